Background: an optimization exercise with open tools, aiming at small area, a short achievable clock period and few clock cycles per item. Do not read the settings as production practice. The RTL was checked by simulation tests, not by an equivalence proof against the original design. The runs stand in the order in which they began. Some may have run side by side, so a run need not build on the results above it, and the first need not be the original design. Not every run is shown, and edits may drop behaviour that the tests do not exercise. Power figures rest on the tool's default switching activity, not on a simulated workload.

$ cat config.mk
export PLATFORM = sky130hd
export DESIGN_NAME = nearest_path_segment_search_top
export DESIGN_NICKNAME = nearest_path_segment_search_top
export VERILOG_FILES = /design/flow/design.v
export SDC_FILE = /design/flow/constraint.sdc
export NUM_CORES = 4
export LEC_CHECK = 0
export CAP_MARGIN = 20
export CORE_MARGIN = 2
export CORE_UTILIZATION = 40
export SLEW_MARGIN = 20
$ cat constraint.sdc
create_clock -name core_clock -period 10.0 [get_ports {clk}]
set_input_delay 2.0000 -clock core_clock [delete_from_list [all_inputs] [get_ports {clk}]]
set_output_delay 2.0000 -clock core_clock [all_outputs]
set_load 0.01 [all_outputs]
$ cat design.v
`timescale 1ns / 1ps
package nps_pkg;
    localparam int PATH_DEPTH_DEF  = 64;
    localparam int COORD_WIDTH_DEF = 24;
    localparam int PATH_LEN_W  = 7;
    localparam int LOOKAHEAD_W = 23;
    localparam int CFG_DATA_W  = 23;
    localparam int INDEX_W     = 6;
    localparam int RATIO_FRAC  = 16;
    localparam int RATIO_W     = 32;
    localparam logic [LOOKAHEAD_W-1:0] LOOKAHEAD_RST = 23'd256;
    localparam logic OP_WRITE = 1'b0;
    localparam logic OP_QUERY = 1'b1;
    localparam logic CFG_PATH_LENGTH = 1'b0;
    localparam logic CFG_LOOKAHEAD   = 1'b1;
endpackage
`timescale 1ns / 1ps
module nps_ram #(
    parameter int WIDTH = 48,
    parameter int DEPTH = 64
) (
    input  logic                     clk,
    input  logic                     we,
    input  logic [$clog2(DEPTH)-1:0] waddr,
    input  logic [WIDTH-1:0]         wdata,
    input  logic [$clog2(DEPTH)-1:0] raddr,
    output logic [WIDTH-1:0]         rdata
);
    logic [WIDTH-1:0] mem [DEPTH];
    always_ff @(posedge clk)
    begin
        if (we)
        begin
            mem[waddr] <= wdata;
        end
        rdata <= mem[raddr];
    end
endmodule
`timescale 1ns / 1ps
module nps_dist #(
    parameter int COORD_WIDTH = nps_pkg::COORD_WIDTH_DEF
) (
    input  logic                          clk,
    input  logic                          rst_n,
    input  logic                          start,
    input  logic signed [COORD_WIDTH-1:0] ax,
    input  logic signed [COORD_WIDTH-1:0] ay,
    input  logic signed [COORD_WIDTH-1:0] bx,
    input  logic signed [COORD_WIDTH-1:0] by,
    output logic                          done,
    output logic [COORD_WIDTH:0]          root
);
    localparam int MW  = COORD_WIDTH + 1;
    localparam int RW  = 2 * MW;
    localparam int RMW = MW + 3;
    localparam int CNW = $clog2(MW + 1);
    localparam logic [1:0] P_IDLE = 2'd0;
    localparam logic [1:0] P_SQ   = 2'd1;
    localparam logic [1:0] P_SUM  = 2'd2;
    localparam logic [1:0] P_ROOT = 2'd3;
    logic [1:0]            phase_reg;
    logic [CNW-1:0]        cnt_reg;
    logic                  done_reg;
    logic [MW-1:0]         mx_reg, my_reg, root_reg;
    logic [RW-1:0]         sx_reg, sy_reg, rad_reg;
    logic [RMW-1:0]        rem_reg;
    logic signed [MW-1:0]  dx, dy;
    logic [RMW-1:0]        rem_shift, trial;
    assign dx = {ax[COORD_WIDTH-1], ax} - {bx[COORD_WIDTH-1], bx};
    assign dy = {ay[COORD_WIDTH-1], ay} - {by[COORD_WIDTH-1], by};
    assign rem_shift = {rem_reg[RMW-3:0], rad_reg[RW-1:RW-2]};
    assign trial     = RMW'({root_reg, 2'b01});
    assign done = done_reg;
    assign root = root_reg;
    always_ff @(posedge clk or negedge rst_n)
    begin
        if (!rst_n)
        begin
            phase_reg <= P_IDLE;
            done_reg  <= 1'b0;
            cnt_reg   <= '0;
        end
        else
        begin
            done_reg <= 1'b0;
            case (phase_reg)
                P_IDLE:
                begin
                    if (start)
                    begin
                        mx_reg    <= dx[MW-1] ? MW'(-dx) : MW'(dx);
                        my_reg    <= dy[MW-1] ? MW'(-dy) : MW'(dy);
                        phase_reg <= P_SQ;
                    end
                end
                P_SQ:
                begin
                    sx_reg    <= RW'(mx_reg) * RW'(mx_reg);
                    sy_reg    <= RW'(my_reg) * RW'(my_reg);
                    phase_reg <= P_SUM;
                end
                P_SUM:
                begin
                    rad_reg   <= sx_reg + sy_reg;
                    rem_reg   <= '0;
                    root_reg  <= '0;
                    cnt_reg   <= CNW'(MW - 1);
                    phase_reg <= P_ROOT;
                end
                P_ROOT:
                begin
                    rad_reg <= {rad_reg[RW-3:0], 2'b00};
                    if (rem_shift >= trial)
                    begin
                        rem_reg  <= rem_shift - trial;
                        root_reg <= {root_reg[MW-2:0], 1'b1};
                    end
                    else
                    begin
                        rem_reg  <= rem_shift;
                        root_reg <= {root_reg[MW-2:0], 1'b0};
                    end
                    if (cnt_reg == '0)
                    begin
                        done_reg  <= 1'b1;
                        phase_reg <= P_IDLE;
                    end
                    else
                    begin
                        cnt_reg <= cnt_reg - 1'b1;
                    end
                end
                default:
                begin
                    phase_reg <= P_IDLE;
                end
            endcase
        end
    end
endmodule
`timescale 1ns / 1ps
module nps_div #(
    parameter int COORD_WIDTH = nps_pkg::COORD_WIDTH_DEF
) (
    input  logic                              clk,
    input  logic                              rst_n,
    input  logic                              start,
    input  logic [COORD_WIDTH+1:0]            num,
    input  logic [COORD_WIDTH:0]              den,
    output logic                              done,
    output logic [nps_pkg::RATIO_W-1:0]       quo
);
    localparam int DSW = COORD_WIDTH + 1;
    localparam int QW  = COORD_WIDTH + 2 + nps_pkg::RATIO_FRAC;
    localparam int QXW = (QW > nps_pkg::RATIO_W) ? QW : nps_pkg::RATIO_W;
    localparam int CNW = $clog2(QW + 1);
    localparam logic [QXW-1:0] RMAX = QXW'(64'hFFFF_FFFF);
    logic           busy_reg, done_reg;
    logic [CNW-1:0] cnt_reg;
    logic [QW-1:0]  dvd_reg, q_reg;
    logic [DSW-1:0] den_reg, rem_reg;
    logic [DSW:0]   r;
    logic [QXW-1:0] qx;
    assign r  = {rem_reg, dvd_reg[QW-1]};
    assign qx = QXW'(q_reg);
    assign done = done_reg;
    assign quo  = (qx > RMAX) ? {nps_pkg::RATIO_W{1'b1}} : nps_pkg::RATIO_W'(qx);
    always_ff @(posedge clk or negedge rst_n)
    begin
        if (!rst_n)
        begin
            busy_reg <= 1'b0;
            done_reg <= 1'b0;
            cnt_reg  <= '0;
        end
        else
        begin
            done_reg <= 1'b0;
            if (!busy_reg)
            begin
                if (start)
                begin
                    dvd_reg  <= {num, {nps_pkg::RATIO_FRAC{1'b0}}};
                    den_reg  <= den;
                    rem_reg  <= '0;
                    q_reg    <= '0;
                    cnt_reg  <= CNW'(QW - 1);
                    busy_reg <= 1'b1;
                end
            end
            else
            begin
                dvd_reg <= {dvd_reg[QW-2:0], 1'b0};
                if (r >= {1'b0, den_reg})
                begin
                    rem_reg <= DSW'(r - {1'b0, den_reg});
                    q_reg   <= {q_reg[QW-2:0], 1'b1};
                end
                else
                begin
                    rem_reg <= DSW'(r);
                    q_reg   <= {q_reg[QW-2:0], 1'b0};
                end
                if (cnt_reg == '0)
                begin
                    busy_reg <= 1'b0;
                    done_reg <= 1'b1;
                end
                else
                begin
                    cnt_reg <= cnt_reg - 1'b1;
                end
            end
        end
    end
endmodule
`timescale 1ns / 1ps
module nearest_path_segment_search_top #(
    parameter int PATH_DEPTH  = nps_pkg::PATH_DEPTH_DEF,
    parameter int COORD_WIDTH = nps_pkg::COORD_WIDTH_DEF
) (
    input  logic                              clk,
    input  logic                              rst_n,
    input  logic                              cfg_we,
    input  logic                              cfg_index,
    input  logic [nps_pkg::CFG_DATA_W-1:0]    cfg_data,
    input  logic                              in_valid,
    output logic                              in_ready,
    input  logic                              opcode,
    input  logic [nps_pkg::INDEX_W-1:0]       point_index,
    input  logic signed [COORD_WIDTH-1:0]     coord_x,
    input  logic signed [COORD_WIDTH-1:0]     coord_y,
    output logic                              out_valid,
    input  logic                              out_ready,
    output logic [nps_pkg::INDEX_W-1:0]       target_index
);
    localparam int AW  = $clog2(PATH_DEPTH);
    localparam int NW  = AW + 1;
    localparam int CW  = COORD_WIDTH;
    localparam int DSW = CW + 1;
    localparam int SMW = CW + 2;
    localparam int LW  = (DSW > nps_pkg::LOOKAHEAD_W) ? DSW : nps_pkg::LOOKAHEAD_W;
    localparam logic [3:0] S_IDLE = 4'd0;
    localparam logic [3:0] S_LDA  = 4'd1;
    localparam logic [3:0] S_CAPA = 4'd2;
    localparam logic [3:0] S_WDI  = 4'd3;
    localparam logic [3:0] S_LDB  = 4'd4;
    localparam logic [3:0] S_CAPB = 4'd5;
    localparam logic [3:0] S_WDJ  = 4'd6;
    localparam logic [3:0] S_WDIJ = 4'd7;
    localparam logic [3:0] S_WDIV = 4'd8;
    localparam logic [3:0] S_NEXT = 4'd9;
    localparam logic [3:0] S_OUT  = 4'd10;
    logic [3:0]                 state_reg;
    logic [nps_pkg::PATH_LEN_W-1:0]      path_length_reg;
    logic [nps_pkg::LOOKAHEAD_W-1:0]     lookahead_reg;
    logic [NW-1:0]              n_reg, seg_reg, best_end_reg, result_reg;
    logic [AW-1:0]              rd_addr_reg;
    logic                       found_reg, out_valid_reg;
    logic [nps_pkg::RATIO_W-1:0]         best_ratio_reg;
    logic [nps_pkg::INDEX_W-1:0]         target_reg;
    logic signed [CW-1:0]       rx_reg, ry_reg, ax_reg, ay_reg, bx_reg, by_reg;
    logic [DSW-1:0]             di_reg, dj_reg;
    logic                       accept, ram_we, more;
    logic [NW-1:0]              n_in;
    logic [2*CW-1:0]            rdata;
    logic signed [CW-1:0]       rd_x, rd_y, d_ax, d_ay, d_bx, d_by;
    logic                       dist_start, dist_done, div_done;
    logic [DSW-1:0]             dist_root;
    logic [SMW-1:0]             sum, num;
    logic [nps_pkg::RATIO_W-1:0]         ratio;
    logic                       out_load;
    assign in_ready     = (state_reg == S_IDLE);
    assign accept       = in_valid && in_ready;
    assign out_valid    = out_valid_reg;
    assign target_index = target_reg;
    assign n_in = (32'(path_length_reg) > PATH_DEPTH) ? NW'(PATH_DEPTH)
                                                     : NW'(path_length_reg);
    assign ram_we = accept && (opcode == nps_pkg::OP_WRITE) && (32'(point_index) < PATH_DEPTH);
    nps_ram #(
        .WIDTH (2 * CW),
        .DEPTH (PATH_DEPTH)
    ) u_ram (
        .clk   (clk),
        .we    (ram_we),
        .waddr (AW'(point_index)),
        .wdata ({coord_x, coord_y}),
        .raddr (rd_addr_reg),
        .rdata (rdata)
    );
    assign rd_x = rdata[2*CW-1:CW];
    assign rd_y = rdata[CW-1:0];
    assign dist_start = (state_reg == S_CAPA) || (state_reg == S_CAPB)
                     || ((state_reg == S_WDJ) && dist_done);
    assign d_ax = (state_reg == S_WDJ) ? ax_reg : rd_x;
    assign d_ay = (state_reg == S_WDJ) ? ay_reg : rd_y;
    assign d_bx = (state_reg == S_WDJ) ? bx_reg : rx_reg;
    assign d_by = (state_reg == S_WDJ) ? by_reg : ry_reg;
    nps_dist #(
        .COORD_WIDTH (CW)
    ) u_dist (
        .clk   (clk),
        .rst_n (rst_n),
        .start (dist_start),
        .ax    (d_ax),
        .ay    (d_ay),
        .bx    (d_bx),
        .by    (d_by),
        .done  (dist_done),
        .root  (dist_root)
    );
    assign sum = SMW'(di_reg) + SMW'(dj_reg);
    assign num = (sum > SMW'(dist_root)) ? (sum - SMW'(dist_root)) : '0;
    nps_div #(
        .COORD_WIDTH (CW)
    ) u_div (
        .clk   (clk),
        .rst_n (rst_n),
        .start ((state_reg == S_WDIJ) && dist_done && (dist_root != '0)),
        .num   (num),
        .den   (dist_root),
        .done  (div_done),
        .quo   (ratio)
    );
    assign more = ((NW + 1)'(seg_reg) + (NW + 1)'(2)) < (NW + 1)'(n_reg);
    assign out_load = (state_reg == S_OUT) && (!out_valid_reg || out_ready);
    always_ff @(posedge clk or negedge rst_n)
    begin
        if (!rst_n)
        begin
            path_length_reg <= '0;
            lookahead_reg   <= nps_pkg::LOOKAHEAD_RST;
        end
        else if (cfg_we)
        begin
            case (cfg_index)
                nps_pkg::CFG_PATH_LENGTH: path_length_reg <= cfg_data[nps_pkg::PATH_LEN_W-1:0];
                nps_pkg::CFG_LOOKAHEAD:   lookahead_reg   <= cfg_data[nps_pkg::LOOKAHEAD_W-1:0];
                default:         ;
            endcase
        end
    end
    always_ff @(posedge clk or negedge rst_n)
    begin
        if (!rst_n)
        begin
            out_valid_reg <= 1'b0;
        end
        else if (out_load)
        begin
            out_valid_reg <= 1'b1;
            target_reg    <= nps_pkg::INDEX_W'(result_reg);
        end
        else if (out_ready)
        begin
            out_valid_reg <= 1'b0;
        end
    end
    always_ff @(posedge clk or negedge rst_n)
    begin
        if (!rst_n)
        begin
            state_reg   <= S_IDLE;
            found_reg   <= 1'b0;
            rd_addr_reg <= '0;
        end
        else
        begin
            case (state_reg)
                S_IDLE:
                begin
                    if (accept && (opcode == nps_pkg::OP_QUERY))
                    begin
                        rx_reg      <= coord_x;
                        ry_reg      <= coord_y;
                        n_reg       <= n_in;
                        seg_reg     <= '0;
                        found_reg   <= 1'b0;
                        rd_addr_reg <= '0;
                        if (n_in < NW'(2))
                        begin
                            result_reg <= '0;
                            state_reg  <= S_OUT;
                        end
                        else
                        begin
                            state_reg <= S_LDA;
                        end
                    end
                end
                S_LDA:
                begin
                    state_reg <= S_CAPA;
                end
                S_CAPA:
                begin
                    ax_reg    <= rd_x;
                    ay_reg    <= rd_y;
                    state_reg <= S_WDI;
                end
                S_WDI:
                begin
                    if (dist_done)
                    begin
                        di_reg      <= dist_root;
                        rd_addr_reg <= AW'(seg_reg + 1'b1);
                        state_reg   <= S_LDB;
                    end
                end
                S_LDB:
                begin
                    state_reg <= S_CAPB;
                end
                S_CAPB:
                begin
                    bx_reg    <= rd_x;
                    by_reg    <= rd_y;
                    state_reg <= S_WDJ;
                end
                S_WDJ:
                begin
                    if (dist_done)
                    begin
                        dj_reg    <= dist_root;
                        state_reg <= S_WDIJ;
                    end
                end
                S_WDIJ:
                begin
                    if (dist_done)
                    begin
                        state_reg <= (dist_root == '0) ? S_NEXT : S_WDIV;
                    end
                end
                S_WDIV:
                begin
                    if (div_done)
                    begin
                        if (!found_reg || (ratio < best_ratio_reg))
                        begin
                            found_reg      <= 1'b1;
                            best_ratio_reg <= ratio;
                            if ((LW'(dj_reg) < LW'(lookahead_reg)) && more)
                            begin
                                best_end_reg <= seg_reg + NW'(2);
                            end
                            else
                            begin
                                best_end_reg <= seg_reg + NW'(1);
                            end
                        end
                        state_reg <= S_NEXT;
                    end
                end
                S_NEXT:
                begin
                    ax_reg  <= bx_reg;
                    ay_reg  <= by_reg;
                    di_reg  <= dj_reg;
                    seg_reg <= seg_reg + 1'b1;
                    if (more)
                    begin
                        rd_addr_reg <= AW'(seg_reg + NW'(2));
                        state_reg   <= S_LDB;
                    end
                    else
                    begin
                        result_reg <= found_reg ? best_end_reg : (n_reg - 1'b1);
                        state_reg  <= S_OUT;
                    end
                end
                S_OUT:
                begin
                    if (out_load)
                    begin
                        state_reg <= S_IDLE;
                    end
                end
                default:
                begin
                    state_reg <= S_IDLE;
                end
            endcase
        end
    end
endmodule
$ cat run.sh
#!/bin/bash
# synth_recipe.tcl (not shown) runs the flow's synth.tcl, then flattens the netlist and writes it again
# the make line also repeats each setting of config.mk as NAME=value (left out here)
make -C /OpenROAD-flow-scripts/flow DESIGN_CONFIG=/design/flow/config.mk WORK_HOME=/design/flow/orfs CLKGATE_MAP_FILE= SYNTH_SCRIPT=/design/flow/synth_recipe.tcl finish
==> tab_implementation.tex, run 1 <==
\begin{tabular}{lr}
\hline
Metric & Value \\
\hline
\multicolumn{2}{l}{\textbf{Timing}} \\
Tcrit/Tclk final & 0.8085 \\
Endpoints failing hold & 0 \\
Transition time at the pin with the least slew margin & roughly 1.2 ns \\
Largest clock skew in the final design & around 0.14 ns \\
Max-slew violation count & 0 \\
Setup tns final & 0 ns \\
Max frequency & 123.7 MHz \\
Minimum setup slack in the final design & $\sim$1.9 ns \\
Relative slew slack & 0.2151 \\
Shortest clock period the worst path allows after layout & 8.085 ns \\
Setup repair after global routing missed its margin & no \\
Hold Slack & 0.4148 ns \\
Finish-stage setup viols & 0 \\
\multicolumn{2}{l}{\textbf{Pwr}} \\
Highest ir drop seen on vdd & roughly 0.15 mV \\
Power Density & 155.8 mW/mm2 \\
Leakage component of the power & approximately 76 nW \\
PnR Total Power & 33.30 mW \\
\multicolumn{2}{l}{\textbf{Worst hold path}} \\
Worst Hold Endpoint & target\_reg[5] \\
Hold depth & 0 \\
Launch instance of the worst min-delay path & result\_reg[5] \\
Path class of the lowest-slack min-delay path & reg -> reg \\
\multicolumn{2}{l}{\textbf{Routing}} \\
Routed wire per std cell & $\sim$25 um \\
Met2 Wirelength & approximately 230000 um \\
Mean number of vias per cell & between 5 and 6 \\
Iteration count of the initial detailed-routing pass & 8 \\
DRC & 0 \\
Routed vias & between 100k and 150k \\
Antenna-violating nets left & 0 \\
Uppermost layer routed & met5 \\
Wire length on met1 & about 200000 um \\
Total wire length after detailed routing & roughly 480000 um \\
Wire length on met3 & between 30000 and 40000 um \\
Number of DRC violations after detailed-routing iteration 0 & around 9800 \\
\multicolumn{2}{l}{\textbf{Critical path}} \\
Setup slack of the most critical reg-to-reg path & 1.91 ns \\
Worst Path Required & 10.68 ns \\
Worst flop-to-flop path startpoint & u\_dist.mx\_reg[9] \\
Crit start category & register \\
Critical path arrival & 8.77 ns \\
Endpoint of the lowest-slack register-to-register path & u\_dist.sx\_reg[47] \\
FF-to-FF path depth & 24 \\
WS Path Type & reg -> reg \\
CP endpoint kind & register \\
Biggest fanout along the worst timing path & 22 \\
\multicolumn{2}{l}{\textbf{Synthesis}} \\
Count of unique library cells instantiated by Yosys & 97 \\
Synthesized area divided by synthesized cell count & between 15 and 20 um2 \\
Cell count after synthesis & between 10000 and 15000 \\
Most instantiated cells after synthesis & sky130\_fd\_sc\_hd\_\_edfxtp\_1, sky130\_fd\_sc\_hd\_\_inv\_1, sky130\_fd\_sc\_hd\_\_mux4\_2 \\
Top-area cell type share of the netlist area & 0.5804 \\
Most repeated cell in the gate-level netlist after synthesis & sky130\_fd\_sc\_hd\_\_edfxtp\_1 \\
Summed instance area of the synthesized netlist & 0.1913 mm2 \\
Share of synthesized flip-flops with an asynchronous set or reset & 0.01525 \\
Count of state elements after synthesis & around 3800 \\
Number of flops mapped to enable cells by yosys & roughly 3700 \\
Warnings, synthesis & 4 \\
Biggest area contributors in the synthesized netlist & sky130\_fd\_sc\_hd\_\_edfxtp\_1, sky130\_fd\_sc\_hd\_\_mux4\_2, sky130\_fd\_sc\_hd\_\_fa\_1 \\
Yosys top cell by area & sky130\_fd\_sc\_hd\_\_edfxtp\_1 \\
Most used flip-flop cell after synthesis & sky130\_fd\_sc\_hd\_\_edfxtp\_1 \\
Sequential area share after synthesis & 0.5930 \\
\multicolumn{2}{l}{\textbf{Layout}} \\
Fin area & roughly 0.21 mm2 \\
Final nets & around 14000 \\
Growth of design area from synthesis to finish & 11.73\% \\
Share of final-layout standard cells stronger than drive strength 1 & 0.1674 \\
Fillers & slightly above 40000 \\
Largest register FFs & 3072 \\
\multicolumn{2}{l}{\textbf{CTS}} \\
H-tree lvl count & 5 \\
Clock slew at the register clock pins of the worst setup and hold paths & about 0.070 ns \\
Number of hold buffers added after CTS & 0 \\
Clock buffer count from CTS & between 300 and 400 \\
Bufs on Longest Clock Path & 4 \\
Postcts setup bufs & 0 \\
CTS tree & built \\
Post-CTS Resized & 0 \\
Clock insertion delay at the later pin of the skew report & about 1.0 ns \\
Sinks on the clock net & 3803 \\
CTS root buf & sky130\_fd\_sc\_hd\_\_clkbuf\_16 \\
\multicolumn{2}{l}{\textbf{Run}} \\
Total of max-cap violations & 0 \\
\multicolumn{2}{l}{\textbf{GRT}} \\
Total track usage & 0.1974 \\
Global-route congestion overflow total & 0 \\
Vias in the first global route & between 100k and 150k \\
Largest net degree at the start of global routing & 130 \\
Antenna violations before repair & 39 \\
First-pass GRT wire length & approximately 700000 um \\
\multicolumn{2}{l}{\textbf{Die}} \\
Vertical die dimension & 695.5 um \\
Total die area & 0.4837 mm2 \\
Rows & roughly 250 \\
Core footprint & 0.4755 mm2 \\
I/O pin total & 92 \\
DIE WIDTH & roughly 700 um \\
Initial core utilization & 0.4023 \\
\multicolumn{2}{l}{\textbf{Place}} \\
Worst slack after detailed placement & about 1.9 ns \\
Detailed-placement wirelength estimate & slightly above 300000 um \\
Number of buffers added on ports & 91 \\
Final weighted congestion in routability-driven placement & between 0.8 and 0.9 \\
Total cell area at the placement stage & $\sim$0.2 mm2 \\
\multicolumn{2}{l}{\textbf{Run status}} \\
Status & timing/DRC/antenna clean \\
\hline
\end{tabular}
[power by group]
group	total, mW	leakage [nW]	switching [mW]	internal, mW
clock network	14.6	6.21	6.36	8.25
registers	17.7	34.3	0.0656	17.6
logic	1.03	35.9	0.661	0.374
total	33.3	76.4	7.09	26.2
[cells by family (layout without fill, tap and decap cells)]
group / count (synthesis) / count (layout) / synth area share
flip-flops: 3803 / 3803 / 0.5930
buffers and inverters: 1986 / 2552 / 0.03908
AND/OR/NAND/NOR: 1977 / 1977 / 0.04924
adder cells (fa/ha/maj): 1580 / 1580 / 0.1402
multiplexers: 1183 / 1183 / 0.1278
AO/OA/AOI/OAI: 1056 / 1056 / 0.03567
XOR/XNOR: 328 / 328 / 0.01502
other: 0 / 14 / 0
[how the worst max path moves through the flow]
stage,slack (ns),start,cells past startpoint,to
global placement,2.01,u_dist.mx_reg[9],24,u_dist.sx_reg[47]
CTS,1.93,u_dist.my_reg[2],25,u_dist.sy_reg[46]
global route,1.58,u_dist.my_reg[2],26,u_dist.sy_reg[48]
finish,1.91,u_dist.mx_reg[9],24,u_dist.sx_reg[47]
detailed placement,1.93,u_dist.my_reg[2],25,u_dist.sy_reg[46]
floorplan,2.67,u_dist.mx_reg[18],27,u_dist.sx_reg[47]
[cells in the final DEF, fill, tap and decap left out, types with 23 or more instances in the layout]
master and n:
sky130_fd_sc_hd__dfxtp_1 48, sky130_fd_sc_hd__or2_2 45, sky130_fd_sc_hd__nor2_1 305, sky130_fd_sc_hd__inv_1 1526, sky130_fd_sc_hd__o31ai_1 32, sky130_fd_sc_hd__clkbuf_16 385, sky130_fd_sc_hd__nand3_1 89, sky130_fd_sc_hd__dfrtp_1 50
sky130_fd_sc_hd__clkinv_1 70, sky130_fd_sc_hd__ha_1 641, sky130_fd_sc_hd__edfxtp_1 3697, sky130_fd_sc_hd__buf_4 231, sky130_fd_sc_hd__bufinv_16 39, sky130_fd_sc_hd__mux4_2 998, sky130_fd_sc_hd__nor3_1 64, sky130_fd_sc_hd__a21oi_1 295
sky130_fd_sc_hd__and3_1 30, sky130_fd_sc_hd__a21o_1 169, sky130_fd_sc_hd__a211oi_1 31, sky130_fd_sc_hd__and2_1 313, sky130_fd_sc_hd__a31oi_1 36, sky130_fd_sc_hd__nor4_1 23, sky130_fd_sc_hd__o21a_1 47, sky130_fd_sc_hd__clkinv_2 67
sky130_fd_sc_hd__nor2b_1 84, sky130_fd_sc_hd__xor2_1 107, sky130_fd_sc_hd__mux2i_1 89, sky130_fd_sc_hd__nand4_1 41, sky130_fd_sc_hd__nand2_1 782, sky130_fd_sc_hd__mux2_2 95, sky130_fd_sc_hd__clkbuf_1 84, sky130_fd_sc_hd__o21ai_0 235
sky130_fd_sc_hd__nor2_4 65, sky130_fd_sc_hd__fa_1 938, sky130_fd_sc_hd__clkdlybuf4s50_1 42, sky130_fd_sc_hd__nand2b_1 53, sky130_fd_sc_hd__o21bai_1 33, sky130_fd_sc_hd__xnor2_1 221
[routing by layer]
| layer | GRT usage | vias to the layer above |
|---|---|---|
| met3 | 0.03661 | 631 |
| met5 | 0 | - |
| li1 | - | 44264 |
| met2 | 0.3229 | 3234 |
| met4 | 0.04814 | 14 |
| met1 | 0.2741 | 53611 |
[layout make-up]
type                       count  area (um2)  share of cell area
clock inverter               229        2763             0.01293
clock buffer                 477       10060             0.04707
antenna                       14       35.03           0.0001639
multi-input combinational   6124       70950              0.3320
timing repair buffer         318        2733             0.01279
tap                         6375        7976             0.03732
inverter                    1528        5736             0.02684
sequential                  3803      113500              0.5309
[critical path, cell delays in order, from the launching register on]
cell	delay [ns]
sky130_fd_sc_hd__edfxtp_1	1.09
sky130_fd_sc_hd__inv_1	0.33
sky130_fd_sc_hd__nor2_1	0.24
sky130_fd_sc_hd__fa_1	0.47
sky130_fd_sc_hd__fa_1	0.53
sky130_fd_sc_hd__inv_1	0.05
sky130_fd_sc_hd__fa_1	0.45
sky130_fd_sc_hd__fa_1	0.51
sky130_fd_sc_hd__inv_1	0.05
sky130_fd_sc_hd__fa_1	0.48
sky130_fd_sc_hd__fa_1	0.48
sky130_fd_sc_hd__inv_1	0.04
sky130_fd_sc_hd__fa_1	0.47
sky130_fd_sc_hd__inv_1	0.04
sky130_fd_sc_hd__ha_1	0.36
sky130_fd_sc_hd__and4_1	0.26
sky130_fd_sc_hd__nand3_1	0.12
sky130_fd_sc_hd__nor2_1	0.12
sky130_fd_sc_hd__a22oi_1	0.17
sky130_fd_sc_hd__nand4_1	0.16
sky130_fd_sc_hd__a21oi_1	0.15
sky130_fd_sc_hd__o31a_1	0.40
sky130_fd_sc_hd__or3_1	0.41
sky130_fd_sc_hd__a311o_1	0.29
sky130_fd_sc_hd__xnor2_1	0.13
[stage by stage]
step	utilization	instances
floorplan	-	11913
global placement	0.4222	18147
detailed placement	0.4222	18147
CTS	0.4492	18853
global route	0.4494	18855
finish	0.4495	18868
Testbench counts, summed over its fixed seeds: cycles 1,105,604, queries 192.
==> run 2: too many edits to list; what changed since run 1 <==
design.v: 486 -> 4624 lines; modules unchanged: 0
  nps_ram: edited, 21 -> 47 lines
  nps_dist: edited, 101 -> 87 lines
  nps_sqsum: new, 4000 lines, shown in part
  nps_div: edited, 75 -> 105 lines
  nearest_path_segment_search_top: edited, 269 -> 364 lines
  code outside the modules changed too, not shown
==> module nps_ram as of run 2 <==
module nps_ram #(
    parameter int WIDTH = 48,
    parameter int DEPTH = 64
) (
    input  logic                     clk,
    input  logic                     rst_n,
    input  logic                     we,
    input  logic [$clog2(DEPTH)-1:0] waddr,
    input  logic [WIDTH-1:0]         wdata,
    output logic [$clog2(DEPTH)-1:0] pos,
    output logic [WIDTH-1:0]         head,
    output logic [WIDTH-1:0]         prev
);
    localparam int AW = $clog2(DEPTH);
    logic [DEPTH-1:0][WIDTH-1:0] mem;
    logic [AW-1:0]    pos_reg;
    logic [AW-1:0]    wslot;
    assign wslot = waddr - pos_reg - AW'(1);
    assign pos   = pos_reg;
    assign head  = mem[0];
    assign prev  = mem[DEPTH-1];
    always_ff @(posedge clk or negedge rst_n)
    begin
        if (!rst_n)
        begin
            pos_reg <= '0;
        end
        else
        begin
            pos_reg <= pos_reg + AW'(1);
        end
    end
    always_ff @(posedge clk)
    begin
        for (int j = 0; j < DEPTH; j++)
        begin
            if (we && (wslot == AW'(j)))
            begin
                mem[j] <= wdata;
            end
            else
            begin
                mem[j] <= mem[(j + 1) % DEPTH];
            end
        end
    end
endmodule
==> module nps_dist as of run 2 <==
module nps_dist #(
    parameter logic [24:0] REGM = 25'h1FFFFFF
) (
    input  logic               clk,
    input  logic signed [23:0] ax,
    input  logic signed [23:0] ay,
    input  logic signed [23:0] bx,
    input  logic signed [23:0] by,
    output logic [24:0]        root
);
    localparam int NS = 25;
    logic [24:0] dx, dy;
    logic [49:0] rad;
    always_ff @(posedge clk)
    begin
        dx <= 25'({ax[23], ax} - {bx[23], bx});
        dy <= 25'({ay[23], ay} - {by[23], by});
    end
    nps_sqsum u_sq (
        .clk (clk),
        .dx  (dx),
        .dy  (dy),
        .rad (rad)
    );
    for (genvar j = 0; j < NS; j++)
    begin : g_st
        logic [j+1:0]      rem_o;
        logic [j:0]        root_o;
        logic [49-2*j:0]   rad_i;
        logic [j+2:0]      rs;
        logic [j+2:0]      trial;
        logic [j+3:0]      diff;
        logic              ge;
        logic [j+1:0]      rem_c;
        logic [j:0]        root_c;
        if (j == 0)
        begin : g_first
            assign rad_i = rad;
            assign rs    = 3'(rad_i[49:48]);
            assign trial = 3'd1;
        end
        else
        begin : g_next
            assign rad_i = g_st[j-1].g_mid.rad_n;
            assign rs    = {g_st[j-1].rem_o, rad_i[49-2*j:48-2*j]};
            assign trial = {1'b0, g_st[j-1].root_o, 2'b01};
        end
        assign diff   = {1'b0, rs} - {1'b0, trial};
        assign ge     = !diff[j+3];
        assign rem_c  = ge ? diff[j+1:0] : rs[j+1:0];
        if (j == 0)
        begin : g_r0
            assign root_c = ge;
        end
        else
        begin : g_rn
            assign root_c = {g_st[j-1].root_o, ge};
        end
        if (j == NS - 1)
        begin : g_last
            always_ff @(posedge clk)
            begin
                root_o <= root_c;
            end
        end
        else
        begin : g_mid
            logic [47-2*j:0] rad_n;
            if (REGM[j])
            begin : g_reg
                always_ff @(posedge clk)
                begin
                    root_o <= root_c;
                    rem_o  <= rem_c;
                    rad_n  <= rad_i[47-2*j:0];
                end
            end
            else
            begin : g_comb
                assign root_o = root_c;
                assign rem_o  = rem_c;
                assign rad_n  = rad_i[47-2*j:0];
            end
        end
    end
    assign root = g_st[NS-1].root_o;
endmodule
==> module nps_sqsum as of run 2, first 116 of 4000 lines <==
module nps_sqsum (
    input  logic        clk,
    input  logic [24:0] dx,
    input  logic [24:0] dy,
    output logic [49:0] rad
);
    logic p1;
    logic p2;
    logic p3;
    logic p4;
    logic p5;
    logic p6;
    logic p7;
    logic p8;
    logic p9;
    logic p10;
    logic p11;
    logic p12;
    logic p13;
    logic p14;
    logic p15;
    logic p16;
    logic p17;
    logic p18;
    logic p19;
    logic p20;
    logic p21;
    logic p22;
    logic p23;
    logic p24;
    logic p25;
    logic p26;
    logic p27;
    logic p28;
    logic p29;
    logic p30;
    logic p31;
    logic p32;
    logic p33;
    logic p34;
    logic p35;
    logic p36;
    logic p37;
    logic p38;
    logic p39;
    logic p40;
    logic p41;
    logic p42;
    logic p43;
    logic p44;
    logic p45;
    logic p46;
    logic p47;
    logic p48;
    logic p49;
    logic p50;
    logic p51;
    logic p52;
    logic p53;
    logic p54;
    logic p55;
    logic p56;
    logic p57;
    logic p58;
    logic p59;
    logic p60;
    logic p61;
    logic p62;
    logic p63;
    logic p64;
    logic p65;
    logic p66;
    logic p67;
    logic p68;
    logic p69;
    logic p70;
    logic p71;
    logic p72;
    logic p73;
    logic p74;
    logic p75;
    logic p76;
    logic p77;
    logic p78;
    logic p79;
    logic p80;
    logic p81;
    logic p82;
    logic p83;
    logic p84;
    logic p85;
    logic p86;
    logic p87;
    logic p88;
    logic p89;
    logic p90;
    logic p91;
    logic p92;
    logic p93;
    logic p94;
    logic p95;
    logic p96;
    logic p97;
    logic p98;
    logic p99;
    logic p100;
    logic p101;
    logic p102;
    logic p103;
    logic p104;
    logic p105;
    logic p106;
    logic p107;
    logic p108;
    logic p109;
    logic p110;
==> module nps_div as of run 2 <==
module nps_div #(
    parameter int NL = 1,
    parameter int KD = 2,
    parameter int SW = 1
) (
    input  logic                   clk,
    input  logic [24:0]            den,
    input  logic [NL-1:0][9:0]     rem0,
    input  logic [NL-1:0][15:0]    dvd,
    input  logic [NL-1:0]          sat,
    input  logic [NL-1:0][SW-1:0]  side_in,
    output logic [NL-1:0][31:0]    quo,
    output logic [NL-1:0][SW-1:0]  side_out
);
    localparam int NS = 32;
    for (genvar j = 0; j < NS; j++)
    begin : g_st
        localparam int QI = (j > 16) ? j : 16;
        localparam int QO = (j + 1 > 16) ? j + 1 : 16;
        localparam bit RG = ((j + 1) % KD == 0) || (j == NS - 1);
        logic [24:0] den_i, den_o;
        if (j == 0)
        begin : g_d0
            assign den_i = den;
        end
        else
        begin : g_dn
            assign den_i = g_st[j-1].den_o;
        end
        if (RG)
        begin : g_dr
            always_ff @(posedge clk)
            begin
                den_o <= den_i;
            end
        end
        else
        begin : g_dc
            assign den_o = den_i;
        end
        for (genvar l = 0; l < NL; l++)
        begin : g_ln
            logic [24:0]    rem_i, rem_c, rem_o;
            logic [QI-1:0]  qd_i;
            logic [QO-1:0]  qd_c, qd_o;
            logic           sat_i, sat_o;
            logic [SW-1:0]  side_i, side_o;
            logic [25:0]    r;
            logic [26:0]    diff;
            logic           ge;
            if (j == 0)
            begin : g_i0
                assign rem_i  = 25'(rem0[l]);
                assign qd_i   = dvd[l];
                assign sat_i  = sat[l];
                assign side_i = side_in[l];
            end
            else
            begin : g_in
                assign rem_i  = g_st[j-1].g_ln[l].rem_o;
                assign qd_i   = g_st[j-1].g_ln[l].qd_o;
                assign sat_i  = g_st[j-1].g_ln[l].sat_o;
                assign side_i = g_st[j-1].g_ln[l].side_o;
            end
            if (j < 16)
            begin : g_b
                assign r    = {rem_i, qd_i[15]};
                assign qd_c = {qd_i[14:0], ge};
            end
            else
            begin : g_z
                assign r    = {rem_i, 1'b0};
                assign qd_c = {qd_i, ge};
            end
            assign diff  = {1'b0, r} - {2'b0, den_i};
            assign ge    = !diff[26];
            assign rem_c = ge ? diff[24:0] : r[24:0];
            if (RG)
            begin : g_r
                always_ff @(posedge clk)
                begin
                    qd_o   <= qd_c;
                    sat_o  <= sat_i;
                    side_o <= side_i;
                    if (j < NS - 1)
                    begin
                        rem_o <= rem_c;
                    end
                end
            end
            else
            begin : g_c
                assign qd_o   = qd_c;
                assign sat_o  = sat_i;
                assign side_o = side_i;
                assign rem_o  = rem_c;
            end
        end
    end
    for (genvar l = 0; l < NL; l++)
    begin : g_out
        assign quo[l]      = g_st[NS-1].g_ln[l].sat_o ? 32'hFFFF_FFFF : g_st[NS-1].g_ln[l].qd_o;
        assign side_out[l] = g_st[NS-1].g_ln[l].side_o;
    end
endmodule
==> module nearest_path_segment_search_top as of run 2 <==
module nearest_path_segment_search_top #(
    parameter int PATH_DEPTH  = nps_pkg::PATH_DEPTH_DEF,
    parameter int COORD_WIDTH = nps_pkg::COORD_WIDTH_DEF,
    parameter int NL          = 2,
    parameter logic [24:0] REGM = 25'b1111111111111111111101010,
    parameter int KD          = 1
) (
    input  logic                              clk,
    input  logic                              rst_n,
    input  logic                              cfg_we,
    input  logic                              cfg_index,
    input  logic [nps_pkg::CFG_DATA_W-1:0]    cfg_data,
    input  logic                              in_valid,
    output logic                              in_ready,
    input  logic                              opcode,
    input  logic [nps_pkg::INDEX_W-1:0]       point_index,
    input  logic signed [COORD_WIDTH-1:0]     coord_x,
    input  logic signed [COORD_WIDTH-1:0]     coord_y,
    output logic                              out_valid,
    input  logic                              out_ready,
    output logic [nps_pkg::INDEX_W-1:0]       target_index
);
    localparam int CW    = COORD_WIDTH;
    localparam int NQ    = NL + 2;                       
    localparam int QCW   = $clog2(NQ + 1);
    localparam int LAST  = 64;                           
    localparam int D_DST = 4 + ones24(REGM);              
    localparam int D_DIV = (32 + KD - 1) / KD;           
    localparam int D_ALL = D_DST + 1 + D_DIV;            
    function automatic int ones24(input logic [24:0] m);
        int c;
        c = 0;
        for (int i = 0; i < 24; i++)
        begin
            c = c + int'(m[i]);
        end
        ones24 = c;
    endfunction
    logic [nps_pkg::PATH_LEN_W-1:0]  path_length_reg;
    logic [nps_pkg::LOOKAHEAD_W-1:0] lookahead_reg;
    logic [6:0]                      n;
    always_ff @(posedge clk or negedge rst_n)
    begin
        if (!rst_n)
        begin
            path_length_reg <= '0;
            lookahead_reg   <= nps_pkg::LOOKAHEAD_RST;
        end
        else if (cfg_we)
        begin
            case (cfg_index)
                nps_pkg::CFG_PATH_LENGTH: path_length_reg <= cfg_data[nps_pkg::PATH_LEN_W-1:0];
                nps_pkg::CFG_LOOKAHEAD:   lookahead_reg   <= cfg_data[nps_pkg::LOOKAHEAD_W-1:0];
                default:         ;
            endcase
        end
    end
    assign n = (path_length_reg > 7'd64) ? 7'd64 : path_length_reg;
    logic                 in_ready_reg;
    logic                 iv, iop;
    logic [5:0]           iidx;
    logic signed [CW-1:0] ix, iy;
    logic                 accept;
    assign in_ready = in_ready_reg;
    assign accept   = in_valid && in_ready_reg;
    logic [NL-1:0]        busy, busy_n;
    logic [NL-1:0][6:0]   hcnt, hcnt_n;
    logic [NL-1:0]        avail, avail_n;
    logic [NL-1:0]        sel;
    logic                 fire, fire_q, fire_w;
    logic [QCW-1:0]       outst, outst_n;
    logic                 iv_n, iop_n, fire_n;
    logic                 pop;
    always_comb
    begin
        for (int l = 0; l < NL; l++)
        begin
            avail[l] = !busy[l] || (hcnt[l] == 7'(LAST));
        end
        sel = '0;
        for (int l = NL - 1; l >= 0; l--)
        begin
            if (avail[l])
            begin
                sel    = '0;
                sel[l] = 1'b1;
            end
        end
    end
    assign fire_q = iv && iop && (|avail) && (outst < QCW'(NQ));
    assign fire_w = iv && !iop && (&avail);
    assign fire   = fire_q || fire_w;
    always_comb
    begin
        for (int l = 0; l < NL; l++)
        begin
            if (fire_q && sel[l])
            begin
                busy_n[l] = 1'b1;
                hcnt_n[l] = '0;
            end
            else if (busy[l] && (hcnt[l] != 7'(LAST)))
            begin
                busy_n[l] = 1'b1;
                hcnt_n[l] = hcnt[l] + 7'd1;
            end
            else
            begin
                busy_n[l] = 1'b0;
                hcnt_n[l] = '0;
            end
            avail_n[l] = !busy_n[l] || (hcnt_n[l] == 7'(LAST));
        end
        iv_n    = accept ? 1'b1 : (fire ? 1'b0 : iv);
        iop_n   = accept ? opcode : iop;
        outst_n = outst + QCW'(fire_q) - QCW'(pop);
        fire_n  = iv_n && (iop_n ? ((|avail_n) && (outst_n < QCW'(NQ))) : (&avail_n));
    end
    always_ff @(posedge clk or negedge rst_n)
    begin
        if (!rst_n)
        begin
            in_ready_reg <= 1'b0;
            iv           <= 1'b0;
            iop          <= 1'b0;
            busy         <= '0;
            hcnt         <= '0;
            outst        <= '0;
        end
        else
        begin
            in_ready_reg <= !iv_n || fire_n;
            iv           <= iv_n;
            iop          <= iop_n;
            busy         <= busy_n;
            hcnt         <= hcnt_n;
            outst        <= outst_n;
        end
    end
    always_ff @(posedge clk)
    begin
        if (accept)
        begin
            iidx <= point_index;
            ix   <= coord_x;
            iy   <= coord_y;
        end
    end
    logic [5:0]        pos;
    logic [2*CW-1:0]   head, prev;
    nps_ram #(
        .WIDTH (2 * CW),
        .DEPTH (PATH_DEPTH)
    ) u_ram (
        .clk   (clk),
        .rst_n (rst_n),
        .we    (fire_w),
        .waddr (iidx),
        .wdata ({ix, iy}),
        .pos   (pos),
        .head  (head),
        .prev  (prev)
    );
    logic [24:0] len;
    nps_dist #(
        .REGM (REGM)
    ) u_len (
        .clk  (clk),
        .ax   (head[2*CW-1:CW]),
        .ay   (head[CW-1:0]),
        .bx   (prev[2*CW-1:CW]),
        .by   (prev[CW-1:0]),
        .root (len)
    );
    logic [NL-1:0][CW-1:0] rx, ry;
    logic [NL-1:0][24:0]   dj, di;
    always_ff @(posedge clk)
    begin
        for (int l = 0; l < NL; l++)
        begin
            if (fire_q && sel[l])
            begin
                rx[l] <= ix;
                ry[l] <= iy;
            end
        end
        di <= dj;
    end
    for (genvar l = 0; l < NL; l++)
    begin : g_lane
        nps_dist #(
            .REGM (REGM)
        ) u_dj (
            .clk  (clk),
            .ax   (head[2*CW-1:CW]),
            .ay   (head[CW-1:0]),
            .bx   (rx[l]),
            .by   (ry[l]),
            .root (dj[l])
        );
    end
    logic [24:0]              den_r;
    logic                     lnz_r;
    logic [NL-1:0][26:0]      d3_r;
    logic [NL-1:0]            fl_r;
    logic [NL-1:0][25:0]      num;
    logic [NL-1:0][9:0]       rem0;
    logic [NL-1:0][15:0]      dvd;
    logic [NL-1:0]            sat;
    logic [NL-1:0][1:0]       side_r;
    logic [NL-1:0][31:0]      quo;
    logic [NL-1:0][1:0]       side_q;
    always_ff @(posedge clk)
    begin
        den_r <= len;
        lnz_r <= (len != '0);
        for (int l = 0; l < NL; l++)
        begin
            d3_r[l] <= 27'(di[l]) + 27'(dj[l]) - 27'(len);
            fl_r[l] <= (25'(dj[l]) < 25'(lookahead_reg));
        end
    end
    always_comb
    begin
        for (int l = 0; l < NL; l++)
        begin
            num[l]    = d3_r[l][26] ? 26'd0 : d3_r[l][25:0];
            rem0[l]   = num[l][25:16];
            dvd[l]    = num[l][15:0];
            sat[l]    = (den_r[24:10] == '0) && (num[l][25:16] >= den_r[9:0]);
            side_r[l] = {lnz_r, fl_r[l]};
        end
    end
    nps_div #(
        .NL (NL),
        .KD (KD),
        .SW (2)
    ) u_div (
        .clk      (clk),
        .den      (den_r),
        .rem0     (rem0),
        .dvd      (dvd),
        .sat      (sat),
        .side_in  (side_r),
        .quo      (quo),
        .side_out (side_q)
    );
    logic [5:0]                  tpos;
    logic [NL-1:0][D_ALL-1:0]    mark;
    logic [NL-1:0]               tact;
    logic [NL-1:0][6:0]          tcnt;
    logic [NL-1:0]               emit;
    logic [NL-1:0]               found;
    logic [NL-1:0][31:0]         best_ratio;
    logic [NL-1:0][5:0]          best_pos;
    logic [NL-1:0][5:0]          best_end;
    logic [6:0]                  tp7;
    logic                        seg_ok;
    assign tp7    = {1'b0, tpos};
    assign seg_ok = (tpos != 6'd0) && (tp7 < n);
    always_ff @(posedge clk or negedge rst_n)
    begin
        if (!rst_n)
        begin
            mark <= '0;
            tpos <= 6'(64 - (D_ALL % 64));
            tact <= '0;
            tcnt <= '0;
            emit <= '0;
        end
        else
        begin
            tpos <= tpos + 6'd1;
            for (int l = 0; l < NL; l++)
            begin
                mark[l] <= {mark[l][D_ALL-2:0], busy[l] && (hcnt[l] == 7'd0)};
                emit[l] <= tact[l] && (tcnt[l] == 7'(LAST));
                if (mark[l][D_ALL-1])
                begin
                    tact[l] <= 1'b1;
                    tcnt[l] <= 7'd1;
                end
                else if (tact[l])
                begin
                    tcnt[l] <= tcnt[l] + 7'd1;
                    if (tcnt[l] == 7'(LAST))
                    begin
                        tact[l] <= 1'b0;
                    end
                end
            end
        end
    end
    always_ff @(posedge clk)
    begin
        for (int l = 0; l < NL; l++)
        begin
            if (mark[l][D_ALL-1])
            begin
                found[l] <= 1'b0;
            end
            else if (tact[l] && seg_ok && side_q[l][1]
                     && (!found[l] || (quo[l] < best_ratio[l])
                         || ((quo[l] == best_ratio[l]) && (tpos < best_pos[l]))))
            begin
                found[l]      <= 1'b1;
                best_ratio[l] <= quo[l];
                best_pos[l]   <= tpos;
                best_end[l]   <= (side_q[l][0] && ((tp7 + 7'd1) < n)) ? (tpos + 6'd1) : tpos;
            end
        end
    end
    logic [5:0]           res;
    logic                 push;
    logic [NQ-1:0][5:0]   q;
    logic [QCW-1:0]       qcnt, qcnt_n;
    logic                 out_valid_reg;
    logic [QCW-1:0]       wpos;
    always_comb
    begin
        res  = '0;
        push = 1'b0;
        for (int l = 0; l < NL; l++)
        begin
            if (emit[l])
            begin
                push = 1'b1;
                res  = found[l] ? best_end[l] : ((n == 7'd0) ? 6'd0 : 6'(n - 7'd1));
            end
        end
    end
    assign pop       = out_valid_reg && out_ready;
    assign qcnt_n    = qcnt + QCW'(push) - QCW'(pop);
    assign wpos      = qcnt - QCW'(pop);
    assign out_valid = out_valid_reg;
    assign target_index = q[0];
    always_ff @(posedge clk or negedge rst_n)
    begin
        if (!rst_n)
        begin
            qcnt          <= '0;
            out_valid_reg <= 1'b0;
        end
        else
        begin
            qcnt          <= qcnt_n;
            out_valid_reg <= (qcnt_n != '0);
        end
    end
    always_ff @(posedge clk)
    begin
        for (int i = 0; i < NQ; i++)
        begin
            if (push && (wpos == QCW'(i)))
            begin
                q[i] <= res;
            end
            else if (pop)
            begin
                q[i] <= (i + 1 < NQ) ? q[(i + 1 < NQ) ? i + 1 : i] : q[i];
            end
        end
    end
endmodule
--- a/config.mk
+++ b/config.mk
@@ -6,6 +6,8 @@
 export NUM_CORES = 4
 export LEC_CHECK = 0
+export ABC_CLOCK_PERIOD_IN_PS = 3500
 export CAP_MARGIN = 20
 export CORE_MARGIN = 2
 export CORE_UTILIZATION = 40
+export SETUP_SLACK_MARGIN = 5
 export SLEW_MARGIN = 20
==> run 2 against run 1 <==
  * Clock skew decreased by 0.017 ns
  * First-iteration DRC count increased by 71%
  * Synthesized cell count increased to 3.7 times the previous value
  * Synthesized area increased to 2.5 times the previous value
  * Final cell count increased to 3.3 times the previous value
  * Flip-flop and latch count increased by 7662
  * Maximum frequency increased by 65%
  * Wire length increased to 2.6 times the previous value
  * Count of clock-buffer cells in the layout increased by 1231
  * Non-clock buffer count increased by 125
  * Die area increased to 2.5 times the previous value
  * Critical path depth decreased by 13
  * Critical endpoint is now g_lane[0].u_dj.u_sq.r1834
==> tab_implementation.tex, run 2 <==
\begin{tabular}{lr}
\hline
Metric & Value \\
\hline
\multicolumn{2}{l}{\textbf{Timing}} \\
Hold Slack & roughly 0.23 ns \\
Max frequency & 204.4 MHz \\
Tcrit/Tclk final & 0.4893 \\
Endpoints failing hold & 0 \\
Largest clock skew in the final design & $\sim$0.12 ns \\
Shortest clock period the worst path allows after layout & approximately 5 ns \\
Setup tns final & 0 ns \\
Relative slew slack & 0.08598 \\
Setup repair after global routing missed its margin & yes \\
Finish-stage setup viols & 0 \\
Max-slew violation count & 0 \\
Transition time at the pin with the least slew margin & between 1 and 1.5 ns \\
\multicolumn{2}{l}{\textbf{Synthesis}} \\
Cell count after synthesis & 44633 \\
Top-area cell type share of the netlist area & 0.4545 \\
Share of synthesized cell area in full adder, half adder and majority cells & 0.1577 \\
Synthesized area divided by synthesized cell count & around 11 um2 \\
Warnings, synthesis & 5 \\
Multiplexer share of the synthesized area & 0.09198 \\
Biggest area contributors in the synthesized netlist & sky130\_fd\_sc\_hd\_\_dfxtp\_1, sky130\_fd\_sc\_hd\_\_mux2\_2, sky130\_fd\_sc\_hd\_\_ha\_1 \\
Most instantiated cells after synthesis & sky130\_fd\_sc\_hd\_\_dfxtp\_1, sky130\_fd\_sc\_hd\_\_inv\_1, sky130\_fd\_sc\_hd\_\_mux2\_2 \\
Most repeated cell in the gate-level netlist after synthesis & sky130\_fd\_sc\_hd\_\_dfxtp\_1 \\
Sequential area share after synthesis & 0.4812 \\
Yosys top cell by area & sky130\_fd\_sc\_hd\_\_dfxtp\_1 \\
Most used flip-flop cell after synthesis & sky130\_fd\_sc\_hd\_\_dfxtp\_1 \\
Dominant combinational cell family by area after synthesis & adder cells \\
Number of flops mapped to enable cells by yosys & between 200 and 300 \\
Share of synthesized flip-flops with an asynchronous set or reset & 0.01762 \\
Count of unique library cells instantiated by Yosys & between 100 and 150 \\
Post-synthesis simple-gate area fraction & 0.08551 \\
Xor/xnor share of the synthesized area & 0.03874 \\
Count of state elements after synthesis & $\sim$11000 \\
Summed instance area of the synthesized netlist & 0.4845 mm2 \\
Share of the synthesized area in compound gates (AO/OA/AOI/OAI) & 0.09826 \\
\multicolumn{2}{l}{\textbf{CTS}} \\
Number of hold buffers added after CTS & 0 \\
Clock insertion delay at the later pin of the skew report & roughly 1.3 ns \\
Clock buffer count from CTS & $\sim$1300 \\
Sinks on the clock net & 11465 \\
CTS root buf & sky130\_fd\_sc\_hd\_\_clkbuf\_16 \\
CTS tree & built \\
Clock slew at the register clock pins of the worst setup and hold paths & roughly 0.060 ns \\
Bufs on Longest Clock Path & 6 \\
H-tree lvl count & 7 \\
\multicolumn{2}{l}{\textbf{Layout}} \\
Most frequent standard cell in the layout excluding fill and tap cells & sky130\_fd\_sc\_hd\_\_dfxtp\_1 \\
Growth of design area from synthesis to finish & 12.79\% \\
Number of standard cells in the final layout excluding fillers & roughly 62000 \\
Commonest cells after routing, fill and taps aside & sky130\_fd\_sc\_hd\_\_dfxtp\_1, sky130\_fd\_sc\_hd\_\_inv\_1, sky130\_fd\_sc\_hd\_\_mux2\_2 \\
Largest register FFs & approximately 3100 \\
Final nets & roughly 50000 \\
Share of final-layout standard cells stronger than drive strength 1 & 0.1679 \\
Register bank with the most flops & u\_ram.mem \\
\multicolumn{2}{l}{\textbf{Critical path}} \\
Critical Path Start & g\_lane[0].u\_dj.dx[24] \\
WS Path Type & reg -> reg \\
Worst Path Required & $\sim$11 ns \\
Crit start category & register \\
Critical path arrival & a little under 6 ns \\
Biggest fanout along the worst timing path & 24 \\
Worst flop-to-flop path startpoint & g\_lane[0].u\_dj.dx[24] \\
CP endpoint kind & register \\
\multicolumn{2}{l}{\textbf{Routing}} \\
DRC & 0 \\
Routed wire per std cell & $\sim$20 um \\
Total wire length after detailed routing & $\sim$1300000 um \\
Routed vias & about 310k \\
Uppermost layer routed & met5 \\
Mean number of vias per cell & approximately 5.0 \\
Wire length on met1 & $\sim$570000 um \\
Wire length on met3 & approximately 40000 um \\
Number of DRC violations after detailed-routing iteration 0 & between 15000 and 20000 \\
Met2 Wirelength & 602400 um \\
Iteration count of the initial detailed-routing pass & 6 \\
Antenna-violating nets left & 0 \\
\multicolumn{2}{l}{\textbf{Die}} \\
Rows & approximately 400 \\
Core footprint & about 1.2 mm2 \\
DIE WIDTH & around 1100 um \\
Total die area & about 1.2 mm2 \\
I/O pin total & about 90 \\
Vertical die dimension & $\sim$1100 um \\
Initial core utilization & 0.4009 \\
\multicolumn{2}{l}{\textbf{Worst hold path}} \\
Launch instance of the worst min-delay path & u\_div.g\_st[27].den\_o[5] \\
Path class of the lowest-slack min-delay path & reg -> reg \\
\multicolumn{2}{l}{\textbf{Run status}} \\
Status & timing/DRC/antenna clean \\
\multicolumn{2}{l}{\textbf{GRT}} \\
Global-route congestion overflow total & 0 \\
Total track usage & 0.1999 \\
Antenna violations before repair & 67 \\
Vias in the first global route & between 300k and 400k \\
First-pass GRT wire length & 1917000 um \\
Largest net degree at the start of global routing & $\sim$110 \\
\multicolumn{2}{l}{\textbf{Place}} \\
Detailed-placement wirelength estimate & 912200 um \\
Number of buffers added on ports & between 90 and 100 \\
Cell count after placement & around 60000 \\
Final weighted congestion in routability-driven placement & 0.8779 \\
\multicolumn{2}{l}{\textbf{Run}} \\
Total of max-cap violations & 0 \\
\hline
\end{tabular}
run 2: final timing paths:
check                      slack (ns)                         to  cells past startpoint
min in group asynchronous        0.64          lookahead_reg[10]                      1
max reg2reg                      5.11  g_lane[0].u_dj.u_sq.r1834                     11
min                              0.23    u_div.g_st[28].den_o[5]                      0
max in group asynchronous        7.46                    mark[2]                      3
max                              5.11  g_lane[0].u_dj.u_sq.r1834                     11
min reg2reg                      0.23    u_div.g_st[28].den_o[5]                      0
run 2: critical path, cell delays in order, from the launching register on:
cell	delay, ns
sky130_fd_sc_hd__dfxtp_4	0.46
sky130_fd_sc_hd__buf_8	0.21
sky130_fd_sc_hd__ha_1	0.24
sky130_fd_sc_hd__buf_4	0.26
sky130_fd_sc_hd__or2_2	0.35
sky130_fd_sc_hd__fa_1	0.54
sky130_fd_sc_hd__fa_1	0.56
sky130_fd_sc_hd__inv_1	0.06
sky130_fd_sc_hd__fa_1	0.51
sky130_fd_sc_hd__fa_1	0.54
sky130_fd_sc_hd__fa_1	0.56
sky130_fd_sc_hd__fa_1	0.49
run 2: cell families (layout without fill, tap and decap cells):
logic type / after synthesis / after routing
AOI/OAI and AO/OA: 7508 / 7508
xor gates and xnor gates: 2143 / 2143
adders and majority gates: 5069 / 5069
buffers and inverters: 5859 / 7111
DFF: 11465 / 11465
muxes: 3969 / 3969
other: 1 / 84
and+or+nand+nor: 8619 / 8620
run 2: metrics by stage:
step                  util  setup WS, ns  instance area [um2]
global placement    0.4162         4.129               503100
CTS                 0.4517         5.000               545900
detailed placement  0.4163         4.132               503100
global route        0.4521         4.874               546400
floorplan                -         5.095               484600
finish              0.4522         5.107               546500
run 2: final cells by class:
cell class	instances	area (um2)
flip-flops and latches	11465	233200
well taps	16037	20070
multi-input cells	27323	229900
clock inverters	504	6315
diodes	70	175.2
inverters	4456	16730
clock buffers	1708	36350
fillers	110721	662100
repair buffers	443	3771
run 2: timing repair:
action	4_1_cts	5_1_grt
pin swaps	1	4
setup endpoints to repair	1357	153
setup buffers	3	11
cloned	0	2
resized for setup	37	43
run 2: layer usage:
| metal | up-vias | global-route usage |
|---|---|---|
| met5 | - | 0 |
| met4 | 6 | 0.06707 |
| met3 | 2072 | 0.02040 |
| met2 | 5606 | 0.3474 |
| met1 | 150373 | 0.2600 |
| li1 | 150409 | - |
Testbench counts for the RTL of run 2, summed over its fixed seeds: cycles 10,368, queries 192.
Power of run 2 is not shown: default switching activity piles up to over one toggle a cycle in this logic, so the estimate is an artifact.
==> run 3: changes to the inputs <==
--- a/design.v
+++ b/design.v
@@ -33,5 +33,7 @@
     logic [AW-1:0]    pos_reg;
     logic [AW-1:0]    wslot;
-    assign wslot = waddr - pos_reg - AW'(1);
+    logic [DEPTH-1:0] wsel;
+    logic [WIDTH-1:0] wdata_r;
+    assign wslot = waddr - pos_reg - AW'(2);
     assign pos   = pos_reg;
     assign head  = mem[0];
@@ -50,9 +52,17 @@
     always_ff @(posedge clk)
     begin
+        wdata_r <= wdata;
         for (int j = 0; j < DEPTH; j++)
         begin
-            if (we && (wslot == AW'(j)))
+            wsel[j] <= we && (wslot == AW'(j));
+        end
+    end
+    always_ff @(posedge clk)
+    begin
+        for (int j = 0; j < DEPTH; j++)
+        begin
+            if (wsel[j])
             begin
-                mem[j] <= wdata;
+                mem[j] <= wdata_r;
             end
             else
@@ -4155,5 +4165,4 @@
 module nps_div #(
     parameter int NL = 1,
-    parameter int KD = 2,
     parameter int SW = 1
 ) (
@@ -4167,29 +4176,25 @@
     output logic [NL-1:0][SW-1:0]  side_out
 );
-    localparam int NS = 32;
-    for (genvar j = 0; j < NS; j++)
+    localparam int NS = 16;
+    for (genvar k = 0; k < NS; k++)
     begin : g_st
-        localparam int QI = (j > 16) ? j : 16;
-        localparam int QO = (j + 1 > 16) ? j + 1 : 16;
-        localparam bit RG = ((j + 1) % KD == 0) || (j == NS - 1);
+        localparam int QI = (2 * k > 16) ? 2 * k : 16;
+        localparam int QO = (2 * k + 2 > 16) ? 2 * k + 2 : 16;
         logic [24:0] den_i, den_o;
-        if (j == 0)
+        logic [26:0] den3_i, den3_o;
+        if (k == 0)
         begin : g_d0
-            assign den_i = den;
+            assign den_i  = den;
+            assign den3_i = 27'(den) + {1'b0, den, 1'b0};
         end
         else
         begin : g_dn
-            assign den_i = g_st[j-1].den_o;
-        end
-        if (RG)
-        begin : g_dr
-            always_ff @(posedge clk)
-            begin
-                den_o <= den_i;
-            end
+            assign den_i  = g_st[k-1].den_o;
+            assign den3_i = g_st[k-1].den3_o;
         end
-        else
-        begin : g_dc
-            assign den_o = den_i;
+        always_ff @(posedge clk)
+        begin
+            den_o  <= den_i;
+            den3_o <= den3_i;
         end
         for (genvar l = 0; l < NL; l++)
@@ -4200,8 +4205,9 @@
             logic           sat_i, sat_o;
             logic [SW-1:0]  side_i, side_o;
-            logic [25:0]    r;
-            logic [26:0]    diff;
-            logic           ge;
-            if (j == 0)
+            logic [26:0]    r;
+            logic [27:0]    d1, d2, d3;
+            logic           ge1, ge2, ge3;
+            logic [1:0]     q;
+            if (k == 0)
             begin : g_i0
                 assign rem_i  = 25'(rem0[l]);
@@ -4212,42 +4218,37 @@
             else
             begin : g_in
-                assign rem_i  = g_st[j-1].g_ln[l].rem_o;
-                assign qd_i   = g_st[j-1].g_ln[l].qd_o;
-                assign sat_i  = g_st[j-1].g_ln[l].sat_o;
-                assign side_i = g_st[j-1].g_ln[l].side_o;
+                assign rem_i  = g_st[k-1].g_ln[l].rem_o;
+                assign qd_i   = g_st[k-1].g_ln[l].qd_o;
+                assign sat_i  = g_st[k-1].g_ln[l].sat_o;
+                assign side_i = g_st[k-1].g_ln[l].side_o;
             end
-            if (j < 16)
+            if (k < 8)
             begin : g_b
-                assign r    = {rem_i, qd_i[15]};
-                assign qd_c = {qd_i[14:0], ge};
+                assign r    = {rem_i, qd_i[15:14]};
+                assign qd_c = {qd_i[13:0], q};
             end
             else
             begin : g_z
-                assign r    = {rem_i, 1'b0};
-                assign qd_c = {qd_i, ge};
+                assign r    = {rem_i, 2'b00};
+                assign qd_c = {qd_i, q};
             end
-            assign diff  = {1'b0, r} - {2'b0, den_i};
-            assign ge    = !diff[26];
-            assign rem_c = ge ? diff[24:0] : r[24:0];
-            if (RG)
-            begin : g_r
-                always_ff @(posedge clk)
+            assign d1  = {1'b0, r} - {3'b0, den_i};
+            assign d2  = {1'b0, r} - {2'b0, den_i, 1'b0};
+            assign d3  = {1'b0, r} - {1'b0, den3_i};
+            assign ge1 = !d1[27];
+            assign ge2 = !d2[27];
+            assign ge3 = !d3[27];
+            assign q   = ge3 ? 2'd3 : (ge2 ? 2'd2 : (ge1 ? 2'd1 : 2'd0));
+            assign rem_c = ge3 ? d3[24:0] : (ge2 ? d2[24:0] : (ge1 ? d1[24:0] : r[24:0]));
+            always_ff @(posedge clk)
+            begin
+                qd_o   <= qd_c;
+                sat_o  <= sat_i;
+                side_o <= side_i;
+                if (k < NS - 1)
                 begin
-                    qd_o   <= qd_c;
-                    sat_o  <= sat_i;
-                    side_o <= side_i;
-                    if (j < NS - 1)
-                    begin
-                        rem_o <= rem_c;
-                    end
+                    rem_o <= rem_c;
                 end
             end
-            else
-            begin : g_c
-                assign qd_o   = qd_c;
-                assign sat_o  = sat_i;
-                assign side_o = side_i;
-                assign rem_o  = rem_c;
-            end
         end
     end
@@ -4263,6 +4264,5 @@
     parameter int COORD_WIDTH = nps_pkg::COORD_WIDTH_DEF,
     parameter int NL          = 2,
-    parameter logic [24:0] REGM = 25'b1111111111111111111101010,
-    parameter int KD          = 1
+    parameter logic [24:0] REGM = 25'b1111111111111111101010100
 ) (
     input  logic                              clk,
@@ -4286,5 +4286,5 @@
     localparam int LAST  = 64;                           
     localparam int D_DST = 4 + ones24(REGM);              
-    localparam int D_DIV = (32 + KD - 1) / KD;           
+    localparam int D_DIV = 16;                           
     localparam int D_ALL = D_DST + 1 + D_DIV;            
     function automatic int ones24(input logic [24:0] m);
@@ -4494,5 +4494,4 @@
     nps_div #(
         .NL (NL),
-        .KD (KD),
         .SW (2)
     ) u_div (
==> run 3 against run 2 <==
  * Critical path depth rose by 2
  * Sequential share of layout area fell by 5.8 points
  * Count of clock-buffer cells in the layout fell by 172
  * Still clean on timing, DRC and antenna
  * Highest routed layer unchanged
  * Setup slack improved by 0.0094 ns
  * Critical path type unchanged
==> tab_implementation.tex, run 3 <==
\begin{tabular}{lr}
\hline
Metric & Value \\
\hline
\multicolumn{2}{l}{\textbf{Synthesis}} \\
Most repeated cell in the gate-level netlist after synthesis & sky130\_fd\_sc\_hd\_\_dfxtp\_1 \\
Cell count after synthesis & around 48000 \\
Most instantiated cells after synthesis & sky130\_fd\_sc\_hd\_\_dfxtp\_1, sky130\_fd\_sc\_hd\_\_inv\_1, sky130\_fd\_sc\_hd\_\_ha\_1 \\
Number of flops mapped to enable cells by yosys & 262 \\
Synthesized area divided by synthesized cell count & roughly 10 um2 \\
Count of unique library cells instantiated by Yosys & around 110 \\
Count of state elements after synthesis & between 9000 and 10000 \\
Share of synthesized flip-flops with an asynchronous set or reset & 0.01710 \\
Biggest area contributors in the synthesized netlist & sky130\_fd\_sc\_hd\_\_dfxtp\_1, sky130\_fd\_sc\_hd\_\_ha\_1, sky130\_fd\_sc\_hd\_\_mux2\_2 \\
Yosys top cell by area & sky130\_fd\_sc\_hd\_\_dfxtp\_1 \\
Top-area cell type share of the netlist area & 0.3860 \\
Summed instance area of the synthesized netlist & $\sim$0.48 mm2 \\
Warnings, synthesis & 5 \\
Sequential area share after synthesis & 0.4110 \\
Most used flip-flop cell after synthesis & sky130\_fd\_sc\_hd\_\_dfxtp\_1 \\
\multicolumn{2}{l}{\textbf{Layout}} \\
Fillers & approximately 110k \\
Largest register FFs & 3072 \\
Commonest cells after routing, fill and taps aside & sky130\_fd\_sc\_hd\_\_dfxtp\_1, sky130\_fd\_sc\_hd\_\_inv\_1, sky130\_fd\_sc\_hd\_\_ha\_1 \\
Growth of design area from synthesis to finish & 11.69\% \\
Most frequent standard cell in the layout excluding fill and tap cells & sky130\_fd\_sc\_hd\_\_dfxtp\_1 \\
Final nets & roughly 54000 \\
Footprint of the flip-flops and latches & about 0.2 mm2 \\
Share of final-layout standard cells stronger than drive strength 1 & 0.1381 \\
Combined area of the multi-input logic cells & between 0.2 and 0.3 mm2 \\
Register bank with the most flops & u\_ram.mem \\
\multicolumn{2}{l}{\textbf{Routing}} \\
Number of DRC violations after detailed-routing iteration 0 & 22051 \\
Total wire length after detailed routing & about 1300000 um \\
Antenna-violating nets left & 0 \\
Iteration count of the initial detailed-routing pass & 6 \\
Routed wire per std cell & roughly 20 um \\
Mean number of vias per cell & 5.164 \\
Routed vias & approximately 330k \\
DRC & 0 \\
\multicolumn{2}{l}{\textbf{Worst hold path}} \\
Path class of the lowest-slack min-delay path & reg -> reg \\
\multicolumn{2}{l}{\textbf{Timing}} \\
Finish-stage setup viols & 0 \\
Setup tns final & 0 ns \\
Largest clock skew in the final design & roughly 0.1 ns \\
Max frequency & $\sim$200 MHz \\
Endpoints failing hold & 0 \\
Tcrit/Tclk final & 0.4883 \\
Setup repair after global routing missed its margin & yes \\
Transition time at the pin with the least slew margin & 1.170 ns \\
Max-slew violation count & 0 \\
Shortest clock period the worst path allows after layout & 4.883 ns \\
Relative slew slack & 0.2103 \\
\multicolumn{2}{l}{\textbf{CTS}} \\
Clock buffer count from CTS & 1126 \\
Clock slew at the register clock pins of the worst setup and hold paths & 0.06 ns \\
CTS tree & built \\
CTS root buf & sky130\_fd\_sc\_hd\_\_clkbuf\_16 \\
Sinks on the clock net & between 9000 and 10000 \\
Number of hold buffers added after CTS & 0 \\
Bufs on Longest Clock Path & 6 \\
H-tree lvl count & 7 \\
Clock insertion delay at the later pin of the skew report & between 1 and 1.5 ns \\
\multicolumn{2}{l}{\textbf{Place}} \\
Final weighted congestion in routability-driven placement & 0.9077 \\
Number of buffers added on ports & a little over 90 \\
Detailed-placement wirelength estimate & between 900000 and 1000000 um \\
\multicolumn{2}{l}{\textbf{Die}} \\
Core footprint & 1.199 mm2 \\
Initial core utilization & 0.4014 \\
DIE WIDTH & 1101 um \\
I/O pin total & 92 \\
Rows & roughly 400 \\
Vertical die dimension & $\sim$1100 um \\
Total die area & 1.211 mm2 \\
\multicolumn{2}{l}{\textbf{Critical path}} \\
CP endpoint kind & register \\
WS Path Type & reg -> reg \\
Biggest fanout along the worst timing path & 25 \\
Worst Path Required & around 11 ns \\
Crit start category & register \\
Critical path arrival & between 5 and 6 ns \\
\multicolumn{2}{l}{\textbf{GRT}} \\
Largest net degree at the start of global routing & 95 \\
Total track usage & 0.2079 \\
Global-route congestion overflow total & 0 \\
Antenna violations before repair & 95 \\
Vias in the first global route & 328977 \\
First-pass GRT wire length & roughly 2000000 um \\
\multicolumn{2}{l}{\textbf{Run}} \\
Total of max-cap violations & 0 \\
\multicolumn{2}{l}{\textbf{Run status}} \\
Status & timing/DRC/antenna clean \\
\hline
\end{tabular}
-- run 3: cell count changes after synthesis, moves of 224 or more --
| cell | delta |
|---|---|
| sky130_fd_sc_hd__dfxtp_1 | -1724 |
| sky130_fd_sc_hd__ha_1 | +789 |
| sky130_fd_sc_hd__nor2_1 | +725 |
| sky130_fd_sc_hd__a21oi_1 | +614 |
| sky130_fd_sc_hd__mux2_2 | -462 |
| sky130_fd_sc_hd__clkbuf_1 | +461 |
| sky130_fd_sc_hd__or2_2 | -387 |
| sky130_fd_sc_hd__xnor2_1 | +385 |
| sky130_fd_sc_hd__o21ai_0 | +335 |
| sky130_fd_sc_hd__nand2_1 | +333 |
| sky130_fd_sc_hd__a211oi_1 | +254 |
| sky130_fd_sc_hd__buf_2 | -243 |
| sky130_fd_sc_hd__o211ai_1 | +228 |
| sky130_fd_sc_hd__mux2i_1 | +224 |
-- run 3: critical path, cell delays in order (launching register included) --
cell                      delay, ns
sky130_fd_sc_hd__dfxtp_4       0.45
sky130_fd_sc_hd__buf_6         0.21
sky130_fd_sc_hd__ha_1          0.25
sky130_fd_sc_hd__buf_4         0.24
sky130_fd_sc_hd__or2_2         0.33
sky130_fd_sc_hd__fa_1          0.46
sky130_fd_sc_hd__fa_1          0.56
sky130_fd_sc_hd__inv_1         0.08
sky130_fd_sc_hd__fa_1          0.54
sky130_fd_sc_hd__inv_1         0.06
sky130_fd_sc_hd__fa_1          0.53
sky130_fd_sc_hd__inv_1         0.05
sky130_fd_sc_hd__fa_1          0.47
sky130_fd_sc_hd__fa_1          0.49
-- run 3: cells by family (layout without fill, tap and decap cells) --
group,after synthesis,count (layout),share of synthesized area
simple gates,10035,10036,0.09814
compound gates,9773,9776,0.1298
flops,9705,9705,0.4110
buf+inv,5900,6707,0.04630
fa+ha+maj,5867,5867,0.1797
mux,3714,3714,0.08609
xor+xnor,2688,2688,0.04894
other cells,0,44,0
-- run 3: metal layers --
layer,GRT usage,wire length [um],share of wire
met5,0,69,0.000053
met4,0.07330,51300,0.039
met3,0.02497,62840,0.048
met2,0.3490,600200,0.46
met1,0.2764,584600,0.45
-- run 3: final cells by class --
type	count	area share
Tap cell	15958	0.03716
Antenna cell	44	0.0002049
Clock inverter	370	0.008062
Inverter	4346	0.03037
Clock buffer	1536	0.05989
Timing Repair Buffer	455	0.007098
Multi-Input combinational cell	32081	0.4886
Sequential cell	9705	0.3686
-- run 3: final timing paths --
| kind | from | to | slack, ns | depth (start not counted) |
|---|---|---|---|---|
| max | g_lane[1].u_dj.dx[24] | g_lane[1].u_dj.u_sq.r1828 | 5.12 | 13 |
| min | u_div.g_st[2].g_ln[0].qd_o[1] | u_div.g_st[3].g_ln[0].qd_o[3] | 0.26 | 0 |
| max reg2reg | g_lane[1].u_dj.dx[24] | g_lane[1].u_dj.u_sq.r1828 | 5.12 | 13 |
| min reg2reg | u_div.g_st[2].g_ln[0].qd_o[1] | u_div.g_st[3].g_ln[0].qd_o[3] | 0.26 | 0 |
| max in group asynchronous | rst_n | u_ram.pos_reg[0] | 7.57 | 3 |
| min in group asynchronous | rst_n | lookahead_reg[12] | 0.72 | 1 |
-- run 3: stage by stage --
step	hold slack, ns	area [um2]	utilization	worst slack (ns)	cells
after floorplan	0.3096	481100	-	5.024	47682
after CTS	0.2542	536400	0.4475	4.978	64434
after global placement	0.3096	499700	0.4169	4.336	62520
final	0.2578	537300	0.4483	5.117	64495
after detailed placement	0.3121	499700	0.4169	4.311	62520
after global routing	0.2618	537200	0.4482	4.938	64469
-- run 3: repair_timing --
item                                    4_1_cts  5_1_grt
resized for setup                            36      135
endpoints found under the hold margin         0        0
gates cloned                                  2        3
endpoints found under the setup margin      111      376
pin swaps                                     2        8
setup buffers                                 6       14
Testbench counts for the RTL of run 3, summed over its fixed seeds: cycles 9,792, queries 192.
Power of run 3 is left out for the same reason.
==> run 4: changes to the inputs <==
==> flow/run.sh (new file) <==
#!/bin/bash
set -euo pipefail
cd "$(dirname "${BASH_SOURCE[0]}")/.."
bash standard.sh SETUP_SLACK_MARGIN=6.0 finish > flow_standard.log 2>&1
==> standard.sh (new file) <==
#!/bin/bash
# synth_recipe.tcl (not shown) runs the flow's synth.tcl, then flattens the netlist and writes it again
# the make line also repeats each setting of config.mk as NAME=value (left out here)
make -C /OpenROAD-flow-scripts/flow DESIGN_CONFIG=/design/flow/config.mk WORK_HOME=/design/flow/orfs CLKGATE_MAP_FILE= SYNTH_SCRIPT=/design/flow/synth_recipe.tcl "${@:-finish}"
--- a/config.mk
+++ b/config.mk
@@ -10,4 +10,3 @@
 export CORE_MARGIN = 2
 export CORE_UTILIZATION = 40
-export SETUP_SLACK_MARGIN = 5
 export SLEW_MARGIN = 20
removed: run.sh
==> run 4 against run 3 <==
  * Clock skew increased by 0.0089 ns
  * Still clean
  * First-iteration DRC count increased by 9.2%
  * Largest cell class unchanged
  * Wire length increased by 4.3%
  * Setup slack improved by 0.29 ns
  * Sequential share of layout area decreased by 1.4 points
  * Die area unchanged
==> tab_implementation.tex, run 4 <==
\begin{tabular}{lr}
\hline
Metric & Value \\
\hline
\multicolumn{2}{l}{\textbf{Timing}} \\
Max frequency & 217.5 MHz \\
Largest clock skew in the final design & approximately 0.11 ns \\
Setup repair after global routing missed its margin & yes \\
Max-slew violation count & 0 \\
Shortest clock period the worst path allows after layout & about 4.6 ns \\
Transition time at the pin with the least slew margin & 1.096 ns \\
Hold Slack & roughly 0.26 ns \\
Endpoints failing hold & 0 \\
Setup tns final & 0 ns \\
Tcrit/Tclk final & 0.4597 \\
Finish-stage setup viols & 0 \\
Relative slew slack & 0.2679 \\
\multicolumn{2}{l}{\textbf{Critical path}} \\
CP endpoint kind & register \\
Biggest fanout along the worst timing path & 8 \\
Crit start category & register \\
Worst Path Required & around 11 ns \\
Critical path arrival & 5.71 ns \\
WS Path Type & reg -> reg \\
\multicolumn{2}{l}{\textbf{CTS}} \\
H-tree lvl count & 7 \\
Clock insertion delay at the later pin of the skew report & roughly 1.3 ns \\
CTS root buf & sky130\_fd\_sc\_hd\_\_clkbuf\_16 \\
Bufs on Longest Clock Path & 6 \\
CTS tree & built \\
Sinks on the clock net & 9705 \\
Clock buffer count from CTS & about 1100 \\
Clock slew at the register clock pins of the worst setup and hold paths & 0.06 ns \\
\multicolumn{2}{l}{\textbf{Synthesis}} \\
Yosys top cell by area & sky130\_fd\_sc\_hd\_\_dfxtp\_1 \\
Count of unique library cells instantiated by Yosys & about 110 \\
Count of state elements after synthesis & 9705 \\
Most used flip-flop cell after synthesis & sky130\_fd\_sc\_hd\_\_dfxtp\_1 \\
Biggest area contributors in the synthesized netlist & sky130\_fd\_sc\_hd\_\_dfxtp\_1, sky130\_fd\_sc\_hd\_\_ha\_1, sky130\_fd\_sc\_hd\_\_mux2\_2 \\
Most instantiated cells after synthesis & sky130\_fd\_sc\_hd\_\_dfxtp\_1, sky130\_fd\_sc\_hd\_\_inv\_1, sky130\_fd\_sc\_hd\_\_ha\_1 \\
Sequential area share after synthesis & 0.4110 \\
Synthesized area divided by synthesized cell count & around 10 um2 \\
Cell count after synthesis & between 40000 and 50000 \\
Top-area cell type share of the netlist area & 0.3860 \\
Number of flops mapped to enable cells by yosys & about 260 \\
Most repeated cell in the gate-level netlist after synthesis & sky130\_fd\_sc\_hd\_\_dfxtp\_1 \\
Warnings, synthesis & 5 \\
Summed instance area of the synthesized netlist & roughly 0.48 mm2 \\
Share of synthesized flip-flops with an asynchronous set or reset & 0.01710 \\
\multicolumn{2}{l}{\textbf{Routing}} \\
Mean number of vias per cell & roughly 5.2 \\
Antenna-violating nets left & 0 \\
Routed wire per std cell & just over 20 um \\
Total wire length after detailed routing & approximately 1400000 um \\
Routed vias & about 340k \\
DRC & 0 \\
Iteration count of the initial detailed-routing pass & 8 \\
Number of DRC violations after detailed-routing iteration 0 & approximately 24000 \\
\multicolumn{2}{l}{\textbf{GRT}} \\
Antenna violations before repair & 91 \\
Total track usage & 0.2133 \\
Largest net degree at the start of global routing & 95 \\
Vias in the first global route & 334418 \\
Global-route congestion overflow total & 0 \\
First-pass GRT wire length & 2025000 um \\
\multicolumn{2}{l}{\textbf{Layout}} \\
Share of final-layout standard cells stronger than drive strength 1 & 0.1891 \\
Most frequent standard cell in the layout excluding fill and tap cells & sky130\_fd\_sc\_hd\_\_dfxtp\_1 \\
Growth of design area from synthesis to finish & 16.21\% \\
Largest register FFs & slightly above 3000 \\
Final nets & around 55000 \\
Fillers & between 100k and 150k \\
Commonest cells after routing, fill and taps aside & sky130\_fd\_sc\_hd\_\_dfxtp\_1, sky130\_fd\_sc\_hd\_\_inv\_1, sky130\_fd\_sc\_hd\_\_ha\_1 \\
Register bank with the most flops & u\_ram.mem \\
Fin area & around 0.56 mm2 \\
\multicolumn{2}{l}{\textbf{Die}} \\
I/O pin total & 92 \\
Core footprint & 1.199 mm2 \\
DIE WIDTH & 1101 um \\
Initial core utilization & 0.4014 \\
Rows & around 400 \\
Total die area & about 1.2 mm2 \\
Vertical die dimension & 1101 um \\
\multicolumn{2}{l}{\textbf{Place}} \\
Number of buffers added on ports & 91 \\
Final weighted congestion in routability-driven placement & 0.9223 \\
Total cell area at the placement stage & around 0.50 mm2 \\
Detailed-placement wirelength estimate & approximately 970000 um \\
\multicolumn{2}{l}{\textbf{Run status}} \\
Status & timing/DRC/antenna clean \\
\multicolumn{2}{l}{\textbf{Worst hold path}} \\
Path class of the lowest-slack min-delay path & reg -> reg \\
\multicolumn{2}{l}{\textbf{Run}} \\
Total of max-cap violations & 0 \\
\hline
\end{tabular}
## run 4: cell counts after synthesis
Identical to the previous run, type by type.
## run 4: layer usage
layer  share of wire  GRT usage  vias up
met5         0.00017          0        -
met4           0.047    0.08639       38
met3           0.055    0.02694     2814
met2            0.46     0.3536     9344
met1            0.44     0.2820   164197
li1                -          -   165382
## run 4: layout make-up
class	count	area, um2	area share
diodes	40	100.1	0.0001790
clock buffers	1545	31980	0.05721
clock inverters	351	4006	0.007166
inverters	4346	16430	0.02939
multi-input cells	32096	272200	0.4870
flip-flops and latches	9705	198400	0.3549
well taps	15958	19970	0.03571
repair buffers	1343	15930	0.02850
repair inverters	2	15.01	0.00002686
## run 4: path summary, 6_finish.rpt
| path | depth (start not counted) | startpoint | slack, ns | end |
|---|---|---|---|---|
| worst min-delay path | 0 | u_len.u_sq.rad[41] | 0.26 | u_len.g_st[2].g_mid.rad_n[41] |
| worst max-delay path | 13 | u_len.dx[24] | 5.40 | u_len.u_sq.r1825 |
| max in group asynchronous | 3 | rst_n | 7.44 | hcnt[0] |
| min in group asynchronous | 1 | rst_n | 0.71 | mark[77] |
| worst max register to register | 13 | u_len.dx[24] | 5.40 | u_len.u_sq.r1825 |
| worst min register to register | 0 | u_len.u_sq.rad[41] | 0.26 | u_len.g_st[2].g_mid.rad_n[41] |
## run 4: cell families (layout without fill, tap and decap cells)
family / Yosys count / after routing / synth area share
compound gates: 9773 / 9784 / 0.1298
xor+xnor: 2688 / 2688 / 0.04894
fa+ha+maj: 5867 / 5867 / 0.1797
buf+inv: 5900 / 7587 / 0.04630
flops: 9705 / 9705 / 0.4110
mux: 3714 / 3714 / 0.08609
other cells: 0 / 40 / 0
simple gates: 10035 / 10043 / 0.09814
## run 4: critical path: stages, from the launching register on
cell                      delay, ns
sky130_fd_sc_hd__dfxtp_4       0.41
sky130_fd_sc_hd__buf_12        0.17
sky130_fd_sc_hd__buf_12        0.12
sky130_fd_sc_hd__ha_4          0.34
sky130_fd_sc_hd__buf_6         0.13
sky130_fd_sc_hd__nor2_1        0.05
sky130_fd_sc_hd__fa_1          0.50
sky130_fd_sc_hd__inv_1         0.06
sky130_fd_sc_hd__fa_1          0.53
sky130_fd_sc_hd__inv_1         0.06
sky130_fd_sc_hd__fa_2          0.62
sky130_fd_sc_hd__fa_2          0.48
sky130_fd_sc_hd__fa_2          0.56
sky130_fd_sc_hd__fa_2          0.43
## run 4: metrics by stage
stage	std cells	utilization	setup slack, ns
6_report	65386	0.4664	5.403
5_1_grt	65351	0.4664	5.347
4_1_cts	65009	0.4592	5.457
3_5_place_dp	62471	0.4181	4.653
3_3_place_gp	62471	0.4180	4.711
2_1_floorplan	47682	-	5.319
## run 4: what timing repair did
action                                   CTS  global route
pin swaps                                509           658
endpoints found under the setup margin  1324          1436
gates cloned                              72            41
hold buffers                               0             0
gates resized for setup                 1631          1334
setup buffers                            570           295
Power of run 4 is left out for the same reason.
==> run 5: changes to the inputs <==
--- a/design.v
+++ b/design.v
@@ -4185,6 +4185,6 @@
         if (k == 0)
         begin : g_d0
-            assign den_i  = den;
-            assign den3_i = 27'(den) + {1'b0, den, 1'b0};
+            assign den_i  = ~den;
+            assign den3_i = ~(27'(den) + {1'b0, den, 1'b0});
         end
         else
@@ -4233,7 +4233,7 @@
                 assign qd_c = {qd_i, q};
             end
-            assign d1  = {1'b0, r} - {3'b0, den_i};
-            assign d2  = {1'b0, r} - {2'b0, den_i, 1'b0};
-            assign d3  = {1'b0, r} - {1'b0, den3_i};
+            assign d1  = {1'b0, r} + {3'b111, den_i} + 28'd1;
+            assign d2  = {1'b0, r} + {2'b11, den_i, 1'b1} + 28'd1;
+            assign d3  = {1'b0, r} + {1'b1, den3_i} + 28'd1;
             assign ge1 = !d1[27];
             assign ge2 = !d2[27];
@@ -4506,5 +4506,5 @@
     );
     logic [5:0]                  tpos;
-    logic [NL-1:0][D_ALL-1:0]    mark;
+    logic [NL-1:0]               mark;
     logic [NL-1:0]               tact;
     logic [NL-1:0][6:0]          tcnt;
@@ -4517,4 +4517,11 @@
     logic                        seg_ok;
     assign tp7    = {1'b0, tpos};
+    always_comb
+    begin
+        for (int l = 0; l < NL; l++)
+        begin
+            mark[l] = busy[l] && (hcnt[l] == 7'(D_ALL));
+        end
+    end
     assign seg_ok = (tpos != 6'd0) && (tp7 < n);
     always_ff @(posedge clk or negedge rst_n)
@@ -4522,5 +4529,4 @@
         if (!rst_n)
         begin
-            mark <= '0;
             tpos <= 6'(64 - (D_ALL % 64));
             tact <= '0;
@@ -4533,7 +4539,6 @@
             for (int l = 0; l < NL; l++)
             begin
-                mark[l] <= {mark[l][D_ALL-2:0], busy[l] && (hcnt[l] == 7'd0)};
                 emit[l] <= tact[l] && (tcnt[l] == 7'(LAST));
-                if (mark[l][D_ALL-1])
+                if (mark[l])
                 begin
                     tact[l] <= 1'b1;
@@ -4555,5 +4560,5 @@
         for (int l = 0; l < NL; l++)
         begin
-            if (mark[l][D_ALL-1])
+            if (mark[l])
             begin
                 found[l] <= 1'b0;
==> run.sh (new file) <==
#!/bin/bash
# synth_recipe.tcl (not shown) runs the flow's synth.tcl, then flattens the netlist and writes it again
# the make line also repeats each setting of config.mk as NAME=value (left out here)
make -C /OpenROAD-flow-scripts/flow DESIGN_CONFIG=/design/flow/config.mk WORK_HOME=/design/flow/orfs CLKGATE_MAP_FILE= SYNTH_SCRIPT=/design/flow/synth_recipe.tcl finish
--- a/config.mk
+++ b/config.mk
@@ -9,4 +9,8 @@
 export CAP_MARGIN = 20
 export CORE_MARGIN = 2
-export CORE_UTILIZATION = 40
+export CORE_UTILIZATION = 55
+export CTS_CLUSTER_DIAMETER = 100
+export CTS_CLUSTER_SIZE = 30
+export PLACE_DENSITY = 0.65
+export SETUP_SLACK_MARGIN = 5
 export SLEW_MARGIN = 20
removed: flow/run.sh
removed: standard.sh
==> run 5 against run 4 <==
  * Die area fell by 28%
  * Wire length fell by 3.5%
  * Via count fell by 3.0%
  * Sequential share of layout area rose by 3.3 points
  * Setup slack got worse by 0.33 ns
  * First-iteration DRC count fell by 3.1%
  * Non-clock buffer count fell by 851
  * Largest cell class unchanged
  * Register-to-register slack got worse by 0.33 ns
  * Design area fell by 9.6%
  * Flip-flop and latch count fell by 80
  * Maximum frequency fell by 6.6%
==> tab_implementation.tex, run 5 <==
\begin{tabular}{lr}
\hline
Metric & Value \\
\hline
\multicolumn{2}{l}{\textbf{Timing}} \\
Transition time at the pin with the least slew margin & 1.301 ns \\
Hold Slack & around 0.28 ns \\
Minimum setup slack in the final design & $\sim$5 ns \\
Max-slew violation count & 0 \\
Setup tns final & 0 ns \\
Endpoints failing hold & 0 \\
Setup repair after global routing missed its margin & yes \\
Largest clock skew in the final design & between 0.15 and 0.2 ns \\
Tcrit/Tclk final & 0.4923 \\
Max frequency & 203.1 MHz \\
Finish-stage setup viols & 0 \\
Shortest clock period the worst path allows after layout & around 5 ns \\
Relative slew slack & 0.1265 \\
\multicolumn{2}{l}{\textbf{Critical path}} \\
Most prevalent standard cell on the critical path & sky130\_fd\_sc\_hd\_\_o21ai\_0 \\
Worst Path Required & 10.91 ns \\
Biggest fanout along the worst timing path & 24 \\
Number of logic stages on the critical path including buffering & 17 \\
Crit start category & register \\
Kind of cell adding the most delay to the critical path & compound AO/OA/AOI/OAI gates \\
Max incr delay on CP & 0.48 ns \\
Number of buffer and inverter instances along the worst setup path & 4 \\
Critical Path Start & u\_div.g\_st[6].den\_o[0] \\
FF-to-FF path depth & 17 \\
Worst flop-to-flop path startpoint & u\_div.g\_st[6].den\_o[0] \\
Critical path arrival & a little under 6 ns \\
Highest-delay cell along the critical path & sky130\_fd\_sc\_hd\_\_o21ai\_0 \\
Cell-by-cell trace of the critical path & inv\_1 -> ha\_1 -> inv\_1 -> fa\_1 -> a211o\_1 -> a21oi\_1 -> a21oi\_1 -> o21ai\_0 -> a31oi\_1 -> a21o\_1 -> nand2\_1 -> o21ai\_0 -> a31o\_2 -> buf\_4 -> inv\_2 -> mux2i\_1 -> o21ai\_0 \\
CP endpoint kind & register \\
WS Path Type & reg -> reg \\
\multicolumn{2}{l}{\textbf{Die}} \\
Rows & 342 \\
Vertical die dimension & approximately 940 um \\
Initial core utilization & 0.5510 \\
Total die area & roughly 0.87 mm2 \\
Core footprint & 0.8657 mm2 \\
I/O pin total & 92 \\
DIE WIDTH & 935.3 um \\
\multicolumn{2}{l}{\textbf{Synthesis}} \\
Summed instance area of the synthesized netlist & between 0.4 and 0.5 mm2 \\
Count of unique library cells instantiated by Yosys & roughly 110 \\
Sequential area share after synthesis & 0.4104 \\
Most instantiated cells after synthesis & sky130\_fd\_sc\_hd\_\_dfxtp\_1, sky130\_fd\_sc\_hd\_\_ha\_1, sky130\_fd\_sc\_hd\_\_inv\_1 \\
Cell count after synthesis & about 47000 \\
Yosys top cell by area & sky130\_fd\_sc\_hd\_\_dfxtp\_1 \\
Synthesized area divided by synthesized cell count & 10.18 um2 \\
Top-area cell type share of the netlist area & 0.3894 \\
Count of state elements after synthesis & slightly below 10000 \\
Most used flip-flop cell after synthesis & sky130\_fd\_sc\_hd\_\_dfxtp\_1 \\
Most repeated cell in the gate-level netlist after synthesis & sky130\_fd\_sc\_hd\_\_dfxtp\_1 \\
Biggest area contributors in the synthesized netlist & sky130\_fd\_sc\_hd\_\_dfxtp\_1, sky130\_fd\_sc\_hd\_\_ha\_1, sky130\_fd\_sc\_hd\_\_mux2\_2 \\
Number of flops mapped to enable cells by yosys & $\sim$260 \\
Share of synthesized flip-flops with an asynchronous set or reset & 0.008935 \\
Warnings, synthesis & 5 \\
\multicolumn{2}{l}{\textbf{Routing}} \\
Routed wire per std cell & 22.52 um \\
Mean number of vias per cell & around 5.7 \\
Total wire length after detailed routing & around 1300000 um \\
Antenna-violating nets left & 0 \\
Iteration count of the initial detailed-routing pass & 7 \\
Routed vias & 331562 \\
DRC & 0 \\
Number of DRC violations after detailed-routing iteration 0 & about 23000 \\
\multicolumn{2}{l}{\textbf{Worst hold path}} \\
Path class of the lowest-slack min-delay path & reg -> reg \\
Hold depth & 0 \\
Launch instance of the worst min-delay path & g\_lane[1].u\_dj.g\_st[18].g\_mid.rad\_n[5] \\
\multicolumn{2}{l}{\textbf{GRT}} \\
Largest net degree at the start of global routing & 95 \\
Antenna violations before repair & approximately 110 \\
Global-route congestion overflow total & 0 \\
Vias in the first global route & around 330k \\
First-pass GRT wire length & $\sim$2000000 um \\
Total track usage & 0.2892 \\
\multicolumn{2}{l}{\textbf{Place}} \\
Worst slack after detailed placement & about 3.7 ns \\
Number of buffers added on ports & just over 90 \\
Detailed-placement wirelength estimate & about 1000000 um \\
Final weighted congestion in routability-driven placement & $\sim$0.95 \\
Total cell area at the placement stage & 0.4901 mm2 \\
\multicolumn{2}{l}{\textbf{Layout}} \\
Largest register FFs & around 3000 \\
Growth of design area from synthesis to finish & 5.958\% \\
Commonest cells after routing, fill and taps aside & sky130\_fd\_sc\_hd\_\_dfxtp\_1, sky130\_fd\_sc\_hd\_\_ha\_1, sky130\_fd\_sc\_hd\_\_inv\_1 \\
Final nets & about 52000 \\
Register bank with the most flops & u\_ram.mem \\
Most frequent standard cell in the layout excluding fill and tap cells & sky130\_fd\_sc\_hd\_\_dfxtp\_1 \\
Share of final-layout standard cells stronger than drive strength 1 & 0.1227 \\
Fin area & between 0.5 and 0.6 mm2 \\
\multicolumn{2}{l}{\textbf{CTS}} \\
Number of hold buffers added after CTS & 0 \\
Clock buffer count from CTS & approximately 420 \\
Bufs on Longest Clock Path & 4 \\
Sinks on the clock net & a little under 10000 \\
CTS root buf & sky130\_fd\_sc\_hd\_\_clkbuf\_16 \\
H-tree lvl count & 5 \\
Clock slew at the register clock pins of the worst setup and hold paths & approximately 0.10 ns \\
CTS tree & built \\
Clock insertion delay at the later pin of the skew report & 1.16 ns \\
\multicolumn{2}{l}{\textbf{Run}} \\
Total of max-cap violations & 0 \\
\multicolumn{2}{l}{\textbf{Run status}} \\
Status & timing/DRC/antenna clean \\
\hline
\end{tabular}
[run 5: cell count changes in the layout (fill, tap and decap cells not counted), sizes merged, moves of 95 or more]
cell	previous run	this run
a21oi	2798	2678
clkbuf	1581	475
buf	1173	401
xnor2	1709	1819
clkinv	185	90
inv	4366	3720
nand2	2320	2127
[run 5: through the flow]
step,utilization,std cells
detailed placement,0.5661,57259
global route,0.5837,58000
global placement,0.5661,57258
CTS,0.5823,57889
floorplan,-,46844
finish,0.5838,58030
[run 5: final cells by class]
cell class / instances / area (um2)
multi-input cells: 31976 / 263000
diodes: 114 / 285.3
inverters: 3672 / 13810
repair buffers: 492 / 4228
clock inverters: 153 / 2895
flip-flops and latches: 9625 / 196000
well taps: 11524 / 14420
fillers: 73409 / 360300
clock buffers: 474 / 10780
[run 5: kinds of logic after synthesis]
family,synth area share
muxes,0.08853
adders and majority gates,0.1803
AOI/OAI and AO/OA,0.1317
buffers and inverters,0.04145
xor gates and xnor gates,0.05174
DFF,0.4104
and+or+nand+nor,0.09592
[run 5: worst paths after layout]
| check | slack, ns | endpoint |
|---|---|---|
| max reg2reg | 5.08 | u_div.g_st[7].g_ln[0].rem_o[6] |
| max | 5.08 | u_div.g_st[7].g_ln[0].rem_o[6] |
| min in group asynchronous | 0.89 | path_length_reg[1] |
| min reg2reg | 0.28 | g_lane[1].u_dj.g_st[19].g_mid.rad_n[5] |
| min | 0.28 | g_lane[1].u_dj.g_st[19].g_mid.rad_n[5] |
| max in group asynchronous | 7.84 | hcnt[3] |
[run 5: layer usage]
metal | vias up | wire length, um | track usage
li1 | 159697 | - | -
met1 | 162127 | 585500 | 0.3922
met2 | 7951 | 609100 | 0.4869
met3 | 1775 | 66560 | 0.03364
met4 | 12 | 45540 | 0.08639
met5 | - | 70 | 0
[run 5: repair_timing]
action	CTS	global route
setup buffers	3	22
pin swaps	1	9
resized for setup	85	191
setup endpoints to repair	175	401
cloned	0	2
Testbench counts for the RTL of run 5, summed over its fixed seeds: cycles 9,792, queries 192.
Power of run 5 is left out for the same reason.
--- run 6: outline of the changes from run 5 ---
design.v: 4628 -> 4535 lines; modules unchanged: 3
  nps_dist: edited, 87 -> 90 lines
  nps_sqsum: edited, 4000 -> 3904 lines, shown in part
==> module nps_dist, changes in run 6 <==
@@ -12,8 +12,11 @@
     logic [24:0] dx, dy;
     logic [49:0] rad;
+    logic [24:0] ddx, ddy;
+    assign ddx = 25'({ax[23], ax} - {bx[23], bx});
+    assign ddy = 25'({ay[23], ay} - {by[23], by});
     always_ff @(posedge clk)
     begin
-        dx <= 25'({ax[23], ax} - {bx[23], bx});
-        dy <= 25'({ay[23], ay} - {by[23], by});
+        dx <= {ddx[24], ddx[23:0] ^ {24{ddx[24]}}};
+        dy <= {ddy[24], ddy[23:0] ^ {24{ddy[24]}}};
     end
     nps_sqsum u_sq (
==> module nps_sqsum, changes in run 6, first 104 of 4296 lines <==
@@ -605,52 +605,52 @@
     logic p599;
     logic p600;
-    logic p601;
-    logic p602;
-    logic p603;
-    logic p604;
-    logic p605;
-    logic p606;
-    logic p607;
-    logic p608;
-    logic p609;
-    logic p610;
-    logic p611;
-    logic p612;
-    logic p613;
-    logic p614;
-    logic p615;
-    logic p616;
-    logic p617;
-    logic p618;
-    logic p619;
-    logic p620;
-    logic p621;
-    logic p622;
-    logic p623;
-    logic p624;
-    logic p625;
-    logic p626;
-    logic p627;
-    logic p628;
-    logic p629;
-    logic p630;
-    logic p631;
-    logic p632;
-    logic p633;
-    logic p634;
-    logic p635;
-    logic p636;
-    logic p637;
-    logic p638;
-    logic p639;
-    logic p640;
-    logic p641;
-    logic p642;
-    logic p643;
-    logic p644;
-    logic p645;
-    logic p646;
-    logic p647;
-    logic p648;
+    logic w601;
+    logic w602;
+    logic w603;
+    logic w604;
+    logic w605;
+    logic w606;
+    logic w607;
+    logic w608;
+    logic w609;
+    logic w610;
+    logic w611;
+    logic w612;
+    logic w613;
+    logic w614;
+    logic w615;
+    logic w616;
+    logic w617;
+    logic w618;
+    logic w619;
+    logic w620;
+    logic w621;
+    logic w622;
+    logic w623;
+    logic w624;
+    logic w625;
+    logic w626;
+    logic w627;
+    logic w628;
+    logic w629;
+    logic w630;
+    logic w631;
+    logic w632;
+    logic w633;
+    logic w634;
+    logic w635;
+    logic w636;
+    logic w637;
+    logic w638;
+    logic w639;
+    logic w640;
+    logic w641;
+    logic w642;
+    logic w643;
+    logic w644;
+    logic w645;
+    logic w646;
+    logic w647;
+    logic w648;
     logic w649;
     logic w650;
@@ -1711,52 +1711,52 @@
     logic w1705;
     logic w1706;
removed: run.sh
==> flow/run.sh (new file) <==
#!/bin/bash
set -euo pipefail
cd "$(dirname "${BASH_SOURCE[0]}")/.."
bash standard.sh SETUP_SLACK_MARGIN=6.0 finish > flow_standard.log 2>&1
==> standard.sh (new file) <==
#!/bin/bash
# synth_recipe.tcl (not shown) runs the flow's synth.tcl, then flattens the netlist and writes it again
# the make line also repeats each setting of config.mk as NAME=value (left out here)
make -C /OpenROAD-flow-scripts/flow DESIGN_CONFIG=/design/flow/config.mk WORK_HOME=/design/flow/orfs CLKGATE_MAP_FILE= SYNTH_SCRIPT=/design/flow/synth_recipe.tcl "${@:-finish}"
--- a/config.mk
+++ b/config.mk
@@ -13,4 +13,3 @@
 export CTS_CLUSTER_SIZE = 30
 export PLACE_DENSITY = 0.65
-export SETUP_SLACK_MARGIN = 5
 export SLEW_MARGIN = 20
==> run 6 against run 5 <==
  * Still clean
  * Maximum frequency is 6.2% higher
  * Setup slack improved by 0.29 ns
  * Synthesized cell count is 1.3% higher
  * Worst hold slack lost 0.0047 ns
  * Via count increased by 4.2%
  * Count of clock-buffer cells in the layout rose by 4
  * Critical path depth fell by 1
  * Design area grew 4.5%
  * Wire length is 4.4% higher
  * Non-clock buffer count is 870 higher
  * Die area rose by 0.65%
==> tab_implementation.tex, run 6 <==
\begin{tabular}{lr}
\hline
Metric & Value \\
\hline
\multicolumn{2}{l}{\textbf{Synthesis}} \\
Warnings, synthesis & 5 \\
Multiplexer share of the synthesized area & 0.08536 \\
Dominant combinational cell family by area after synthesis & adder cells \\
Synthesized area divided by synthesized cell count & roughly 10 um2 \\
Most repeated cell in the gate-level netlist after synthesis & sky130\_fd\_sc\_hd\_\_dfxtp\_1 \\
Most used flip-flop cell after synthesis & sky130\_fd\_sc\_hd\_\_dfxtp\_1 \\
Sequential area share after synthesis & 0.4077 \\
Xor/xnor share of the synthesized area & 0.05314 \\
Top-area cell type share of the netlist area & 0.3868 \\
Count of state elements after synthesis & roughly 9600 \\
Biggest area contributors in the synthesized netlist & sky130\_fd\_sc\_hd\_\_dfxtp\_1, sky130\_fd\_sc\_hd\_\_ha\_1, sky130\_fd\_sc\_hd\_\_mux2\_2 \\
Share of synthesized cell area in full adder, half adder and majority cells & 0.1754 \\
Share of synthesized flip-flops with an asynchronous set or reset & 0.008935 \\
Yosys top cell by area & sky130\_fd\_sc\_hd\_\_dfxtp\_1 \\
Cell count after synthesis & 47462 \\
Count of unique library cells instantiated by Yosys & 100 \\
Most instantiated cells after synthesis & sky130\_fd\_sc\_hd\_\_dfxtp\_1, sky130\_fd\_sc\_hd\_\_ha\_1, sky130\_fd\_sc\_hd\_\_inv\_1 \\
Post-synthesis simple-gate area fraction & 0.1046 \\
Summed instance area of the synthesized netlist & roughly 0.48 mm2 \\
Number of flops mapped to enable cells by yosys & around 260 \\
Share of the synthesized area in compound gates (AO/OA/AOI/OAI) & 0.1337 \\
\multicolumn{2}{l}{\textbf{Critical path}} \\
WS Path Type & reg -> reg \\
Cell-by-cell trace of the critical path & buf\_12 -> nor2\_4 -> xnor2\_2 -> ha\_4 -> o22ai\_2 -> o31a\_1 -> or3\_4 -> a2111o\_1 -> or4b\_4 -> nand4bb\_4 -> or4\_4 -> or4\_4 -> a21oi\_4 -> buf\_12 -> nand2\_2 -> a31oi\_1 \\
Crit start category & register \\
Highest-delay cell along the critical path & sky130\_fd\_sc\_hd\_\_or4b\_4 \\
Worst Path Required & around 11 ns \\
CP endpoint kind & register \\
Biggest fanout along the worst timing path & 8 \\
Max incr delay on CP & 0.55 ns \\
Critical path arrival & between 5 and 6 ns \\
FF-to-FF path depth & 16 \\
\multicolumn{2}{l}{\textbf{CTS}} \\
Clock buffer count from CTS & approximately 420 \\
CTS tree & built \\
CTS root buf & sky130\_fd\_sc\_hd\_\_clkbuf\_16 \\
Sinks on the clock net & 9625 \\
Clock insertion delay at the later pin of the skew report & 1.18 ns \\
Clock slew at the register clock pins of the worst setup and hold paths & $\sim$0.11 ns \\
H-tree lvl count & 5 \\
Number of hold buffers added after CTS & 0 \\
Bufs on Longest Clock Path & 4 \\
\multicolumn{2}{l}{\textbf{Routing}} \\
Total wire length after detailed routing & $\sim$1400000 um \\
Mean number of vias per cell & between 5 and 6 \\
Iteration count of the initial detailed-routing pass & 6 \\
Antenna-violating nets left & 0 \\
DRC & 0 \\
Routed wire per std cell & approximately 23 um \\
Routed vias & 345338 \\
Number of DRC violations after detailed-routing iteration 0 & about 27000 \\
\multicolumn{2}{l}{\textbf{Timing}} \\
Largest clock skew in the final design & around 0.13 ns \\
Finish-stage setup viols & 0 \\
Max-slew violation count & 0 \\
Shortest clock period the worst path allows after layout & $\sim$4.6 ns \\
Endpoints failing hold & 0 \\
Transition time at the pin with the least slew margin & 1.316 ns \\
Setup tns final & 0 ns \\
Max frequency & about 220 MHz \\
Relative slew slack & 0.1166 \\
Tcrit/Tclk final & 0.4635 \\
Setup repair after global routing missed its margin & yes \\
\multicolumn{2}{l}{\textbf{Run status}} \\
Status & timing/DRC/antenna clean \\
\multicolumn{2}{l}{\textbf{Run}} \\
Total of max-cap violations & 0 \\
\multicolumn{2}{l}{\textbf{Die}} \\
Core footprint & 0.8712 mm2 \\
I/O pin total & 92 \\
Vertical die dimension & 938.3 um \\
Total die area & a little under 0.9 mm2 \\
DIE WIDTH & between 900 and 1000 um \\
Initial core utilization & 0.5511 \\
Rows & $\sim$340 \\
\multicolumn{2}{l}{\textbf{Place}} \\
Detailed-placement wirelength estimate & about 970000 um \\
Final weighted congestion in routability-driven placement & $\sim$0.94 \\
Number of buffers added on ports & 91 \\
\multicolumn{2}{l}{\textbf{Worst hold path}} \\
Path class of the lowest-slack min-delay path & reg -> reg \\
Hold depth & 0 \\
\multicolumn{2}{l}{\textbf{Layout}} \\
Final nets & around 53000 \\
Share of final-layout standard cells stronger than drive strength 1 & 0.1565 \\
Commonest cells after routing, fill and taps aside & sky130\_fd\_sc\_hd\_\_dfxtp\_1, sky130\_fd\_sc\_hd\_\_ha\_1, sky130\_fd\_sc\_hd\_\_mux2\_2 \\
Register bank with the most flops & u\_ram.mem \\
Growth of design area from synthesis to finish & 10.03\% \\
Fillers & about 73000 \\
Most frequent standard cell in the layout excluding fill and tap cells & sky130\_fd\_sc\_hd\_\_dfxtp\_1 \\
Largest register FFs & 3072 \\
\multicolumn{2}{l}{\textbf{GRT}} \\
Total track usage & 0.2938 \\
Vias in the first global route & between 300k and 400k \\
Antenna violations before repair & roughly 120 \\
Largest net degree at the start of global routing & between 90 and 100 \\
First-pass GRT wire length & just over 2000000 um \\
Global-route congestion overflow total & 0 \\
\hline
\end{tabular}
[run 6: path summary, 6_finish.rpt]
check                                           startpoint                               endpoint  slack (ns)
min in group asynchronous                            rst_n                      lookahead_reg[20]        0.79
worst min-delay path            g_lane[1].u_dj.u_sq.rad[4]  g_lane[1].u_dj.g_st[2].g_mid.rad_n[4]        0.27
worst max-delay path                              d3_r[26]        u_div.g_st[0].g_ln[0].rem_o[24]        5.37
max in group asynchronous                            rst_n                           in_ready_reg        7.85
worst max register to register                    d3_r[26]        u_div.g_st[0].g_ln[0].rem_o[24]        5.37
worst min register to register  g_lane[1].u_dj.u_sq.rad[4]  g_lane[1].u_dj.g_st[2].g_mid.rad_n[4]        0.27
[run 6: cell type report]
type | count | area (um2) | area share
tap | 11557 | 14460 | 0.02737
clock inverter | 159 | 2751 | 0.005209
inverter | 3475 | 13280 | 0.02514
sequential | 9625 | 196700 | 0.3723
multi-input combinational | 32743 | 273900 | 0.5185
timing repair buffer | 1362 | 16040 | 0.03036
antenna | 80 | 200.2 | 0.0003790
clock buffer | 478 | 10960 | 0.02075
[run 6: logic make-up after synthesis]
family | Yosys count
compound gates | 10092
xor+xnor | 2913
fa+ha+maj | 5696
buf+inv | 5118
flops | 9625
mux | 3667
simple gates | 10351
[run 6: metrics by stage]
| step | instance area (um2) | instances | utilization | hold slack [ns] | worst slack, ns |
|---|---|---|---|---|---|
| 6_report | 528200 | 59479 | 0.6063 | 0.2732 | 5.365 |
| 4_1_cts | 519000 | 58978 | 0.5957 | 0.2678 | 5.422 |
| 5_1_grt | 528200 | 59447 | 0.6062 | 0.2723 | 5.232 |
| 2_1_floorplan | 480500 | 47462 | - | 0.3095 | 5.068 |
| 3_3_place_gp | 493400 | 57854 | 0.5664 | 0.3096 | 3.867 |
| 3_5_place_dp | 493500 | 57856 | 0.5664 | 0.3121 | 3.893 |
[run 6: routing by layer]
metal | vias to the layer above | GRT usage | share of wire | routed length, um
met2 | 10520 | 0.4788 | 0.45 | 612600
met5 | - | 0 | 0.00010 | 141
met3 | 2472 | 0.03516 | 0.063 | 86190
met1 | 168363 | 0.4045 | 0.44 | 605100
met4 | 20 | 0.1048 | 0.044 | 59890
li1 | 163963 | - | - | -
[run 6: what timing repair did]
action                     4_1_cts  5_1_grt
setup endpoints to repair     1592     1613
pin swaps                      366      594
gates cloned                    89       73
resized for setup             1638     1239
setup buffers                  396      348
[run 6: worst max-delay path, delay by kind of cell (launching register included)]
| family | cells | cell delay [ns] |
|---|---|---|
| AND/OR/NAND/NOR | 7 | 2.25 |
| AO/OA/AOI/OAI | 5 | 1.18 |
| flip-flops | 1 | 0.47 |
| buffers and inverters | 2 | 0.32 |
| adder cells (fa/ha/maj) | 1 | 0.17 |
| XOR/XNOR | 1 | 0.16 |
Testbench counts for the RTL of run 6, summed over its fixed seeds: cycles 9,792, queries 192.
Power of run 6 is left out for the same reason.
==> run 7: changes to the inputs <==
==> design.v: back to that of run 5 <==
==> run.sh (new file) <==
#!/bin/bash
# synth_recipe.tcl (not shown) runs the flow's synth.tcl, then flattens the netlist and writes it again
# the make line also repeats each setting of config.mk as NAME=value (left out here)
make -C /OpenROAD-flow-scripts/flow DESIGN_CONFIG=/design/flow/config.mk WORK_HOME=/design/flow/orfs CLKGATE_MAP_FILE= SYNTH_SCRIPT=/design/flow/synth_recipe.tcl finish
--- a/config.mk
+++ b/config.mk
@@ -6,10 +6,12 @@
 export NUM_CORES = 4
 export LEC_CHECK = 0
+export ABC_AREA = 1
 export ABC_CLOCK_PERIOD_IN_PS = 3500
 export CAP_MARGIN = 20
 export CORE_MARGIN = 2
 export CORE_UTILIZATION = 55
-export CTS_CLUSTER_DIAMETER = 100
-export CTS_CLUSTER_SIZE = 30
+export CTS_CLUSTER_DIAMETER = 90
+export CTS_CLUSTER_SIZE = 25
 export PLACE_DENSITY = 0.65
+export SETUP_SLACK_MARGIN = 5
 export SLEW_MARGIN = 20
removed: flow/run.sh
removed: standard.sh
==> run 7 against run 6 <==
  * Still clean
  * Flip-flop and latch count is the same
  * Sequential share of layout area grew 1.1 points
  * Core utilization shrank 1.9 points
  * Register-to-register slack lost 0.32 ns
  * First-iteration DRC count grew 18%
  * Critical endpoint is now g_lane[0].u_dj.u_sq.r1831
  * Largest cell class unchanged
==> tab_implementation.tex, run 7 <==
\begin{tabular}{lr}
\hline
Metric & Value \\
\hline
\multicolumn{2}{l}{\textbf{Synthesis}} \\
Top-area cell type share of the netlist area & 0.3862 \\
Yosys top cell by area & sky130\_fd\_sc\_hd\_\_dfxtp\_1 \\
Synthesized area divided by synthesized cell count & between 9 and 10 um2 \\
Share of the synthesized area in compound gates (AO/OA/AOI/OAI) & 0.1122 \\
Count of state elements after synthesis & 9625 \\
Dominant combinational cell family by area after synthesis & adder cells \\
Number of flops mapped to enable cells by yosys & roughly 260 \\
Summed instance area of the synthesized netlist & around 0.48 mm2 \\
Biggest area contributors in the synthesized netlist & sky130\_fd\_sc\_hd\_\_dfxtp\_1, sky130\_fd\_sc\_hd\_\_ha\_1, sky130\_fd\_sc\_hd\_\_fa\_1 \\
Most instantiated cells after synthesis & sky130\_fd\_sc\_hd\_\_dfxtp\_1, sky130\_fd\_sc\_hd\_\_nand2\_1, sky130\_fd\_sc\_hd\_\_inv\_1 \\
Xor/xnor share of the synthesized area & 0.04968 \\
Cell count after synthesis & 52426 \\
Post-synthesis simple-gate area fraction & 0.1245 \\
Most used flip-flop cell after synthesis & sky130\_fd\_sc\_hd\_\_dfxtp\_1 \\
Multiplexer share of the synthesized area & 0.07078 \\
Share of synthesized cell area in full adder, half adder and majority cells & 0.1786 \\
Count of unique library cells instantiated by Yosys & 84 \\
Most repeated cell in the gate-level netlist after synthesis & sky130\_fd\_sc\_hd\_\_dfxtp\_1 \\
Sequential area share after synthesis & 0.4070 \\
Share of synthesized flip-flops with an asynchronous set or reset & 0.008935 \\
Warnings, synthesis & 5 \\
\multicolumn{2}{l}{\textbf{Routing}} \\
Iteration count of the initial detailed-routing pass & 12 \\
Routed wire per std cell & about 23 um \\
Mean number of vias per cell & 5.707 \\
Number of DRC violations after detailed-routing iteration 0 & between 30000 and 40000 \\
DRC & 0 \\
Antenna-violating nets left & 0 \\
Total wire length after detailed routing & approximately 1500000 um \\
Routed vias & 364487 \\
\multicolumn{2}{l}{\textbf{CTS}} \\
Bufs on Longest Clock Path & 4 \\
Clock slew at the register clock pins of the worst setup and hold paths & roughly 0.090 ns \\
Number of hold buffers added after CTS & 0 \\
Clock insertion delay at the later pin of the skew report & approximately 1.2 ns \\
Sinks on the clock net & 9625 \\
Clock buffer count from CTS & between 500 and 600 \\
H-tree lvl count & 6 \\
CTS tree & built \\
CTS root buf & sky130\_fd\_sc\_hd\_\_clkbuf\_16 \\
\multicolumn{2}{l}{\textbf{Timing}} \\
Largest clock skew in the final design & around 0.14 ns \\
Setup tns final & 0 ns \\
Relative slew slack & 0.1585 \\
Max frequency & between 200 and 250 MHz \\
Max-slew violation count & 0 \\
Tcrit/Tclk final & 0.4956 \\
Transition time at the pin with the least slew margin & between 1 and 1.5 ns \\
Shortest clock period the worst path allows after layout & between 4 and 5 ns \\
Setup repair after global routing missed its margin & yes \\
Endpoints failing hold & 0 \\
Finish-stage setup viols & 0 \\
\multicolumn{2}{l}{\textbf{Layout}} \\
Largest register FFs & between 3000 and 4000 \\
Commonest cells after routing, fill and taps aside & sky130\_fd\_sc\_hd\_\_dfxtp\_1, sky130\_fd\_sc\_hd\_\_nand2\_1, sky130\_fd\_sc\_hd\_\_inv\_1 \\
Final nets & a little under 60000 \\
Share of final-layout standard cells stronger than drive strength 1 & 0.09496 \\
Final core utilization & 0.5870 \\
Register bank with the most flops & u\_ram.mem \\
Growth of design area from synthesis to finish & 6.445\% \\
Fin area & slightly above 0.5 mm2 \\
Most frequent standard cell in the layout excluding fill and tap cells & sky130\_fd\_sc\_hd\_\_dfxtp\_1 \\
\multicolumn{2}{l}{\textbf{Critical path}} \\
Crit start category & register \\
Biggest fanout along the worst timing path & 25 \\
Critical Path Start & g\_lane[0].u\_dj.dy[24] \\
Worst Path Required & around 11 ns \\
Critical path arrival & 5.97 ns \\
Highest-delay cell along the critical path & sky130\_fd\_sc\_hd\_\_fa\_1 \\
WS Path Type & reg -> reg \\
Setup slack of the most critical reg-to-reg path & 5.04 ns \\
Max incr delay on CP & approximately 0.6 ns \\
CP endpoint kind & register \\
Worst flop-to-flop path startpoint & g\_lane[0].u\_dj.dy[24] \\
Cell-by-cell trace of the critical path & buf\_8 -> ha\_1 -> buf\_6 -> clkinvlp\_4 -> nand2\_1 -> fa\_1 -> fa\_1 -> inv\_1 -> fa\_1 -> fa\_1 -> fa\_1 -> fa\_1 \\
Most prevalent standard cell on the critical path & sky130\_fd\_sc\_hd\_\_fa\_1 \\
\multicolumn{2}{l}{\textbf{Worst hold path}} \\
Path class of the lowest-slack min-delay path & reg -> reg \\
Launch instance of the worst min-delay path & u\_len.u\_sq.rad[22] \\
\multicolumn{2}{l}{\textbf{Die}} \\
Vertical die dimension & about 940 um \\
Total die area & 0.8819 mm2 \\
DIE WIDTH & around 940 um \\
Initial core utilization & 0.5515 \\
Core footprint & around 0.87 mm2 \\
I/O pin total & about 90 \\
Rows & $\sim$340 \\
\multicolumn{2}{l}{\textbf{Place}} \\
Final weighted congestion in routability-driven placement & roughly 1.0 \\
Detailed-placement wirelength estimate & $\sim$1200000 um \\
Number of buffers added on ports & 91 \\
Total cell area at the placement stage & between 0.4 and 0.5 mm2 \\
\multicolumn{2}{l}{\textbf{GRT}} \\
Total track usage & 0.3246 \\
Largest net degree at the start of global routing & 95 \\
Vias in the first global route & between 300k and 400k \\
Global-route congestion overflow total & 0 \\
Antenna violations before repair & between 80 and 90 \\
First-pass GRT wire length & roughly 2200000 um \\
\multicolumn{2}{l}{\textbf{Run status}} \\
Status & timing/DRC/antenna clean \\
\multicolumn{2}{l}{\textbf{Run}} \\
Total of max-cap violations & 0 \\
\hline
\end{tabular}
run 7: cell count changes after synthesis, moves of 564 or more:
| cell | delta |
|---|---|
| sky130_fd_sc_hd__nor2b_1 | -564 |
| sky130_fd_sc_hd__inv_1 | +2206 |
| sky130_fd_sc_hd__nand3_1 | +1253 |
| sky130_fd_sc_hd__a21oi_1 | +1666 |
| sky130_fd_sc_hd__and2_1 | -1343 |
| sky130_fd_sc_hd__nand2_1 | +4524 |
| sky130_fd_sc_hd__xnor2_1 | -624 |
| sky130_fd_sc_hd__nor2_1 | +1003 |
| sky130_fd_sc_hd__a21o_1 | -823 |
run 7: worst max-delay path: cells and delay by family (launching register included):
kind | cells | cell delay, ns
fa+ha+maj | 7 | 3.51
buf+inv | 4 | 0.84
flops | 1 | 0.32
simple gates | 1 | 0.15
run 7: through the flow:
stage | worst slack (ns) | cells | hold WS, ns
after floorplan | 5.112 | 52426 | 0.3096
after global placement | 4.063 | 62895 | 0.3097
after detailed placement | 3.954 | 62896 | 0.3121
after CTS | 4.919 | 63690 | 0.2509
after global routing | 4.959 | 63844 | 0.2570
final | 5.044 | 63865 | 0.2453
run 7: path summary, 6_finish.rpt:
path                                                       to  cells after the start
worst max-delay path                g_lane[0].u_dj.u_sq.r1831                     12
worst min-delay path            u_len.g_st[2].g_mid.rad_n[22]                      0
worst max register to register      g_lane[0].u_dj.u_sq.r1831                     12
worst min register to register  u_len.g_st[2].g_mid.rad_n[22]                      0
max in group asynchronous                             hcnt[2]                      2
min in group asynchronous                   lookahead_reg[16]                      1
run 7: area by class of cell:
type	count	area, um2
Fill cell	74976	360100
Multi-Input combinational cell	35523	258300
Sequential cell	9625	196000
Inverter	5760	21860
Tap cell	11557	14460
Clock buffer	589	13690
Timing Repair Buffer	491	4055
Clock inverter	194	3222
Antenna cell	126	315.3
run 7: per-layer routing:
metal  vias to the layer above  part of all wire  track usage
li1                     173337                 -            -
met1                    175977              0.44       0.4456
met2                     12459              0.45       0.5220
met3                      2696             0.069      0.04804
met4                        18             0.044       0.1199
met5                         -          0.000085            0
run 7: what timing repair did:
action | CTS | global route
setup endpoints to repair | 97 | 87
setup buffers | 11 | 43
gates resized for setup | 106 | 79
cloned | 0 | 1
run 7: cell families after synthesis:
kind of cell / Yosys count
compound gates: 9600
xor+xnor: 2727
fa+ha+maj: 5825
buf+inv: 7278
flops: 9625
mux: 3023
simple gates: 14348
Testbench counts for the RTL of run 7, summed over its fixed seeds: cycles 9,792, queries 192.
Power of run 7 is not shown: the default activity estimate is doubtful for this run.
## Run 8: large edit since run 7, in outline
design.v: 4628 -> 4554 lines; modules unchanged: 1
  nps_dist: edited, 87 -> 90 lines
  nps_sqsum: edited, 4000 -> 3904 lines, shown in part
  nps_div: edited, 96 -> 105 lines
  nearest_path_segment_search_top: edited, 367 -> 377 lines
==> module nps_dist, changes in run 8 <==
@@ -12,8 +12,11 @@
     logic [24:0] dx, dy;
     logic [49:0] rad;
+    logic [24:0] ddx, ddy;
+    assign ddx = 25'({ax[23], ax} - {bx[23], bx});
+    assign ddy = 25'({ay[23], ay} - {by[23], by});
     always_ff @(posedge clk)
     begin
-        dx <= 25'({ax[23], ax} - {bx[23], bx});
-        dy <= 25'({ay[23], ay} - {by[23], by});
+        dx <= {ddx[24], ddx[23:0] ^ {24{ddx[24]}}};
+        dy <= {ddy[24], ddy[23:0] ^ {24{ddy[24]}}};
     end
     nps_sqsum u_sq (
==> module nps_sqsum, changes in run 8, first 104 of 4296 lines <==
@@ -605,52 +605,52 @@
     logic p599;
     logic p600;
-    logic p601;
-    logic p602;
-    logic p603;
-    logic p604;
-    logic p605;
-    logic p606;
-    logic p607;
-    logic p608;
-    logic p609;
-    logic p610;
-    logic p611;
-    logic p612;
-    logic p613;
-    logic p614;
-    logic p615;
-    logic p616;
-    logic p617;
-    logic p618;
-    logic p619;
-    logic p620;
-    logic p621;
-    logic p622;
-    logic p623;
-    logic p624;
-    logic p625;
-    logic p626;
-    logic p627;
-    logic p628;
-    logic p629;
-    logic p630;
-    logic p631;
-    logic p632;
-    logic p633;
-    logic p634;
-    logic p635;
-    logic p636;
-    logic p637;
-    logic p638;
-    logic p639;
-    logic p640;
-    logic p641;
-    logic p642;
-    logic p643;
-    logic p644;
-    logic p645;
-    logic p646;
-    logic p647;
-    logic p648;
+    logic w601;
+    logic w602;
+    logic w603;
+    logic w604;
+    logic w605;
+    logic w606;
+    logic w607;
+    logic w608;
+    logic w609;
+    logic w610;
+    logic w611;
+    logic w612;
+    logic w613;
+    logic w614;
+    logic w615;
+    logic w616;
+    logic w617;
+    logic w618;
+    logic w619;
+    logic w620;
+    logic w621;
+    logic w622;
+    logic w623;
+    logic w624;
+    logic w625;
+    logic w626;
+    logic w627;
+    logic w628;
+    logic w629;
+    logic w630;
+    logic w631;
+    logic w632;
+    logic w633;
+    logic w634;
+    logic w635;
+    logic w636;
+    logic w637;
+    logic w638;
+    logic w639;
+    logic w640;
+    logic w641;
+    logic w642;
+    logic w643;
+    logic w644;
+    logic w645;
+    logic w646;
+    logic w647;
+    logic w648;
     logic w649;
     logic w650;
@@ -1711,52 +1711,52 @@
     logic w1705;
     logic w1706;
==> module nps_div as of run 8 <==
module nps_div #(
    parameter int NL = 1,
    parameter int KD = 2,
    parameter int SW = 1
) (
    input  logic                   clk,
    input  logic [24:0]            den,
    input  logic [NL-1:0][9:0]     rem0,
    input  logic [NL-1:0][15:0]    dvd,
    input  logic [NL-1:0]          sat,
    input  logic [NL-1:0][SW-1:0]  side_in,
    output logic [NL-1:0][31:0]    quo,
    output logic [NL-1:0][SW-1:0]  side_out
);
    localparam int NS = 32;
    for (genvar j = 0; j < NS; j++)
    begin : g_st
        localparam int QI = (j > 16) ? j : 16;
        localparam int QO = (j + 1 > 16) ? j + 1 : 16;
        localparam bit RG = ((j + 1) % KD == 0) || (j == NS - 1);
        logic [24:0] den_i, den_o;
        if (j == 0)
        begin : g_d0
            assign den_i = ~den;
        end
        else
        begin : g_dn
            assign den_i = g_st[j-1].den_o;
        end
        if (RG)
        begin : g_dr
            always_ff @(posedge clk)
            begin
                den_o <= den_i;
            end
        end
        else
        begin : g_dc
            assign den_o = den_i;
        end
        for (genvar l = 0; l < NL; l++)
        begin : g_ln
            logic [24:0]    rem_i, rem_c, rem_o;
            logic [QI-1:0]  qd_i;
            logic [QO-1:0]  qd_c, qd_o;
            logic           sat_i, sat_o;
            logic [SW-1:0]  side_i, side_o;
            logic [25:0]    r;
            logic [26:0]    diff;
            logic           ge;
            if (j == 0)
            begin : g_i0
                assign rem_i  = 25'(rem0[l]);
                assign qd_i   = dvd[l];
                assign sat_i  = sat[l];
                assign side_i = side_in[l];
            end
            else
            begin : g_in
                assign rem_i  = g_st[j-1].g_ln[l].rem_o;
                assign qd_i   = g_st[j-1].g_ln[l].qd_o;
                assign sat_i  = g_st[j-1].g_ln[l].sat_o;
                assign side_i = g_st[j-1].g_ln[l].side_o;
            end
            if (j < 16)
            begin : g_b
                assign r    = {rem_i, qd_i[15]};
                assign qd_c = {qd_i[14:0], ge};
            end
            else
            begin : g_z
                assign r    = {rem_i, 1'b0};
                assign qd_c = {qd_i, ge};
            end
            assign diff  = {1'b0, r} + {2'b11, den_i} + 27'd1;
            assign ge    = !diff[26];
            assign rem_c = ge ? diff[24:0] : r[24:0];
            if (RG)
            begin : g_r
                always_ff @(posedge clk)
                begin
                    qd_o   <= qd_c;
                    sat_o  <= sat_i;
                    side_o <= side_i;
                    if (j < NS - 1)
                    begin
                        rem_o <= rem_c;
                    end
                end
            end
            else
            begin : g_c
                assign qd_o   = qd_c;
                assign sat_o  = sat_i;
                assign side_o = side_i;
                assign rem_o  = rem_c;
            end
        end
    end
    for (genvar l = 0; l < NL; l++)
    begin : g_out
        assign quo[l]      = g_st[NS-1].g_ln[l].sat_o ? 32'hFFFF_FFFF : g_st[NS-1].g_ln[l].qd_o;
        assign side_out[l] = g_st[NS-1].g_ln[l].side_o;
    end
endmodule
==> module nearest_path_segment_search_top, changes in run 8 <==
@@ -3,5 +3,6 @@
     parameter int COORD_WIDTH = nps_pkg::COORD_WIDTH_DEF,
     parameter int NL          = 2,
-    parameter logic [24:0] REGM = 25'b1111111111111111101010100
+    parameter logic [24:0] REGM = 25'b1111111111111111101010100,
+    parameter int KD          = 1
 ) (
     input  logic                              clk,
@@ -25,5 +26,5 @@
     localparam int LAST  = 64;                           
     localparam int D_DST = 4 + ones24(REGM);              
-    localparam int D_DIV = 16;                           
+    localparam int D_DIV = (32 + KD - 1) / KD;           
     localparam int D_ALL = D_DST + 1 + D_DIV;            
     function automatic int ones24(input logic [24:0] m);
@@ -207,7 +208,8 @@
     logic [NL-1:0][15:0]      dvd;
     logic [NL-1:0]            sat;
-    logic [NL-1:0][1:0]       side_r;
+    logic [NL-1:0][2:0]       side_r;
     logic [NL-1:0][31:0]      quo;
-    logic [NL-1:0][1:0]       side_q;
+    logic [NL-1:0][2:0]       side_q;
+    logic [NL-1:0][31:0]      ratio;
     always_ff @(posedge clk)
     begin
@@ -225,13 +227,14 @@
         begin
             num[l]    = d3_r[l][26] ? 26'd0 : d3_r[l][25:0];
-            rem0[l]   = num[l][25:16];
-            dvd[l]    = num[l][15:0];
+            rem0[l]   = d3_r[l][25:16];
+            dvd[l]    = d3_r[l][15:0];
             sat[l]    = (den_r[24:10] == '0) && (num[l][25:16] >= den_r[9:0]);
-            side_r[l] = {lnz_r, fl_r[l]};
+            side_r[l] = {d3_r[l][26], lnz_r, fl_r[l]};
         end
     end
     nps_div #(
         .NL (NL),
-        .SW (2)
+        .KD (KD),
+        .SW (3)
     ) u_div (
         .clk      (clk),
@@ -295,4 +298,11 @@
         end
     end
+    always_comb
+    begin
+        for (int l = 0; l < NL; l++)
+        begin
+            ratio[l] = side_q[l][2] ? 32'd0 : quo[l];
+        end
+    end
     always_ff @(posedge clk)
     begin
@@ -304,9 +314,9 @@
             end
             else if (tact[l] && seg_ok && side_q[l][1]
-                     && (!found[l] || (quo[l] < best_ratio[l])
-                         || ((quo[l] == best_ratio[l]) && (tpos < best_pos[l]))))
+                     && (!found[l] || (ratio[l] < best_ratio[l])
+                         || ((ratio[l] == best_ratio[l]) && (tpos < best_pos[l]))))
             begin
                 found[l]      <= 1'b1;
-                best_ratio[l] <= quo[l];
+                best_ratio[l] <= ratio[l];
                 best_pos[l]   <= tpos;
                 best_end[l]   <= (side_q[l][0] && ((tp7 + 7'd1) < n)) ? (tpos + 6'd1) : tpos;
removed: run.sh
==> flow/run.sh (new file) <==
#!/bin/bash
set -euo pipefail
cd "$(dirname "${BASH_SOURCE[0]}")/.."
bash standard.sh SETUP_SLACK_MARGIN=6.2 finish > flow_standard.log 2>&1
==> standard.sh (new file) <==
#!/bin/bash
# synth_recipe.tcl (not shown) runs the flow's synth.tcl, then flattens the netlist and writes it again
# the make line also repeats each setting of config.mk as NAME=value (left out here)
make -C /OpenROAD-flow-scripts/flow DESIGN_CONFIG=/design/flow/config.mk WORK_HOME=/design/flow/orfs CLKGATE_MAP_FILE= SYNTH_SCRIPT=/design/flow/synth_recipe.tcl "${@:-finish}"
--- a/config.mk
+++ b/config.mk
@@ -6,12 +6,10 @@
 export NUM_CORES = 4
 export LEC_CHECK = 0
-export ABC_AREA = 1
 export ABC_CLOCK_PERIOD_IN_PS = 3500
 export CAP_MARGIN = 20
 export CORE_MARGIN = 2
-export CORE_UTILIZATION = 55
+export CORE_UTILIZATION = 60
 export CTS_CLUSTER_DIAMETER = 90
 export CTS_CLUSTER_SIZE = 25
-export PLACE_DENSITY = 0.65
-export SETUP_SLACK_MARGIN = 5
+export PLACE_DENSITY = 0.7
 export SLEW_MARGIN = 20
==> run 8 against run 7 <==
  * Still clean
  * Global-route usage down 4.1 points
  * Final cell count down 13%
  * First-iteration DRC count down 35%
  * Count of clock-buffer cells in the layout up 50
  * Maximum frequency up 21%
  * Core utilization up 8.0 points
  * Synthesized cell count down 17%
  * Register-to-register slack better by 0.85 ns
  * Clock skew down 0.056 ns
  * Die area down 9.5%
  * Sequential share of layout area up 5.2 points
  * Setup slack better by 0.85 ns
  * Critical endpoint is now g_lane[0].u_dj.u_sq.r1771
  * Highest routed layer unchanged
==> tab_implementation.tex, run 8 <==
\begin{tabular}{lr}
\hline
Metric & Value \\
\hline
\multicolumn{2}{l}{\textbf{Run status}} \\
Status & timing/DRC/antenna clean \\
\multicolumn{2}{l}{\textbf{Synthesis}} \\
Warnings, synthesis & 5 \\
Count of unique library cells instantiated by Yosys & approximately 110 \\
Cell count after synthesis & 43751 \\
Sequential area share after synthesis & 0.4795 \\
Share of synthesized flip-flops with an asynchronous set or reset & 0.007666 \\
Number of flops mapped to enable cells by yosys & 262 \\
Count of state elements after synthesis & between 10000 and 15000 \\
Most used flip-flop cell after synthesis & sky130\_fd\_sc\_hd\_\_dfxtp\_1 \\
Most repeated cell in the gate-level netlist after synthesis & sky130\_fd\_sc\_hd\_\_dfxtp\_1 \\
Top-area cell type share of the netlist area & 0.4584 \\
Summed instance area of the synthesized netlist & 0.4747 mm2 \\
Yosys top cell by area & sky130\_fd\_sc\_hd\_\_dfxtp\_1 \\
Most instantiated cells after synthesis & sky130\_fd\_sc\_hd\_\_dfxtp\_1, sky130\_fd\_sc\_hd\_\_mux2\_2, sky130\_fd\_sc\_hd\_\_inv\_1 \\
Synthesized area divided by synthesized cell count & 10.85 um2 \\
Biggest area contributors in the synthesized netlist & sky130\_fd\_sc\_hd\_\_dfxtp\_1, sky130\_fd\_sc\_hd\_\_mux2\_2, sky130\_fd\_sc\_hd\_\_ha\_1 \\
\multicolumn{2}{l}{\textbf{GRT}} \\
Largest net degree at the start of global routing & 95 \\
Global-route congestion overflow total & 0 \\
Total track usage & 0.2834 \\
Antenna violations before repair & 69 \\
First-pass GRT wire length & $\sim$1800000 um \\
Vias in the first global route & 311642 \\
\multicolumn{2}{l}{\textbf{Timing}} \\
Tcrit/Tclk final & 0.4111 \\
Max-slew violation count & 0 \\
Setup tns final & 0 ns \\
Setup repair after global routing missed its margin & yes \\
Transition time at the pin with the least slew margin & roughly 1.4 ns \\
Max frequency & roughly 240 MHz \\
Endpoints failing hold & 0 \\
Finish-stage setup viols & 0 \\
Largest clock skew in the final design & 0.08627 ns \\
Shortest clock period the worst path allows after layout & 4.111 ns \\
Relative slew slack & 0.07673 \\
\multicolumn{2}{l}{\textbf{Worst hold path}} \\
Hold depth & 0 \\
Worst Hold Endpoint & u\_len.g\_st[6].g\_mid.rad\_n[30] \\
Path class of the lowest-slack min-delay path & reg -> reg \\
Launch instance of the worst min-delay path & u\_len.g\_st[4].g\_mid.rad\_n[30] \\
\multicolumn{2}{l}{\textbf{Critical path}} \\
Crit start category & register \\
Setup slack of the most critical reg-to-reg path & about 6 ns \\
FF-to-FF path depth & 13 \\
Worst flop-to-flop path startpoint & g\_lane[0].u\_dj.dx[12] \\
Biggest fanout along the worst timing path & 8 \\
WS Path Type & reg -> reg \\
Most prevalent standard cell on the critical path & sky130\_fd\_sc\_hd\_\_fa\_1 \\
CP endpoint kind & register \\
Critical path arrival & approximately 5.1 ns \\
Cell-by-cell trace of the critical path & buf\_12 -> nand2\_1 -> fa\_1 -> fa\_1 -> inv\_1 -> fa\_1 -> inv\_2 -> fa\_1 -> inv\_2 -> fa\_1 -> inv\_2 -> fa\_2 -> inv\_2 \\
Endpoint of the lowest-slack register-to-register path & g\_lane[0].u\_dj.u\_sq.r1771 \\
Max incr delay on CP & around 0.55 ns \\
Worst Path Required & about 11 ns \\
Highest-delay cell along the critical path & sky130\_fd\_sc\_hd\_\_fa\_1 \\
\multicolumn{2}{l}{\textbf{CTS}} \\
CTS root buf & sky130\_fd\_sc\_hd\_\_clkbuf\_16 \\
Clock insertion delay at the later pin of the skew report & about 1.2 ns \\
CTS tree & built \\
Sinks on the clock net & $\sim$11000 \\
Clock buffer count from CTS & between 500 and 600 \\
H-tree lvl count & 6 \\
Clock slew at the register clock pins of the worst setup and hold paths & 0.10 ns \\
Bufs on Longest Clock Path & 4 \\
\multicolumn{2}{l}{\textbf{Die}} \\
I/O pin total & slightly above 90 \\
DIE WIDTH & about 890 um \\
Initial core utilization & 0.6021 \\
Rows & around 330 \\
Vertical die dimension & 893.5 um \\
Total die area & about 0.80 mm2 \\
Core footprint & slightly below 0.8 mm2 \\
\multicolumn{2}{l}{\textbf{Routing}} \\
Iteration count of the initial detailed-routing pass & 9 \\
Number of DRC violations after detailed-routing iteration 0 & around 21000 \\
Routed wire per std cell & 21.37 um \\
Routed vias & $\sim$310k \\
Antenna-violating nets left & 0 \\
DRC & 0 \\
Total wire length after detailed routing & about 1200000 um \\
Mean number of vias per cell & around 5.6 \\
\multicolumn{2}{l}{\textbf{Layout}} \\
Largest register FFs & about 3100 \\
Fillers & between 50000 and 60000 \\
Fin area & about 0.53 mm2 \\
Final nets & 49489 \\
Share of final-layout standard cells stronger than drive strength 1 & 0.1787 \\
Footprint of the flip-flops and latches & 0.2284 mm2 \\
Register bank with the most flops & u\_ram.mem \\
Combined area of the multi-input logic cells & about 0.24 mm2 \\
Most frequent standard cell in the layout excluding fill and tap cells & sky130\_fd\_sc\_hd\_\_dfxtp\_1 \\
Final core utilization & 0.6667 \\
Commonest cells after routing, fill and taps aside & sky130\_fd\_sc\_hd\_\_dfxtp\_1, sky130\_fd\_sc\_hd\_\_mux2\_2, sky130\_fd\_sc\_hd\_\_inv\_1 \\
Growth of design area from synthesis to finish & 10.72\% \\
\multicolumn{2}{l}{\textbf{Run}} \\
Total of max-cap violations & 0 \\
\multicolumn{2}{l}{\textbf{Place}} \\
Final weighted congestion in routability-driven placement & 0.9094 \\
Detailed-placement wirelength estimate & 784700 um \\
Total cell area at the placement stage & around 0.5 mm2 \\
Number of buffers added on ports & 91 \\
\hline
\end{tabular}
run 8: cell types whose count changed after synthesis, moves of 900 or more:
cell                      before    now
sky130_fd_sc_hd__dfxtp_1    9277  10871
sky130_fd_sc_hd__inv_1      5668   3509
sky130_fd_sc_hd__nand3_1    1804    408
sky130_fd_sc_hd__ha_1       4094   3194
sky130_fd_sc_hd__and2_1       19   1027
sky130_fd_sc_hd__a21oi_1    4569   2446
sky130_fd_sc_hd__nand2_1    7201   2678
sky130_fd_sc_hd__nor2_1     3757   2342
run 8: timing repair:
action,in CTS,in global routing
resized for setup,1339,1281
endpoints found under the setup margin,2016,2357
hold buffers,0,0
setup buffers,744,319
cloned,116,44
pin swaps,505,739
run 8: cell type report:
cell class	count	area share
multi-input combinational	27678	0.4492
timing repair inverter	5	0.00007141
timing repair buffer	1495	0.03304
sequential	11219	0.4346
clock inverter	158	0.004775
inverter	3520	0.02547
clock buffer	639	0.02756
tap	10496	0.02498
antenna	64	0.0003047
run 8: worst max path at each step:
stage,start,end,cells after the start
5_1_grt,g_lane[0].u_dj.dx[1],g_lane[0].u_dj.u_sq.r1771,14
2_1_floorplan,g_lane[0].u_dj.dx[20],g_lane[0].u_dj.u_sq.r1771,14
4_1_cts,g_lane[0].u_dj.dx[15],g_lane[0].u_dj.u_sq.r1762,12
6_report,g_lane[0].u_dj.dx[12],g_lane[0].u_dj.u_sq.r1771,13
3_5_place_dp,u_div.g_st[4].den_o[0],u_div.g_st[5].g_ln[0].rem_o[1],16
3_3_place_gp,u_div.g_st[4].g_ln[0].qd_o[15],u_div.g_st[5].g_ln[0].rem_o[1],16
run 8: metal layers:
layer / wire length [um] / global-route usage / vias up
li1: - / - / 148794
met5: 110 / 0 / -
met4: 52650 / 0.1041 / 16
met1: 516500 / 0.3793 / 151509
met2: 549600 / 0.4760 / 8038
met3: 62210 / 0.03291 / 2313
run 8: logic make-up after synthesis:
logic type	synth area share
flops	0.4795
simple gates	0.08867
compound gates	0.1011
buf+inv	0.03952
fa+ha+maj	0.1573
mux	0.09318
xor+xnor	0.04062
other cells	0.000007899
run 8: worst max-delay path: cells and delay by family, from the launching register on:
kind	cells	cell delay, ns
buf+inv	6	0.37
fa+ha+maj	6	3.10
simple gates	1	0.08
flops	1	0.44
run 8: through the flow:
stage               hold slack [ns]  instances  worst slack, ns
finish                       0.2924      55274            5.889
global placement             0.3095      53183            4.947
CTS                          0.2680      54842            5.901
floorplan                    0.3095      43764            6.121
global route                 0.2797      55244            5.790
detailed placement           0.3121      53185            5.017
Testbench counts for the RTL of run 8, summed over its fixed seeds: cycles 10,304, queries 192.
Power of run 8 is not shown: default switching activity piles up to over one toggle a cycle in this logic, so the estimate is an artifact.
==> run 9: changes to the inputs <==
--- a/design.v
+++ b/design.v
@@ -4072,9 +4072,9 @@
 module nps_div #(
     parameter int NL = 1,
-    parameter int KD = 2,
     parameter int SW = 1
 ) (
     input  logic                   clk,
     input  logic [24:0]            den,
+    input  logic [26:0]            den3,
     input  logic [NL-1:0][9:0]     rem0,
     input  logic [NL-1:0][15:0]    dvd,
@@ -4084,29 +4084,25 @@
     output logic [NL-1:0][SW-1:0]  side_out
 );
-    localparam int NS = 32;
-    for (genvar j = 0; j < NS; j++)
+    localparam int NS = 16;
+    for (genvar k = 0; k < NS; k++)
     begin : g_st
-        localparam int QI = (j > 16) ? j : 16;
-        localparam int QO = (j + 1 > 16) ? j + 1 : 16;
-        localparam bit RG = ((j + 1) % KD == 0) || (j == NS - 1);
+        localparam int QI = (2 * k > 16) ? 2 * k : 16;
+        localparam int QO = (2 * k + 2 > 16) ? 2 * k + 2 : 16;
         logic [24:0] den_i, den_o;
-        if (j == 0)
+        logic [26:0] den3_i, den3_o;
+        if (k == 0)
         begin : g_d0
-            assign den_i = ~den;
+            assign den_i  = ~den;
+            assign den3_i = ~den3;
         end
         else
         begin : g_dn
-            assign den_i = g_st[j-1].den_o;
+            assign den_i  = g_st[k-1].den_o;
+            assign den3_i = g_st[k-1].den3_o;
         end
-        if (RG)
-        begin : g_dr
-            always_ff @(posedge clk)
-            begin
-                den_o <= den_i;
-            end
-        end
-        else
-        begin : g_dc
-            assign den_o = den_i;
+        always_ff @(posedge clk)
+        begin
+            den_o  <= den_i;
+            den3_o <= den3_i;
         end
         for (genvar l = 0; l < NL; l++)
@@ -4117,8 +4113,9 @@
             logic           sat_i, sat_o;
             logic [SW-1:0]  side_i, side_o;
-            logic [25:0]    r;
-            logic [26:0]    diff;
-            logic           ge;
-            if (j == 0)
+            logic [26:0]    r;
+            logic [27:0]    d1, d2, d3;
+            logic           ge1, ge2, ge3;
+            logic [1:0]     q;
+            if (k == 0)
             begin : g_i0
                 assign rem_i  = 25'(rem0[l]);
@@ -4129,42 +4126,37 @@
             else
             begin : g_in
-                assign rem_i  = g_st[j-1].g_ln[l].rem_o;
-                assign qd_i   = g_st[j-1].g_ln[l].qd_o;
-                assign sat_i  = g_st[j-1].g_ln[l].sat_o;
-                assign side_i = g_st[j-1].g_ln[l].side_o;
+                assign rem_i  = g_st[k-1].g_ln[l].rem_o;
+                assign qd_i   = g_st[k-1].g_ln[l].qd_o;
+                assign sat_i  = g_st[k-1].g_ln[l].sat_o;
+                assign side_i = g_st[k-1].g_ln[l].side_o;
             end
-            if (j < 16)
+            if (k < 8)
             begin : g_b
-                assign r    = {rem_i, qd_i[15]};
-                assign qd_c = {qd_i[14:0], ge};
+                assign r    = {rem_i, qd_i[15:14]};
+                assign qd_c = {qd_i[13:0], q};
             end
             else
             begin : g_z
-                assign r    = {rem_i, 1'b0};
-                assign qd_c = {qd_i, ge};
+                assign r    = {rem_i, 2'b00};
+                assign qd_c = {qd_i, q};
             end
-            assign diff  = {1'b0, r} + {2'b11, den_i} + 27'd1;
-            assign ge    = !diff[26];
-            assign rem_c = ge ? diff[24:0] : r[24:0];
-            if (RG)
-            begin : g_r
-                always_ff @(posedge clk)
+            assign d1  = {1'b0, r} + {3'b111, den_i} + 28'd1;
+            assign d2  = {1'b0, r} + {2'b11, den_i, 1'b1} + 28'd1;
+            assign d3  = {1'b0, r} + {1'b1, den3_i} + 28'd1;
+            assign ge1 = !d1[27];
+            assign ge2 = !d2[27];
+            assign ge3 = !d3[27];
+            assign q   = ge3 ? 2'd3 : (ge2 ? 2'd2 : (ge1 ? 2'd1 : 2'd0));
+            assign rem_c = ge3 ? d3[24:0] : (ge2 ? d2[24:0] : (ge1 ? d1[24:0] : r[24:0]));
+            always_ff @(posedge clk)
+            begin
+                qd_o   <= qd_c;
+                sat_o  <= sat_i;
+                side_o <= side_i;
+                if (k < NS - 1)
                 begin
-                    qd_o   <= qd_c;
-                    sat_o  <= sat_i;
-                    side_o <= side_i;
-                    if (j < NS - 1)
-                    begin
-                        rem_o <= rem_c;
-                    end
+                    rem_o <= rem_c;
                 end
             end
-            else
-            begin : g_c
-                assign qd_o   = qd_c;
-                assign sat_o  = sat_i;
-                assign side_o = side_i;
-                assign rem_o  = rem_c;
-            end
         end
     end
@@ -4180,6 +4172,5 @@
     parameter int COORD_WIDTH = nps_pkg::COORD_WIDTH_DEF,
     parameter int NL          = 2,
-    parameter logic [24:0] REGM = 25'b1111111111111111101010100,
-    parameter int KD          = 1
+    parameter logic [24:0] REGM = 25'b1111111111111111101010100
 ) (
     input  logic                              clk,
@@ -4203,5 +4194,5 @@
     localparam int LAST  = 64;                           
     localparam int D_DST = 4 + ones24(REGM);              
-    localparam int D_DIV = (32 + KD - 1) / KD;           
+    localparam int D_DIV = 16;                           
     localparam int D_ALL = D_DST + 1 + D_DIV;            
     function automatic int ones24(input logic [24:0] m);
@@ -4378,4 +4369,5 @@
     end
     logic [24:0]              den_r;
+    logic [26:0]              den3_r;
     logic                     lnz_r;
     logic [NL-1:0][26:0]      d3_r;
@@ -4392,4 +4384,5 @@
     begin
         den_r <= len;
+        den3_r <= 27'(len) + {1'b0, len, 1'b0};
         lnz_r <= (len != '0);
         for (int l = 0; l < NL; l++)
@@ -4412,9 +4405,9 @@
     nps_div #(
         .NL (NL),
-        .KD (KD),
         .SW (3)
     ) u_div (
         .clk      (clk),
         .den      (den_r),
+        .den3     (den3_r),
         .rem0     (rem0),
         .dvd      (dvd),
==> flow/run.sh (replaced) <==
#!/bin/bash
set -euo pipefail
cd "$(dirname "${BASH_SOURCE[0]}")/.."
bash standard.sh SETUP_SLACK_MARGIN=6.0 finish > flow_standard.log 2>&1
==> run 9 against run 8 <==
  * Still clean
  * Maximum frequency decreased by 0.80%
  * Die area increased by 0.54%
  * Final cell count increased by 4.7%
  * Register-to-register slack got worse by 0.03 ns
  * Count of clock-buffer cells in the layout decreased by 52
  * Wire length increased by 12%
  * Via count increased by 9.7%
  * Critical endpoint is now g_lane[1].u_dj.u_sq.r1783
  * Highest routed layer unchanged
==> tab_implementation.tex, run 9 <==
\begin{tabular}{lr}
\hline
Metric & Value \\
\hline
\multicolumn{2}{l}{\textbf{Synthesis}} \\
Sequential area share after synthesis & 0.4125 \\
Share of the synthesized area in compound gates (AO/OA/AOI/OAI) & 0.1305 \\
Summed instance area of the synthesized netlist & roughly 0.48 mm2 \\
Multiplexer share of the synthesized area & 0.08641 \\
Count of state elements after synthesis & around 9700 \\
Dominant combinational cell family by area after synthesis & adder cells \\
Share of synthesized cell area in full adder, half adder and majority cells & 0.1775 \\
Cell count after synthesis & 46828 \\
Share of synthesized flip-flops with an asynchronous set or reset & 0.008882 \\
Yosys top cell by area & sky130\_fd\_sc\_hd\_\_dfxtp\_1 \\
Synthesized area divided by synthesized cell count & around 10 um2 \\
Most used flip-flop cell after synthesis & sky130\_fd\_sc\_hd\_\_dfxtp\_1 \\
Number of flops mapped to enable cells by yosys & between 200 and 300 \\
Count of unique library cells instantiated by Yosys & 108 \\
Post-synthesis simple-gate area fraction & 0.1007 \\
Most repeated cell in the gate-level netlist after synthesis & sky130\_fd\_sc\_hd\_\_dfxtp\_1 \\
Biggest area contributors in the synthesized netlist & sky130\_fd\_sc\_hd\_\_dfxtp\_1, sky130\_fd\_sc\_hd\_\_ha\_1, sky130\_fd\_sc\_hd\_\_mux2\_2 \\
Most instantiated cells after synthesis & sky130\_fd\_sc\_hd\_\_dfxtp\_1, sky130\_fd\_sc\_hd\_\_ha\_1, sky130\_fd\_sc\_hd\_\_inv\_1 \\
Warnings, synthesis & 5 \\
Xor/xnor share of the synthesized area & 0.05278 \\
Top-area cell type share of the netlist area & 0.3915 \\
\multicolumn{2}{l}{\textbf{Routing}} \\
Iteration count of the initial detailed-routing pass & 6 \\
Total wire length after detailed routing & roughly 1300000 um \\
Routed wire per std cell & between 20 and 25 um \\
Mean number of vias per cell & 5.887 \\
Antenna-violating nets left & 0 \\
DRC & 0 \\
Number of DRC violations after detailed-routing iteration 0 & around 26000 \\
Routed vias & between 300k and 400k \\
\multicolumn{2}{l}{\textbf{Die}} \\
Core footprint & 0.7929 mm2 \\
Total die area & about 0.8 mm2 \\
Rows & approximately 330 \\
Initial core utilization & 0.6019 \\
I/O pin total & between 90 and 100 \\
Vertical die dimension & around 900 um \\
DIE WIDTH & about 900 um \\
\multicolumn{2}{l}{\textbf{Layout}} \\
Combined area of the multi-input logic cells & 0.2682 mm2 \\
Most frequent standard cell in the layout excluding fill and tap cells & sky130\_fd\_sc\_hd\_\_dfxtp\_1 \\
Share of final-layout standard cells stronger than drive strength 1 & 0.1497 \\
Final nets & approximately 53000 \\
Largest register FFs & between 3000 and 4000 \\
Register bank with the most flops & u\_ram.mem \\
Commonest cells after routing, fill and taps aside & sky130\_fd\_sc\_hd\_\_dfxtp\_1, sky130\_fd\_sc\_hd\_\_ha\_1, sky130\_fd\_sc\_hd\_\_mux2\_2 \\
Footprint of the flip-flops and latches & between 0.15 and 0.2 mm2 \\
Fillers & 61573 \\
Growth of design area from synthesis to finish & 9.733\% \\
\multicolumn{2}{l}{\textbf{Timing}} \\
Relative slew slack & 0.07482 \\
Setup repair after global routing missed its margin & yes \\
Transition time at the pin with the least slew margin & around 1.4 ns \\
Tcrit/Tclk final & 0.4144 \\
Hold Slack & 0.2980 ns \\
Largest clock skew in the final design & between 0.1 and 0.15 ns \\
Finish-stage setup viols & 0 \\
Shortest clock period the worst path allows after layout & 4.144 ns \\
Max-slew violation count & 0 \\
Max frequency & about 240 MHz \\
Endpoints failing hold & 0 \\
Setup tns final & 0 ns \\
\multicolumn{2}{l}{\textbf{Critical path}} \\
Setup slack of the most critical reg-to-reg path & 5.86 ns \\
Biggest fanout along the worst timing path & 5 \\
CP endpoint kind & register \\
Worst Path Required & around 11 ns \\
Endpoint of the lowest-slack register-to-register path & g\_lane[1].u\_dj.u\_sq.r1783 \\
Critical path arrival & slightly above 5 ns \\
WS Path Type & reg -> reg \\
Capturing element of the worst setup path & g\_lane[1].u\_dj.u\_sq.r1783 \\
Worst flop-to-flop path startpoint & g\_lane[1].u\_dj.dx[13] \\
Crit start category & register \\
Critical Path Start & g\_lane[1].u\_dj.dx[13] \\
FF-to-FF path depth & 11 \\
\multicolumn{2}{l}{\textbf{GRT}} \\
Largest net degree at the start of global routing & between 90 and 100 \\
Antenna violations before repair & 72 \\
First-pass GRT wire length & approximately 2000000 um \\
Vias in the first global route & 335616 \\
Total track usage & 0.3115 \\
Global-route congestion overflow total & 0 \\
\multicolumn{2}{l}{\textbf{Worst hold path}} \\
Path class of the lowest-slack min-delay path & reg -> reg \\
\multicolumn{2}{l}{\textbf{CTS}} \\
Sinks on the clock net & 9683 \\
H-tree lvl count & 6 \\
Clock buffer count from CTS & 525 \\
Clock insertion delay at the later pin of the skew report & 1.16 ns \\
CTS tree & built \\
CTS root buf & sky130\_fd\_sc\_hd\_\_clkbuf\_16 \\
Bufs on Longest Clock Path & 4 \\
Clock slew at the register clock pins of the worst setup and hold paths & 0.10 ns \\
\multicolumn{2}{l}{\textbf{Place}} \\
Final weighted congestion in routability-driven placement & around 0.95 \\
Detailed-placement wirelength estimate & between 900000 and 1000000 um \\
Number of buffers added on ports & between 90 and 100 \\
\multicolumn{2}{l}{\textbf{Run status}} \\
Status & timing/DRC/antenna clean \\
\multicolumn{2}{l}{\textbf{Run}} \\
Total of max-cap violations & 0 \\
\hline
\end{tabular}
-- run 9: changes by cell type in the layout (fill, tap and decap cells not counted), moves of 355 or more --
cell / delta
sky130_fd_sc_hd__a21oi_1: +463
sky130_fd_sc_hd__dfxtp_1: -1626
sky130_fd_sc_hd__ha_1: +818
sky130_fd_sc_hd__mux2_2: -425
sky130_fd_sc_hd__nor2_1: +355
sky130_fd_sc_hd__o21ai_0: +357
sky130_fd_sc_hd__xor2_1: +388
-- run 9: worst min path at each step --
| stage | end | startpoint | cells after the start | slack [ns] |
|---|---|---|---|---|
| 3_5_place_dp | g_lane[0].u_dj.g_st[10].g_mid.rad_n[16] | g_lane[0].u_dj.g_st[9].g_mid.rad_n[16] | 0 | 0.31 |
| 6_report | u_len.g_st[11].g_mid.rad_n[23] | u_len.g_st[10].g_mid.rad_n[23] | 0 | 0.30 |
| 2_1_floorplan | u_div.g_st[15].g_ln[0].sat_o | u_div.g_st[14].g_ln[0].sat_o | 0 | 0.31 |
| 3_3_place_gp | g_lane[1].u_dj.g_st[4].g_mid.rad_n[36] | g_lane[1].u_dj.g_st[2].g_mid.rad_n[36] | 0 | 0.31 |
| 5_1_grt | u_div.g_st[8].g_ln[0].qd_o[2] | u_div.g_st[7].g_ln[0].qd_o[0] | 0 | 0.29 |
| 4_1_cts | g_lane[0].u_dj.g_st[4].g_mid.rad_n[28] | g_lane[0].u_dj.g_st[2].g_mid.rad_n[28] | 0 | 0.29 |
-- run 9: logic make-up after synthesis --
kind of cell	Yosys count
multiplexers	3693
buffers and inverters	4994
AND/OR/NAND/NOR	10018
flip-flops	9683
adder cells (fa/ha/maj)	5730
AO/OA/AOI/OAI	9837
XOR/XNOR	2873
-- run 9: through the flow --
stage          std cells    util  instance area [um2]  setup slack, ns
6_report           57893  0.6605               523800            5.856
2_1_floorplan      46828       -               477400            5.702
3_5_place_dp       56242  0.6168               489100            4.967
4_1_cts            57388  0.6492               514800            5.901
3_3_place_gp       56241  0.6168               489100            4.974
5_1_grt            57872  0.6605               523700            5.846
-- run 9: worst max-delay path: stages, from the launching register on --
cell and delay [ns]:
sky130_fd_sc_hd__dfxtp_4 0.44, sky130_fd_sc_hd__buf_12 0.16, sky130_fd_sc_hd__clkinvlp_4 0.24, sky130_fd_sc_hd__nor2_4 0.16, sky130_fd_sc_hd__fa_2 0.45, sky130_fd_sc_hd__inv_2 0.07
sky130_fd_sc_hd__fa_1 0.43, sky130_fd_sc_hd__inv_2 0.08, sky130_fd_sc_hd__fa_1 0.43, sky130_fd_sc_hd__fa_2 0.57, sky130_fd_sc_hd__fa_1 0.47, sky130_fd_sc_hd__fa_2 0.56
-- run 9: final cells by class --
cell class,instances,area share
diodes,82,0.0003918
clock buffers,587,0.02604
clock inverters,194,0.006025
inverters,3435,0.02499
multi-input cells,32188,0.5121
flip-flops and latches,9683,0.3778
well taps,10528,0.02515
repair buffers,1196,0.02752
-- run 9: per-layer routing --
metal | share of wire | vias to the layer above | routed length, um | GRT usage
li1 | - | 161525 | - | -
met1 | 0.43 | 165864 | 574100 | 0.4208
met2 | 0.45 | 10589 | 597600 | 0.5087
met3 | 0.066 | 2794 | 86730 | 0.04233
met4 | 0.048 | 24 | 63940 | 0.1218
met5 | 0.00012 | - | 161 | 0
-- run 9: what timing repair did --
item,4_1_cts,5_1_grt
endpoints found under the hold margin,0,0
pin swaps,220,537
setup endpoints to repair,1428,1442
hold buffers,0,0
resized for setup,1213,1155
gates cloned,88,77
setup buffers,277,342
Testbench counts for the RTL of run 9, summed over its fixed seeds: cycles 9,792, queries 192.
Power of run 9 is left out for the same reason.
==> run 10: changes to the inputs <==
==> flow/run.sh (replaced) <==
#!/bin/bash
set -euo pipefail
cd "$(dirname "${BASH_SOURCE[0]}")/.."
bash standard.sh SETUP_SLACK_MARGIN=6.2 finish > flow_standard.log 2>&1
--- a/config.mk
+++ b/config.mk
@@ -9,7 +9,7 @@
 export CAP_MARGIN = 20
 export CORE_MARGIN = 2
-export CORE_UTILIZATION = 60
+export CORE_UTILIZATION = 66
 export CTS_CLUSTER_DIAMETER = 90
 export CTS_CLUSTER_SIZE = 25
-export PLACE_DENSITY = 0.7
+export PLACE_DENSITY = 0.76
 export SLEW_MARGIN = 20
==> run 10 against run 9 <==
  * Synthesized area unchanged
  * Largest cell class unchanged
  * Register-to-register slack got worse by 0.04 ns
  * Die area decreased by 9.1%
  * Clock skew increased by 0.049 ns
  * Count of clock-buffer cells in the layout decreased by 46
  * Sequential share of layout area decreased by 0.39 points
==> tab_implementation.tex, run 10 <==
\begin{tabular}{lr}
\hline
Metric & Value \\
\hline
\multicolumn{2}{l}{\textbf{Synthesis}} \\
Sequential area share after synthesis & 0.4125 \\
Share of synthesized flip-flops with an asynchronous set or reset & 0.008882 \\
Number of flops mapped to enable cells by yosys & 262 \\
Top-area cell type share of the netlist area & 0.3915 \\
Most instantiated cells after synthesis & sky130\_fd\_sc\_hd\_\_dfxtp\_1, sky130\_fd\_sc\_hd\_\_ha\_1, sky130\_fd\_sc\_hd\_\_inv\_1 \\
Summed instance area of the synthesized netlist & 0.4773 mm2 \\
Most used flip-flop cell after synthesis & sky130\_fd\_sc\_hd\_\_dfxtp\_1 \\
Synthesized area divided by synthesized cell count & 10.19 um2 \\
Biggest area contributors in the synthesized netlist & sky130\_fd\_sc\_hd\_\_dfxtp\_1, sky130\_fd\_sc\_hd\_\_ha\_1, sky130\_fd\_sc\_hd\_\_mux2\_2 \\
Warnings, synthesis & 5 \\
Most repeated cell in the gate-level netlist after synthesis & sky130\_fd\_sc\_hd\_\_dfxtp\_1 \\
Count of unique library cells instantiated by Yosys & approximately 110 \\
Cell count after synthesis & approximately 47000 \\
Yosys top cell by area & sky130\_fd\_sc\_hd\_\_dfxtp\_1 \\
Count of state elements after synthesis & between 9000 and 10000 \\
\multicolumn{2}{l}{\textbf{Run}} \\
Total of max-cap violations & 0 \\
\multicolumn{2}{l}{\textbf{Critical path}} \\
Worst Path Required & 11.04 ns \\
Biggest fanout along the worst timing path & 4 \\
Capturing element of the worst setup path & g\_lane[1].u\_dj.u\_sq.r1762 \\
Kind of cell adding the most delay to the critical path & adder cells \\
Critical Path Start & g\_lane[1].u\_dj.dx[16] \\
Critical path arrival & roughly 5.2 ns \\
Number of buffer and inverter instances along the worst setup path & 4 \\
Crit start category & register \\
Number of logic stages on the critical path including buffering & 11 \\
Worst flop-to-flop path startpoint & g\_lane[1].u\_dj.dx[16] \\
Endpoint of the lowest-slack register-to-register path & g\_lane[1].u\_dj.u\_sq.r1762 \\
WS Path Type & reg -> reg \\
Cell-by-cell trace of the critical path & buf\_12 -> buf\_12 -> and2\_4 -> fa\_2 -> fa\_1 -> inv\_2 -> fa\_2 -> inv\_2 -> fa\_1 -> fa\_1 -> fa\_2 \\
Max incr delay on CP & 0.59 ns \\
CP endpoint kind & register \\
Setup slack of the most critical reg-to-reg path & 5.81 ns \\
FF-to-FF path depth & 11 \\
Highest-delay cell along the critical path & sky130\_fd\_sc\_hd\_\_fa\_1 \\
\multicolumn{2}{l}{\textbf{CTS}} \\
Bufs on Longest Clock Path & 4 \\
Clock buffer count from CTS & 480 \\
Sinks on the clock net & a little under 10000 \\
Clock slew at the register clock pins of the worst setup and hold paths & $\sim$0.10 ns \\
H-tree lvl count & 5 \\
CTS root buf & sky130\_fd\_sc\_hd\_\_clkbuf\_16 \\
CTS tree & built \\
Clock insertion delay at the later pin of the skew report & 1.19 ns \\
\multicolumn{2}{l}{\textbf{Routing}} \\
Iteration count of the initial detailed-routing pass & 9 \\
Mean number of vias per cell & 6.094 \\
Antenna-violating nets left & 0 \\
Routed vias & roughly 350k \\
DRC & 0 \\
Routed wire per std cell & about 24 um \\
Number of DRC violations after detailed-routing iteration 0 & roughly 30000 \\
Total wire length after detailed routing & $\sim$1400000 um \\
\multicolumn{2}{l}{\textbf{Worst hold path}} \\
Path class of the lowest-slack min-delay path & reg -> reg \\
\multicolumn{2}{l}{\textbf{Place}} \\
Number of buffers added on ports & between 90 and 100 \\
Final weighted congestion in routability-driven placement & approximately 0.96 \\
Detailed-placement wirelength estimate & between 900000 and 1000000 um \\
\multicolumn{2}{l}{\textbf{Timing}} \\
Relative slew slack & 0.1849 \\
Finish-stage setup viols & 0 \\
Shortest clock period the worst path allows after layout & 4.187 ns \\
Setup repair after global routing missed its margin & yes \\
Max frequency & about 240 MHz \\
Hold Slack & 0.2661 ns \\
Setup tns final & 0 ns \\
Tcrit/Tclk final & 0.4187 \\
Largest clock skew in the final design & between 0.15 and 0.2 ns \\
Max-slew violation count & 0 \\
Endpoints failing hold & 0 \\
Transition time at the pin with the least slew margin & around 1.2 ns \\
\multicolumn{2}{l}{\textbf{Die}} \\
Initial core utilization & 0.6616 \\
DIE WIDTH & between 800 and 900 um \\
Core footprint & just over 0.7 mm2 \\
Total die area & roughly 0.73 mm2 \\
Rows & about 310 \\
I/O pin total & 92 \\
Vertical die dimension & roughly 850 um \\
\multicolumn{2}{l}{\textbf{Layout}} \\
Final nets & $\sim$53000 \\
Register bank with the most flops & u\_ram.mem \\
Most frequent standard cell in the layout excluding fill and tap cells & sky130\_fd\_sc\_hd\_\_dfxtp\_1 \\
Fillers & between 40000 and 50000 \\
Commonest cells after routing, fill and taps aside & sky130\_fd\_sc\_hd\_\_dfxtp\_1, sky130\_fd\_sc\_hd\_\_ha\_1, sky130\_fd\_sc\_hd\_\_mux2\_2 \\
Growth of design area from synthesis to finish & 10.98\% \\
Largest register FFs & 3072 \\
Share of final-layout standard cells stronger than drive strength 1 & 0.1720 \\
\multicolumn{2}{l}{\textbf{GRT}} \\
Global-route congestion overflow total & 0 \\
Vias in the first global route & roughly 340k \\
First-pass GRT wire length & 2005000 um \\
Total track usage & 0.3491 \\
Antenna violations before repair & 90 \\
Largest net degree at the start of global routing & 95 \\
\multicolumn{2}{l}{\textbf{Run status}} \\
Status & timing/DRC/antenna clean \\
\hline
\end{tabular}
[run 10: layout make-up]
type | instances | area, um2 | share of cell area
multi-input combinational | 32193 | 272100 | 0.5138
sequential | 9683 | 198000 | 0.3738
timing repair buffer | 1709 | 19320 | 0.03648
inverter | 3435 | 13140 | 0.02481
clock buffer | 541 | 12450 | 0.02350
tap | 9577 | 11980 | 0.02262
clock inverter | 144 | 2397 | 0.004526
antenna | 96 | 240.2 | 0.0004535
timing repair inverter | 1 | 7.507 | 0.00001417
[run 10: cells by family after synthesis]
kind of cell               after synthesis  synth area share
DFF                                   9683            0.4125
AOI/OAI and AO/OA                     9837            0.1305
xor gates and xnor gates              2873           0.05278
muxes                                 3693           0.08641
and+or+nand+nor                      10018            0.1007
buffers and inverters                 4994           0.03964
adders and majority gates             5730            0.1775
[run 10: how the worst min path moves through the flow]
stage | from | end | cells past startpoint
after floorplan | u_div.g_st[14].g_ln[0].sat_o | u_div.g_st[15].g_ln[0].sat_o | 0
after global placement | g_lane[1].u_dj.g_st[14].g_mid.rad_n[9] | g_lane[1].u_dj.g_st[15].g_mid.rad_n[9] | 0
after detailed placement | g_lane[0].u_dj.g_st[9].g_mid.rad_n[0] | g_lane[0].u_dj.g_st[10].g_mid.rad_n[0] | 0
after CTS | u_len.g_st[4].g_mid.rad_n[3] | u_len.g_st[6].g_mid.rad_n[3] | 0
after global routing | u_len.g_st[9].root_o[9] | u_len.g_st[10].root_o[10] | 0
final | u_len.g_st[4].g_mid.rad_n[3] | u_len.g_st[6].g_mid.rad_n[3] | 0
[run 10: repair_timing]
item,CTS,global route
setup buffers,701,489
gates cloned,86,77
pin swaps,507,866
endpoints found under the hold margin,0,0
hold buffers,0,0
endpoints found under the setup margin,1621,1747
gates resized for setup,1806,1631
[run 10: stage by stage]
| step | instance area [um2] | instances | setup slack, ns | utilization |
|---|---|---|---|---|
| 6_report | 529700 | 57379 | 5.813 | 0.7342 |
| 5_1_grt | 529600 | 57343 | 5.812 | 0.7341 |
| 4_1_cts | 517400 | 56715 | 5.939 | 0.7172 |
| 3_5_place_dp | 487700 | 55243 | 4.868 | 0.6761 |
| 3_3_place_gp | 487700 | 55242 | 4.886 | 0.6760 |
| 2_1_floorplan | 478600 | 46828 | 5.702 | - |
[run 10: layer usage]
metal | routed length [um] | part of all wire | up-vias | global-route usage
met1 | 556300 | 0.41 | 169589 | 0.4571
li1 | - | - | 162448 | -
met5 | 223 | 0.00016 | - | 0
met3 | 111400 | 0.082 | 3768 | 0.05854
met2 | 608800 | 0.45 | 13820 | 0.5647
met4 | 81130 | 0.060 | 34 | 0.1686
Power of run 10 is left out for the same reason.
==> run 11: changes to the inputs <==
==> flow/run.sh (replaced) <==
#!/bin/bash
set -euo pipefail
cd "$(dirname "${BASH_SOURCE[0]}")/.."
bash standard.sh SETUP_SLACK_MARGIN=5.85 finish > flow_standard.log 2>&1
--- a/config.mk
+++ b/config.mk
@@ -9,7 +9,7 @@
 export CAP_MARGIN = 20
 export CORE_MARGIN = 2
-export CORE_UTILIZATION = 66
+export CORE_UTILIZATION = 60
 export CTS_CLUSTER_DIAMETER = 90
 export CTS_CLUSTER_SIZE = 25
-export PLACE_DENSITY = 0.76
+export PLACE_DENSITY = 0.7
 export SLEW_MARGIN = 20
==> run 11 against run 10 <==
  * Now fails the layout checks on capacitance limit, slew limit
  * Final cell count rose by 0.10%
  * Design area fell by 2.7%
  * First-iteration DRC count fell by 13%
  * Worst hold slack got worse by 0.0065 ns
  * Wire length fell by 5.2%
  * Sequential share of layout area rose by 0.93 points
  * Clock skew fell by 0.027 ns
  * Core utilization fell by 8.4 points
  * Critical path depth rose by 6
  * Synthesized cell count did not move
  * Critical path type unchanged
==> tab_implementation.tex, run 11 <==
\begin{tabular}{lr}
\hline
Metric & Value \\
\hline
\multicolumn{2}{l}{\textbf{Layout}} \\
Most frequent standard cell in the layout excluding fill and tap cells & sky130\_fd\_sc\_hd\_\_dfxtp\_1 \\
Largest register FFs & 3072 \\
Commonest cells after routing, fill and taps aside & sky130\_fd\_sc\_hd\_\_dfxtp\_1, sky130\_fd\_sc\_hd\_\_ha\_1, sky130\_fd\_sc\_hd\_\_mux2\_2 \\
Share of final-layout standard cells stronger than drive strength 1 & 0.1305 \\
Number of standard cells in the final layout excluding fillers & around 57000 \\
Growth of design area from synthesis to finish & 8.031\% \\
Register bank with the most flops & u\_ram.mem \\
Final core utilization & 0.6503 \\
Final nets & about 52000 \\
\multicolumn{2}{l}{\textbf{Routing}} \\
Iteration count of the initial detailed-routing pass & 9 \\
Wire length on met1 & roughly 570000 um \\
Routed vias & 337001 \\
DRC & 0 \\
Total wire length after detailed routing & about 1300000 um \\
Routed wire per std cell & 22.42 um \\
Uppermost layer routed & met5 \\
Number of DRC violations after detailed-routing iteration 0 & roughly 26000 \\
Antenna-violating nets left & 0 \\
Mean number of vias per cell & just under 6 \\
Met2 Wirelength & 586500 um \\
Wire length on met3 & approximately 77000 um \\
\multicolumn{2}{l}{\textbf{Timing}} \\
Largest clock skew in the final design & between 0.1 and 0.15 ns \\
Minimum setup slack in the final design & around 6 ns \\
Finish-stage setup viols & 0 \\
Endpoints failing hold & 0 \\
Setup tns final & 0 ns \\
Shortest clock period the worst path allows after layout & $\sim$4.1 ns \\
Max frequency & approximately 240 MHz \\
Tcrit/Tclk final & 0.4102 \\
Setup repair after global routing missed its margin & yes \\
Max-slew violation count & 1 \\
Relative slew slack & -0.002945 \\
Transition time at the pin with the least slew margin & 1.491 ns \\
\multicolumn{2}{l}{\textbf{CTS}} \\
Clock insertion delay at the later pin of the skew report & 1.16 ns \\
Bufs on Longest Clock Path & 4 \\
H-tree lvl count & 6 \\
Clock slew at the register clock pins of the worst setup and hold paths & 0.10 ns \\
Clock buffer count from CTS & 521 \\
CTS tree & built \\
CTS root buf & sky130\_fd\_sc\_hd\_\_clkbuf\_16 \\
Sinks on the clock net & between 9000 and 10000 \\
Number of hold buffers added after CTS & 0 \\
\multicolumn{2}{l}{\textbf{Run status}} \\
Checks that blocked a clean result & capacitance limit, slew limit \\
Status & failed layout checks \\
\multicolumn{2}{l}{\textbf{Synthesis}} \\
Yosys top cell by area & sky130\_fd\_sc\_hd\_\_dfxtp\_1 \\
Count of unique library cells instantiated by Yosys & 108 \\
Most repeated cell in the gate-level netlist after synthesis & sky130\_fd\_sc\_hd\_\_dfxtp\_1 \\
Number of flops mapped to enable cells by yosys & 262 \\
Sequential area share after synthesis & 0.4125 \\
Biggest area contributors in the synthesized netlist & sky130\_fd\_sc\_hd\_\_dfxtp\_1, sky130\_fd\_sc\_hd\_\_ha\_1, sky130\_fd\_sc\_hd\_\_mux2\_2 \\
Cell count after synthesis & $\sim$47000 \\
Count of state elements after synthesis & between 9000 and 10000 \\
Top-area cell type share of the netlist area & 0.3915 \\
Most used flip-flop cell after synthesis & sky130\_fd\_sc\_hd\_\_dfxtp\_1 \\
Most instantiated cells after synthesis & sky130\_fd\_sc\_hd\_\_dfxtp\_1, sky130\_fd\_sc\_hd\_\_ha\_1, sky130\_fd\_sc\_hd\_\_inv\_1 \\
Summed instance area of the synthesized netlist & 0.4773 mm2 \\
Share of synthesized flip-flops with an asynchronous set or reset & 0.008882 \\
Warnings, synthesis & 5 \\
Synthesized area divided by synthesized cell count & between 10 and 15 um2 \\
\multicolumn{2}{l}{\textbf{GRT}} \\
Global-route congestion overflow total & 0 \\
Total track usage & 0.3048 \\
Largest net degree at the start of global routing & between 90 and 100 \\
Vias in the first global route & between 300k and 400k \\
First-pass GRT wire length & 1938000 um \\
Antenna violations before repair & 64 \\
\multicolumn{2}{l}{\textbf{Critical path}} \\
CP endpoint kind & register \\
Critical path arrival & around 5.1 ns \\
Crit start category & register \\
Kind of cell adding the most delay to the critical path & compound AO/OA/AOI/OAI gates \\
FF-to-FF path depth & 17 \\
Worst flop-to-flop path startpoint & u\_div.g\_st[0].g\_ln[0].qd\_o[15] \\
Biggest fanout along the worst timing path & 23 \\
Max incr delay on CP & 0.43 ns \\
Setup slack of the most critical reg-to-reg path & 5.90 ns \\
Cell-by-cell trace of the critical path & inv\_1 -> ha\_1 -> inv\_1 -> fa\_1 -> a211oi\_2 -> o21ai\_1 -> a211o\_1 -> o21ai\_2 -> a31oi\_1 -> and2\_1 -> o21a\_1 -> o21ai\_1 -> a22o\_2 -> buf\_12 -> nand2\_1 -> nand2\_1 -> mux2i\_4 \\
WS Path Type & reg -> reg \\
Number of buffer and inverter instances along the worst setup path & 3 \\
Highest-delay cell along the critical path & sky130\_fd\_sc\_hd\_\_fa\_1 \\
Endpoint of the lowest-slack register-to-register path & u\_div.g\_st[1].g\_ln[0].rem\_o[0] \\
Worst Path Required & between 10 and 15 ns \\
\multicolumn{2}{l}{\textbf{Die}} \\
DIE WIDTH & about 900 um \\
Core footprint & slightly below 0.8 mm2 \\
Initial core utilization & 0.6019 \\
Vertical die dimension & roughly 900 um \\
Total die area & approximately 0.8 mm2 \\
I/O pin total & 92 \\
Rows & $\sim$330 \\
\multicolumn{2}{l}{\textbf{Worst hold path}} \\
Worst Hold Endpoint & u\_len.g\_st[2].g\_mid.rad\_n[31] \\
Path class of the lowest-slack min-delay path & reg -> reg \\
Hold depth & 0 \\
Launch instance of the worst min-delay path & u\_len.u\_sq.rad[31] \\
\multicolumn{2}{l}{\textbf{Place}} \\
Final weighted congestion in routability-driven placement & between 0.9 and 1 \\
Detailed-placement wirelength estimate & about 930000 um \\
Number of buffers added on ports & between 90 and 100 \\
Cell count after placement & 56228 \\
Worst slack after detailed placement & approximately 5 ns \\
\multicolumn{2}{l}{\textbf{Run}} \\
Total of max-cap violations & 1 \\
\hline
\end{tabular}
run 11: logic make-up (layout without fill, tap and decap cells):
kind of cell	count (synthesis)	after routing	share of synthesized area
compound gates	9837	9856	0.1305
xor+xnor	2873	2873	0.05278
fa+ha+maj	5730	5730	0.1775
buf+inv	4994	4979	0.03964
flops	9683	9683	0.4125
mux	3693	3697	0.08641
other cells	0	65	0
simple gates	10018	10028	0.1007
run 11: what timing repair did:
| action | in CTS | in global routing |
|---|---|---|
| setup buffers | 97 | 198 |
| endpoints found under the setup margin | 1247 | 1351 |
| resized for setup | 616 | 855 |
| cloned | 21 | 63 |
| pin swaps | 69 | 175 |
run 11: final cells by class:
type,instances,area [um2]
Inverter,3435,13030
Fill cell,62740,277300
Sequential cell,9683,197600
Timing Repair Buffer,782,8910
Tap cell,10528,13170
Clock inverter,181,3214
Clock buffer,581,13440
Multi-Input combinational cell,32184,266100
Antenna cell,65,162.7
run 11: worst max-delay path by stage:
stage | cells after the start | slack (ns) | to | from
2_1_floorplan | 15 | 5.70 | best_end[0] | u_div.g_st[15].g_ln[0].sat_o
5_1_grt | 15 | 5.78 | g_lane[0].u_dj.dx[0] | rx[0]
4_1_cts | 18 | 5.83 | u_len.u_sq.rad[45] | u_len.u_sq.r1711
3_5_place_dp | 14 | 4.89 | u_div.g_st[10].g_ln[0].rem_o[1] | u_div.g_st[9].g_ln[0].rem_o[1]
3_3_place_gp | 14 | 4.87 | u_div.g_st[10].g_ln[0].rem_o[1] | u_div.g_st[9].g_ln[0].rem_o[1]
6_report | 17 | 5.90 | u_div.g_st[1].g_ln[0].rem_o[0] | u_div.g_st[0].g_ln[0].qd_o[15]
run 11: stage by stage:
| step | area [um2] | hold WS, ns |
|---|---|---|
| floorplan | 477400 | 0.3095 |
| global placement | 488900 | 0.3096 |
| detailed placement | 489000 | 0.3121 |
| CTS | 509000 | 0.2583 |
| global route | 515500 | 0.2831 |
| finish | 515600 | 0.2596 |
run 11: worst register-to-register path, cell delays in order (launching register included):
cell and delay (ns):
sky130_fd_sc_hd__dfxtp_1 0.40, sky130_fd_sc_hd__inv_1 0.12, sky130_fd_sc_hd__ha_1 0.17, sky130_fd_sc_hd__inv_1 0.05
sky130_fd_sc_hd__fa_1 0.43, sky130_fd_sc_hd__a211oi_2 0.26, sky130_fd_sc_hd__o21ai_1 0.18, sky130_fd_sc_hd__a211o_1 0.38
sky130_fd_sc_hd__o21ai_2 0.24, sky130_fd_sc_hd__a31oi_1 0.16, sky130_fd_sc_hd__and2_1 0.21, sky130_fd_sc_hd__o21a_1 0.20
sky130_fd_sc_hd__o21ai_1 0.20, sky130_fd_sc_hd__a22o_2 0.24, sky130_fd_sc_hd__buf_12 0.19, sky130_fd_sc_hd__nand2_1 0.10
sky130_fd_sc_hd__nand2_1 0.14, sky130_fd_sc_hd__mux2i_4 0.30
run 11: per-layer routing:
layer / track usage / vias up
met5: 0 / -
met4: 0.1118 / 14
met3: 0.03657 / 2377
met2: 0.5016 / 9939
met1: 0.4147 / 164118
li1: - / 160553
Power of run 11 is left out for the same reason.
==> run 12: changes to the inputs <==
--- a/design.v
+++ b/design.v
@@ -107,5 +107,5 @@
         logic [49-2*j:0]   rad_i;
         logic [j+2:0]      rs;
-        logic [j+2:0]      trial;
+        logic [j+2:0]      trial_n;
         logic [j+3:0]      diff;
         logic              ge;
@@ -116,5 +116,5 @@
             assign rad_i = rad;
             assign rs    = 3'(rad_i[49:48]);
-            assign trial = 3'd1;
+            assign trial_n = 3'b110;
         end
         else
@@ -122,16 +122,16 @@
             assign rad_i = g_st[j-1].g_mid.rad_n;
             assign rs    = {g_st[j-1].rem_o, rad_i[49-2*j:48-2*j]};
-            assign trial = {1'b0, g_st[j-1].root_o, 2'b01};
+            assign trial_n = {1'b1, g_st[j-1].root_o, 2'b10};
         end
-        assign diff   = {1'b0, rs} - {1'b0, trial};
+        assign diff   = {1'b0, rs} + {1'b1, trial_n} + (j + 4)'(1);
         assign ge     = !diff[j+3];
         assign rem_c  = ge ? diff[j+1:0] : rs[j+1:0];
         if (j == 0)
         begin : g_r0
-            assign root_c = ge;
+            assign root_c = !ge;
         end
         else
         begin : g_rn
-            assign root_c = {g_st[j-1].root_o, ge};
+            assign root_c = {g_st[j-1].root_o, !ge};
         end
         if (j == NS - 1)
@@ -162,5 +162,5 @@
         end
     end
-    assign root = g_st[NS-1].root_o;
+    assign root = ~g_st[NS-1].root_o;
 endmodule
 `timescale 1ns / 1ps
==> flow/run.sh (replaced) <==
#!/bin/bash
set -euo pipefail
cd "$(dirname "${BASH_SOURCE[0]}")/.."
bash standard.sh SETUP_SLACK_MARGIN=6.0 finish > flow_standard.log 2>&1
==> run 12 against run 11 <==
  * The run now finishes clean
  * Maximum frequency fell by 2.4%
  * Non-clock buffer count is 422 higher
  * Flip-flop and latch count is the same
  * Core utilization rose by 0.88 points
  * Register-to-register slack got worse by 0.10 ns
  * Count of clock-buffer cells in the layout down 41
  * First-iteration DRC count shrank 2.1%
  * Design area rose by 0.73%
  * Global-route usage up 0.92 points
  * Synthesized cell count fell by 2.5%
==> tab_implementation.tex, run 12 <==
\begin{tabular}{lr}
\hline
Metric & Value \\
\hline
\multicolumn{2}{l}{\textbf{Layout}} \\
Combined area of the multi-input logic cells & around 0.27 mm2 \\
Largest register FFs & slightly above 3000 \\
Commonest cells after routing, fill and taps aside & sky130\_fd\_sc\_hd\_\_dfxtp\_1, sky130\_fd\_sc\_hd\_\_ha\_1, sky130\_fd\_sc\_hd\_\_mux2\_2 \\
Register bank with the most flops & u\_ram.mem \\
Fillers & approximately 60000 \\
Share of final-layout standard cells stronger than drive strength 1 & 0.1553 \\
Footprint of the flip-flops and latches & $\sim$0.2 mm2 \\
Final nets & about 52000 \\
Most frequent standard cell in the layout excluding fill and tap cells & sky130\_fd\_sc\_hd\_\_dfxtp\_1 \\
Growth of design area from synthesis to finish & 9.459\% \\
\multicolumn{2}{l}{\textbf{Routing}} \\
Total wire length after detailed routing & around 1300000 um \\
DRC & 0 \\
Iteration count of the initial detailed-routing pass & 8 \\
Routed wire per std cell & between 20 and 25 um \\
Number of DRC violations after detailed-routing iteration 0 & $\sim$25000 \\
Mean number of vias per cell & slightly below 6 \\
Antenna-violating nets left & 0 \\
Routed vias & between 300k and 400k \\
\multicolumn{2}{l}{\textbf{CTS}} \\
Number of hold buffers added after CTS & 0 \\
Clock buffer count from CTS & 482 \\
CTS tree & built \\
Bufs on Longest Clock Path & 4 \\
Clock insertion delay at the later pin of the skew report & approximately 1.2 ns \\
CTS root buf & sky130\_fd\_sc\_hd\_\_clkbuf\_16 \\
Sinks on the clock net & about 9700 \\
Clock slew at the register clock pins of the worst setup and hold paths & around 0.11 ns \\
H-tree lvl count & 5 \\
\multicolumn{2}{l}{\textbf{Critical path}} \\
Biggest fanout along the worst timing path & 7 \\
Endpoint of the lowest-slack register-to-register path & g\_lane[1].u\_dj.g\_st[8].rem\_o[3] \\
Worst flop-to-flop path startpoint & g\_lane[1].u\_dj.g\_st[6].root\_o[0] \\
Setup slack of the most critical reg-to-reg path & 5.80 ns \\
Worst Path Required & between 10 and 15 ns \\
WS Path Type & reg -> reg \\
Critical path arrival & slightly above 5 ns \\
Crit start category & register \\
CP endpoint kind & register \\
FF-to-FF path depth & 22 \\
\multicolumn{2}{l}{\textbf{Synthesis}} \\
Biggest area contributors in the synthesized netlist & sky130\_fd\_sc\_hd\_\_dfxtp\_1, sky130\_fd\_sc\_hd\_\_ha\_1, sky130\_fd\_sc\_hd\_\_mux2\_2 \\
Sequential area share after synthesis & 0.4149 \\
Synthesized area divided by synthesized cell count & 10.39 um2 \\
Most repeated cell in the gate-level netlist after synthesis & sky130\_fd\_sc\_hd\_\_dfxtp\_1 \\
Post-synthesis simple-gate area fraction & 0.09965 \\
Dominant combinational cell family by area after synthesis & adder cells \\
Share of synthesized flip-flops with an asynchronous set or reset & 0.008882 \\
Multiplexer share of the synthesized area & 0.09130 \\
Cell count after synthesis & between 40000 and 50000 \\
Most instantiated cells after synthesis & sky130\_fd\_sc\_hd\_\_dfxtp\_1, sky130\_fd\_sc\_hd\_\_ha\_1, sky130\_fd\_sc\_hd\_\_mux2\_2 \\
Top-area cell type share of the netlist area & 0.3938 \\
Number of flops mapped to enable cells by yosys & 262 \\
Warnings, synthesis & 5 \\
Count of unique library cells instantiated by Yosys & 124 \\
Yosys top cell by area & sky130\_fd\_sc\_hd\_\_dfxtp\_1 \\
Share of synthesized cell area in full adder, half adder and majority cells & 0.1785 \\
Xor/xnor share of the synthesized area & 0.05318 \\
Count of state elements after synthesis & about 9700 \\
Most used flip-flop cell after synthesis & sky130\_fd\_sc\_hd\_\_dfxtp\_1 \\
Summed instance area of the synthesized netlist & 0.4745 mm2 \\
Share of the synthesized area in compound gates (AO/OA/AOI/OAI) & 0.1296 \\
\multicolumn{2}{l}{\textbf{Timing}} \\
Max frequency & approximately 240 MHz \\
Endpoints failing hold & 0 \\
Transition time at the pin with the least slew margin & approximately 1.3 ns \\
Shortest clock period the worst path allows after layout & approximately 4.2 ns \\
Setup tns final & 0 ns \\
Finish-stage setup viols & 0 \\
Largest clock skew in the final design & about 0.17 ns \\
Setup repair after global routing missed its margin & yes \\
Max-slew violation count & 0 \\
Tcrit/Tclk final & 0.4205 \\
Relative slew slack & 0.1293 \\
\multicolumn{2}{l}{\textbf{Die}} \\
Total die area & between 0.7 and 0.8 mm2 \\
Rows & between 300 and 400 \\
I/O pin total & between 90 and 100 \\
Core footprint & a little under 0.8 mm2 \\
DIE WIDTH & roughly 900 um \\
Initial core utilization & 0.6022 \\
Vertical die dimension & between 800 and 900 um \\
\multicolumn{2}{l}{\textbf{GRT}} \\
Antenna violations before repair & 77 \\
GR peak layer & met2 \\
Met1 routing resource usage after global routing & 0.4161 \\
Global-route congestion overflow total & 0 \\
Vias in the first global route & between 300k and 400k \\
Met3 routing resource usage after global routing & 0.04153 \\
Largest net degree at the start of global routing & 95 \\
First-pass GRT wire length & $\sim$2000000 um \\
Fraction of met2 tracks used by global routing & 0.5244 \\
Total track usage & 0.3140 \\
\multicolumn{2}{l}{\textbf{Worst hold path}} \\
Path class of the lowest-slack min-delay path & reg -> reg \\
Worst Hold Endpoint & u\_div.g\_st[2].g\_ln[0].qd\_o[6] \\
Hold depth & 0 \\
Launch instance of the worst min-delay path & u\_div.g\_st[1].g\_ln[0].qd\_o[4] \\
\multicolumn{2}{l}{\textbf{Run}} \\
Total of max-cap violations & 0 \\
\multicolumn{2}{l}{\textbf{Run status}} \\
Status & timing/DRC/antenna clean \\
\multicolumn{2}{l}{\textbf{Place}} \\
Final weighted congestion in routability-driven placement & 0.9436 \\
Detailed-placement wirelength estimate & about 930000 um \\
Number of buffers added on ports & between 90 and 100 \\
\hline
\end{tabular}
## run 12: changes by cell type in the layout (fill, tap and decap cells not counted), moves of 73 or more
| cell | change |
|---|---|
| sky130_fd_sc_hd__xnor2_1 | +73 |
| sky130_fd_sc_hd__mux2i_1 | +118 |
| sky130_fd_sc_hd__o21ai_0 | -330 |
| sky130_fd_sc_hd__nand2_1 | -247 |
| sky130_fd_sc_hd__buf_4 | +255 |
| sky130_fd_sc_hd__fa_2 | +102 |
| sky130_fd_sc_hd__inv_1 | -996 |
| sky130_fd_sc_hd__fa_1 | -102 |
## run 12: final cells by class
type	instances	share of cell area
Inverter	2523	0.01861
Multi-Input combinational cell	31942	0.5182
Timing Repair Buffer	1204	0.02798
Sequential cell	9683	0.3808
Antenna cell	78	0.0003758
Clock inverter	154	0.004786
Tap cell	10496	0.02528
Clock buffer	540	0.02400
## run 12: per-stage QoR
| stage | cells | hold WS (ns) | instance area (um2) | util | worst slack, ns |
|---|---|---|---|---|---|
| floorplan | 45659 | 0.3095 | 474700 | - | 6.004 |
| global placement | 55037 | 0.3096 | 485800 | 0.6165 | 4.248 |
| detailed placement | 55039 | 0.3121 | 485900 | 0.6166 | 4.302 |
| CTS | 56210 | 0.2458 | 511100 | 0.6486 | 5.831 |
| global route | 56594 | 0.2553 | 519300 | 0.6590 | 5.662 |
| finish | 56620 | 0.2670 | 519400 | 0.6591 | 5.795 |
## run 12: worst max path at each step
stage,start,slack (ns),depth (start not counted),endpoint
2_1_floorplan,g_lane[1].u_dj.g_st[6].rem_o[0],6.00,26,g_lane[1].u_dj.g_st[8].rem_o[5]
3_3_place_gp,out_ready,4.25,9,q[11]
3_5_place_dp,out_ready,4.30,9,q[7]
4_1_cts,g_lane[1].u_dj.dx[11],5.83,13,g_lane[1].u_dj.u_sq.r1777
5_1_grt,g_lane[1].u_dj.g_st[6].root_o[0],5.66,22,g_lane[1].u_dj.g_st[8].rem_o[3]
6_report,g_lane[1].u_dj.g_st[6].root_o[0],5.80,22,g_lane[1].u_dj.g_st[8].rem_o[3]
## run 12: kinds of logic after synthesis
| logic type | Yosys count |
|---|---|
| AND/OR/NAND/NOR | 9839 |
| flip-flops | 9683 |
| AO/OA/AOI/OAI | 9579 |
| adder cells (fa/ha/maj) | 5730 |
| buffers and inverters | 4056 |
| multiplexers | 3891 |
| XOR/XNOR | 2881 |
## run 12: routing by layer
layer | up-vias | share of wire
met5 | - | 0.00013
met4 | 26 | 0.047
met3 | 2732 | 0.063
met2 | 10284 | 0.46
met1 | 163905 | 0.43
li1 | 158821 | -
## run 12: worst max-delay path, cell delays in order, from the launching register on
cell                       delay (ns)
sky130_fd_sc_hd__dfxtp_4         0.37
sky130_fd_sc_hd__ha_4            0.21
sky130_fd_sc_hd__nor2b_4         0.12
sky130_fd_sc_hd__o21ai_2         0.18
sky130_fd_sc_hd__a21boi_2        0.10
sky130_fd_sc_hd__o21ai_2         0.18
sky130_fd_sc_hd__a21boi_2        0.08
sky130_fd_sc_hd__or2_4           0.24
sky130_fd_sc_hd__a21o_1          0.19
sky130_fd_sc_hd__nand2_2         0.13
sky130_fd_sc_hd__nand2_8         0.10
sky130_fd_sc_hd__a21oi_4         0.24
sky130_fd_sc_hd__ha_4            0.23
sky130_fd_sc_hd__o21a_1          0.14
sky130_fd_sc_hd__o21ai_2         0.14
sky130_fd_sc_hd__nand2b_1        0.09
sky130_fd_sc_hd__a21o_1          0.16
sky130_fd_sc_hd__a21o_1          0.17
sky130_fd_sc_hd__a21o_1          0.17
sky130_fd_sc_hd__a21o_1          0.19
sky130_fd_sc_hd__nand2_2         0.12
sky130_fd_sc_hd__nand2_8         0.11
sky130_fd_sc_hd__mux2_4          0.35
## run 12: what timing repair did
action | 4_1_cts | 5_1_grt
gates resized for setup | 1171 | 1248
setup endpoints to repair | 1473 | 1355
setup buffers | 389 | 283
gates cloned | 88 | 47
pin swaps | 286 | 556
Testbench counts for the RTL of run 12, summed over its fixed seeds: cycles 9,792, queries 192.
Power of run 12 is left out for the same reason.

-- what the ideal ports hide --
How much do the figures lean on ideal ports? The routed layouts below were timed once more, with nothing changed but the port constraints.
Step 1 (the two cells are an assumption about what drives the block):
set clk [get_ports {clk}]
set_driving_cell -lib_cell sky130_fd_sc_hd__clkbuf_16 $clk
set_driving_cell -lib_cell sky130_fd_sc_hd__buf_2 [delete_from_list [all_inputs] $clk]
Step 2 also shifts input and output timing later by t, the mid clock arrival at the registers, as if the neighbouring blocks saw the same clock.
Three values: no drivers, after step 1, after step 2; two values: the first two.
run | t (ns) | setup WS [ns] | hold slack, ns
run 1 | 1.073 | 1.915 / 1.915 / 1.915 | 0.415 / 0.415 / 0.415
run 2 | 1.369 | 5.107 / 5.107 / 4.854 | 0.234 / 0.234 / 0.234
run 3 | 1.356 | 5.117 / 5.117 / 4.578 | 0.258 / 0.258 / 0.258
run 4 | 1.364 | 5.403 / 5.403 / 4.963 | 0.264 / 0.264 / 0.264
run 5 | 1.236 | 5.077 / 5.077 / 4.660 | 0.278 / 0.278 / 0.278
run 6 | 1.271 | 5.365 / 5.365 / 5.293 | 0.273 / 0.273 / 0.273
run 7 | 1.317 | 5.044 / 5.044 / 4.900 | 0.245 / 0.245 / 0.245
run 8 | 1.267 | 5.889 / 5.889 / 5.259 | 0.292 / 0.292 / 0.292
run 9 | 1.268 | 5.856 / 5.856 / 5.074 | 0.298 / 0.298 / 0.298
run 10 | 1.262 | 5.813 / 5.813 / 5.313 | 0.266 / 0.266 / 0.266
run 11 | 1.241 | 5.898 / 5.898 / 4.980 | 0.260 / 0.260 / 0.260
run 12 | 1.252 | 5.795 / 5.795 / 5.031 | 0.267 / 0.267 / 0.267
The setup slack of run 11, which loses most, moves by 0.000 ns with the drivers and by -0.918 ns with both steps.
